Background: an optimization exercise with open tools, aiming at small area and a short achievable clock period. Do not read the settings as production practice.
At most, simulation tests tie the RTL to the original design; equivalence was not proved.
The runs stand in the order in which they began. Some may have run side by side, so a run need not build on the results above it, and the first need not be the original design.
The series may have gaps, and a smaller design here may also do less where the tests do not look.
Function not checked in runs 2 to 6, 8 to 10, 15, 17 and 19 to 21: the RTL went through the layout flow alone.
Power and IR drop assume default switching activity.

## flow/config.mk

```make
export PLATFORM = sky130hd
export DESIGN_NAME = lif_tdm_scheduler
export DESIGN_NICKNAME = lif_tdm_scheduler
export VERILOG_FILES = /design/flow/design.v
export SDC_FILE = /design/flow/constraint.sdc
export NUM_CORES = 4
export LEC_CHECK = 0
export CAP_MARGIN = 20
export CORE_MARGIN = 2
export CORE_UTILIZATION = 30
export PLACE_DENSITY = 0.4
export SLEW_MARGIN = 20
```

## flow/constraint.sdc

```tcl
create_clock -name core_clock -period 13.0 [get_ports {clk}]
set_input_delay 2.6000 -clock core_clock [delete_from_list [all_inputs] [get_ports {clk}]]
set_output_delay 2.6000 -clock core_clock [all_outputs]
set_load 0.01 [all_outputs]
```

## flow/design.v

```verilog
module lif_update_core #(
    parameter int  RW         = 2,
    parameter logic signed [16-1:0] V_TH       = 16'sd4096,
    parameter logic signed [16-1:0] V_RESET    = 16'sd0,
    parameter logic signed [16-1:0] V_REST     = 16'sd0,
    parameter logic signed [16-1:0] LEAK_A     = 16'sd3932,
    parameter int  REFR_TICKS = 2
) (
    input  logic signed [16-1:0] v,
    input  logic [RW-1:0]       refr,
    input  logic signed [16-1:0] i,
    output logic signed [16-1:0] v_next,
    output logic [RW-1:0]       refr_next,
    output logic                fire
);
    localparam int W  = 16;
    localparam int Q  = 12;
    localparam int SW = 2 * W + 2;
    localparam logic signed [W-1:0] FX_MAX = {1'b0, {(W-1){1'b1}}};
    localparam logic signed [W-1:0] FX_MIN = {1'b1, {(W-1){1'b0}}};
    function automatic logic signed [W-1:0] sat_fx(input logic signed [SW-1:0] x);
        if (x > $signed({{(SW-W){1'b0}}, FX_MAX}))
            sat_fx = FX_MAX;
        else if (x < $signed({{(SW-W){1'b1}}, FX_MIN}))
            sat_fx = FX_MIN;
        else
            sat_fx = x[W-1:0];
    endfunction
    localparam logic [RW-1:0] REFR_INIT = REFR_TICKS;
    logic signed [SW-1:0] dv;
    logic signed [SW-1:0] prod;
    logic signed [SW-1:0] sum;
    logic signed [W-1:0]   v_int;
    always_comb begin
        dv        = $signed({{(SW-W){v[W-1]}}, v}) - $signed({{(SW-W){V_REST[W-1]}}, V_REST});
        prod      = dv * $signed({{(SW-W){LEAK_A[W-1]}}, LEAK_A});
        sum       = $signed({{(SW-W){V_REST[W-1]}}, V_REST}) + (prod >>> Q) + $signed({{(SW-W){i[W-1]}}, i});
        v_int     = sat_fx(sum);
        fire      = 1'b0;
        v_next    = v_int;
        refr_next = refr;
        if (refr != '0) begin
            refr_next = refr - 1'b1;
            v_next    = V_RESET;
        end else if (v_int >= V_TH) begin
            fire      = 1'b1;
            v_next    = V_RESET;
            refr_next = REFR_INIT;
        end
    end
endmodule
module lif_tdm_scheduler #(
    parameter int  N_NEURONS  = 32,
    parameter int  IDX_W      = $clog2(N_NEURONS),
    parameter logic signed [16-1:0] V_TH       = 16'sd4096,
    parameter logic signed [16-1:0] V_RESET    = 16'sd0,
    parameter logic signed [16-1:0] V_REST     = 16'sd0,
    parameter logic signed [16-1:0] LEAK_A     = 16'sd3932,
    parameter int  REFR_TICKS = 2
) (
    input  logic                clk,
    input  logic                rst_n,
    input  logic                tick_in,
    input  logic                i_wr_en,
    input  logic [IDX_W-1:0]    i_wr_idx,
    input  logic signed [16-1:0] i_wr_data,
    output logic                busy,
    output logic                done,
    output logic                tick_overrun,
    output logic                spk_valid,
    output logic [IDX_W-1:0]    spk_idx,
    input  logic                spk_ready
);
    localparam int W  = 16;
    localparam int Q  = 12;
    localparam int SW = 2 * W + 2;
    localparam logic signed [W-1:0] FX_MAX = {1'b0, {(W-1){1'b1}}};
    localparam logic signed [W-1:0] FX_MIN = {1'b1, {(W-1){1'b0}}};
    function automatic logic signed [W-1:0] sat_fx(input logic signed [SW-1:0] x);
        if (x > $signed({{(SW-W){1'b0}}, FX_MAX}))
            sat_fx = FX_MAX;
        else if (x < $signed({{(SW-W){1'b1}}, FX_MIN}))
            sat_fx = FX_MIN;
        else
            sat_fx = x[W-1:0];
    endfunction
    localparam logic [1:0] IDLE = 2'd0, SWEEP = 2'd1, DONE = 2'd2;
    localparam logic [IDX_W-1:0] LAST_IDX = N_NEURONS - 1;
    localparam int RW = (REFR_TICKS < 1) ? 1 : $clog2(REFR_TICKS + 1);
    logic [1:0]          state;
    logic [IDX_W-1:0]    idx;
    logic signed [W-1:0]                 v_mem [N_NEURONS];
    logic [RW-1:0]       refr  [N_NEURONS];
    logic signed [W-1:0]                 acc   [N_NEURONS];
    logic signed [W-1:0]                 v_nxt;
    logic [RW-1:0]       refr_nxt;
    logic                fire;
    logic                stall;
    logic                commit;
    logic                last;
    logic signed [W-1:0]                 acc_add;
    logic signed [W-1:0]                 acc_rd;
    lif_update_core #(
        .RW         (RW),
        .V_TH       (V_TH),
        .V_RESET    (V_RESET),
        .V_REST     (V_REST),
        .LEAK_A     (LEAK_A),
        .REFR_TICKS (REFR_TICKS)
    ) u_core (
        .v          (v_mem[idx]),
        .refr       (refr[idx]),
        .i          (acc[idx]),
        .v_next     (v_nxt),
        .refr_next  (refr_nxt),
        .fire       (fire)
    );
    assign stall   = (state == SWEEP) && fire && spk_valid && !spk_ready;
    assign commit  = (state == SWEEP) && !stall;
    assign last    = (idx == LAST_IDX);
    assign acc_rd  = acc[i_wr_idx];
    assign acc_add = sat_fx($signed({{(SW-W){acc_rd[W-1]}}, acc_rd}) + $signed({{(SW-W){i_wr_data[W-1]}}, i_wr_data}));
    always_ff @(posedge clk or negedge rst_n) begin
        if (!rst_n) begin
            state        <= IDLE;
            idx          <= '0;
            busy         <= 1'b0;
            done         <= 1'b0;
            tick_overrun <= 1'b0;
            spk_valid    <= 1'b0;
            spk_idx      <= '0;
            for (int k = 0; k < N_NEURONS; k++) begin
                v_mem[k] <= V_REST;
                refr[k]  <= '0;
            end
        end else begin
            done <= 1'b0;
            if (tick_in && state != IDLE)
                tick_overrun <= 1'b1;
            if (spk_valid && spk_ready)
                spk_valid <= 1'b0;
            case (state)
                IDLE: begin
                    if (tick_in) begin
                        state <= SWEEP;
                        idx   <= '0;
                        busy  <= 1'b1;
                    end
                end
                SWEEP: begin
                    if (commit) begin
                        v_mem[idx] <= v_nxt;
                        refr[idx]  <= refr_nxt;
                        if (fire) begin
                            spk_valid <= 1'b1;
                            spk_idx   <= idx;
                        end
                        if (last) begin
                            state <= DONE;
                            busy  <= 1'b0;
                            done  <= 1'b1;
                        end else begin
                            idx <= idx + 1'b1;
                        end
                    end
                end
                DONE:    state <= IDLE;
                default: state <= IDLE;
            endcase
        end
    end
    always_ff @(posedge clk or negedge rst_n) begin
        if (!rst_n) begin
            for (int k = 0; k < N_NEURONS; k++)
                acc[k] <= '0;
        end else begin
            for (int k = 0; k < N_NEURONS; k++) begin
                if (commit && idx == k)
                    acc[k] <= (i_wr_en && i_wr_idx == k) ? i_wr_data : '0;
                else if (i_wr_en && i_wr_idx == k)
                    acc[k] <= acc_add;
            end
        end
    end
endmodule
```

## flow/run.sh

```bash
#!/bin/bash
# synth_recipe.tcl (not shown) runs the flow's synth.tcl, then flattens the netlist and writes it again
# the make line also repeats each setting of config.mk as NAME=value (left out here)
make -C /OpenROAD-flow-scripts/flow DESIGN_CONFIG=/design/flow/config.mk WORK_HOME=/design/flow/orfs CLKGATE_MAP_FILE= SYNTH_SCRIPT=/design/flow/synth_recipe.tcl finish
```

==> results of run 1 <==
[logic make-up after synthesis]
family,Yosys count,synth area share
AOI/OAI and AO/OA,2186,0.256
buffers and inverters,806,0.0510
adders and majority gates,200,0.0503
and+or+nand+nor,1233,0.0958
DFF,1104,0.442
xor gates and xnor gates,34,0.00476
muxes,559,0.100
[cell type report]
class / count / share of cell area
antenna: 24 / 0.000816
inverter: 186 / 0.00948
sequential: 1104 / 0.375
tap: 2788 / 0.0474
clock inverter: 47 / 0.00953
timing repair buffer: 470 / 0.0580
clock buffer: 206 / 0.0564
multi-input combinational: 4212 / 0.443
[registers in the layout, indices dropped and copies added (netlist names)]
| register | cells |
|---|---|
| acc | 512 |
| v_mem | 512 |
| refr | 64 |
| idx | 5 |
| spk_idx | 5 |
| state | 2 |
| busy | 1 |
| done | 1 |
| spk_valid | 1 |
| tick_overrun | 1 |
[path summary, 6_finish.rpt]
kind,endpoint,cells after the start,from
min in group asynchronous,acc[27][11]$_DFFE_PN0P_,1,rst_n
setup reg to reg,v_mem[9][4]$_DFFE_PN0P_,40,idx[0]$_DFFE_PN0P_
hold reg to reg,tick_overrun$_DFFE_PN0P_,1,tick_overrun$_DFFE_PN0P_
max in group asynchronous,idx[3]$_DFFE_PN0P_,3,rst_n
hold / removal,tick_overrun$_DFFE_PN0P_,1,tick_overrun$_DFFE_PN0P_
setup / recovery,v_mem[9][4]$_DFFE_PN0P_,40,idx[0]$_DFFE_PN0P_
[layer usage]
layer / global-route usage / routed length [um]
met5: 0.00184 / 146
met4: 0.178 / 23300
met3: 0.105 / 39500
met2: 0.510 / 160000
met1: 0.500 / 169000
[worst register-to-register path, delay by kind of cell, from the launching register on]
| kind | cells | cell delay [ps] |
|---|---|---|
| xor+xnor | 1 | 170 |
| flops | 1 | 440 |
| fa+ha+maj | 8 | 3290 |
| compound gates | 11 | 2980 |
| mux | 1 | 380 |
| buf+inv | 9 | 1260 |
| simple gates | 10 | 3530 |
[per-stage QoR]
stage                     std cells  hold WS, ps  utilization
after floorplan                6122          457            -
after global placement         8759          466        0.332
after detailed placement       8759          471        0.332
after CTS                      9012          488        0.355
after global routing           9014          496        0.355
final                          9037          477        0.356
[synthesized netlist by cell type, drive strengths merged (6+ instances only)]
| cell type | number |
|---|---|
| dfrtp | 1104 |
| o21ai | 566 |
| mux2 | 526 |
| a22o | 452 |
| clkbuf | 452 |
| nand2 | 361 |
| a22oi | 318 |
| nor2 | 249 |
| a221oi | 201 |
| a21oi | 195 |
| inv | 186 |
| a32o | 172 |
| buf | 168 |
| or3 | 154 |
| nand3 | 135 |
| ha | 114 |
| nand4 | 112 |
| nor3 | 94 |
| fa | 86 |
| a222oi | 46 |
| o2bb2ai | 43 |
| o211ai | 39 |
| mux2i | 32 |
| nor2b | 26 |
| o21a | 25 |
| xnor2 | 25 |
| nand2b | 24 |
| and2 | 23 |
| a21o | 20 |
| and3 | 15 |
| a211oi | 13 |
| nor4 | 13 |
| a31oi | 12 |
| o22ai | 9 |
| xor2 | 9 |
| o31a | 8 |
| o221ai | 7 |
| a21boi | 6 |
| a31o | 6 |
| nand3b | 6 |
| o211a | 6 |
==> out/metrics.yaml, run 1 <==
run_status:
  status: "finished clean"
cts:
  cts_resized: 0
  post_cts_buffers: 0
  clkTransAtPathRegs_ps: 60
  cts_hold_buffers: 0
  clockBufferDepth: 3
  cts_root_buf: "clkbuf_16"
  clk_latency_ps: 850
  cts_buffers: 142
  cts_htree_levels: 4
  cts_tree: "done"
  cts_sinks: 1104
worst_setup_path:
  cpPeakStageDelay_ps: 760
  worst_path_max_delay_cell: "a221oi_1"
  reg2reg_slack_ps: 840
  worstSetupEndpointType: "flip-flop"
  worstPathMaxFanout: 72
  crit_buf_inv: 9
  startpoint_type: "flip-flop"
  cp.required_ps: 13710
  critPathTopFamily: "simple AND/OR/NAND/NOR gates"
  crit_top_cell: "inv_1"
  critPathKind: "flip-flop to flip-flop"
  cp.arrival_ps: 12870
drt:
  wl_per_cell_um: 43.4
  finalWirelength_mm: 392
  drtIter0Drc: 8635
  antenna_left: 0
  vias: 59400
  viasPerCell: 6.57
  firstDrtPassIters: 9
  drc: 0
floorplanning:
  core_area_um2: 207000
  initial_core_util: 0.302
  die_x_um: 461
  fp-row-count: 167
  dieArea_um2: 212000
  ios: 35
  die_height_um: 461
timing:
  tns_ps: 0
  finClkSkew_ps: 90.2
  fmax_mhz: 82.3
  worst_slew_pin_slew_ps: 1360
  post-route-min-period_ps: 12160
  rsz0062_at_grt: "false"
  period_share: 0.935
  slew_violations: 0
  hold_violations: 0
  final-setup-viol-count: 0
  worst_slack_ps: 843
  max_slew_margin: 0.0895
global_route:
  grt_overflow_total: 0
  grt_pass1_wl_mm: 523
  track_usage: 0.362
  grt_pass1_vias: 55800
  antenna_found_initial: 27
  grt_max_degree: 162
logic_synthesis:
  syn_area_um2: 62500
  synthCells: 6122
  synth_top_cell_by_area: "dfrtp_1"
  ys_seq_area_frac: 0.442
  yosys_warnings: 8
  yosys-top-cells-area: "dfrtp_1 (44%), mux2_2 (8.3%), a22o_1 (6.3%), o21ai_0 (4.5%), a22oi_1 (3.8%)"
  synth_cell_types: 79
  synthFlopType: "dfrtp_1"
  syn_area_per_cell_um2: 10.2
  ys_seq_elements: 1104
  synth_edf_count: 0
  synth.top_cell.area_share: 0.442
  synthArstFlopShare: 1.00
  syn-num-nets: 6348
finish:
  num-nets-final: 6342
  final-seq-area_um2: 27600
  final_common_cell: "dfrtp_1"
  syn_to_final_growth_pct: 17.8
  drive_gt1_frac: 0.212
  n_fill_cell: 20700
  mostFrequentLayoutCells: "dfrtp_1 (1103), o21ai_0 (563), mux2_2 (463), a22o_1 (452), buf_4 (382)"
  final_area_um2: 73600
  multi_input_area_um2: 32600
run:
  max-cap-violations: 0
placement:
  dp_slack_ps: 1070
  placed_area_um2: 68700
  port_buffers: 34
  dp_hpwl_mm: 266
  gp_congestion: 1.01
worst_hold_path:
  hp-class: "flip-flop to flip-flop"
Power of run 1 is left out: the tool's default activity adds up to more than one toggle a clock period on the data nets, which glitch-free logic cannot reach.
==> run 2, diff against run 1 <==
==> flow/design.v (replaced) <==
module lif_update_core (
    input  logic signed [15:0] lh,
    input  logic [1:0]         rh,
    input  logic signed [15:0] h,
    input  logic signed [15:0] pd,
    input  logic               hit,
    output logic               fire,
    output logic signed [15:0] v_next,
    output logic [1:0]         refr_next,
    output logic signed [15:0] h_add
);
    logic signed [16:0] s_hp;    
    logic signed [16:0] s_lh;    
    logic signed [17:0] s_lhp;   
    logic               ovp, ovn;
    logic               fire_h, fire_p;
    logic signed [15:0] a_eff;
    logic signed [16:0] s_v;
    logic signed [15:0] p;
    always_comb begin
        s_hp   = {h[15], h} + {pd[15], pd};
        s_lh   = {lh[15], lh} + {h[15], h};
        s_lhp  = {{2{lh[15]}}, lh} + {{2{h[15]}}, h} + {{2{pd[15]}}, pd};
        ovp    = (s_hp[16:15] == 2'b01);
        ovn    = (s_hp[16:15] == 2'b10);
        h_add  = ovp ? 16'sh7fff : ovn ? 16'sh8000 : s_hp[15:0];
        fire_h = (s_lh >= 17'sd4096);
        fire_p = ovp ? (lh >= -16'sd28671) : ovn ? 1'b0 : (s_lhp >= 18'sd4096);
        fire   = (rh == 2'd0) && (hit ? fire_p : fire_h);
        a_eff  = hit ? h_add : h;
        s_v    = {lh[15], lh} + {a_eff[15], a_eff};
        p      = (s_v[16:15] == 2'b01) ? 16'sh7fff : (s_v[16:15] == 2'b10) ? 16'sh8000 : s_v[15:0];
        v_next = (rh != 2'd0 || fire) ? 16'sd0 : p;
        refr_next = (rh != 2'd0) ? rh - 2'd1 : fire ? 2'd2 : 2'd0;
    end
endmodule
module lif_tdm_scheduler #(
    parameter int N_NEURONS = 32,
    parameter int IDX_W     = $clog2(N_NEURONS)
) (
    input  logic                clk,
    input  logic                rst_n,
    input  logic                tick_in,
    input  logic                i_wr_en,
    input  logic [IDX_W-1:0]    i_wr_idx,
    input  logic signed [15:0]  i_wr_data,
    output logic                busy,
    output logic                done,
    output logic                tick_overrun,
    output logic                spk_valid,
    output logic [IDX_W-1:0]    spk_idx,
    input  logic                spk_ready
);
    localparam int N = N_NEURONS;
    localparam logic [IDX_W-1:0] LAST_IDX = N - 1;
    logic [IDX_W-1:0]   idx;           
    logic               swept;         
    logic signed [15:0] lh;
    logic [1:0]         rh;
    logic signed [15:0] h;
    logic               pv;
    logic [IDX_W-1:0]   pidx;
    logic signed [15:0] pd;
    logic               cq;            
    logic signed [15:0] wb_v;
    logic [1:0]         wb_r;
    logic signed [15:0] ring_l [N];
    logic [1:0]         ring_r [N];
    logic signed [15:0] acc    [N];
    logic [N-1:0]       acc_ok;
    logic               fire, stall, commit, last, hit;
    logic signed [15:0] v_nxt, h_add;
    logic [1:0]         r_nxt;
    assign last = (idx == LAST_IDX);
    assign hit  = pv && (pidx == idx);
    lif_update_core u_core (
        .lh        (lh),
        .rh        (rh),
        .h         (h),
        .pd        (pd),
        .hit       (hit),
        .fire      (fire),
        .v_next    (v_nxt),
        .refr_next (r_nxt),
        .h_add     (h_add)
    );
    assign stall  = fire && spk_valid && !spk_ready;
    assign commit = busy && !stall;
    always_ff @(posedge clk or negedge rst_n) begin
        if (!rst_n) begin
            busy         <= 1'b0;
            done         <= 1'b0;
            tick_overrun <= 1'b0;
            spk_valid    <= 1'b0;
            spk_idx      <= '0;
            idx          <= '0;
            swept        <= 1'b0;
            cq           <= 1'b0;
        end else begin
            done <= 1'b0;
            cq   <= commit;
            if (tick_in && (busy || done))
                tick_overrun <= 1'b1;
            if (spk_valid && spk_ready)
                spk_valid <= 1'b0;
            if (!busy && !done && tick_in)
                busy <= 1'b1;
            if (commit) begin
                idx <= idx + 1'b1;
                if (fire) begin
                    spk_valid <= 1'b1;
                    spk_idx   <= idx;
                end
                if (last) begin
                    busy  <= 1'b0;
                    done  <= 1'b1;
                    swept <= 1'b1;
                end
            end
        end
    end
    logic [IDX_W-1:0]   idx1;
    logic signed [15:0] nx_l;
    logic [1:0]         nx_r;
    logic               nx_ok;
    logic signed [15:0] a_p, a_1, acc_add;
    logic               ap_ovp, ap_ovn;
    logic signed [16:0] s_ap;
    assign idx1  = idx + 1'b1;
    assign nx_ok = swept || last;
    assign nx_l  = cq ? ring_l[2] : ring_l[1];
    assign nx_r  = cq ? ring_r[2] : ring_r[1];
    assign a_p   = acc_ok[pidx] ? acc[pidx] : 16'sd0;
    assign a_1   = acc_ok[idx1] ? acc[idx1] : 16'sd0;
    assign s_ap  = {a_p[15], a_p} + {pd[15], pd};
    assign ap_ovp = (s_ap[16:15] == 2'b01);
    assign ap_ovn = (s_ap[16:15] == 2'b10);
    assign acc_add = ap_ovp ? 16'sh7fff : ap_ovn ? 16'sh8000 : s_ap[15:0];
    always_ff @(posedge clk or negedge rst_n) begin
        if (!rst_n) begin
            lh <= '0;
            rh <= '0;
            h  <= '0;
            pv <= 1'b0;
        end else begin
            pv <= i_wr_en;
            if (commit) begin
                lh <= nx_ok ? nx_l : 16'sd0;
                rh <= nx_ok ? nx_r : 2'd0;
                h  <= (pv && pidx == idx1) ? acc_add : a_1;
            end else if (hit) begin
                h  <= h_add;
            end
        end
    end
    always_ff @(posedge clk) begin
        pidx <= i_wr_idx;
        pd   <= i_wr_data;
        wb_v <= v_nxt;
        wb_r <= r_nxt;
    end
    logic signed [28:0] wb_prod;
    assign wb_prod = ($signed(wb_v) <<< 12) - ($signed(wb_v) <<< 7) - ($signed(wb_v) <<< 5) - ($signed(wb_v) <<< 2);
    always_ff @(posedge clk) begin
        if (cq) begin
            for (int k = 0; k < N - 1; k++) begin
                ring_l[k] <= ring_l[k+1];
                ring_r[k] <= ring_r[k+1];
            end
            ring_l[N-1] <= wb_prod[27:12];
            ring_r[N-1] <= wb_r;
        end
    end
    always_ff @(posedge clk) begin
        for (int k = 0; k < N; k++)
            if (pv && pidx == k)
                acc[k] <= acc_add;
    end
    always_ff @(posedge clk or negedge rst_n) begin
        if (!rst_n)
            acc_ok <= '0;
        else
            for (int k = 0; k < N; k++)
                if (idx == k)
                    acc_ok[k] <= 1'b0;
                else if (pv && pidx == k)
                    acc_ok[k] <= 1'b1;
    end
endmodule
==> run 2 against run 1 <==
Net effect: still clean on timing, DRC and antenna; synthesized cell count fell by 42%; sequential share of layout area is 21 points higher; final cell count decreased by 33%.
==> out/metrics.yaml, run 2 <==
global_route:
  use_met3: 0.0685  # was 0.105
  antenna_found_initial: 14  # was 27
  grt_overflow_total: 0  # unchanged
  grt_pass1_wl_mm: 293  # was 523 mm
  grtUsageMet1: 0.321  # was 0.500
  grt_use_met2: 0.361  # was 0.510
  grt_max_degree: 184  # was 162
  track_usage: 0.244  # was 0.362
  top_usage_layer: "met2"  # unchanged
  grt_pass1_vias: 34500  # was 55800
drt:
  firstDrtPassIters: 7  # was 9
  vias: 35500  # was 59400
  viasPerCell: 5.88  # was 6.57
  drc: 0  # unchanged
  wl_per_cell_um: 35.8  # was 43.4 um
  finalWirelength_mm: 216  # was 392 mm
  drtIter0Drc: 5460  # was 8635
  antenna_left: 0  # unchanged
logic_synthesis:
  synth_edf_count: 1052  # was 0
  netlist_top_cells_count: "edfxtp_1 (1052), nor2_1 (228), nand2_1 (181)"  # was dfrtp_1 (1104), o21ai_0 (563), mux2_2 (463)
  syn_area_per_cell_um2: 14.5  # was 10.2 um^2
  synth_top_cell_by_area: "edfxtp_1"  # was dfrtp_1
  synthFlopType: "edfxtp_1"  # was dfrtp_1
  synth.top_cell.area_share: 0.617  # was 0.442
  syn_area_um2: 51200  # was 62500 um^2
  yosys-top-cells-area: "edfxtp_1 (62%), dfrtp_1 (4.1%), ha_1 (3.0%), a22oi_1 (2.6%), dfxtp_1 (2.2%)"  # was dfrtp_1 (44%), mux2_2 (8.3%), a22o_1 (6.3%), o21ai_0 (4.5%), a22oi_1 (3.8%)
  syn-num-nets: 3728  # was 6348
  ys_seq_area_frac: 0.679  # was 0.442
  yosys_warnings: 5  # was 8
  yosys.cell_count.top_type: "edfxtp_1"  # was dfrtp_1
  synth_cell_types: 108  # was 79
  synthArstFlopShare: 0.0696  # was 1.00
  synthCells: 3533  # was 6122
  ys_seq_elements: 1192  # was 1104
pwr:
  power.density_nw_per_um2: 274
  power_w: 0.0163
  leakage_nw: 20.7
  ir_drop_v: 0.000161
finish:
  syn_to_final_growth_pct: 16.4  # was 17.8%
  drive_gt1_frac: 0.145  # was 0.212
  reg_top3: "acc (512), ring_l (496), ring_r (62)"  # was acc (512), v_mem (512), refr (64)
  final_common_cell: "edfxtp_1"  # was dfrtp_1
  mostFrequentLayoutCells: "edfxtp_1 (1052), nor2_1 (193), nand2_1 (181), a22oi_1 (179), a21oi_1 (159)"  # was dfrtp_1 (1103), o21ai_0 (563), mux2_2 (463), a22o_1 (452), buf_4 (382)
  final_cells: 6030  # was 9037
  n_fill_cell: 16300  # was 20700
  num-nets-final: 3897  # was 6342
  top_register: "acc"
  largest_reg_flops: 512
  fin_util: 0.352  # was 0.356
floorplanning:
  core_area_um2: 169000  # was 207000 um^2
  dieArea_um2: 174000  # was 212000 um^2
  die_x_um: 417  # was 461 um
  initial_core_util: 0.302  # about the same
  ios: 35  # unchanged
  fp-row-count: 151  # was 167
  die_height_um: 417  # was 461 um
cts:
  post_cts_buffers: 0  # unchanged
  cts_root_buf: "clkbuf_16"  # unchanged
  cts_tree: "done"  # unchanged
  cts_htree_levels: 4  # unchanged
  cts_sinks: 1192  # was 1104
  clkTransAtPathRegs_ps: 60  # about the same
  clk_latency_ps: 810  # was 850 ps
  cts_resized: 0  # unchanged
  cts_buffers: 139  # was 142
  cts_hold_buffers: 0  # unchanged
  clockBufferDepth: 3  # unchanged
worst_setup_path:
  worstPathMaxFanout: 32  # was 72
  cpPeakStageDelay_ps: 1070  # was 760 ps
  cp.arrival_ps: 7970  # was 12870 ps
  startpoint_type: "flip-flop"  # unchanged
  critPathKind: "flip-flop to flip-flop"  # unchanged
  worstSetupEndpointType: "flip-flop"  # unchanged
  worst_path_max_delay_cell: "dfxtp_1"  # was a221oi_1
  cp.required_ps: 13420  # was 13710 ps
  crit_top_cell: "nor2_1"  # was inv_1
  crit_chain: "nor2_1, nand3_1, nor2_1, buf_4, a22o_1, a221oi_1, nand4_1, o22ai_1, nor2_1, ha_1, nand4_1, a21oi_1, o21ai_0, o21ai_1, a211oi_1, xnor2_2, maj3_1"
timing:
  max_slew_margin: 0.163  # was 0.0895
  post-route-min-period_ps: 7550  # was 12160 ps
  hold_violations: 0  # unchanged
  finClkSkew_ps: 56.0  # was 90.2 ps
  rsz0062_at_grt: "false"  # unchanged
  fmax_mhz: 132  # was 82.3 MHz
  slew_violations: 0  # unchanged
  worst_slew_pin_slew_ps: 1260  # was 1360 ps
  period_share: 0.581  # was 0.935
  tns_ps: 0  # unchanged
  final-setup-viol-count: 0  # unchanged
  worst_slack_ps: 5450  # was 843 ps
placement:
  dp_slack_ps: 5700  # was 1070 ps
  dp_hpwl_mm: 140  # was 266 mm
  place_inst: 5778  # was 8759
  port_buffers: 34  # unchanged
  gp_congestion: 0.999  # was 1.01
run_status:
  status: "finished clean"  # unchanged
worst_hold_path:
  hp-class: "flip-flop to flip-flop"  # unchanged
run:
  max-cap-violations: 0  # unchanged
[run 2: cell count changes in the layout (fill, tap and decap cells not counted), sizes merged, moves of 63 or more]
cell,delta
a221oi,-93
a22o,-335
a22oi,-139
a32o,-167
buf,-284
dfrtp,-1021
edfxtp,+1052
inv,-99
mux2,-482
nand2,-180
nand3,-68
nor3,-63
o21ai,-422
or3,-143
[run 2: where the power goes]
| part | total (W) | switching [W] | internal, W |
|---|---|---|---|
| Combinational | 0.00590 | 0.00410 | 0.00180 |
| Sequential | 0.00659 | 0.000499 | 0.00609 |
| Clock | 0.00386 | 0.00168 | 0.00218 |
[run 2: per-layer routing]
metal	part of all wire	routed length (um)
met1	0.41	88200
met2	0.43	92200
met3	0.097	21000
met4	0.066	14200
met5	0.00038	81
[run 2: cell families (layout without fill, tap and decap cells)]
| family | count (synthesis) | after routing | share of synthesized area |
|---|---|---|---|
| buf+inv | 245 | 521 | 0.0201 |
| mux | 92 | 92 | 0.0244 |
| other cells | 0 | 3 | 0 |
| flops | 1192 | 1192 | 0.679 |
| fa+ha+maj | 177 | 177 | 0.0494 |
| xor+xnor | 66 | 66 | 0.0113 |
| compound gates | 1043 | 1043 | 0.149 |
| simple gates | 718 | 718 | 0.0667 |
[run 2: critical path, delay by kind of cell (launching register included)]
kind | cells | cell delay [ps]
fa+ha+maj | 2 | 1460
xor+xnor | 1 | 840
buf+inv | 1 | 300
compound gates | 7 | 2080
flops | 1 | 1070
simple gates | 6 | 1380
[run 2: path summary, 6_finish.rpt]
| kind | start | endpoint | slack, ps | cells past startpoint |
|---|---|---|---|---|
| setup reg to reg | pidx[0]$_DFF_P_ | acc[21][8]$_DFFE_PP_ | 5450 | 17 |
| setup / recovery | pidx[0]$_DFF_P_ | acc[21][8]$_DFFE_PP_ | 5450 | 17 |
| hold reg to reg | ring_l[18][5]$_DFFE_PP_ | ring_l[17][5]$_DFFE_PP_ | 390 | 0 |
| min in group asynchronous | rst_n | idx[0]$_DFFE_PN0P_ | 1700 | 1 |
| hold / removal | ring_l[18][5]$_DFFE_PP_ | ring_l[17][5]$_DFFE_PP_ | 390 | 0 |
| max in group asynchronous | rst_n | cq$_DFF_PN0_ | 9950 | 2 |
[run 2: metrics by stage]
step | area [um^2] | hold slack [ps]
final | 59600 | 386
after global routing | 59600 | 407
after CTS | 59600 | 382
after detailed placement | 55100 | 390
after global placement | 55100 | 387
after floorplan | 51200 | 386
[run 2: cell type report]
type / count / area, um^2 / area share
clock buffer: 178 / 3700 / 0.0621
clock inverter: 70 / 823 / 0.0138
timing repair buffer: 190 / 1530 / 0.0256
tap: 2218 / 2780 / 0.0465
antenna: 3 / 7.51 / 0.000126
sequential: 1192 / 34800 / 0.584
inverter: 83 / 312 / 0.00522
multi-input combinational: 2096 / 15700 / 0.263
==> run 3, diff against run 2 <==
--- a/flow/design.v
+++ b/flow/design.v
@@ -62,10 +62,7 @@
     logic [IDX_W-1:0]   pidx;
     logic signed [15:0] pd;
     logic               cq;            
-    logic signed [15:0] wb_v;
-    logic [1:0]         wb_r;
-    logic signed [15:0] ring_l [N];
-    logic [1:0]         ring_r [N];
+    logic signed [15:0] ring   [N];
     logic signed [15:0] acc    [N];
     logic [N-1:0]       acc_ok;
     logic               fire, stall, commit, last, hit;
@@ -120,16 +117,19 @@
         end
     end
     logic [IDX_W-1:0]   idx1;
-    logic signed [15:0] nx_l;
+    logic signed [15:0] nx_v, nx_vz;
     logic [1:0]         nx_r;
+    logic signed [28:0] nx_prod;
     logic               nx_ok;
     logic signed [15:0] a_p, a_1, acc_add;
     logic               ap_ovp, ap_ovn;
     logic signed [16:0] s_ap;
     assign idx1  = idx + 1'b1;
     assign nx_ok = swept || last;
-    assign nx_l  = cq ? ring_l[2] : ring_l[1];
-    assign nx_r  = cq ? ring_r[2] : ring_r[1];
+    assign nx_v  = cq ? ring[1] : ring[0];
+    assign nx_r  = (nx_v == 16'sh7fff) ? 2'd1 : (nx_v == 16'sh7ffe) ? 2'd2 : 2'd0;
+    assign nx_vz = (nx_r != 2'd0) ? 16'sd0 : nx_v;
+    assign nx_prod = ($signed(nx_vz) <<< 12) - ($signed(nx_vz) <<< 7) - ($signed(nx_vz) <<< 5) - ($signed(nx_vz) <<< 2);
     assign a_p   = acc_ok[pidx] ? acc[pidx] : 16'sd0;
     assign a_1   = acc_ok[idx1] ? acc[idx1] : 16'sd0;
     assign s_ap  = {a_p[15], a_p} + {pd[15], pd};
@@ -145,7 +145,7 @@
         end else begin
             pv <= i_wr_en;
             if (commit) begin
-                lh <= nx_ok ? nx_l : 16'sd0;
+                lh <= nx_ok ? nx_prod[27:12] : 16'sd0;
                 rh <= nx_ok ? nx_r : 2'd0;
                 h  <= (pv && pidx == idx1) ? acc_add : a_1;
             end else if (hit) begin
@@ -156,20 +156,13 @@
     always_ff @(posedge clk) begin
         pidx <= i_wr_idx;
         pd   <= i_wr_data;
-        wb_v <= v_nxt;
-        wb_r <= r_nxt;
     end
-    logic signed [28:0] wb_prod;
-    assign wb_prod = ($signed(wb_v) <<< 12) - ($signed(wb_v) <<< 7) - ($signed(wb_v) <<< 5) - ($signed(wb_v) <<< 2);
     always_ff @(posedge clk) begin
-        if (cq) begin
-            for (int k = 0; k < N - 1; k++) begin
-                ring_l[k] <= ring_l[k+1];
-                ring_r[k] <= ring_r[k+1];
-            end
-            ring_l[N-1] <= wb_prod[27:12];
-            ring_r[N-1] <= wb_r;
-        end
+        if (cq)
+            for (int k = 0; k < N - 1; k++)
+                ring[k] <= ring[k+1];
+        if (commit)
+            ring[N-1] <= (r_nxt == 2'd1) ? 16'sh7fff : (r_nxt == 2'd2) ? 16'sh7ffe : v_nxt;
     end
     always_ff @(posedge clk) begin
         for (int k = 0; k < N; k++)
--- a/flow/config.mk
+++ b/flow/config.mk
@@ -7,6 +7,8 @@
 export LEC_CHECK = 0
 export CAP_MARGIN = 20
 export CORE_MARGIN = 2
-export CORE_UTILIZATION = 30
-export PLACE_DENSITY = 0.4
+export CORE_UTILIZATION = 60
+export CTS_BUF_LIST = sky130_fd_sc_hd__clkbuf_4 sky130_fd_sc_hd__clkbuf_8
+export CTS_CLUSTER_SIZE = 30
+export PLACE_DENSITY = 0.7
 export SLEW_MARGIN = 20
==> run 3 against run 2 <==
Net effect: first-iteration DRC count is 28% higher; global-route usage grew 22 points; via count grew 2.9%; largest cell class unchanged.
==> out/metrics.yaml, run 3 <==
finish:
  mostFrequentLayoutCells: "edfxtp_1 (1008), clkbuf_8 (181), a22oi_1 (180), nor2_1 (164), buf_4 (157)"  # was edfxtp_1 (1052), nor2_1 (193), nand2_1 (181), a22oi_1 (179), a21oi_1 (159)
  n_fill_cell: 5203  # was 16300
  drive_gt1_frac: 0.169  # was 0.145
  final_common_cell: "edfxtp_1"  # unchanged
  num-nets-final: 3726  # was 3897
  syn_to_final_growth_pct: 13.7  # was 16.4%
  reg_top3: "acc (512), ring (512), acc_ok (32)"  # was acc (512), ring_l (496), ring_r (62)
timing:
  max_slew_margin: 0.101  # was 0.163
  hold_violations: 0  # unchanged
  slew_violations: 0  # unchanged
  post-route-min-period_ps: 7770  # was 7550 ps
  tns_ps: 0  # unchanged
  finClkSkew_ps: 51.2  # was 56.0 ps
  timing.hold.ws_ps: 409  # was 386 ps
  worst_slew_pin_slew_ps: 1350  # was 1260 ps
  rsz0062_at_grt: "false"  # unchanged
  period_share: 0.598  # was 0.581
  fmax_mhz: 129  # was 132 MHz
  final-setup-viol-count: 0  # unchanged
floorplanning:
  fp-row-count: 104  # was 151
  die_x_um: 289  # was 417 um
  initial_core_util: 0.605  # was 0.302
  dieArea_um2: 83400  # was 174000 um^2
  core_area_um2: 80400  # was 169000 um^2
  ios: 35  # unchanged
  die_height_um: 289  # was 417 um
worst_setup_path:
  critPathKind: "flip-flop to flip-flop"  # unchanged
  cp.arrival_ps: 8570  # was 7970 ps
  worstSetupEndpointType: "flip-flop"  # unchanged
  startpoint_type: "flip-flop"  # unchanged
  cp.required_ps: 13800  # was 13420 ps
  worstPathMaxFanout: 97  # was 32
global_route:
  antenna_found_initial: 12  # was 14
  grt_max_degree: 98  # was 184
  grt_overflow_total: 0  # unchanged
  track_usage: 0.466  # was 0.244
  grt_pass1_wl_mm: 266  # was 293 mm
  grt_pass1_vias: 35400  # was 34500
drt:
  antenna_left: 0  # unchanged
  finalWirelength_mm: 193  # was 216 mm
  vias: 36500  # was 35500
  viasPerCell: 7.69  # was 5.88
  wl_per_cell_um: 40.7  # was 35.8 um
  drc: 0  # unchanged
  firstDrtPassIters: 10  # was 7
  drtIter0Drc: 6974  # was 5460
cts:
  cts_root_buf: "clkbuf_8"  # was clkbuf_16
  clockBufferDepth: 3  # unchanged
  cts_buffers: 173  # was 139
  cts_hold_buffers: 0  # unchanged
  clk_latency_ps: 890  # was 810 ps
  post_cts_buffers: 0  # unchanged
  cts_resized: 0  # unchanged
  cts_htree_levels: 4  # unchanged
  clkTransAtPathRegs_ps: 70  # was 60 ps
  cts_sinks: 1128  # was 1192
  cts_tree: "done"  # unchanged
placement:
  port_buffers: 34  # unchanged
  gp_congestion: 1.11  # was 0.999
  dp_hpwl_mm: 123  # was 140 mm
logic_synthesis:
  synth_top_cell_by_area: "edfxtp_1"  # unchanged
  ys_seq_area_frac: 0.680  # was 0.679
  synth_cell_types: 100  # was 108
  synthFlopType: "edfxtp_1"  # unchanged
  syn_area_per_cell_um2: 14.7  # was 14.5 um^2
  synth_edf_count: 1008  # was 1052
  yosys_warnings: 4  # was 5
  synthArstFlopShare: 0.0736  # was 0.0696
  ys_seq_elements: 1128  # was 1192
  synth.top_cell.area_share: 0.622  # was 0.617
  syn-num-nets: 3491  # was 3728
  syn_area_um2: 48700  # was 51200 um^2
  synthCells: 3299  # was 3533
  yosys.cell_count.top_type: "edfxtp_1"  # unchanged
  yosys-top-cells-area: "edfxtp_1 (62%), dfrtp_1 (4.3%), ha_1 (3.1%), a22oi_1 (2.8%), a22o_1 (2.0%)"  # was edfxtp_1 (62%), dfrtp_1 (4.1%), ha_1 (3.0%), a22oi_1 (2.6%), dfxtp_1 (2.2%)
  netlist_top_cells_count: "edfxtp_1 (1008), nor2_1 (182), a22oi_1 (180)"  # was edfxtp_1 (1052), nor2_1 (228), nand2_1 (181)
run_status:
  status: "finished clean"  # unchanged
worst_hold_path:
  hp-class: "flip-flop to flip-flop"  # unchanged
run:
  max-cap-violations: 0  # unchanged
run 3: kinds of logic after synthesis:
family / Yosys count / share of synthesized area
flip-flops: 1128 / 0.680
buffers and inverters: 244 / 0.0205
AO/OA/AOI/OAI: 898 / 0.141
AND/OR/NAND/NOR: 701 / 0.0713
multiplexers: 103 / 0.0274
adder cells (fa/ha/maj): 171 / 0.0505
XOR/XNOR: 54 / 0.00972
run 3: stage by stage:
step / worst slack [ps] / instances / utilization / instance area (um^2)
global placement: 5730 / 4417 / 0.638 / 51300
CTS: 5110 / 4740 / 0.687 / 55200
floorplan: 1890 / 3299 / - / 48700
detailed placement: 5110 / 4418 / 0.639 / 51400
finish: 5230 / 4748 / 0.688 / 55300
global route: 4850 / 4742 / 0.688 / 55300
run 3: per-layer routing:
layer,GRT usage,up-vias,share of wire
met4,0.361,14,0.10
li1,-,13800,-
met5,0.0153,-,0.0012
met1,0.546,17600,0.31
met3,0.197,1367,0.16
met2,0.679,3757,0.42
run 3: critical path: stages (launching register included):
cell and delay [ps]:
dfrtp_4 830, buf_6 690, mux2i_1 330, nor4_1 300
and3_1 250, and2_0 630, inv_1 280, nand2_1 240
inv_1 140, fa_1 530, inv_1 50, fa_1 450
ha_1 380, a21o_1 220, a21oi_1 210, o21ai_0 200
a21o_1 250, a211o_1 310, a2111oi_0 700, nor4b_1 160
a2111oi_0 330, mux2_2 220
run 3: final timing paths:
check,from,to,slack [ps],depth (start not counted)
max in group asynchronous,rst_n,cq$_DFF_PN0_,10070,2
worst max-delay path,cq$_DFF_PN0_,lh[15]$_DFFE_PN0P_,5230,21
worst max register to register,cq$_DFF_PN0_,lh[15]$_DFFE_PN0P_,5230,21
worst min register to register,ring[29][0]$_DFFE_PP_,ring[28][0]$_DFFE_PP_,410,0
min in group asynchronous,rst_n,spk_idx[3]$_DFFE_PN0P_,1680,1
worst min-delay path,ring[29][0]$_DFFE_PP_,ring[28][0]$_DFFE_PP_,410,0
run 3: cell type report:
cell class,instances,area [um^2],area share
flip-flops and latches,1128,33100,0.598
inverters,110,413,0.00747
clock inverters,107,1080,0.0195
repair buffers,194,1590,0.0287
well taps,1060,1330,0.0240
multi-input cells,1927,15000,0.272
clock buffers,215,2750,0.0497
diodes,7,17.5,0.000317
Power of run 3 is not shown: the default activity estimate is doubtful for this run.
==> run 4, diff against run 3 <==
==> flow/design.v (replaced) <==
module lif_add #(
    parameter int W = 16
) (
    input  logic [W-1:0] a,
    input  logic [W-1:0] b,
    input  logic         cin,
    output logic [W-1:0] s
);
    logic [W-1:0] p0;
    logic [W-1:0] g [0:$clog2(W)];
    logic [W-1:0] p [0:$clog2(W)];
    always_comb begin
        p0   = a ^ b;
        g[0] = a & b;
        p[0] = p0;
        g[0][0] = (a[0] & b[0]) | (p0[0] & cin);
        for (int l = 0; l < $clog2(W); l++) begin
            for (int i = 0; i < W; i++) begin
                if (i >= (1 << l)) begin
                    g[l+1][i] = g[l][i] | (p[l][i] & g[l][i-(1<<l)]);
                    p[l+1][i] = p[l][i] & p[l][i-(1<<l)];
                end else begin
                    g[l+1][i] = g[l][i];
                    p[l+1][i] = p[l][i];
                end
            end
        end
        s[0] = p0[0] ^ cin;
        for (int i = 1; i < W; i++)
            s[i] = p0[i] ^ g[$clog2(W)][i-1];
    end
endmodule
module lif_sat17 (
    input  logic [16:0] x,
    output logic [15:0] y
);
    assign y = (x[16:15] == 2'b01) ? 16'h7fff : (x[16:15] == 2'b10) ? 16'h8000 : x[15:0];
endmodule
module lif_leak (
    input  logic [15:0] v,
    output logic [15:0] l
);
    logic [27:0] t1, t2, t3, cs_s, cs_c, m;
    logic [27:0] ve;
    always_comb begin
        ve = {{12{v[15]}}, v};
        t1 = (ve << 12);
        t2 = ~(ve << 7);
        t3 = ~(ve << 5);
        cs_s = t1 ^ t2 ^ t3;
        cs_c = (((t1 & t2) | (t1 & t3) | (t2 & t3)) << 1) | 28'd1;
    end
    logic [27:0] t4, cs2_s, cs2_c;
    always_comb begin
        t4 = ~(ve << 2);
        cs2_s = cs_s ^ cs_c ^ t4;
        cs2_c = (((cs_s & cs_c) | (cs_s & t4) | (cs_c & t4)) << 1) | 28'd1;
    end
    lif_add #(.W(28)) u_add (.a(cs2_s), .b(cs2_c), .cin(1'b1), .s(m));
    assign l = (v == 16'h7fff || v == 16'h7ffe) ? v : m[27:12];
endmodule
module lif_update_core (
    input  logic signed [15:0] lh,
    input  logic [1:0]         rh,
    input  logic signed [15:0] h,
    input  logic signed [15:0] pd,
    input  logic               hit,
    output logic               fire,
    output logic [15:0]        wb,       
    output logic signed [15:0] h_add     
);
    logic [17:0] lh18, h18, pd18;
    assign lh18 = {{2{lh[15]}}, lh};
    assign h18  = {{2{h[15]}}, h};
    assign pd18 = {{2{pd[15]}}, pd};
    logic [16:0] s_hp;
    lif_add #(.W(17)) u_hp (.a(h18[16:0]), .b(pd18[16:0]), .cin(1'b0), .s(s_hp));
    logic ovp, ovn;
    assign ovp = (s_hp[16:15] == 2'b01);
    assign ovn = (s_hp[16:15] == 2'b10);
    lif_sat17 u_sat_hp (.x(s_hp), .y(h_add));
    localparam logic [17:0] M4096 = -18'sd4096;
    logic [17:0] f1_s, f1_c, f1;
    assign f1_s = lh18 ^ h18 ^ M4096;
    assign f1_c = ((lh18 & h18) | (lh18 & M4096) | (h18 & M4096)) << 1;
    lif_add #(.W(18)) u_f1 (.a(f1_s), .b(f1_c), .cin(1'b0), .s(f1));
    logic [17:0] f2_s, f2_c, f2;
    assign f2_s = f1_s ^ f1_c ^ pd18;
    assign f2_c = ((f1_s & f1_c) | (f1_s & pd18) | (f1_c & pd18)) << 1;
    lif_add #(.W(18)) u_f2 (.a(f2_s), .b(f2_c), .cin(1'b0), .s(f2));
    logic fire_h, fire_p;
    assign fire_h = !f1[17];
    assign fire_p = ovp ? (lh >= -16'sd28671) : ovn ? 1'b0 : !f2[17];
    assign fire   = (rh == 2'd0) && (hit ? fire_p : fire_h);
    logic signed [15:0] a_eff;
    logic [16:0] s_v;
    assign a_eff = hit ? h_add : h;
    lif_add #(.W(17)) u_v (.a(lh18[16:0]), .b({a_eff[15], a_eff}), .cin(1'b0), .s(s_v));
    always_comb begin
        if (rh == 2'd2)
            wb = 16'h7fff;                   
        else if (rh == 2'd1)
            wb = 16'h0000;                   
        else if (fire)
            wb = 16'h7ffe;                   
        else if (s_v[16:15] == 2'b10)
            wb = 16'h8000;
        else
            wb = s_v[15:0];
    end
endmodule
module lif_tdm_scheduler #(
    parameter int N_NEURONS = 32,
    parameter int IDX_W     = $clog2(N_NEURONS)
) (
    input  logic                clk,
    input  logic                rst_n,
    input  logic                tick_in,
    input  logic                i_wr_en,
    input  logic [IDX_W-1:0]    i_wr_idx,
    input  logic signed [15:0]  i_wr_data,
    output logic                busy,
    output logic                done,
    output logic                tick_overrun,
    output logic                spk_valid,
    output logic [IDX_W-1:0]    spk_idx,
    input  logic                spk_ready
);
    localparam int N = N_NEURONS;
    localparam logic [IDX_W-1:0] LAST_IDX = N - 1;
    logic [IDX_W-1:0]   idx;           
    logic               swept;         
    logic signed [15:0] lh;
    logic [1:0]         rh;
    logic signed [15:0] h;
    logic               pv;
    logic [IDX_W-1:0]   pidx;
    logic signed [15:0] pd;
    logic               cq;            
    logic [15:0]        ring   [N];
    logic signed [15:0] acc    [N];
    logic [N-1:0]       acc_ok;
    logic               fire, stall, commit, last, hit;
    logic [15:0]        wb;
    logic signed [15:0] h_add;
    assign last = (idx == LAST_IDX);
    assign hit  = pv && (pidx == idx);
    lif_update_core u_core (
        .lh    (lh),
        .rh    (rh),
        .h     (h),
        .pd    (pd),
        .hit   (hit),
        .fire  (fire),
        .wb    (wb),
        .h_add (h_add)
    );
    assign stall  = fire && spk_valid && !spk_ready;
    assign commit = busy && !stall;
    always_ff @(posedge clk or negedge rst_n) begin
        if (!rst_n) begin
            busy         <= 1'b0;
            done         <= 1'b0;
            tick_overrun <= 1'b0;
            spk_valid    <= 1'b0;
            spk_idx      <= '0;
            idx          <= '0;
            swept        <= 1'b0;
            cq           <= 1'b0;
        end else begin
            done <= 1'b0;
            cq   <= commit;
            if (tick_in && (busy || done))
                tick_overrun <= 1'b1;
            if (spk_valid && spk_ready)
                spk_valid <= 1'b0;
            if (!busy && !done && tick_in)
                busy <= 1'b1;
            if (commit) begin
                idx <= idx + 1'b1;
                if (fire) begin
                    spk_valid <= 1'b1;
                    spk_idx   <= idx;
                end
                if (last) begin
                    busy  <= 1'b0;
                    done  <= 1'b1;
                    swept <= 1'b1;
                end
            end
        end
    end
    logic [IDX_W-1:0]   idx1;
    logic [15:0]        nx;
    logic [1:0]         nx_r;
    logic               nx_ok;
    logic signed [15:0] a_p, a_1, acc_add;
    logic [16:0]        s_ap;
    assign idx1  = idx + 1'b1;
    assign nx_ok = swept || last;
    assign nx    = cq ? ring[1] : ring[0];
    assign nx_r  = (nx == 16'h7fff) ? 2'd1 : (nx == 16'h7ffe) ? 2'd2 : 2'd0;
    assign a_p   = acc_ok[pidx] ? acc[pidx] : 16'sd0;
    assign a_1   = acc_ok[idx1] ? acc[idx1] : 16'sd0;
    lif_add #(.W(17)) u_ap (.a({a_p[15], a_p}), .b({pd[15], pd}), .cin(1'b0), .s(s_ap));
    lif_sat17 u_sat_ap (.x(s_ap), .y(acc_add));
    always_ff @(posedge clk or negedge rst_n) begin
        if (!rst_n) begin
            lh <= '0;
            rh <= '0;
            h  <= '0;
            pv <= 1'b0;
        end else begin
            pv <= i_wr_en;
            if (commit) begin
                lh <= (nx_ok && nx_r == 2'd0) ? nx : 16'sd0;
                rh <= nx_ok ? nx_r : 2'd0;
                h  <= (pv && pidx == idx1) ? acc_add : a_1;
            end else if (hit) begin
                h  <= h_add;
            end
        end
    end
    always_ff @(posedge clk) begin
        pidx <= i_wr_idx;
        pd   <= i_wr_data;
    end
    logic [15:0] wb_l;
    lif_leak u_leak (.v(ring[N-1]), .l(wb_l));
    always_ff @(posedge clk) begin
        ring[N-1] <= wb;
        if (cq) begin
            for (int k = 0; k < N - 2; k++)
                ring[k] <= ring[k+1];
            ring[N-2] <= wb_l;
        end
    end
    always_ff @(posedge clk) begin
        for (int k = 0; k < N; k++)
            if (pv && pidx == k)
                acc[k] <= acc_add;
    end
    always_ff @(posedge clk or negedge rst_n) begin
        if (!rst_n)
            acc_ok <= '0;
        else
            for (int k = 0; k < N; k++)
                if (idx == k)
                    acc_ok[k] <= 1'b0;
                else if (pv && pidx == k)
                    acc_ok[k] <= 1'b1;
    end
endmodule
==> flow/flow/run.sh (new file) <==
#!/bin/bash
# Standard synthesis, then the standard layout with a tighter setup-repair target (the
# constraints and clock period are unchanged) and a clock tree without dummy loads.
set -euo pipefail
bash standard.sh synth > synth.log 2>&1
bash standard.sh \
  SETUP_SLACK_MARGIN=9 \
  CTS_ARGS="-sink_clustering_enable -repair_clock_nets -dont_use_dummy_load -sink_clustering_size 30 -buf_list sky130_fd_sc_hd__clkbuf_4 sky130_fd_sc_hd__clkbuf_8" \
  finish > layout.log 2>&1
==> flow/standard.sh (new file) <==
#!/bin/bash
# synth_recipe.tcl (not shown) runs the flow's synth.tcl, then flattens the netlist and writes it again
# the make line also repeats each setting of config.mk as NAME=value (left out here)
make -C /OpenROAD-flow-scripts/flow DESIGN_CONFIG=/design/flow/config.mk WORK_HOME=/design/flow/orfs CLKGATE_MAP_FILE= SYNTH_SCRIPT=/design/flow/synth_recipe.tcl "${@:-finish}"
==> flow/config.mk (replaced) <==
export PLATFORM = sky130hd
export DESIGN_NAME = lif_tdm_scheduler
export DESIGN_NICKNAME = lif_tdm_scheduler
export VERILOG_FILES = /design/flow/design.v
export SDC_FILE = /design/flow/constraint.sdc
export NUM_CORES = 4
export LEC_CHECK = 0
export CAP_MARGIN = 20
export CORE_MARGIN = 2
export CORE_UTILIZATION = 45
export PLACE_DENSITY = 0.6
export SLEW_MARGIN = 20
removed: flow/run.sh
==> run 4 against run 3 <==
Net effect: the flow now stops in clock tree synthesis (4_1_cts); synthesized area rose by 4.6%; synthesized cell count is 12% higher.
==> out/metrics.yaml, run 4 <==
placement:
  gp_congestion: 1.04  # was 1.11
  port_buffers: 34  # unchanged
  dp_hpwl_mm: 152  # was 123 mm
floorplanning:
  die_height_um: 340  # was 289 um
  initial_core_util: 0.453  # was 0.605
  die_x_um: 340  # was 289 um
  ios: 35  # unchanged
  fp-row-count: 123  # was 104
run_status:
  status: "stopped before the end"  # was finished clean
  haltStage: "clock tree synthesis (4_1_cts)"
  first-error: "[ERROR STA-0564] clock_tree_synthesis positional arguments not supported."
logic_synthesis:
  ys_seq_area_frac: 0.647  # was 0.680
  synthArstFlopShare: 0.0736  # unchanged
  netlist_top_cells_count: "edfxtp_1 (992), a22oi_1 (240), nor2_1 (194)"  # was edfxtp_1 (1008), nor2_1 (182), a22oi_1 (180)
  syn-num-nets: 3918  # was 3491
  synth_edf_count: 992  # was 1008
  yosys_warnings: 16  # was 4
  ys_seq_elements: 1128  # unchanged
  yosys-top-cells-area: "edfxtp_1 (59%), dfrtp_1 (4.1%), ha_1 (3.6%), a22oi_1 (3.5%), dfxtp_1 (2.1%)"  # was edfxtp_1 (62%), dfrtp_1 (4.3%), ha_1 (3.1%), a22oi_1 (2.8%), a22o_1 (2.0%)
  synthFlopType: "edfxtp_1"  # unchanged
  syn_area_um2: 50900  # was 48700 um^2
  synth_cell_types: 90  # was 100
  synth.top_cell.area_share: 0.585  # was 0.622
  synth_top_cell_by_area: "edfxtp_1"  # unchanged
  yosys.cell_count.top_type: "edfxtp_1"  # unchanged
  synthCells: 3705  # was 3299
  syn_area_per_cell_um2: 13.7  # was 14.7 um^2
==> run 4: cell types whose count changed after synthesis, moves of 17 or more <==
cell and change:
o21ai_0 +32, inv_1 +48, clkbuf_1 +47, xnor2_1 +17, o22ai_1 +17, and2_1 +30, nand2_1 +54, a22oi_1 +60
nand3_1 -18, ha_1 +23, a21oi_1 +22
==> run 4: cells by family after synthesis <==
kind of cell / after synthesis / synth area share
DFF: 1128 / 0.647
AOI/OAI and AO/OA: 1088 / 0.159
and+or+nand+nor: 763 / 0.0729
buffers and inverters: 344 / 0.0266
adders and majority gates: 198 / 0.0543
muxes: 108 / 0.0267
xor gates and xnor gates: 76 / 0.0135
==> run 4: how the worst max path moves through the flow <==
stage / from / to / slack, ps / cells past startpoint
global placement: pidx[0]$_DFF_P_ / acc[13][1]$_DFFE_PP_ / 6000 / 17
detailed placement: pidx[0]$_DFF_P_ / acc[13][14]$_DFFE_PP_ / 5890 / 17
floorplan: cq$_DFF_PN0_ / lh[9]$_DFFE_PN0P_ / 7580 / 8
==> run 4: stage by stage <==
step | instances | utilization | setup WS, ps | cell area [um^2]
2_1_floorplan | 3705 | - | 7580 | 51700
3_5_place_dp | 5185 | 0.483 | 5890 | 54200
3_3_place_gp | 5185 | 0.483 | 6000 | 54200
==> run 5, diff against run 4 <==
--- a/flow/design.v
+++ b/flow/design.v
@@ -61,12 +61,12 @@
 endmodule
 module lif_update_core (
     input  logic signed [15:0] lh,
-    input  logic [1:0]         rh,
+    input  logic               rz,       
     input  logic signed [15:0] h,
     input  logic signed [15:0] pd,
     input  logic               hit,
     output logic               fire,
-    output logic [15:0]        wb,       
+    output logic [16:0]        s_v,      
     output logic signed [15:0] h_add     
 );
     logic [17:0] lh18, h18, pd18;
@@ -79,35 +79,20 @@
     assign ovp = (s_hp[16:15] == 2'b01);
     assign ovn = (s_hp[16:15] == 2'b10);
     lif_sat17 u_sat_hp (.x(s_hp), .y(h_add));
-    localparam logic [17:0] M4096 = -18'sd4096;
-    logic [17:0] f1_s, f1_c, f1;
-    assign f1_s = lh18 ^ h18 ^ M4096;
-    assign f1_c = ((lh18 & h18) | (lh18 & M4096) | (h18 & M4096)) << 1;
-    lif_add #(.W(18)) u_f1 (.a(f1_s), .b(f1_c), .cin(1'b0), .s(f1));
-    logic [17:0] f2_s, f2_c, f2;
-    assign f2_s = f1_s ^ f1_c ^ pd18;
-    assign f2_c = ((f1_s & f1_c) | (f1_s & pd18) | (f1_c & pd18)) << 1;
-    lif_add #(.W(18)) u_f2 (.a(f2_s), .b(f2_c), .cin(1'b0), .s(f2));
+    logic [16:0] s1;
+    lif_add #(.W(17)) u_s1 (.a(lh18[16:0]), .b(h18[16:0]), .cin(1'b0), .s(s1));
+    logic [17:0] c3_s, c3_c, s3;
+    assign c3_s = lh18 ^ h18 ^ pd18;
+    assign c3_c = ((lh18 & h18) | (lh18 & pd18) | (h18 & pd18)) << 1;
+    lif_add #(.W(18)) u_s3 (.a(c3_s), .b(c3_c), .cin(1'b0), .s(s3));
+    logic [16:0] s_sp, s_sn;
+    lif_add #(.W(17)) u_sp (.a({1'b0, ~lh[15], lh[14:0]}), .b(17'h1ffff), .cin(1'b0), .s(s_sp));
+    assign s_sn = {1'b1, ~lh[15], lh[14:0]};
     logic fire_h, fire_p;
-    assign fire_h = !f1[17];
-    assign fire_p = ovp ? (lh >= -16'sd28671) : ovn ? 1'b0 : !f2[17];
-    assign fire   = (rh == 2'd0) && (hit ? fire_p : fire_h);
-    logic signed [15:0] a_eff;
-    logic [16:0] s_v;
-    assign a_eff = hit ? h_add : h;
-    lif_add #(.W(17)) u_v (.a(lh18[16:0]), .b({a_eff[15], a_eff}), .cin(1'b0), .s(s_v));
-    always_comb begin
-        if (rh == 2'd2)
-            wb = 16'h7fff;                   
-        else if (rh == 2'd1)
-            wb = 16'h0000;                   
-        else if (fire)
-            wb = 16'h7ffe;                   
-        else if (s_v[16:15] == 2'b10)
-            wb = 16'h8000;
-        else
-            wb = s_v[15:0];
-    end
+    assign fire_h = !s1[16] && (s1[15:12] != 4'd0);
+    assign fire_p = ovp ? (lh >= -16'sd28671) : ovn ? 1'b0 : (!s3[17] && (s3[16:12] != 5'd0));
+    assign fire   = rz && (hit ? fire_p : fire_h);
+    assign s_v = !hit ? s1 : ovp ? s_sp : ovn ? s_sn : s3[16:0];
 endmodule
 module lif_tdm_scheduler #(
     parameter int N_NEURONS = 32,
@@ -131,28 +116,37 @@
     logic [IDX_W-1:0]   idx;           
     logic               swept;         
     logic signed [15:0] lh;
-    logic [1:0]         rh;
+    logic               rz, r1;
     logic signed [15:0] h;
-    logic               pv;
+    logic               pv;            
     logic [IDX_W-1:0]   pidx;
+    logic [N-1:0]       psel;          
     logic signed [15:0] pd;
+    logic               phit, phit1;   
+    logic               pfwd;          
+    logic               hw;            
+    logic signed [15:0] h_eff;
+    logic               wv;            
+    logic [IDX_W-1:0]   widx;
+    logic signed [15:0] wd;
     logic               cq;            
-    logic [15:0]        ring   [N];
+    logic [16:0]        ring_wb;
+    logic [1:0]         ring_wc;       
+    logic [15:0]        ring   [N-1];
     logic signed [15:0] acc    [N];
     logic [N-1:0]       acc_ok;
-    logic               fire, stall, commit, last, hit;
-    logic [15:0]        wb;
+    logic               fire, stall, commit, last;
+    logic [16:0]        s_v;
     logic signed [15:0] h_add;
     assign last = (idx == LAST_IDX);
-    assign hit  = pv && (pidx == idx);
     lif_update_core u_core (
         .lh    (lh),
-        .rh    (rh),
-        .h     (h),
+        .rz    (rz),
+        .h     (h_eff),
         .pd    (pd),
-        .hit   (hit),
+        .hit   (phit),
         .fire  (fire),
-        .wb    (wb),
+        .s_v   (s_v),
         .h_add (h_add)
     );
     assign stall  = fire && spk_valid && !spk_ready;
@@ -190,55 +184,85 @@
             end
         end
     end
-    logic [IDX_W-1:0]   idx1;
+    logic [IDX_W-1:0]   idx1, idx2;
+    logic signed [15:0] a_p, a_1, a_pf, a_1f, acc_add;
+    logic [16:0]        s_ap;
+    assign idx1 = idx + 1'b1;
+    assign idx2 = idx + 2'd2;
+    always_comb begin
+        a_p = '0;
+        for (int k = 0; k < N; k++)
+            a_p = a_p | ((psel[k] && acc_ok[k]) ? acc[k] : 16'sd0);
+    end
+    assign a_1  = acc_ok[idx1] ? acc[idx1] : 16'sd0;
+    assign a_pf = pfwd ? wd : a_p;
+    assign h_eff = hw ? wd : h;
+    assign a_1f = (wv && widx == idx1) ? wd : a_1;
+    lif_add #(.W(17)) u_ap (.a({a_pf[15], a_pf}), .b({pd[15], pd}), .cin(1'b0), .s(s_ap));
+    lif_sat17 u_sat_ap (.x(s_ap), .y(acc_add));
     logic [15:0]        nx;
-    logic [1:0]         nx_r;
     logic               nx_ok;
-    logic signed [15:0] a_p, a_1, acc_add;
-    logic [16:0]        s_ap;
-    assign idx1  = idx + 1'b1;
     assign nx_ok = swept || last;
     assign nx    = cq ? ring[1] : ring[0];
-    assign nx_r  = (nx == 16'h7fff) ? 2'd1 : (nx == 16'h7ffe) ? 2'd2 : 2'd0;
-    assign a_p   = acc_ok[pidx] ? acc[pidx] : 16'sd0;
-    assign a_1   = acc_ok[idx1] ? acc[idx1] : 16'sd0;
-    lif_add #(.W(17)) u_ap (.a({a_p[15], a_p}), .b({pd[15], pd}), .cin(1'b0), .s(s_ap));
-    lif_sat17 u_sat_ap (.x(s_ap), .y(acc_add));
     always_ff @(posedge clk or negedge rst_n) begin
         if (!rst_n) begin
-            lh <= '0;
-            rh <= '0;
-            h  <= '0;
-            pv <= 1'b0;
+            lh    <= '0;
+            rz    <= 1'b1;
+            r1    <= 1'b0;
+            h     <= '0;
+            pv    <= 1'b0;
+            phit  <= 1'b0;
+            phit1 <= 1'b0;
+            wv    <= 1'b0;
+            pfwd  <= 1'b0;
+            hw    <= 1'b0;
         end else begin
-            pv <= i_wr_en;
+            pfwd  <= i_wr_en && pv && !phit && (i_wr_idx == pidx);
+            hw    <= commit && phit1;
+            pv    <= i_wr_en;
+            phit  <= i_wr_en && (i_wr_idx == (commit ? idx1 : idx));
+            phit1 <= i_wr_en && (i_wr_idx == (commit ? idx2 : idx1));
+            wv    <= pv && !phit;
             if (commit) begin
-                lh <= (nx_ok && nx_r == 2'd0) ? nx : 16'sd0;
-                rh <= nx_ok ? nx_r : 2'd0;
-                h  <= (pv && pidx == idx1) ? acc_add : a_1;
-            end else if (hit) begin
+                lh <= (nx_ok && nx != 16'h7fff && nx != 16'h7ffe) ? nx : 16'sd0;
+                rz <= !(nx_ok && (nx == 16'h7fff || nx == 16'h7ffe));
+                r1 <= nx_ok && nx == 16'h7fff;
+                h  <= a_1f;
+            end else if (phit) begin
                 h  <= h_add;
+            end else begin
+                h  <= h_eff;
             end
         end
     end
     always_ff @(posedge clk) begin
         pidx <= i_wr_idx;
         pd   <= i_wr_data;
-    end
-    logic [15:0] wb_l;
-    lif_leak u_leak (.v(ring[N-1]), .l(wb_l));
+        for (int k = 0; k < N; k++)
+            psel[k] <= (i_wr_idx == k);
+        widx <= pidx;
+        wd   <= acc_add;
+    end
+    logic [15:0] ring_v, ring_l;
+    assign ring_v = (ring_wc == 2'd1) ? 16'h7fff :
+                    (ring_wc == 2'd2) ? 16'h0000 :
+                    (ring_wc == 2'd3) ? 16'h7ffe :
+                    (ring_wb[16:15] == 2'b10) ? 16'h8000 : ring_wb[15:0];
+    lif_leak u_leak (.v(ring[N-2]), .l(ring_l));
     always_ff @(posedge clk) begin
-        ring[N-1] <= wb;
+        ring_wb <= s_v;
+        ring_wc <= !rz ? (r1 ? 2'd2 : 2'd1) : fire ? 2'd3 : 2'd0;
         if (cq) begin
-            for (int k = 0; k < N - 2; k++)
+            for (int k = 0; k < N - 3; k++)
                 ring[k] <= ring[k+1];
-            ring[N-2] <= wb_l;
+            ring[N-3] <= ring_l;
+            ring[N-2] <= ring_v;
         end
     end
     always_ff @(posedge clk) begin
         for (int k = 0; k < N; k++)
-            if (pv && pidx == k)
-                acc[k] <= acc_add;
+            if (wv && widx == k)
+                acc[k] <= wd;
     end
     always_ff @(posedge clk or negedge rst_n) begin
         if (!rst_n)
@@ -247,7 +271,7 @@
             for (int k = 0; k < N; k++)
                 if (idx == k)
                     acc_ok[k] <= 1'b0;
-                else if (pv && pidx == k)
+                else if (wv && widx == k)
                     acc_ok[k] <= 1'b1;
     end
 endmodule
==> flow/flow/run.sh (replaced) <==
#!/bin/bash
# Standard synthesis, then the standard layout with a tighter setup-repair target (the
# constraints and clock period are unchanged) and a clock tree without dummy loads.
set -euo pipefail
bash standard.sh synth > synth.log 2>&1
bash standard.sh \
  SETUP_SLACK_MARGIN=8.9 \
  CTS_ARGS="-sink_clustering_enable -repair_clock_nets -dont_use_dummy_load -sink_clustering_size 30 -buf_list {sky130_fd_sc_hd__clkbuf_4 sky130_fd_sc_hd__clkbuf_8}" \
  finish > layout.log 2>&1
--- a/flow/config.mk
+++ b/flow/config.mk
@@ -7,6 +7,6 @@
 export LEC_CHECK = 0
 export CAP_MARGIN = 20
 export CORE_MARGIN = 2
-export CORE_UTILIZATION = 45
-export PLACE_DENSITY = 0.6
+export CORE_UTILIZATION = 40
+export PLACE_DENSITY = 0.5
 export SLEW_MARGIN = 20
==> run 5 against run 4 <==
Net effect: the run now finishes clean; synthesized area fell by 2.6%; synthesized cell count fell by 8.2%.
==> out/metrics.yaml, run 5 <==
run_status:
  status: "finished clean"  # was stopped before the end
finish:
  n_fill_cell: 10700
  drive_gt1_frac: 0.220
  reg_top3: "acc (512), ring (496)"
  mostFrequentLayoutCells: "edfxtp_1 (992), buf_4 (223), clkbuf_8 (191), nor2_1 (173), a22oi_1 (158)"
  final_area_um2: 58600
  top_register: "acc"
  largest_reg_flops: 512
  final_common_cell: "edfxtp_1"
  syn_to_final_growth_pct: 18.3
  num-nets-final: 3944
logic_synthesis:
  ys_seq_area_frac: 0.690  # was 0.647
  synth_cell_types: 92  # was 90
  netlist_top_cells_count: "edfxtp_1 (992), nor2_1 (217), a22oi_1 (159)"  # was edfxtp_1 (992), a22oi_1 (240), nor2_1 (194)
  synthCells: 3402  # was 3705
  ys_seq_elements: 1189  # was 1128
  syn-num-nets: 3588  # was 3918
  synthFlopType: "edfxtp_1"  # unchanged
  syn_area_per_cell_um2: 14.6  # was 13.7 um^2
  yosys_warnings: 15  # was 16
  synth_edf_count: 992  # unchanged
  synth.top_cell.area_share: 0.601  # was 0.585
  synthArstFlopShare: 0.0740  # was 0.0736
  yosys-top-cells-area: "edfxtp_1 (60%), dfxtp_1 (4.4%), dfrtp_1 (4.4%), ha_1 (2.9%), a221oi_1 (2.7%)"  # was edfxtp_1 (59%), dfrtp_1 (4.1%), ha_1 (3.6%), a22oi_1 (3.5%), dfxtp_1 (2.1%)
  yosys.cell_count.top_type: "edfxtp_1"  # unchanged
  syn_area_um2: 49500  # was 50900 um^2
  synth_top_cell_by_area: "edfxtp_1"  # unchanged
pwr:
  ir_drop_v: 0.000579
  p_sw_w: 0.00662
  p_int_w: 0.0101
  pwr-share-seq: 0.389
  clockPowerShare: 0.157
  p_comb_frac: 0.454
  p_sw_frac: 0.396
  leakage_nw: 20.9
  power.density_nw_per_um2: 285
placement:
  dp_hpwl_mm: 113  # was 152 mm
  gp_congestion: 0.956  # was 1.04
  placed_area_um2: 52700  # was 54200 um^2
  port_buffers: 34  # unchanged
cts:
  clkTransAtPathRegs_ps: 60
  cts_sinks: 1189
  cts_root_buf: "clkbuf_8"
  clockBufferDepth: 3
  cts_hold_buffers: 0
  cts_tree: "done"
  clk_latency_ps: 940
  cts_buffers: 191
  cts_htree_levels: 4
global_route:
  grt_overflow_total: 0
  grt_pass1_wl_mm: 263
  antenna_found_initial: 15
  grt_max_degree: 171
  track_usage: 0.297
  grt_pass1_vias: 35200
worst_setup_path:
  critPathTopFamily: "compound AO/OA/AOI/OAI gates"
  cp.arrival_ps: 5420
  cp.required_ps: 13740
  cpPeakStageDelay_ps: 810
  startpoint_type: "flip-flop"
  crit_chain: "inv_1, ha_1, buf_6, nand2b_2, nor2_1, buf_4, a22o_1, a221oi_2, o2111ai_1, a211oi_1, a31oi_1, a21oi_1, o21ai_2"
  worstPathMaxFanout: 27
  worstSetupEndpointType: "flip-flop"
  worst_path_max_delay_cell: "dfrtp_1"
  critPathKind: "flip-flop to flip-flop"
  crit_buf_inv: 3
floorplanning:
  core_area_um2: 123000
  dieArea_um2: 127000
  die_x_um: 356  # was 340 um
  fp-row-count: 129  # was 123
  ios: 35  # unchanged
  initial_core_util: 0.402  # was 0.453
  die_height_um: 356  # was 340 um
timing:
  worst_slew_pin_slew_ps: 1170
  hold_violations: 0
  rsz0062_at_grt: "true"
  timing.hold.ws_ps: 346
  slew_violations: 0
  fmax_mhz: 214
  tns_ps: 0
  final-setup-viol-count: 0
  finClkSkew_ps: 97.2
  period_share: 0.360
  max_slew_margin: 0.219
  post-route-min-period_ps: 4680
drt:
  firstDrtPassIters: 13
  wl_per_cell_um: 35.6
  antenna_left: 0
  drtIter0Drc: 5939
  drc: 0
  finalWirelength_mm: 192
  viasPerCell: 6.62
  vias: 35800
worst_hold_path:
  hp-class: "flip-flop to flip-flop"
run:
  max-cap-violations: 0
[run 5: layout make-up]
type	instances	area, um^2	share of cell area
clock buffer	191	2630	0.0449
multi-input combinational	1967	16000	0.274
timing repair buffer	323	3310	0.0564
sequential	1189	34200	0.584
tap	1637	2050	0.0349
antenna	9	22.5	0.000384
inverter	86	353	0.00602
[run 5: cells by family after synthesis]
group,count (synthesis),share of synthesized area
DFF,1189,0.690
AOI/OAI and AO/OA,946,0.142
and+or+nand+nor,703,0.0692
buffers and inverters,247,0.0195
adders and majority gates,161,0.0473
xor gates and xnor gates,93,0.0166
muxes,63,0.0159
[run 5: power groups by stage]
stage          Sequential [W]  Combinational (W)  Clock (W)
6_report              0.00650            0.00759    0.00262
4_1_cts               0.00651            0.00696    0.00268
5_1_grt               0.00661            0.00806    0.00283
3_5_place_dp          0.00656            0.00606          0
3_3_place_gp          0.00655            0.00600          0
2_1_floorplan         0.00648            0.00383          0
[run 5: path summary, 6_finish.rpt]
check | startpoint | endpoint | slack, ps | cells past startpoint
setup / recovery | idx[4]$_DFF_PN0_ | h[7]$_DFF_PN0_ | 8320 | 13
hold / removal | ring[26][15]$_DFFE_PP_ | ring[25][15]$_DFFE_PP_ | 350 | 0
setup reg to reg | idx[4]$_DFF_PN0_ | h[7]$_DFF_PN0_ | 8320 | 13
hold reg to reg | ring[26][15]$_DFFE_PP_ | ring[25][15]$_DFFE_PP_ | 350 | 0
max in group asynchronous | rst_n | hw$_DFF_PN0_ | 9960 | 2
min in group asynchronous | rst_n | spk_idx[3]$_DFFE_PN0P_ | 1620 | 1
[run 5: routing by layer]
| layer | up-vias | GRT usage | routed length (um) | part of all wire |
|---|---|---|---|---|
| met5 | - | 0 | 236 | 0.0012 |
| met4 | 20 | 0.170 | 13800 | 0.072 |
| met3 | 979 | 0.122 | 25500 | 0.13 |
| met2 | 2916 | 0.430 | 81000 | 0.42 |
| met1 | 17700 | 0.376 | 71800 | 0.37 |
| li1 | 14100 | - | - | - |
[run 5: repair_timing]
item                                    in CTS  in global routing
cloned                                       9                  2
resized for setup                          289                110
endpoints found under the setup margin     102                 88
pin swaps                                   58                 66
setup buffers                              130                 45
[run 5: worst reg2reg max path: stages (launching register included)]
cell,delay [ps]
dfrtp_1,810
inv_1,280
ha_1,370
buf_6,360
nand2b_2,330
nor2_1,160
buf_4,340
a22o_1,270
a221oi_2,410
o2111ai_1,360
a211oi_1,320
a31oi_1,190
a21oi_1,280
o21ai_2,90
[run 5: metrics by stage]
stage | setup slack, ps | total power [W] | std cells | util
4_1_cts | 8490 | 0.0161 | 5345 | 0.467
2_1_floorplan | 7870 | 0.0103 | 3402 | -
5_1_grt | 8280 | 0.0175 | 5396 | 0.475
3_3_place_gp | 7200 | 0.0126 | 5002 | 0.425
6_report | 8320 | 0.0167 | 5402 | 0.475
3_5_place_dp | 7080 | 0.0126 | 5015 | 0.428
==> run 6, diff against run 5 <==
--- a/flow/design.v
+++ b/flow/design.v
@@ -122,10 +122,12 @@
     logic [IDX_W-1:0]   pidx;
     logic [N-1:0]       psel;          
     logic signed [15:0] pd;
-    logic               phit, phit1;   
+    logic               phit, phit1, phit2;   
     logic               pfwd;          
-    logic               hw;            
-    logic signed [15:0] h_eff;
+    logic signed [15:0] h1;            
+    logic               h1w;           
+    logic signed [15:0] h1_eff, h1_add;
+    logic [16:0]        s_h1;
     logic               wv;            
     logic [IDX_W-1:0]   widx;
     logic signed [15:0] wd;
@@ -142,7 +144,7 @@
     lif_update_core u_core (
         .lh    (lh),
         .rz    (rz),
-        .h     (h_eff),
+        .h     (h),
         .pd    (pd),
         .hit   (phit),
         .fire  (fire),
@@ -184,20 +186,23 @@
             end
         end
     end
-    logic [IDX_W-1:0]   idx1, idx2;
-    logic signed [15:0] a_p, a_1, a_pf, a_1f, acc_add;
+    logic [IDX_W-1:0]   idx1, idx2, idx3;
+    logic signed [15:0] a_p, a_2, a_pf, a_2f, acc_add;
     logic [16:0]        s_ap;
     assign idx1 = idx + 1'b1;
     assign idx2 = idx + 2'd2;
+    assign idx3 = idx + 2'd3;
     always_comb begin
         a_p = '0;
         for (int k = 0; k < N; k++)
             a_p = a_p | ((psel[k] && acc_ok[k]) ? acc[k] : 16'sd0);
     end
-    assign a_1  = acc_ok[idx1] ? acc[idx1] : 16'sd0;
+    assign a_2  = acc_ok[idx2] ? acc[idx2] : 16'sd0;
     assign a_pf = pfwd ? wd : a_p;
-    assign h_eff = hw ? wd : h;
-    assign a_1f = (wv && widx == idx1) ? wd : a_1;
+    assign a_2f = (wv && widx == idx2) ? wd : a_2;
+    assign h1_eff = h1w ? wd : h1;
+    lif_add #(.W(17)) u_h1 (.a({h1_eff[15], h1_eff}), .b({pd[15], pd}), .cin(1'b0), .s(s_h1));
+    lif_sat17 u_sat_h1 (.x(s_h1), .y(h1_add));
     lif_add #(.W(17)) u_ap (.a({a_pf[15], a_pf}), .b({pd[15], pd}), .cin(1'b0), .s(s_ap));
     lif_sat17 u_sat_ap (.x(s_ap), .y(acc_add));
     logic [15:0]        nx;
@@ -215,10 +220,14 @@
             phit1 <= 1'b0;
             wv    <= 1'b0;
             pfwd  <= 1'b0;
-            hw    <= 1'b0;
+            h1    <= '0;
+            h1w   <= 1'b0;
+            phit2 <= 1'b0;
         end else begin
             pfwd  <= i_wr_en && pv && !phit && (i_wr_idx == pidx);
-            hw    <= commit && phit1;
+            phit2 <= i_wr_en && (i_wr_idx == (commit ? idx3 : idx2));
+            h1w   <= commit ? phit2 : phit1;
+            h1    <= commit ? a_2f : h1_eff;
             pv    <= i_wr_en;
             phit  <= i_wr_en && (i_wr_idx == (commit ? idx1 : idx));
             phit1 <= i_wr_en && (i_wr_idx == (commit ? idx2 : idx1));
@@ -227,11 +236,9 @@
                 lh <= (nx_ok && nx != 16'h7fff && nx != 16'h7ffe) ? nx : 16'sd0;
                 rz <= !(nx_ok && (nx == 16'h7fff || nx == 16'h7ffe));
                 r1 <= nx_ok && nx == 16'h7fff;
-                h  <= a_1f;
+                h  <= phit1 ? h1_add : h1_eff;
             end else if (phit) begin
                 h  <= h_add;
-            end else begin
-                h  <= h_eff;
             end
         end
     end
==> run 6 against run 5 <==
Net effect: still clean; synthesized area is 3.1% higher; clock-buffer cell count grew 10; non-clock buffer count up 40; register-to-register slack gained 120 ps; synthesized cell count grew 5.6%; utilization is 0.49 points higher; critical path depth grew 10; global-route usage is 0.56 points lower; final cell count is 4.3% higher; critical endpoint is now wd[10]$_SDFF_PN1_.
==> out/metrics.yaml, run 6 <==
logic_synthesis:
  netlist_top_cells_count: "edfxtp_1 (992), nor2_1 (224), a21oi_1 (192)"  # was edfxtp_1 (992), nor2_1 (217), a22oi_1 (159)
  synth_cell_types: 88  # was 92
  synth_edf_count: 992  # unchanged
  synth_top_cell_by_area: "edfxtp_1"  # unchanged
  ys_seq_area_frac: 0.677  # was 0.690
  ys_seq_elements: 1206  # was 1189
  synthArstFlopShare: 0.0871  # was 0.0740
  syn-num-nets: 3796  # was 3588
  synth.top_cell.area_share: 0.583  # was 0.601
  syn_area_um2: 51100  # was 49500 um^2
  synth_comb_area_leader: "compound AO/OA/AOI/OAI gates"  # unchanged
  synth_adder_area_share: 0.0506  # was 0.0473
  synthCells: 3591  # was 3402
  synthFlopType: "edfxtp_1"  # unchanged
  synthMuxAreaShare: 0.0149  # was 0.0159
  yosys.area_share.simple: 0.0702  # was 0.0692
  yosys-top-cells-area: "edfxtp_1 (58%), dfrtp_1 (5.1%), dfxtp_1 (4.3%), ha_1 (3.3%), a221oi_1 (2.7%)"  # was edfxtp_1 (60%), dfxtp_1 (4.4%), dfrtp_1 (4.4%), ha_1 (2.9%), a221oi_1 (2.7%)
  synth_xor_xnor_area_share: 0.0196  # was 0.0166
  yosys_warnings: 15  # unchanged
  yosys.cell_count.top_type: "edfxtp_1"  # unchanged
  synth_compound_area_frac: 0.145  # was 0.142
  syn_area_per_cell_um2: 14.2  # was 14.6 um^2
cts:
  cts_tree: "done"  # unchanged
  cts_htree_levels: 4  # unchanged
  cts_buffers: 201  # was 191
  cts_hold_buffers: 0  # unchanged
  clockBufferDepth: 3  # unchanged
  cts_sinks: 1206  # was 1189
  clk_latency_ps: 940  # about the same
  clkTransAtPathRegs_ps: 60  # about the same
  cts_root_buf: "clkbuf_8"  # unchanged
finish:
  final_area_um2: 61100  # was 58600 um^2
  drive_gt1_frac: 0.232  # was 0.220
  syn_to_final_growth_pct: 19.5  # was 18.3%
  largest_reg_flops: 512  # unchanged
  final_common_cell: "edfxtp_1"  # unchanged
  top_register: "acc"  # unchanged
  mostFrequentLayoutCells: "edfxtp_1 (992), buf_4 (247), clkbuf_8 (201), nor2_1 (191), a22oi_1 (168)"  # was edfxtp_1 (992), buf_4 (223), clkbuf_8 (191), nor2_1 (173), a22oi_1 (158)
  num-nets-final: 4175  # was 3944
  reg_top3: "acc (512), ring (496)"  # unchanged
  n_fill_cell: 11000  # was 10700
worst_setup_path:
  cp.arrival_ps: 5370  # was 5420 ps
  worstSetupEndpointType: "flip-flop"  # unchanged
  startpoint_type: "flip-flop"  # unchanged
  critPathKind: "flip-flop to flip-flop"  # unchanged
  cp.required_ps: 13810  # was 13740 ps
  worstPathMaxFanout: 4  # was 27
drt:
  drc: 0  # unchanged
  vias: 36300  # was 35800
  viasPerCell: 6.45  # was 6.62
  antenna_left: 0  # unchanged
  firstDrtPassIters: 14  # was 13
  finalWirelength_mm: 194  # was 192 mm
  wl_per_cell_um: 34.4  # was 35.6 um
  drtIter0Drc: 6034  # was 5939
floorplanning:
  dieArea_um2: 131000  # was 127000 um^2
  die_x_um: 361  # was 356 um
  initial_core_util: 0.402  # about the same
  fp-row-count: 131  # was 129
  ios: 35  # unchanged
  die_height_um: 361  # was 356 um
  core_area_um2: 127000  # was 123000 um^2
timing:
  slew_violations: 0  # unchanged
  final-setup-viol-count: 0  # unchanged
  hold_violations: 0  # unchanged
  post-route-min-period_ps: 4560  # was 4680 ps
  rsz0062_at_grt: "true"  # unchanged
  worst_slack_ps: 8440  # was 8320 ps
  fmax_mhz: 220  # was 214 MHz
  worst_slew_pin_slew_ps: 1320  # was 1170 ps
  period_share: 0.350  # was 0.360
  max_slew_margin: 0.116  # was 0.219
  tns_ps: 0  # unchanged
  finClkSkew_ps: 113  # was 97.2 ps
global_route:
  antenna_found_initial: 7  # was 15
  grtUsageMet1: 0.390  # was 0.376
  grt_pass1_wl_mm: 267  # was 263 mm
  use_met3: 0.115  # was 0.122
  grt_pass1_vias: 35000  # was 35200
  grt_use_met2: 0.407  # was 0.430
  track_usage: 0.292  # was 0.297
  top_usage_layer: "met2"  # unchanged
  grt_overflow_total: 0  # unchanged
  grt_max_degree: 171  # unchanged
worst_hold_path:
  hp-class: "flip-flop to flip-flop"  # unchanged
placement:
  gp_congestion: 0.942  # was 0.956
  port_buffers: 34  # unchanged
  dp_hpwl_mm: 114  # was 113 mm
  placed_area_um2: 54400  # was 52700 um^2
  dp_slack_ps: 7430  # was 7080 ps
run:
  max-cap-violations: 0  # unchanged
run_status:
  status: "finished clean"  # unchanged
-- run 6: critical path, stage by stage (launching register included) --
cell and delay, ps:
dfrtp_1 380, and2_4 170, buf_12 130, a22o_1 220, a221oi_2 230, nand4_1 220, nor3_4 510, a21oi_2 60
ha_2 230, fa_2 370, nand3_4 90, a21oi_4 70, o21ai_2 170, a21oi_2 90, o21ai_2 170, a21oi_2 80
o31a_1 270, o21a_1 190, o21ai_2 180, a31oi_4 140, nor2_4 200, buf_6 130, buf_6 100, o21ai_2 60
-- run 6: path summary, 6_finish.rpt --
kind | startpoint | endpoint | slack, ps | depth (start not counted)
setup / recovery | acc_ok[10]$_DFFE_PN0P_ | wd[10]$_SDFF_PN1_ | 8440 | 23
hold / removal | pidx[1]$_DFF_P_ | widx[1]$_DFF_P_ | 370 | 0
setup reg to reg | acc_ok[10]$_DFFE_PN0P_ | wd[10]$_SDFF_PN1_ | 8440 | 23
hold reg to reg | pidx[1]$_DFF_P_ | widx[1]$_DFF_P_ | 370 | 0
max in group asynchronous | rst_n | h[8]$_DFFE_PN0P_ | 9810 | 2
min in group asynchronous | rst_n | idx[0]$_DFF_PN0_ | 1810 | 1
-- run 6: metal layers --
layer / wire length [um] / vias up
met4: 12600 / 4
met1: 75400 / 18000
met2: 79800 / 2668
met3: 26200 / 798
met5: 47 / -
li1: - / 14800
-- run 6: timing repair --
action	4_1_cts	5_1_grt
endpoints found under the setup margin	114	91
setup buffers	124	56
gates resized for setup	388	132
gates cloned	18	2
pin swaps	96	88
-- run 6: stage by stage --
stage,util,hold WS (ps),std cells
after floorplan,-,350,3591
after global placement,0.425,356,5216
after detailed placement,0.427,357,5227
after CTS,0.472,364,5570
after global routing,0.480,376,5634
final,0.480,372,5636
-- run 6: area by class of cell --
type                            instances  area (um^2)  area share
Antenna cell                            6         15.0    0.000246
Multi-Input combinational cell       2096        17300       0.283
Timing Repair inverter                  2         41.3    0.000676
Clock buffer                          201         2770      0.0453
Sequential cell                      1206        34700       0.568
Tap cell                             1662         2080      0.0340
Timing Repair Buffer                  363         3830      0.0627
Inverter                              100          392     0.00641
-- run 6: cells by family after synthesis --
family | count (synthesis)
mux | 62
fa+ha+maj | 180
xor+xnor | 111
flops | 1206
simple gates | 728
compound gates | 1013
buf+inv | 291
Power of run 6 is not shown: the default activity estimate is doubtful for this run.
==> run 7, diff against run 6 <==
--- a/flow/design.v
+++ b/flow/design.v
@@ -79,20 +79,22 @@
     assign ovp = (s_hp[16:15] == 2'b01);
     assign ovn = (s_hp[16:15] == 2'b10);
     lif_sat17 u_sat_hp (.x(s_hp), .y(h_add));
-    logic [16:0] s1;
-    lif_add #(.W(17)) u_s1 (.a(lh18[16:0]), .b(h18[16:0]), .cin(1'b0), .s(s1));
-    logic [17:0] c3_s, c3_c, s3;
-    assign c3_s = lh18 ^ h18 ^ pd18;
-    assign c3_c = ((lh18 & h18) | (lh18 & pd18) | (h18 & pd18)) << 1;
-    lif_add #(.W(18)) u_s3 (.a(c3_s), .b(c3_c), .cin(1'b0), .s(s3));
-    logic [16:0] s_sp, s_sn;
-    lif_add #(.W(17)) u_sp (.a({1'b0, ~lh[15], lh[14:0]}), .b(17'h1ffff), .cin(1'b0), .s(s_sp));
-    assign s_sn = {1'b1, ~lh[15], lh[14:0]};
+    localparam logic [17:0] M4096 = -18'sd4096;
+    logic [17:0] f1_s, f1_c, f1;
+    assign f1_s = lh18 ^ h18 ^ M4096;
+    assign f1_c = ((lh18 & h18) | (lh18 & M4096) | (h18 & M4096)) << 1;
+    lif_add #(.W(18)) u_f1 (.a(f1_s), .b(f1_c), .cin(1'b0), .s(f1));
+    logic [17:0] f2_s, f2_c, f2;
+    assign f2_s = f1_s ^ f1_c ^ pd18;
+    assign f2_c = ((f1_s & f1_c) | (f1_s & pd18) | (f1_c & pd18)) << 1;
+    lif_add #(.W(18)) u_f2 (.a(f2_s), .b(f2_c), .cin(1'b0), .s(f2));
     logic fire_h, fire_p;
-    assign fire_h = !s1[16] && (s1[15:12] != 4'd0);
-    assign fire_p = ovp ? (lh >= -16'sd28671) : ovn ? 1'b0 : (!s3[17] && (s3[16:12] != 5'd0));
+    assign fire_h = !f1[17];
+    assign fire_p = ovp ? (lh >= -16'sd28671) : ovn ? 1'b0 : !f2[17];
     assign fire   = rz && (hit ? fire_p : fire_h);
-    assign s_v = !hit ? s1 : ovp ? s_sp : ovn ? s_sn : s3[16:0];
+    logic signed [15:0] a_eff;
+    assign a_eff = hit ? h_add : h;
+    lif_add #(.W(17)) u_v (.a(lh18[16:0]), .b({a_eff[15], a_eff}), .cin(1'b0), .s(s_v));
 endmodule
 module lif_tdm_scheduler #(
     parameter int N_NEURONS = 32,
@@ -122,12 +124,7 @@
     logic [IDX_W-1:0]   pidx;
     logic [N-1:0]       psel;          
     logic signed [15:0] pd;
-    logic               phit, phit1, phit2;   
-    logic               pfwd;          
-    logic signed [15:0] h1;            
-    logic               h1w;           
-    logic signed [15:0] h1_eff, h1_add;
-    logic [16:0]        s_h1;
+    logic               phit, phit1;   
     logic               wv;            
     logic [IDX_W-1:0]   widx;
     logic signed [15:0] wd;
@@ -186,23 +183,19 @@
             end
         end
     end
-    logic [IDX_W-1:0]   idx1, idx2, idx3;
-    logic signed [15:0] a_p, a_2, a_pf, a_2f, acc_add;
+    logic [IDX_W-1:0]   idx1, idx2;
+    logic signed [15:0] a_p, a_1, a_pf, a_1f, acc_add;
     logic [16:0]        s_ap;
     assign idx1 = idx + 1'b1;
     assign idx2 = idx + 2'd2;
-    assign idx3 = idx + 2'd3;
     always_comb begin
         a_p = '0;
         for (int k = 0; k < N; k++)
             a_p = a_p | ((psel[k] && acc_ok[k]) ? acc[k] : 16'sd0);
     end
-    assign a_2  = acc_ok[idx2] ? acc[idx2] : 16'sd0;
-    assign a_pf = pfwd ? wd : a_p;
-    assign a_2f = (wv && widx == idx2) ? wd : a_2;
-    assign h1_eff = h1w ? wd : h1;
-    lif_add #(.W(17)) u_h1 (.a({h1_eff[15], h1_eff}), .b({pd[15], pd}), .cin(1'b0), .s(s_h1));
-    lif_sat17 u_sat_h1 (.x(s_h1), .y(h1_add));
+    assign a_1  = acc_ok[idx1] ? acc[idx1] : 16'sd0;
+    assign a_pf = (wv && widx == pidx) ? wd : a_p;
+    assign a_1f = (wv && widx == idx1) ? wd : a_1;
     lif_add #(.W(17)) u_ap (.a({a_pf[15], a_pf}), .b({pd[15], pd}), .cin(1'b0), .s(s_ap));
     lif_sat17 u_sat_ap (.x(s_ap), .y(acc_add));
     logic [15:0]        nx;
@@ -219,15 +212,7 @@
             phit  <= 1'b0;
             phit1 <= 1'b0;
             wv    <= 1'b0;
-            pfwd  <= 1'b0;
-            h1    <= '0;
-            h1w   <= 1'b0;
-            phit2 <= 1'b0;
         end else begin
-            pfwd  <= i_wr_en && pv && !phit && (i_wr_idx == pidx);
-            phit2 <= i_wr_en && (i_wr_idx == (commit ? idx3 : idx2));
-            h1w   <= commit ? phit2 : phit1;
-            h1    <= commit ? a_2f : h1_eff;
             pv    <= i_wr_en;
             phit  <= i_wr_en && (i_wr_idx == (commit ? idx1 : idx));
             phit1 <= i_wr_en && (i_wr_idx == (commit ? idx2 : idx1));
@@ -236,7 +221,7 @@
                 lh <= (nx_ok && nx != 16'h7fff && nx != 16'h7ffe) ? nx : 16'sd0;
                 rz <= !(nx_ok && (nx == 16'h7fff || nx == 16'h7ffe));
                 r1 <= nx_ok && nx == 16'h7fff;
-                h  <= phit1 ? h1_add : h1_eff;
+                h  <= phit1 ? acc_add : a_1f;
             end else if (phit) begin
                 h  <= h_add;
             end
--- a/flow/flow/run.sh
+++ b/flow/flow/run.sh
@@ -4,6 +4,6 @@
 set -euo pipefail
 bash standard.sh synth > synth.log 2>&1
 bash standard.sh \
-  SETUP_SLACK_MARGIN=8.9 \
+  SETUP_SLACK_MARGIN=9 \
   CTS_ARGS="-sink_clustering_enable -repair_clock_nets -dont_use_dummy_load -sink_clustering_size 30 -buf_list {sky130_fd_sc_hd__clkbuf_4 sky130_fd_sc_hd__clkbuf_8}" \
   finish > layout.log 2>&1
--- a/flow/config.mk
+++ b/flow/config.mk
@@ -7,6 +7,6 @@
 export LEC_CHECK = 0
 export CAP_MARGIN = 20
 export CORE_MARGIN = 2
-export CORE_UTILIZATION = 40
-export PLACE_DENSITY = 0.5
+export CORE_UTILIZATION = 45
+export PLACE_DENSITY = 0.6
 export SLEW_MARGIN = 20
==> run 7 against run 6 <==
Net effect: maximum frequency decreased by 2.5%; final area decreased by 3.7%; synthesized area decreased by 2.5%; critical endpoint is now ring_wb[14]$_DFF_P_; sequential share of layout area increased by 1.3 points; register-to-register slack got worse by 120 ps; via count decreased by 1.8%; worst hold slack got worse by 35 ps; routed wire length decreased by 3.3%.
==> out/metrics.yaml, run 7 <==
finish:
  num-nets-final: 4031  # was 4175
  top_register: "acc"  # unchanged
  final_cells: 5313  # was 5636
  drive_gt1_frac: 0.228  # was 0.232
  syn_to_final_growth_pct: 18.1  # was 19.5%
  mostFrequentLayoutCells: "edfxtp_1 (992), a22oi_1 (235), buf_4 (213), clkbuf_8 (190), nor2_1 (165)"  # was edfxtp_1 (992), buf_4 (247), clkbuf_8 (201), nor2_1 (191), a22oi_1 (168)
  final_area_um2: 58800  # was 61100 um^2
  reg_top3: "acc (512), ring (496)"  # unchanged
  final_common_cell: "edfxtp_1"  # unchanged
  largest_reg_flops: 512  # unchanged
global_route:
  use_met3: 0.129  # was 0.115
  grt_pass1_vias: 33400  # was 35000
  grtUsageMet1: 0.443  # was 0.390
  grt_pass1_wl_mm: 254  # was 267 mm
  grt_overflow_total: 0  # unchanged
  grt_use_met2: 0.430  # was 0.407
  track_usage: 0.323  # was 0.292
  antenna_found_initial: 3  # was 7
  top_usage_layer: "met1"  # was met2
  grt_max_degree: 176  # was 171
drt:
  vias: 35700  # was 36300
  drtIter0Drc: 5602  # was 6034
  viasPerCell: 6.71  # was 6.45
  drc: 0  # unchanged
  finalWirelength_mm: 188  # was 194 mm
  wl_per_cell_um: 35.3  # was 34.4 um
  antenna_left: 0  # unchanged
  firstDrtPassIters: 8  # was 14
timing:
  finClkSkew_ps: 83.4  # was 113 ps
  worst_slew_pin_slew_ps: 1250  # was 1320 ps
  final-setup-viol-count: 0  # unchanged
  timing.hold.ws_ps: 337  # was 372 ps
  tns_ps: 0  # unchanged
  fmax_mhz: 214  # was 220 MHz
  worst_slack_ps: 8330  # was 8440 ps
  slew_violations: 0  # unchanged
  period_share: 0.359  # was 0.350
  rsz0062_at_grt: "true"  # unchanged
  max_slew_margin: 0.166  # was 0.116
  post-route-min-period_ps: 4670  # was 4560 ps
  hold_violations: 0  # unchanged
logic_synthesis:
  synth_cell_types: 93  # was 88
  synth.top_cell.area_share: 0.598  # was 0.583
  syn_area_um2: 49800  # was 51100 um^2
  syn_area_per_cell_um2: 14.4  # was 14.2 um^2
  synth_edf_count: 992  # unchanged
  yosys_warnings: 15  # unchanged
  synthFlopType: "edfxtp_1"  # unchanged
  ys_seq_elements: 1187  # was 1206
  netlist_top_cells_count: "edfxtp_1 (992), a22oi_1 (238), nor2_1 (238)"  # was edfxtp_1 (992), nor2_1 (224), a21oi_1 (192)
  yosys.cell_count.top_type: "edfxtp_1"  # unchanged
  synthCells: 3469  # was 3591
  synth_top_cell_by_area: "edfxtp_1"  # unchanged
  synthArstFlopShare: 0.0725  # was 0.0871
  ys_seq_area_frac: 0.685  # was 0.677
  syn-num-nets: 3680  # was 3796
  yosys-top-cells-area: "edfxtp_1 (60%), dfxtp_1 (4.4%), dfrtp_1 (4.3%), ha_1 (3.6%), a22oi_1 (3.6%)"  # was edfxtp_1 (58%), dfrtp_1 (5.1%), dfxtp_1 (4.3%), ha_1 (3.3%), a221oi_1 (2.7%)
run:
  max-cap-violations: 0  # unchanged
worst_hold_path:
  holdPathStages: 0  # unchanged
  hp-class: "flip-flop to flip-flop"  # unchanged
cts:
  clkTransAtPathRegs_ps: 60  # about the same
  cts_buffers: 190  # was 201
  cts_root_buf: "clkbuf_8"  # unchanged
  clockBufferDepth: 3  # unchanged
  cts_tree: "done"  # unchanged
  cts_hold_buffers: 0  # unchanged
  cts_htree_levels: 4  # unchanged
  cts_sinks: 1187  # was 1206
  clk_latency_ps: 930  # was 940 ps
floorplanning:
  die_height_um: 337  # was 361 um
  core_area_um2: 110000  # was 127000 um^2
  die_x_um: 337  # was 361 um
  fp-row-count: 122  # was 131
  dieArea_um2: 113000  # was 131000 um^2
  initial_core_util: 0.452  # was 0.402
  ios: 35  # unchanged
placement:
  gp_congestion: 0.997  # was 0.942
  dp_hpwl_mm: 111  # was 114 mm
  place_inst: 4924  # was 5227
  placed_area_um2: 52700  # was 54400 um^2
  port_buffers: 34  # unchanged
  dp_slack_ps: 7340  # was 7430 ps
run_status:
  status: "finished clean"  # unchanged
worst_setup_path:
  rr_worst_depth: 22  # was 23
  startpoint_type: "flip-flop"  # unchanged
  worstPathMaxFanout: 3  # was 4
  cp.required_ps: 13740  # was 13810 ps
  cp.arrival_ps: 5410  # was 5370 ps
  worstSetupEndpointType: "flip-flop"  # unchanged
  critPathKind: "flip-flop to flip-flop"  # unchanged
pwr:
  ir_drop_v: 0.000284
  power.density_nw_per_um2: 286
  leakage_nw: 21.1
run 7: changes by cell type after synthesis, moves of 28 or more:
cell      previous run  this run
a22oi_1            168       238
a21oi_1            192       139
inv_1               97       150
a221oi_1           157       110
a22o_1             141       100
nor3_1              76        39
clkbuf_1           169       141
run 7: power by group:
group	switching [W]	internal (W)	leakage, nW
logic	0.00472	0.00313	8.23
registers	0.000492	0.00584	11.5
clock network	0.00133	0.00128	1.37
total	0.00655	0.0102	21.1
run 7: stage by stage:
step / total power [W] / util
detailed placement: 0.0126 / 0.479
global placement: 0.0126 / 0.478
global route: 0.0175 / 0.534
CTS: 0.0160 / 0.521
floorplan: 0.0104 / -
finish: 0.0168 / 0.534
run 7: path summary, 6_finish.rpt:
kind,startpoint,endpoint,slack [ps]
worst max register to register,h[0]$_DFF_PN0_,ring_wb[14]$_DFF_P_,8330
min in group asynchronous,rst_n,cq$_DFF_PN0_,1710
worst min-delay path,pidx[2]$_DFF_P_,widx[2]$_DFF_P_,340
worst max-delay path,h[0]$_DFF_PN0_,ring_wb[14]$_DFF_P_,8330
worst min register to register,pidx[2]$_DFF_P_,widx[2]$_DFF_P_,340
max in group asynchronous,rst_n,lh[2]$_DFFE_PN0P_,10060
run 7: final cells by class:
type,instances,area (um^2)
Antenna cell,7,17.5
Timing Repair Buffer,330,3220
Fill cell,9065,51400
Tap cell,1488,1860
Inverter,154,588
Clock buffer,190,2620
Sequential cell,1187,34200
Multi-Input combinational cell,1957,16400
run 7: cell families after synthesis:
family,synth area share
AOI/OAI and AO/OA,0.135
buffers and inverters,0.0259
and+or+nand+nor,0.0674
xor gates and xnor gates,0.0151
muxes,0.0161
DFF,0.685
adders and majority gates,0.0548
run 7: routing by layer:
layer	vias to the layer above	share of wire
met4	6	0.074
met5	-	0.00071
met2	2979	0.39
met3	881	0.14
met1	17600	0.39
li1	14200	-
run 7: repair_timing:
action / in CTS / in global routing
resized for setup: 287 / 133
pin swaps: 101 / 122
setup endpoints to repair: 86 / 81
setup buffers: 105 / 72
gates cloned: 8 / 2
run 7: critical path, cell delays in order (launching register included):
cell and delay (ps):
dfrtp_2 430, ha_4 170, fa_2 420, a211oi_4 300
o21ai_2 120, nand4_1 150, and2_4 170, nand3b_1 110
a21o_4 260, a21oi_4 140, a21oi_2 70, ha_2 220
fa_2 390, a21o_1 170, a21oi_2 160, o21bai_1 120
a21oi_2 170, nor2_1 70, o2111ai_2 240, nand3_2 130
a31o_4 240, a211oi_2 190, nor2_2 80
==> run 8, diff against run 7 <==
==> flow/design.v: back to that of run 6 <==
==> flow/flow/run.sh (replaced) <==
#!/bin/bash
# Standard synthesis, then the standard layout with a tighter setup-repair target (the
# constraints and clock period are unchanged) and a clock tree without dummy loads and
# with larger sink clusters.
set -euo pipefail
bash standard.sh synth > synth.log 2>&1
bash standard.sh \
  SETUP_SLACK_MARGIN=8.9 \
  CTS_ARGS="-sink_clustering_enable -repair_clock_nets -dont_use_dummy_load -sink_clustering_size 20 -sink_clustering_max_diameter 60 -buf_list {sky130_fd_sc_hd__clkbuf_8 sky130_fd_sc_hd__clkbuf_16}" \
  finish > layout.log 2>&1
--- a/flow/config.mk
+++ b/flow/config.mk
@@ -7,6 +7,6 @@
 export LEC_CHECK = 0
 export CAP_MARGIN = 20
 export CORE_MARGIN = 2
-export CORE_UTILIZATION = 45
-export PLACE_DENSITY = 0.6
+export CORE_UTILIZATION = 40
+export PLACE_DENSITY = 0.5
 export SLEW_MARGIN = 20
==> run 8 against run 7 <==
Net effect: utilization down 5.4 points; die area increased by 15%; global-route usage fell by 3.5 points; register-to-register slack improved by 40 ps; critical path type unchanged; still clean; critical endpoint is now wd[8]$_SDFF_PN1_.
==> out/metrics.yaml, run 8 <==
run_status:
  status: "finished clean"  # unchanged
logic_synthesis:
  ys_seq_area_frac: 0.677  # was 0.685
  yosys.cell_count.top_type: "edfxtp_1"  # unchanged
  syn_area_um2: 51100  # was 49800 um^2
  syn_area_per_cell_um2: 14.2  # was 14.4 um^2
  yosys_warnings: 15  # unchanged
  ys_seq_elements: 1206  # was 1187
  synthArstFlopShare: 0.0871  # was 0.0725
  synth_top_cell_by_area: "edfxtp_1"  # unchanged
  syn-num-nets: 3796  # was 3680
  synthFlopType: "edfxtp_1"  # unchanged
  synth_edf_count: 992  # unchanged
  synth_cell_types: 88  # was 93
  synth.top_cell.area_share: 0.583  # was 0.598
  netlist_top_cells_count: "edfxtp_1 (992), nor2_1 (224), a21oi_1 (192)"  # was edfxtp_1 (992), a22oi_1 (238), nor2_1 (238)
  synthCells: 3591  # was 3469
  yosys-top-cells-area: "edfxtp_1 (58%), dfrtp_1 (5.1%), dfxtp_1 (4.3%), ha_1 (3.3%), a221oi_1 (2.7%)"  # was edfxtp_1 (60%), dfxtp_1 (4.4%), dfrtp_1 (4.3%), ha_1 (3.6%), a22oi_1 (3.6%)
worst_setup_path:
  cp.arrival_ps: 5210  # was 5410 ps
  crit_start: "acc_ok[28]$_DFFE_PN0P_"  # was h[0]$_DFF_PN0_
  rr_worst_depth: 23  # was 22
  worstPathMaxFanout: 6  # was 3
  worst_path_max_delay_cell: "nor3_4"  # was dfrtp_2
  crit_buf_inv: 3  # was 0
  startpoint_type: "flip-flop"  # unchanged
  crit_chain: "and2_4, buf_12, a22o_1, a221oi_2, nand4_1, nor3_4, a21oi_2, ha_2, fa_2, nand3_4, a21oi_4, o21ai_2, a21oi_2, o21ai_2, a21oi_2, o31a_1, o21a_1, o21ai_2, a31oi_4, nor2_4, buf_6, buf_12, o21ai_0"  # was ha_4, fa_2, a211oi_4, o21ai_2, nand4_1, and2_4, nand3b_1, a21o_4, a21oi_4, a21oi_2, ha_2, fa_2, a21o_1, a21oi_2, o21bai_1, a21oi_2, nor2_1, o2111ai_2, nand3_2, a31o_4, a211oi_2, nor2_2
  reg2reg_slack_ps: 8360  # was 8330 ps
  cp.required_ps: 13570  # was 13740 ps
  cpPeakStageDelay_ps: 550  # was 430 ps
  critPathTopFamily: "compound AO/OA/AOI/OAI gates"  # unchanged
  worstSetupEndpointType: "flip-flop"  # unchanged
  crit-reg2reg-launch: "acc_ok[28]$_DFFE_PN0P_"  # was h[0]$_DFF_PN0_
  crit_cells: 23  # was 22
  critPathKind: "flip-flop to flip-flop"  # unchanged
  r2r_end: "wd[8]$_SDFF_PN1_"  # was ring_wb[14]$_DFF_P_
  setup.worst_path.end: "wd[8]$_SDFF_PN1_"  # was ring_wb[14]$_DFF_P_
finish:
  largest_reg_flops: 512  # unchanged
  mostFrequentLayoutCells: "edfxtp_1 (992), buf_4 (267), nor2_1 (188), a22oi_1 (168), a21oi_1 (158)"  # was edfxtp_1 (992), a22oi_1 (235), buf_4 (213), clkbuf_8 (190), nor2_1 (165)
  n_fill_cell: 11000  # was 9065
  drive_gt1_frac: 0.216  # was 0.228
  final_area_um2: 61000  # was 58800 um^2
  reg_top3: "acc (512), ring (496)"  # unchanged
  multi_input_area_um2: 17200  # was 16400 um^2
  num-nets-final: 4098  # was 4031
  top_register: "acc"  # unchanged
  final_common_cell: "edfxtp_1"  # unchanged
  syn_to_final_growth_pct: 19.5  # was 18.1%
  final-seq-area_um2: 34700  # was 34200 um^2
cts:
  cts_hold_buffers: 0  # unchanged
  cts_sinks: 1206  # was 1187
  cts_root_buf: "clkbuf_16"  # was clkbuf_8
  clkTransAtPathRegs_ps: 60  # about the same
  clk_latency_ps: 750  # was 930 ps
  clockBufferDepth: 3  # unchanged
  cts_buffers: 104  # was 190
  cts_htree_levels: 3  # was 4
  cts_tree: "done"  # unchanged
drt:
  viasPerCell: 6.50  # was 6.71
  firstDrtPassIters: 14  # was 8
  antenna_left: 0  # unchanged
  drc: 0  # unchanged
  vias: 36100  # was 35700
  wl_per_cell_um: 34.9  # was 35.3 um
  finalWirelength_mm: 194  # was 188 mm
  drtIter0Drc: 6280  # was 5602
timing:
  finClkSkew_ps: 106  # was 83.4 ps
  period_share: 0.357  # was 0.359
  final-setup-viol-count: 0  # unchanged
  max_slew_margin: 0.146  # was 0.166
  slew_violations: 0  # unchanged
  hold_violations: 0  # unchanged
  rsz0062_at_grt: "true"  # unchanged
  worst_slew_pin_slew_ps: 1280  # was 1250 ps
  fmax_mhz: 216  # was 214 MHz
  post-route-min-period_ps: 4640  # was 4670 ps
  tns_ps: 0  # unchanged
placement:
  dp_hpwl_mm: 114  # was 111 mm
  gp_congestion: 0.942  # was 0.997
  port_buffers: 34  # unchanged
  placed_area_um2: 54400  # was 52700 um^2
worst_hold_path:
  hp-class: "flip-flop to flip-flop"  # unchanged
global_route:
  grt_pass1_wl_mm: 264  # was 254 mm
  antenna_found_initial: 6  # was 3
  grt_overflow_total: 0  # unchanged
  track_usage: 0.288  # was 0.323
  grt_max_degree: 171  # was 176
  grt_pass1_vias: 34100  # was 33400
run:
  max-cap-violations: 0  # unchanged
floorplanning:
  initial_core_util: 0.402  # was 0.452
  die_height_um: 361  # was 337 um
  ios: 35  # unchanged
  die_x_um: 361  # was 337 um
  dieArea_um2: 131000  # was 113000 um^2
  core_area_um2: 127000  # was 110000 um^2
  fp-row-count: 131  # was 122
-- run 8: worst min path at each step --
stage                         start         endpoint  slack, ps  cells after the start
finish              pidx[3]$_DFF_P_  widx[3]$_DFF_P_        330                      0
global route        pidx[3]$_DFF_P_  widx[3]$_DFF_P_        340                      0
CTS                 pidx[3]$_DFF_P_  widx[3]$_DFF_P_        330                      0
detailed placement  pidx[3]$_DFF_P_  widx[3]$_DFF_P_        360                      0
global placement    pidx[0]$_DFF_P_  widx[0]$_DFF_P_        360                      0
floorplan           pidx[0]$_DFF_P_  widx[0]$_DFF_P_        350                      0
-- run 8: area by class of cell --
type                    instances  area share
flip-flops and latches       1206       0.568
multi-input cells            2095       0.283
repair buffers                385      0.0659
clock buffers                 104      0.0426
well taps                    1662      0.0341
inverters                     100     0.00644
repair inverters                1    0.000492
diodes                          2   0.0000820
-- run 8: metrics by stage --
| step | hold slack, ps | cells | utilization | worst slack, ps |
|---|---|---|---|---|
| after detailed placement | 357 | 5227 | 0.427 | 7430 |
| after CTS | 332 | 5485 | 0.466 | 8630 |
| after floorplan | 350 | 3591 | - | 7810 |
| final | 334 | 5555 | 0.480 | 8360 |
| after global routing | 339 | 5553 | 0.480 | 8290 |
| after global placement | 356 | 5216 | 0.425 | 7450 |
-- run 8: layer usage --
layer | share of wire | wire length, um | vias up | track usage
met5 | 0.000052 | 10 | - | 0
met4 | 0.065 | 12600 | 2 | 0.148
met3 | 0.13 | 25600 | 772 | 0.0980
met2 | 0.41 | 79500 | 2653 | 0.404
met1 | 0.39 | 76400 | 18000 | 0.395
li1 | - | - | 14700 | -
-- run 8: logic make-up (layout without fill, tap and decap cells) --
group	Yosys count	count (layout)	share of synthesized area
DFF	1206	1206	0.677
xor gates and xnor gates	111	111	0.0196
and+or+nand+nor	728	729	0.0702
other	0	2	0
AOI/OAI and AO/OA	1013	1013	0.145
muxes	62	62	0.0149
buffers and inverters	291	590	0.0220
adders and majority gates	180	180	0.0506
-- run 8: worst register-to-register path: stages, from the launching register on --
cell and delay [ps]:
dfrtp_1 380, and2_4 150, buf_12 140, a22o_1 200, a221oi_2 220, nand4_1 210
nor3_4 550, a21oi_2 70, ha_2 230, fa_2 370, nand3_4 90, a21oi_4 70
o21ai_2 160, a21oi_2 80, o21ai_2 170, a21oi_2 90, o31a_1 300, o21a_1 190
o21ai_2 180, a31oi_4 140, nor2_4 120, buf_6 120, buf_12 110, o21ai_0 110
-- run 8: timing repair --
action,4_1_cts,5_1_grt
pin swaps,79,84
cloned,9,9
setup buffers,145,54
endpoints found under the setup margin,118,92
resized for setup,271,209
Power of run 8 is not shown: the default activity estimate is doubtful for this run.
==> run 9, diff against run 8 <==
--- a/flow/design.v
+++ b/flow/design.v
@@ -61,7 +61,9 @@
 endmodule
 module lif_update_core (
     input  logic signed [15:0] lh,
+    input  logic               lbig,     
     input  logic               rz,       
+    input  logic [16:0]        s,        
     input  logic signed [15:0] h,
     input  logic signed [15:0] pd,
     input  logic               hit,
@@ -69,30 +71,22 @@
     output logic [16:0]        s_v,      
     output logic signed [15:0] h_add     
 );
-    logic [17:0] lh18, h18, pd18;
-    assign lh18 = {{2{lh[15]}}, lh};
-    assign h18  = {{2{h[15]}}, h};
-    assign pd18 = {{2{pd[15]}}, pd};
     logic [16:0] s_hp;
-    lif_add #(.W(17)) u_hp (.a(h18[16:0]), .b(pd18[16:0]), .cin(1'b0), .s(s_hp));
+    lif_add #(.W(17)) u_hp (.a({h[15], h}), .b({pd[15], pd}), .cin(1'b0), .s(s_hp));
     logic ovp, ovn;
     assign ovp = (s_hp[16:15] == 2'b01);
     assign ovn = (s_hp[16:15] == 2'b10);
     lif_sat17 u_sat_hp (.x(s_hp), .y(h_add));
-    logic [16:0] s1;
-    lif_add #(.W(17)) u_s1 (.a(lh18[16:0]), .b(h18[16:0]), .cin(1'b0), .s(s1));
-    logic [17:0] c3_s, c3_c, s3;
-    assign c3_s = lh18 ^ h18 ^ pd18;
-    assign c3_c = ((lh18 & h18) | (lh18 & pd18) | (h18 & pd18)) << 1;
-    lif_add #(.W(18)) u_s3 (.a(c3_s), .b(c3_c), .cin(1'b0), .s(s3));
+    logic [17:0] s3;
+    lif_add #(.W(18)) u_s3 (.a({s[16], s}), .b({{2{pd[15]}}, pd}), .cin(1'b0), .s(s3));
     logic [16:0] s_sp, s_sn;
     lif_add #(.W(17)) u_sp (.a({1'b0, ~lh[15], lh[14:0]}), .b(17'h1ffff), .cin(1'b0), .s(s_sp));
     assign s_sn = {1'b1, ~lh[15], lh[14:0]};
     logic fire_h, fire_p;
-    assign fire_h = !s1[16] && (s1[15:12] != 4'd0);
-    assign fire_p = ovp ? (lh >= -16'sd28671) : ovn ? 1'b0 : (!s3[17] && (s3[16:12] != 5'd0));
+    assign fire_h = !s[16] && (s[15:12] != 4'd0);
+    assign fire_p = ovp ? lbig : ovn ? 1'b0 : (!s3[17] && (s3[16:12] != 5'd0));
     assign fire   = rz && (hit ? fire_p : fire_h);
-    assign s_v = !hit ? s1 : ovp ? s_sp : ovn ? s_sn : s3[16:0];
+    assign s_v = !hit ? s : ovp ? s_sp : ovn ? s_sn : s3[16:0];
 endmodule
 module lif_tdm_scheduler #(
     parameter int N_NEURONS = 32,
@@ -116,7 +110,10 @@
     logic [IDX_W-1:0]   idx;           
     logic               swept;         
     logic signed [15:0] lh;
-    logic               rz, r1;
+    logic               rz, r1, lbig;
+    logic signed [15:0] l1;
+    logic               rz1, r11;
+    logic [16:0]        s;
     logic signed [15:0] h;
     logic               pv;            
     logic [IDX_W-1:0]   pidx;
@@ -143,7 +140,9 @@
     assign last = (idx == LAST_IDX);
     lif_update_core u_core (
         .lh    (lh),
+        .lbig  (lbig),
         .rz    (rz),
+        .s     (s),
         .h     (h),
         .pd    (pd),
         .hit   (phit),
@@ -198,7 +197,7 @@
             a_p = a_p | ((psel[k] && acc_ok[k]) ? acc[k] : 16'sd0);
     end
     assign a_2  = acc_ok[idx2] ? acc[idx2] : 16'sd0;
-    assign a_pf = pfwd ? wd : a_p;
+    assign a_pf = a_p | (pfwd ? wd : 16'sd0);    
     assign a_2f = (wv && widx == idx2) ? wd : a_2;
     assign h1_eff = h1w ? wd : h1;
     lif_add #(.W(17)) u_h1 (.a({h1_eff[15], h1_eff}), .b({pd[15], pd}), .cin(1'b0), .s(s_h1));
@@ -206,14 +205,44 @@
     lif_add #(.W(17)) u_ap (.a({a_pf[15], a_pf}), .b({pd[15], pd}), .cin(1'b0), .s(s_ap));
     lif_sat17 u_sat_ap (.x(s_ap), .y(acc_add));
     logic [15:0]        nx;
-    logic               nx_ok;
-    assign nx_ok = swept || last;
-    assign nx    = cq ? ring[1] : ring[0];
+    logic               nx_ok, nx_code, nx_r1;
+    logic signed [15:0] lh_n, h_n;
+    logic [16:0]        s_n;
+    logic               e0, e1, e2, e3, fwd_n;
+    assign nx_ok   = swept || (idx >= LAST_IDX - 1'b1);
+    assign nx      = cq ? ring[2] : ring[1];
+    assign nx_code = nx_ok && (nx == 16'h7fff || nx == 16'h7ffe);
+    assign nx_r1   = nx_ok && (nx == 16'h7fff);
+    assign lh_n    = l1;
+    assign h_n     = phit1 ? h1_add : h1_eff;
+    logic [16:0] sa, sp1;
+    logic [17:0] sb_s, sb_c, sb;
+    logic        ovp1, ovn1;
+    lif_add #(.W(17)) u_sa (.a({lh_n[15], lh_n}), .b({h1_eff[15], h1_eff}), .cin(1'b0), .s(sa));
+    assign sb_s = {{2{lh_n[15]}}, lh_n} ^ {{2{h1_eff[15]}}, h1_eff} ^ {{2{pd[15]}}, pd};
+    assign sb_c = (({{2{lh_n[15]}}, lh_n} & {{2{h1_eff[15]}}, h1_eff}) |
+                   ({{2{lh_n[15]}}, lh_n} & {{2{pd[15]}}, pd}) |
+                   ({{2{h1_eff[15]}}, h1_eff} & {{2{pd[15]}}, pd})) << 1;
+    lif_add #(.W(18)) u_sb (.a(sb_s), .b(sb_c), .cin(1'b0), .s(sb));
+    lif_add #(.W(17)) u_sp1 (.a({1'b0, ~lh_n[15], lh_n[14:0]}), .b(17'h1ffff), .cin(1'b0), .s(sp1));
+    assign ovp1 = (s_h1[16:15] == 2'b01);
+    assign ovn1 = (s_h1[16:15] == 2'b10);
+    assign s_n  = !phit1 ? sa : ovp1 ? sp1 : ovn1 ? {1'b1, ~lh_n[15], lh_n[14:0]} : sb[16:0];
+    assign e0 = i_wr_en && (i_wr_idx == idx);
+    assign e1 = i_wr_en && (i_wr_idx == idx1);
+    assign e2 = i_wr_en && (i_wr_idx == idx2);
+    assign e3 = i_wr_en && (i_wr_idx == idx3);
+    assign fwd_n = pv && !phit && (i_wr_idx == pidx);
     always_ff @(posedge clk or negedge rst_n) begin
         if (!rst_n) begin
             lh    <= '0;
             rz    <= 1'b1;
+            lbig  <= 1'b1;
+            s     <= '0;
             r1    <= 1'b0;
+            l1    <= '0;
+            rz1   <= 1'b1;
+            r11   <= 1'b0;
             h     <= '0;
             pv    <= 1'b0;
             phit  <= 1'b0;
@@ -224,21 +253,27 @@
             h1w   <= 1'b0;
             phit2 <= 1'b0;
         end else begin
-            pfwd  <= i_wr_en && pv && !phit && (i_wr_idx == pidx);
-            phit2 <= i_wr_en && (i_wr_idx == (commit ? idx3 : idx2));
+            pfwd  <= i_wr_en && fwd_n;
+            phit2 <= commit ? e3 : e2;
             h1w   <= commit ? phit2 : phit1;
             h1    <= commit ? a_2f : h1_eff;
             pv    <= i_wr_en;
-            phit  <= i_wr_en && (i_wr_idx == (commit ? idx1 : idx));
-            phit1 <= i_wr_en && (i_wr_idx == (commit ? idx2 : idx1));
+            phit  <= commit ? e1 : e0;
+            phit1 <= commit ? e2 : e1;
             wv    <= pv && !phit;
             if (commit) begin
-                lh <= (nx_ok && nx != 16'h7fff && nx != 16'h7ffe) ? nx : 16'sd0;
-                rz <= !(nx_ok && (nx == 16'h7fff || nx == 16'h7ffe));
-                r1 <= nx_ok && nx == 16'h7fff;
-                h  <= phit1 ? h1_add : h1_eff;
+                lh   <= lh_n;
+                lbig <= (lh_n >= -16'sd28671);
+                rz   <= rz1;
+                r1   <= r11;
+                l1   <= (nx_ok && !nx_code) ? nx : 16'sd0;
+                rz1  <= !nx_code;
+                r11  <= nx_r1;
+                h    <= h_n;
+                s    <= s_n;
             end else if (phit) begin
-                h  <= h_add;
+                h    <= h_add;
+                s    <= s_v;
             end
         end
     end
@@ -246,7 +281,7 @@
         pidx <= i_wr_idx;
         pd   <= i_wr_data;
         for (int k = 0; k < N; k++)
-            psel[k] <= (i_wr_idx == k);
+            psel[k] <= (i_wr_idx == k) && !fwd_n;
         widx <= pidx;
         wd   <= acc_add;
     end
==> flow/flow/run.sh (replaced) <==
#!/bin/bash
# Standard synthesis, then the standard layout with a tighter setup-repair target (the
# constraints and clock period are unchanged) and a clock tree without dummy loads.
set -euo pipefail
bash standard.sh synth > synth.log 2>&1
bash standard.sh \
  SETUP_SLACK_MARGIN=8.9 \
  CTS_ARGS="-sink_clustering_enable -repair_clock_nets -dont_use_dummy_load -sink_clustering_size 30 -buf_list {sky130_fd_sc_hd__clkbuf_4 sky130_fd_sc_hd__clkbuf_8}" \
  finish > layout.log 2>&1
==> run 9 against run 8 <==
Net effect: still clean; critical path depth shrank 5; first-iteration DRC count grew 2.9%; synthesized cell count grew 8.8%; maximum frequency grew 8.6%; global-route usage is essentially flat; sequential cell count grew 20; utilization shrank 0.93 points; synthesized area grew 5.6%; final cell count grew 8.2%; via count grew 8.2%; critical endpoint is now wd[2]$_SDFF_PN1_; largest cell class unchanged.
==> out/metrics.yaml, run 9 <==
run_status:
  status: "finished clean"  # unchanged
logic_synthesis:
  synthArstFlopShare: 0.115  # was 0.0871
  netlist_top_cells_count: "edfxtp_1 (976), nor2_1 (260), a22oi_1 (227)"  # was edfxtp_1 (992), nor2_1 (224), a21oi_1 (192)
  yosys.cell_count.top_type: "edfxtp_1"  # unchanged
  yosys_warnings: 15  # unchanged
  syn-num-nets: 4130  # was 3796
  synthCells: 3908  # was 3591
  syn_area_per_cell_um2: 13.8  # was 14.2 um^2
  synth_edf_count: 976  # was 992
  synth_cell_types: 89  # was 88
  yosys-top-cells-area: "edfxtp_1 (54%), dfrtp_1 (6.4%), dfxtp_1 (4.0%), ha_1 (3.5%), a22oi_1 (3.2%)"  # was edfxtp_1 (58%), dfrtp_1 (5.1%), dfxtp_1 (4.3%), ha_1 (3.3%), a221oi_1 (2.7%)
  synth_top_cell_by_area: "edfxtp_1"  # unchanged
  synth.top_cell.area_share: 0.543  # was 0.583
  syn_area_um2: 53900  # was 51100 um^2
  ys_seq_area_frac: 0.649  # was 0.677
  ys_seq_elements: 1226  # was 1206
  synthFlopType: "edfxtp_1"  # unchanged
cts:
  cts_htree_levels: 4  # was 3
  cts_root_buf: "clkbuf_8"  # was clkbuf_16
  clk_latency_ps: 950  # was 750 ps
  cts_tree: "done"  # unchanged
  clockBufferDepth: 3  # unchanged
  clkTransAtPathRegs_ps: 50  # was 60 ps
  cts_hold_buffers: 0  # unchanged
  cts_buffers: 206  # was 104
  cts_sinks: 1226  # was 1206
worst_hold_path:
  hp-class: "flip-flop to flip-flop"  # unchanged
  min_from: "pidx[0]$_DFF_P_"  # was pidx[3]$_DFF_P_
  holdPathStages: 0  # unchanged
  hold_path_end: "widx[0]$_DFF_P_"  # was widx[3]$_DFF_P_
global_route:
  track_usage: 0.288  # about the same
  grt_pass1_wl_mm: 278  # was 264 mm
  top_usage_layer: "met1"  # was met2
  grt_overflow_total: 0  # unchanged
  grt_max_degree: 88  # was 171
  antenna_found_initial: 8  # was 6
  use_met3: 0.123  # was 0.0980
  grtUsageMet1: 0.396  # was 0.395
  grt_use_met2: 0.393  # was 0.404
  grt_pass1_vias: 36800  # was 34100
placement:
  place_inst: 5649  # was 5227
  port_buffers: 34  # unchanged
  dp_slack_ps: 7340  # was 7430 ps
  gp_congestion: 0.921  # was 0.942
  dp_hpwl_mm: 115  # was 114 mm
drt:
  drc: 0  # unchanged
  finalWirelength_mm: 204  # was 194 mm
  viasPerCell: 6.50  # about the same
  firstDrtPassIters: 10  # was 14
  wl_per_cell_um: 33.9  # was 34.9 um
  vias: 39100  # was 36100
  antenna_left: 0  # unchanged
  drtIter0Drc: 6464  # was 6280
pwr:
  leakage_nw: 22.9
  p_comb_frac: 0.476
  p_sw_frac: 0.399
  clockPowerShare: 0.157
  pwr-share-seq: 0.368
  power_w: 0.0179
  ir_drop_v: 0.000286
  p_sw_w: 0.00712
  p_int_w: 0.0107
  power.density_nw_per_um2: 284
worst_setup_path:
  r2r_end: "wd[2]$_SDFF_PN1_"  # was wd[8]$_SDFF_PN1_
  worstSetupEndpointType: "flip-flop"  # unchanged
  crit-reg2reg-launch: "acc_ok[20]$_DFFE_PN0P_"  # was acc_ok[28]$_DFFE_PN0P_
  critPathTopFamily: "simple AND/OR/NAND/NOR gates"  # was compound AO/OA/AOI/OAI gates
  cp.required_ps: 13830  # was 13570 ps
  crit_start: "acc_ok[20]$_DFFE_PN0P_"  # was acc_ok[28]$_DFFE_PN0P_
  cpPeakStageDelay_ps: 430  # was 550 ps
  crit_buf_inv: 4  # was 3
  critPathKind: "flip-flop to flip-flop"  # unchanged
  reg2reg_slack_ps: 8730  # was 8360 ps
  worst_path_max_delay_cell: "ha_1"  # was nor3_4
  worstPathMaxFanout: 5  # was 6
  cp.arrival_ps: 5100  # was 5210 ps
  startpoint_type: "flip-flop"  # unchanged
  crit_chain: "and2_4, buf_12, bufbuf_16, a22o_1, a221oi_1, nand3_1, nor4_2, nand2_1, ha_1, nand2_1, nor2_1, a221o_1, o41ai_4, xnor2_2, buf_12, nor2_4, buf_6, a21oi_2"  # was and2_4, buf_12, a22o_1, a221oi_2, nand4_1, nor3_4, a21oi_2, ha_2, fa_2, nand3_4, a21oi_4, o21ai_2, a21oi_2, o21ai_2, a21oi_2, o31a_1, o21a_1, o21ai_2, a31oi_4, nor2_4, buf_6, buf_12, o21ai_0
  rr_worst_depth: 18  # was 23
floorplanning:
  die_height_um: 371  # was 361 um
  fp-row-count: 134  # was 131
  ios: 35  # unchanged
  initial_core_util: 0.404  # was 0.402
  die_x_um: 371  # was 361 um
  core_area_um2: 134000  # was 127000 um^2
  dieArea_um2: 138000  # was 131000 um^2
timing:
  post-route-min-period_ps: 4270  # was 4640 ps
  slew_violations: 0  # unchanged
  worst_slew_pin_slew_ps: 1260  # was 1280 ps
  hold_violations: 0  # unchanged
  period_share: 0.328  # was 0.357
  tns_ps: 0  # unchanged
  rsz0062_at_grt: "true"  # unchanged
  max_slew_margin: 0.160  # was 0.146
  final-setup-viol-count: 0  # unchanged
  fmax_mhz: 234  # was 216 MHz
  worst_slack_ps: 8730  # was 8360 ps
  finClkSkew_ps: 80.6  # was 106 ps
finish:
  mostFrequentLayoutCells: "edfxtp_1 (976), nor2_1 (228), a22oi_1 (225), clkbuf_8 (206), buf_4 (205)"  # was edfxtp_1 (992), buf_4 (267), nor2_1 (188), a22oi_1 (168), a21oi_1 (158)
  syn_to_final_growth_pct: 16.5  # was 19.5%
  largest_reg_flops: 512  # unchanged
  top_register: "acc"  # unchanged
  drive_gt1_frac: 0.203  # was 0.216
  final_cells: 6009  # was 5555
  num-nets-final: 4458  # was 4098
  final_common_cell: "edfxtp_1"  # unchanged
  reg_top3: "acc (512), ring (480)"  # was acc (512), ring (496)
run:
  max-cap-violations: 0  # unchanged
-- run 9: repair_timing --
item	CTS	global route
endpoints found under the setup margin	148	153
pin swaps	63	71
resized for setup	286	123
gates cloned	7	8
setup buffers	82	47
-- run 9: worst register-to-register path: cells and delay by family, from the launching register on --
family / cells / cell delay [ps]
AO/OA/AOI/OAI: 5 / 1200
XOR/XNOR: 1 / 160
adder cells (fa/ha/maj): 1 / 430
buffers and inverters: 4 / 740
flip-flops: 1 / 370
AND/OR/NAND/NOR: 7 / 1290
-- run 9: power by group through the flow --
stage / combinational (W) / sequential, W / clock, W
2_1_floorplan: 0.00474 / 0.00671 / 0
3_3_place_gp: 0.00725 / 0.00662 / 0
3_5_place_dp: 0.00724 / 0.00664 / 0
4_1_cts: 0.00786 / 0.00657 / 0.00287
5_1_grt: 0.00912 / 0.00668 / 0.00303
6_report: 0.00850 / 0.00657 / 0.00280
-- run 9: kinds of logic (layout without fill, tap and decap cells) --
kind of cell	after synthesis	in the layout	synth area share
flops	1226	1226	0.649
compound gates	1069	1069	0.146
simple gates	823	825	0.0749
buf+inv	303	626	0.0228
fa+ha+maj	208	208	0.0541
mux	162	163	0.0343
xor+xnor	117	117	0.0190
other cells	0	7	0
-- run 9: final cells by class --
cell class	instances	area [um^2]
Tap cell	1768	2210
Clock buffer	206	2840
Multi-Input combinational cell	2382	19100
Antenna cell	7	17.5
Fill cell	11800	70800
Sequential cell	1226	35100
Timing Repair Buffer	308	3180
Inverter	112	430
-- run 9: worst max path at each step --
stage | end | slack (ps) | cells past startpoint
3_3_place_gp | h1[3]$_DFF_PN0_ | 7360 | 8
6_report | wd[2]$_SDFF_PN1_ | 8730 | 18
3_5_place_dp | lh[3]$_DFFE_PN0P_ | 7340 | 8
5_1_grt | wd[2]$_SDFF_PN1_ | 8580 | 18
2_1_floorplan | l1[12]$_DFFE_PN0P_ | 7720 | 8
4_1_cts | wd[2]$_SDFF_PN1_ | 8790 | 21
-- run 9: routing by layer --
layer | routed length (um) | up-vias | share of wire
met5 | 170 | - | 0.00083
met4 | 11100 | 12 | 0.054
met3 | 29000 | 753 | 0.14
met2 | 81100 | 2964 | 0.40
met1 | 82300 | 19400 | 0.40
li1 | - | 16000 | -
-- run 9: per-stage QoR --
step | hold WS [ps] | utilization | area [um^2]
floorplan | 349 | - | 54000
global placement | 353 | 0.426 | 57000
detailed placement | 355 | 0.427 | 57000
CTS | 363 | 0.462 | 61700
global route | 367 | 0.470 | 62900
finish | 362 | 0.471 | 62900
==> run 10, diff against run 9 <==
--- a/flow/flow/run.sh
+++ b/flow/flow/run.sh
@@ -4,6 +4,6 @@
 set -euo pipefail
 bash standard.sh synth > synth.log 2>&1
 bash standard.sh \
-  SETUP_SLACK_MARGIN=8.9 \
+  SETUP_SLACK_MARGIN=8.9 TNS_END_PERCENT=0 \
   CTS_ARGS="-sink_clustering_enable -repair_clock_nets -dont_use_dummy_load -sink_clustering_size 30 -buf_list {sky130_fd_sc_hd__clkbuf_4 sky130_fd_sc_hd__clkbuf_8}" \
   finish > layout.log 2>&1
==> run 10 against run 9 <==
Net effect: register-to-register slack got worse by 170 ps; sequential cell count unchanged; via count is 2.2% lower; critical path depth increased by 3; die area stayed put; setup slack worse by 170 ps; final area down 2.6%; sequential power grew 0.8%; worst hold slack got worse by 29 ps; critical path type unchanged.
==> out/metrics.yaml, run 10 <==
drt:
  antenna_left: 0  # unchanged
  finalWirelength_mm: 198  # was 204 mm
  viasPerCell: 6.46  # was 6.50
  drc: 0  # unchanged
  drtIter0Drc: 6699  # was 6464
  firstDrtPassIters: 9  # was 10
  vias: 38200  # was 39100
  wl_per_cell_um: 33.5  # was 33.9 um
global_route:
  grt_max_degree: 79  # was 88
  grt_overflow_total: 0  # unchanged
  grt_pass1_vias: 36200  # was 36800
  track_usage: 0.284  # was 0.288
  grt_pass1_wl_mm: 274  # was 278 mm
  antenna_found_initial: 10  # was 8
pwr:
  leakage_nw: 22.2  # was 22.9 nW
  p_sw_w: 0.00690  # was 0.00712 W
  ir_drop_v: 0.000187  # was 0.000286 V
  power.density_nw_per_um2: 281  # was 284 nW/um^2
  p_sw_frac: 0.401  # was 0.399
  clockPowerShare: 0.163  # was 0.157
  p_int_w: 0.0103  # was 0.0107 W
  p_comb_frac: 0.453  # was 0.476
  pwr-share-seq: 0.385  # was 0.368
worst_hold_path:
  min_from: "ring[23][0]$_DFFE_PP_"  # was pidx[0]$_DFF_P_
  hp-class: "flip-flop to flip-flop"  # unchanged
floorplanning:
  initial_core_util: 0.404  # unchanged
  dieArea_um2: 138000  # unchanged
  die_x_um: 371  # unchanged
  core_area_um2: 134000  # unchanged
  fp-row-count: 134  # unchanged
  die_height_um: 371  # unchanged
  ios: 35  # unchanged
logic_synthesis:
  yosys_warnings: 15  # unchanged
  ys_seq_elements: 1226  # unchanged
  synth.top_cell.area_share: 0.543  # unchanged
  syn_area_per_cell_um2: 13.8  # unchanged
  synth_edf_count: 976  # unchanged
  syn_area_um2: 53900  # unchanged
  synthFlopType: "edfxtp_1"  # unchanged
  synth_cell_types: 89  # unchanged
  synthCells: 3908  # unchanged
  yosys.cell_count.top_type: "edfxtp_1"  # unchanged
  synth_top_cell_by_area: "edfxtp_1"  # unchanged
  netlist_top_cells_count: "edfxtp_1 (976), nor2_1 (260), a22oi_1 (227)"  # unchanged
  synthArstFlopShare: 0.115  # unchanged
  yosys-top-cells-area: "edfxtp_1 (54%), dfrtp_1 (6.4%), dfxtp_1 (4.0%), ha_1 (3.5%), a22oi_1 (3.2%)"  # unchanged
  syn-num-nets: 4130  # unchanged
  ys_seq_area_frac: 0.649  # unchanged
timing:
  hold_violations: 0  # unchanged
  tns_ps: 0  # unchanged
  slew_violations: 0  # unchanged
  finClkSkew_ps: 101  # was 80.6 ps
  rsz0062_at_grt: "true"  # unchanged
  worst_slew_pin_slew_ps: 1210  # was 1260 ps
  period_share: 0.341  # was 0.328
  fmax_mhz: 225  # was 234 MHz
  max_slew_margin: 0.191  # was 0.160
  final-setup-viol-count: 0  # unchanged
  post-route-min-period_ps: 4440  # was 4270 ps
placement:
  gp_congestion: 0.924  # was 0.921
  dp_hpwl_mm: 117  # was 115 mm
  port_buffers: 34  # unchanged
run:
  max-cap-violations: 0  # unchanged
finish:
  top_register: "acc"  # unchanged
  syn_to_final_growth_pct: 13.5  # was 16.5%
  multi_input_area_um2: 18500  # was 19100 um^2
  fin_util: 0.458  # was 0.471
  final_common_cell: "edfxtp_1"  # unchanged
  reg_top3: "acc (512), ring (480)"  # unchanged
  n_fill_cell: 11800  # about the same
  drive_gt1_frac: 0.161  # was 0.203
  num-nets-final: 4364  # was 4458
  mostFrequentLayoutCells: "edfxtp_1 (976), nor2_1 (232), a22oi_1 (227), clkbuf_8 (208), a21oi_1 (151)"  # was edfxtp_1 (976), nor2_1 (228), a22oi_1 (225), clkbuf_8 (206), buf_4 (205)
  largest_reg_flops: 512  # unchanged
  final-seq-area_um2: 35100  # about the same
worst_setup_path:
  critPathKind: "flip-flop to flip-flop"  # unchanged
  worstSetupEndpointType: "flip-flop"  # unchanged
  crit_start: "acc_ok[31]$_DFFE_PN0P_"  # was acc_ok[20]$_DFFE_PN0P_
  cp.arrival_ps: 5160  # was 5100 ps
  crit-reg2reg-launch: "acc_ok[31]$_DFFE_PN0P_"  # was acc_ok[20]$_DFFE_PN0P_
  startpoint_type: "flip-flop"  # unchanged
  cp.required_ps: 13730  # was 13830 ps
  worstPathMaxFanout: 16  # was 5
cts:
  cts_tree: "done"  # unchanged
  clockBufferDepth: 3  # unchanged
  cts_buffers: 208  # was 206
  clkTransAtPathRegs_ps: 60  # was 50 ps
  cts_sinks: 1226  # unchanged
  cts_root_buf: "clkbuf_8"  # unchanged
  clk_latency_ps: 930  # was 950 ps
  cts_htree_levels: 4  # unchanged
run_status:
  status: "finished clean"  # unchanged
-- run 10: cell types whose count changed in the layout (fill, tap and decap cells not counted), sizes merged --
cell / before / now
buf: 277 / 179
bufbuf: 1 / 2
clkbuf: 212 / 208
clkdlybuf4s50: 23 / 24
clkinvlp: 1 / 0
diode: 7 / 9
dlygate4sd2: 0 / 9
dlymetal6s2s: 1 / 0
inv: 110 / 111
mux2: 86 / 85
nor2: 263 / 262
-- run 10: power groups by stage --
| stage | Sequential (W) | Combinational (W) | Clock [W] |
|---|---|---|---|
| after floorplan | 0.00671 | 0.00474 | 0 |
| after global placement | 0.00667 | 0.00726 | 0 |
| after detailed placement | 0.00670 | 0.00725 | 0 |
| after CTS | 0.00663 | 0.00764 | 0.00287 |
| after global routing | 0.00674 | 0.00838 | 0.00302 |
| final | 0.00662 | 0.00779 | 0.00280 |
-- run 10: cells by family after synthesis --
group	share of synthesized area
mux	0.0343
buf+inv	0.0228
xor+xnor	0.0190
compound gates	0.146
flops	0.649
fa+ha+maj	0.0541
simple gates	0.0749
-- run 10: per-stage QoR --
| step | cell area, um^2 | power (W) | cells | setup slack (ps) | hold WS (ps) |
|---|---|---|---|---|---|
| floorplan | 54000 | 0.0114 | 3908 | 7720 | 349 |
| global placement | 57000 | 0.0139 | 5647 | 7000 | 355 |
| detailed placement | 57100 | 0.0139 | 5652 | 6850 | 361 |
| CTS | 61100 | 0.0171 | 5907 | 8650 | 307 |
| global route | 61200 | 0.0181 | 5913 | 8410 | 327 |
| finish | 61200 | 0.0172 | 5917 | 8560 | 333 |
-- run 10: cell type report --
cell class,instances,share of cell area
sequential,1226,0.573
timing repair buffer,214,0.0346
inverter,112,0.00689
clock buffer,208,0.0468
antenna,9,0.000368
tap,1768,0.0361
multi-input combinational,2380,0.303
-- run 10: worst paths after layout --
path                                    endpoint  slack, ps  cells past startpoint
max in group asynchronous           cq$_DFF_PN0_       9350                      3
max                             wd[1]$_SDFF_PN1_       8560                     21
max reg2reg                     wd[1]$_SDFF_PN1_       8560                     21
min in group asynchronous  acc_ok[5]$_DFFE_PN0P_       1590                      1
min                        ring[22][0]$_DFFE_PP_        330                      0
min reg2reg                ring[22][0]$_DFFE_PP_        330                      0
-- run 10: what timing repair did --
action	4_1_cts	5_1_grt
hold buffers	0	0
setup buffers	43	0
resized for setup	184	13
gates cloned	4	0
endpoints found under the setup margin	168	180
pin swaps	39	16
-- run 10: critical path: stages (launching register included) --
cell and delay, ps:
dfrtp_1 390, and2_2 210, buf_8 200, a22o_1 240, a221oi_2 210, nand3_1 170, nor4_4 290, nand2_2 200
ha_4 230, inv_2 50, fa_2 210, nor2b_2 50, o21ai_2 130, a21boi_1 90, o211ai_1 240, a21oi_2 100
o31a_1 350, o31ai_4 250, a31oi_4 200, nor2_4 260, buf_6 140, a21oi_2 20
-- run 10: layer usage --
| metal | part of all wire | up-vias | routed length [um] | global-route usage |
|---|---|---|---|---|
| met4 | 0.052 | 10 | 10300 | 0.129 |
| met1 | 0.41 | 18900 | 81800 | 0.400 |
| met2 | 0.39 | 2863 | 78200 | 0.381 |
| met5 | 0.00050 | - | 99 | 0.00280 |
| li1 | - | 15800 | - | - |
| met3 | 0.14 | 717 | 27900 | 0.111 |
==> run 11, diff against run 10 <==
--- a/flow/design.v
+++ b/flow/design.v
@@ -131,9 +131,9 @@
     logic               cq;            
     logic [16:0]        ring_wb;
     logic [1:0]         ring_wc;       
-    logic [15:0]        ring   [N-1];
+    logic [15:0]        ring   [N-2];
     logic signed [15:0] acc    [N];
-    logic [N-1:0]       acc_ok;
+    logic [N-1:0]       acc_ok, acc_ok_n;
     logic               fire, stall, commit, last;
     logic [16:0]        s_v;
     logic signed [15:0] h_add;
@@ -194,7 +194,7 @@
     always_comb begin
         a_p = '0;
         for (int k = 0; k < N; k++)
-            a_p = a_p | ((psel[k] && acc_ok[k]) ? acc[k] : 16'sd0);
+            a_p = a_p | (psel[k] ? acc[k] : 16'sd0);
     end
     assign a_2  = acc_ok[idx2] ? acc[idx2] : 16'sd0;
     assign a_pf = a_p | (pfwd ? wd : 16'sd0);    
@@ -210,7 +210,7 @@
     logic [16:0]        s_n;
     logic               e0, e1, e2, e3, fwd_n;
     assign nx_ok   = swept || (idx >= LAST_IDX - 1'b1);
-    assign nx      = cq ? ring[2] : ring[1];
+    assign nx      = cq ? ring[1] : ring[0];
     assign nx_code = nx_ok && (nx == 16'h7fff || nx == 16'h7ffe);
     assign nx_r1   = nx_ok && (nx == 16'h7fff);
     assign lh_n    = l1;
@@ -281,7 +281,7 @@
         pidx <= i_wr_idx;
         pd   <= i_wr_data;
         for (int k = 0; k < N; k++)
-            psel[k] <= (i_wr_idx == k) && !fwd_n;
+            psel[k] <= (i_wr_idx == k) && !fwd_n && acc_ok_n[k];
         widx <= pidx;
         wd   <= acc_add;
     end
@@ -290,15 +290,15 @@
                     (ring_wc == 2'd2) ? 16'h0000 :
                     (ring_wc == 2'd3) ? 16'h7ffe :
                     (ring_wb[16:15] == 2'b10) ? 16'h8000 : ring_wb[15:0];
-    lif_leak u_leak (.v(ring[N-2]), .l(ring_l));
+    lif_leak u_leak (.v(ring[N-3]), .l(ring_l));
     always_ff @(posedge clk) begin
         ring_wb <= s_v;
         ring_wc <= !rz ? (r1 ? 2'd2 : 2'd1) : fire ? 2'd3 : 2'd0;
         if (cq) begin
-            for (int k = 0; k < N - 3; k++)
+            for (int k = 0; k < N - 4; k++)
                 ring[k] <= ring[k+1];
-            ring[N-3] <= ring_l;
-            ring[N-2] <= ring_v;
+            ring[N-4] <= ring_l;
+            ring[N-3] <= ring_v;
         end
     end
     always_ff @(posedge clk) begin
@@ -306,14 +306,14 @@
             if (wv && widx == k)
                 acc[k] <= wd;
     end
+    always_comb begin
+        for (int k = 0; k < N; k++)
+            acc_ok_n[k] = (idx != k) && ((wv && widx == k) || acc_ok[k]);
+    end
     always_ff @(posedge clk or negedge rst_n) begin
         if (!rst_n)
             acc_ok <= '0;
         else
-            for (int k = 0; k < N; k++)
-                if (idx == k)
-                    acc_ok[k] <= 1'b0;
-                else if (wv && widx == k)
-                    acc_ok[k] <= 1'b1;
+            acc_ok <= acc_ok_n;
     end
 endmodule
--- a/flow/flow/run.sh
+++ b/flow/flow/run.sh
@@ -4,6 +4,6 @@
 set -euo pipefail
 bash standard.sh synth > synth.log 2>&1
 bash standard.sh \
-  SETUP_SLACK_MARGIN=8.9 TNS_END_PERCENT=0 \
+  SETUP_SLACK_MARGIN=8.9 \
   CTS_ARGS="-sink_clustering_enable -repair_clock_nets -dont_use_dummy_load -sink_clustering_size 30 -buf_list {sky130_fd_sc_hd__clkbuf_4 sky130_fd_sc_hd__clkbuf_8}" \
   finish > layout.log 2>&1
--- a/flow/config.mk
+++ b/flow/config.mk
@@ -7,6 +7,6 @@
 export LEC_CHECK = 0
 export CAP_MARGIN = 20
 export CORE_MARGIN = 2
-export CORE_UTILIZATION = 40
-export PLACE_DENSITY = 0.5
+export CORE_UTILIZATION = 55
+export PLACE_DENSITY = 0.65
 export SLEW_MARGIN = 20
==> run 11 against run 10 <==
Net effect: critical path depth fell by 15; highest routed layer unchanged; clock-buffer cell count down 19; synthesized area decreased by 0.29%; still clean on timing, DRC and antenna; global-route usage is 7.4 points higher; die area shrank 27%; clock skew grew 15 ps; clock power shrank 7.1%; sequential power hardly changed.
==> out/metrics.yaml, run 11 <==
run_status:
  status: "finished clean"  # unchanged
worst_hold_path:
  hp-class: "flip-flop to flip-flop"  # unchanged
  min_from: "ring[8][14]$_DFFE_PP_"  # was ring[23][0]$_DFFE_PP_
global_route:
  grt_overflow_total: 0  # unchanged
  grt_max_degree: 158  # was 79
  grt_pass1_wl_mm: 253  # was 274 mm
  antenna_found_initial: 7  # was 10
  grt_pass1_vias: 35800  # was 36200
  track_usage: 0.358  # was 0.284
finish:
  syn_to_final_growth_pct: 12.0  # was 13.5%
  reg_top3: "acc (512), ring (480)"  # unchanged
  largest_reg_flops: 512  # unchanged
  final_cells: 5378  # was 5917
  final_area_um2: 60200  # was 61200 um^2
  n_fill_cell: 7309  # was 11800
  drive_gt1_frac: 0.161  # about the same
  final_common_cell: "edfxtp_1"  # unchanged
  num-nets-final: 4317  # was 4364
  mostFrequentLayoutCells: "edfxtp_1 (976), nand2_1 (208), a22oi_1 (196), clkbuf_8 (189), buf_4 (152)"  # was edfxtp_1 (976), nor2_1 (232), a22oi_1 (227), clkbuf_8 (208), a21oi_1 (151)
  top_register: "acc"  # unchanged
timing:
  worst_slew_pin_slew_ps: 1280  # was 1210 ps
  slew_violations: 0  # unchanged
  fmax_mhz: 240  # was 225 MHz
  final-setup-viol-count: 0  # unchanged
  post-route-min-period_ps: 4170  # was 4440 ps
  finClkSkew_ps: 116  # was 101 ps
  max_slew_margin: 0.148  # was 0.191
  rsz0062_at_grt: "true"  # unchanged
  tns_ps: 0  # unchanged
  period_share: 0.321  # was 0.341
  hold_violations: 0  # unchanged
logic_synthesis:
  synthCells: 3909  # was 3908
  synthFlopType: "edfxtp_1"  # unchanged
  syn-num-nets: 4128  # was 4130
  ys_seq_area_frac: 0.651  # was 0.649
  syn_area_um2: 53800  # was 53900 um^2
  synthArstFlopShare: 0.115  # unchanged
  syn_area_per_cell_um2: 13.8  # about the same
  yosys_warnings: 15  # unchanged
  netlist_top_cells_count: "edfxtp_1 (976), nand2_1 (218), a22oi_1 (196)"  # was edfxtp_1 (976), nor2_1 (260), a22oi_1 (227)
  yosys.cell_count.top_type: "edfxtp_1"  # unchanged
  yosys-top-cells-area: "edfxtp_1 (54%), dfrtp_1 (6.4%), dfxtp_1 (4.1%), ha_1 (3.4%), a22oi_1 (2.7%)"  # was edfxtp_1 (54%), dfrtp_1 (6.4%), dfxtp_1 (4.0%), ha_1 (3.5%), a22oi_1 (3.2%)
  ys_seq_elements: 1226  # unchanged
  synth_compound_area_frac: 0.157  # was 0.146
  synth_adder_area_share: 0.0524  # was 0.0541
  synth.top_cell.area_share: 0.545  # was 0.543
  synth_comb_area_leader: "compound AO/OA/AOI/OAI gates"  # unchanged
  synth_xor_xnor_area_share: 0.0208  # was 0.0190
  synthMuxAreaShare: 0.0152  # was 0.0343
  synth_edf_count: 976  # unchanged
  synth_top_cell_by_area: "edfxtp_1"  # unchanged
  yosys.area_share.simple: 0.0778  # was 0.0749
  synth_cell_types: 115  # was 89
worst_setup_path:
  critPathKind: "input port to flip-flop"  # was flip-flop to flip-flop
  cp.required_ps: 13750  # was 13730 ps
  crit-reg2reg-launch: "idx[1]$_DFFE_PN0P_"  # was acc_ok[31]$_DFFE_PN0P_
  cp.arrival_ps: 4930  # was 5160 ps
  crit_top_cell: "and3_1"  # was a21oi_2
  cpPeakStageDelay_ps: 890  # was 390 ps
  startpoint_type: "input port"  # was flip-flop
  crit_chain: "clkdlybuf4s50_1, xor2_1, nor4_1, and3_1, nor3_1, and3_1"  # was and2_2, buf_8, a22o_1, a221oi_2, nand3_1, nor4_4, nand2_2, ha_4, inv_2, fa_2, nor2b_2, o21ai_2, a21boi_1, o211ai_1, a21oi_2, o31a_1, o31ai_4, a31oi_4, nor2_4, buf_6, a21oi_2
  worst_path_max_delay_cell: "clkdlybuf4s50_1"  # was dfrtp_1
  worstSetupEndpointType: "flip-flop"  # unchanged
  crit_start: "i_wr_idx[1]"  # was acc_ok[31]$_DFFE_PN0P_
  worstPathMaxFanout: 11  # was 16
run:
  max-cap-violations: 0  # unchanged
floorplanning:
  die_x_um: 317  # was 371 um
  initial_core_util: 0.555  # was 0.404
  dieArea_um2: 100000  # was 138000 um^2
  die_height_um: 317  # was 371 um
  fp-row-count: 114  # was 134
  core_area_um2: 96900  # was 134000 um^2
  ios: 35  # unchanged
cts:
  cts_tree: "done"  # unchanged
  cts_htree_levels: 4  # unchanged
  clk_latency_ps: 910  # was 930 ps
  clockBufferDepth: 3  # unchanged
  cts_root_buf: "clkbuf_8"  # unchanged
  cts_hold_buffers: 0  # unchanged
  cts_buffers: 189  # was 208
  cts_sinks: 1226  # unchanged
  clkTransAtPathRegs_ps: 60  # about the same
drt:
  vias: 38900  # was 38200
  finalWirelength_mm: 182  # was 198 mm
  viasPerCell: 7.23  # was 6.46
  wl_per_cell_um: 33.9  # was 33.5 um
  drtIter0Drc: 7534  # was 6699
  drc: 0  # unchanged
  antenna_left: 0  # unchanged
  firstDrtPassIters: 22  # was 9
placement:
  dp_hpwl_mm: 106  # was 117 mm
  port_buffers: 34  # unchanged
  placed_area_um2: 55900  # was 57100 um^2
  place_inst: 5099  # was 5652
  gp_congestion: 0.973  # was 0.924
pwr:
  p_int_w: 0.0103  # about the same
  pwr-share-seq: 0.385  # about the same
  power.density_nw_per_um2: 285  # was 281 nW/um^2
  p_sw_frac: 0.397  # was 0.401
  clockPowerShare: 0.152  # was 0.163
  leakage_nw: 21.9  # was 22.2 nW
  ir_drop_v: 0.000390  # was 0.000187 V
  p_comb_frac: 0.464  # was 0.453
  p_sw_w: 0.00680  # was 0.00690 W
[run 11: cell types whose count changed in the layout (fill, tap and decap cells not counted), sizes merged, moves of 22 or more]
cell,change
a22oi,-32
nand2,+76
buf,+22
a21oi,-26
mux2i,-36
mux2,-59
and3,+64
nand3,-30
nor2,-93
[run 11: cell type report]
| cell class | instances | area, um^2 | area share |
|---|---|---|---|
| Multi-Input combinational cell | 2345 | 18400 | 0.306 |
| Sequential cell | 1226 | 35100 | 0.582 |
| Inverter | 104 | 407 | 0.00675 |
| Antenna cell | 6 | 15.0 | 0.000249 |
| Timing Repair Buffer | 228 | 2120 | 0.0352 |
| Clock buffer | 189 | 2600 | 0.0432 |
| Timing Repair inverter | 4 | 32.5 | 0.000540 |
| Tap cell | 1276 | 1600 | 0.0265 |
[run 11: stage by stage]
| step | hold WS (ps) | setup WS (ps) | power (W) | util |
|---|---|---|---|---|
| floorplan | 349 | 7960 | 0.0114 | - |
| global placement | 354 | 7510 | 0.0134 | 0.577 |
| detailed placement | 356 | 7500 | 0.0135 | 0.577 |
| CTS | 349 | 8850 | 0.0164 | 0.610 |
| global route | 368 | 8800 | 0.0180 | 0.622 |
| finish | 345 | 8830 | 0.0171 | 0.622 |
[run 11: power groups by stage]
stage | combinational (W) | sequential, W | clock [W]
after global placement | 0.00675 | 0.00662 | 0
after detailed placement | 0.00681 | 0.00667 | 0
after CTS | 0.00722 | 0.00659 | 0.00263
after floorplan | 0.00471 | 0.00669 | 0
final | 0.00794 | 0.00659 | 0.00260
after global routing | 0.00851 | 0.00670 | 0.00279
[run 11: path summary, 6_finish.rpt]
kind / endpoint / slack (ps) / cells past startpoint
setup / recovery: psel[12]$_DFF_P_ / 8830 / 6
hold / removal: ring[7][14]$_DFFE_PP_ / 340 / 0
setup reg to reg: h1[6]$_DFF_PN0_ / 8860 / 12
hold reg to reg: ring[7][14]$_DFFE_PP_ / 340 / 0
max in group asynchronous: h[11]$_DFFE_PN0P_ / 9720 / 2
min in group asynchronous: wv$_DFF_PN0_ / 1820 / 1
[run 11: cell families after synthesis]
logic type,after synthesis
compound gates,1121
flops,1226
fa+ha+maj,199
simple gates,831
mux,66
buf+inv,339
xor+xnor,127
[run 11: what timing repair did]
| item | in CTS | in global routing |
|---|---|---|
| gates cloned | 3 | 4 |
| pin swaps | 20 | 46 |
| setup buffers | 32 | 35 |
| setup endpoints to repair | 230 | 118 |
| resized for setup | 132 | 118 |
[run 11: worst max-delay path, delay by kind of cell]
kind                      cells  cell delay [ps]
xor gates and xnor gates      1              200
and+or+nand+nor               4             1220
buffers and inverters         1              890
[run 11: layer usage]
metal | up-vias | GRT usage | part of all wire
met5 | - | 0.00805 | 0.0012
met4 | 12 | 0.168 | 0.063
met3 | 887 | 0.188 | 0.18
met2 | 3524 | 0.458 | 0.38
met1 | 18800 | 0.498 | 0.38
li1 | 15700 | - | -
==> run 12, diff against run 11 <==
--- a/flow/config.mk
+++ b/flow/config.mk
@@ -7,6 +7,6 @@
 export LEC_CHECK = 0
 export CAP_MARGIN = 20
 export CORE_MARGIN = 2
-export CORE_UTILIZATION = 55
-export PLACE_DENSITY = 0.65
+export CORE_UTILIZATION = 40
+export PLACE_DENSITY = 0.5
 export SLEW_MARGIN = 20
==> run 12 against run 11 <==
Net effect: routed wire length is 12% higher; via count is 1.4% lower; clock-buffer cell count is 13 higher; non-clock buffer count is 29 higher; maximum frequency is 2.9% higher; synthesized cell count stayed put; first-iteration DRC count is 27% lower; worst hold slack better by 15 ps; sequential share of layout area is 1.2 points lower; register-to-register slack better by 80 ps; final area is 2.4% higher; critical endpoint is now h1[11]$_DFF_PN0_.
==> out/metrics.yaml, run 12 <==
run_status:
  status: "finished clean"  # unchanged
cts:
  cts_root_buf: "clkbuf_8"  # unchanged
  clockBufferDepth: 3  # unchanged
  clkTransAtPathRegs_ps: 60  # about the same
  cts_buffers: 202  # was 189
  cts_hold_buffers: 0  # unchanged
  cts_htree_levels: 4  # unchanged
  clk_latency_ps: 910  # about the same
  cts_tree: "done"  # unchanged
  cts_sinks: 1226  # unchanged
timing:
  worst_slew_pin_slew_ps: 1240  # was 1280 ps
  fmax_mhz: 246  # was 240 MHz
  finClkSkew_ps: 99.1  # was 116 ps
  final-setup-viol-count: 0  # unchanged
  max_slew_margin: 0.172  # was 0.148
  period_share: 0.312  # was 0.321
  hold_violations: 0  # unchanged
  worst_slack_ps: 8940  # was 8830 ps
  slew_violations: 0  # unchanged
  rsz0062_at_grt: "true"  # unchanged
  tns_ps: 0  # unchanged
  post-route-min-period_ps: 4060  # was 4170 ps
logic_synthesis:
  synth_top_cell_by_area: "edfxtp_1"  # unchanged
  syn-num-nets: 4128  # unchanged
  netlist_top_cells_count: "edfxtp_1 (976), nand2_1 (218), a22oi_1 (196)"  # unchanged
  synthCells: 3909  # unchanged
  synth_edf_count: 976  # unchanged
  yosys-top-cells-area: "edfxtp_1 (54%), dfrtp_1 (6.4%), dfxtp_1 (4.1%), ha_1 (3.4%), a22oi_1 (2.7%)"  # unchanged
  ys_seq_elements: 1226  # unchanged
  yosys_warnings: 15  # unchanged
  synth.top_cell.area_share: 0.545  # unchanged
  syn_area_per_cell_um2: 13.8  # unchanged
  synthFlopType: "edfxtp_1"  # unchanged
  ys_seq_area_frac: 0.651  # unchanged
  yosys.cell_count.top_type: "edfxtp_1"  # unchanged
  synth_cell_types: 115  # unchanged
  syn_area_um2: 53800  # unchanged
  synthArstFlopShare: 0.115  # unchanged
placement:
  gp_congestion: 0.906  # was 0.973
  port_buffers: 34  # unchanged
  dp_slack_ps: 7090  # was 7500 ps
  dp_hpwl_mm: 118  # was 106 mm
  placed_area_um2: 56400  # was 55900 um^2
global_route:
  track_usage: 0.289  # was 0.358
  grt_pass1_wl_mm: 278  # was 253 mm
  antenna_found_initial: 13  # was 7
  grt_overflow_total: 0  # unchanged
  grt_pass1_vias: 37100  # was 35800
  grt_max_degree: 184  # was 158
worst_setup_path:
  cp.arrival_ps: 4750  # was 4930 ps
  cpPeakStageDelay_ps: 630  # was 890 ps
  worst_path_max_delay_cell: "dfrtp_4"  # was clkdlybuf4s50_1
  setup.worst_path.end: "h1[11]$_DFF_PN0_"  # was psel[12]$_DFF_P_
  crit_chain: "ha_4, and2_4, nor2_1, buf_4, mux4_2, mux2i_1, or2_2, inv_1, buf_4, o41ai_1, buf_4, a31oi_1"  # was clkdlybuf4s50_1, xor2_1, nor4_1, and3_1, nor3_1, and3_1
  crit_cells: 12  # was 6
  r2r_end: "h1[11]$_DFF_PN0_"  # was h1[6]$_DFF_PN0_
  startpoint_type: "flip-flop"  # was input port
  crit-reg2reg-launch: "idx[2]$_DFFE_PN0P_"  # was idx[1]$_DFFE_PN0P_
  crit_buf_inv: 4  # was 1
  worstPathMaxFanout: 23  # was 11
  cp.required_ps: 13690  # was 13750 ps
  reg2reg_slack_ps: 8940  # was 8860 ps
  worstSetupEndpointType: "flip-flop"  # unchanged
  rr_worst_depth: 12  # unchanged
  critPathTopFamily: "multiplexers"  # was simple AND/OR/NAND/NOR gates
  crit_top_cell: "buf_4"  # was and3_1
  critPathKind: "flip-flop to flip-flop"  # was input port to flip-flop
  crit_start: "idx[2]$_DFFE_PN0P_"  # was i_wr_idx[1]
drt:
  viasPerCell: 6.48  # was 7.23
  drc: 0  # unchanged
  vias: 38300  # was 38900
  finalWirelength_mm: 204  # was 182 mm
  wl_per_cell_um: 34.4  # was 33.9 um
  drtIter0Drc: 5472  # was 7534
  firstDrtPassIters: 9  # was 22
  antenna_left: 0  # unchanged
floorplanning:
  dieArea_um2: 137000  # was 100000 um^2
  core_area_um2: 133000  # was 96900 um^2
  fp-row-count: 134  # was 114
  die_height_um: 371  # was 317 um
  die_x_um: 371  # was 317 um
  ios: 35  # unchanged
  initial_core_util: 0.403  # was 0.555
finish:
  largest_reg_flops: 512  # unchanged
  syn_to_final_growth_pct: 14.6  # was 12.0%
  mostFrequentLayoutCells: "edfxtp_1 (976), nand2_1 (207), clkbuf_8 (202), a22oi_1 (196), buf_4 (180)"  # was edfxtp_1 (976), nand2_1 (208), a22oi_1 (196), clkbuf_8 (189), buf_4 (152)
  final_common_cell: "edfxtp_1"  # unchanged
  final_area_um2: 61700  # was 60200 um^2
  top_register: "acc"  # unchanged
  drive_gt1_frac: 0.189  # was 0.161
  num-nets-final: 4357  # was 4317
  reg_top3: "acc (512), ring (480)"  # unchanged
run:
  max-cap-violations: 0  # unchanged
worst_hold_path:
  hp-class: "flip-flop to flip-flop"  # unchanged
  holdPathStages: 0  # unchanged
run 12: cell counts after synthesis:
Identical to the previous run, type by type.
run 12: logic make-up (layout without fill, tap and decap cells):
logic type / Yosys count / after routing / synth area share
compound gates: 1121 / 1121 / 0.157
flops: 1226 / 1226 / 0.651
mux: 66 / 67 / 0.0152
fa+ha+maj: 199 / 199 / 0.0524
buf+inv: 339 / 564 / 0.0259
simple gates: 831 / 832 / 0.0778
xor+xnor: 127 / 127 / 0.0208
other cells: 0 / 8 / 0
run 12: repair_timing:
item,CTS,global route
endpoints found under the setup margin,232,186
gates resized for setup,203,132
pin swaps,33,67
cloned,6,3
setup buffers,60,57
run 12: worst min path at each step:
stage	startpoint	end	slack, ps
global route	ring[27][3]$_DFFE_PP_	ring[26][3]$_DFFE_PP_	350
floorplan	pidx[1]$_DFF_P_	widx[1]$_DFF_P_	350
detailed placement	pidx[1]$_DFF_P_	widx[1]$_DFF_P_	360
finish	pidx[1]$_DFF_P_	widx[1]$_DFF_P_	360
CTS	ring[25][6]$_DFFE_PP_	ring[24][6]$_DFFE_PP_	350
global placement	pidx[3]$_DFF_P_	widx[3]$_DFF_P_	350
run 12: per-layer routing:
metal / part of all wire / GRT usage / vias to the layer above
li1: - / - / 15800
met1: 0.38 / 0.375 / 19000
met2: 0.43 / 0.424 / 2734
met3: 0.12 / 0.0893 / 816
met4: 0.071 / 0.176 / 10
met5: 0.00035 / 0.000350 / -
run 12: area by class of cell:
class                   instances  area (um^2)
fillers                     12000        71800
flip-flops and latches       1226        35200
multi-input cells            2346        18700
clock buffers                 202         2780
repair buffers                257         2400
well taps                    1768         2210
inverters                     104          407
diodes                          8         20.0
repair inverters                1         7.51
run 12: metrics by stage:
| stage | cells | hold slack, ps | util |
|---|---|---|---|
| after global placement | 5574 | 353 | 0.422 |
| final | 5912 | 360 | 0.462 |
| after global routing | 5905 | 353 | 0.462 |
| after floorplan | 3909 | 349 | - |
| after CTS | 5843 | 354 | 0.453 |
| after detailed placement | 5575 | 355 | 0.423 |
Power of run 12 is not shown: the default activity estimate is doubtful for this run.
==> run 13, diff against run 12 <==
--- a/flow/flow/run.sh
+++ b/flow/flow/run.sh
@@ -4,6 +4,6 @@
 set -euo pipefail
 bash standard.sh synth > synth.log 2>&1
 bash standard.sh \
-  SETUP_SLACK_MARGIN=8.9 \
+  SETUP_SLACK_MARGIN=8.7 \
   CTS_ARGS="-sink_clustering_enable -repair_clock_nets -dont_use_dummy_load -sink_clustering_size 30 -buf_list {sky130_fd_sc_hd__clkbuf_4 sky130_fd_sc_hd__clkbuf_8}" \
   finish > layout.log 2>&1
==> run 13 against run 12 <==
Net effect: highest routed layer unchanged; synthesized area did not move; final cell count fell by 1.2%; worst hold slack got worse by 14 ps; die area did not move; clock skew rose by 19 ps; critical path depth fell by 1; still clean; first-iteration DRC count rose by 11%; sequential cell count did not move; final area fell by 2.2%; non-clock buffer count fell by 68.
==> out/metrics.yaml, run 13 <==
run_status:
  status: "finished clean"  # unchanged
cts:
  clkTransAtPathRegs_ps: 60  # about the same
  cts_htree_levels: 4  # unchanged
  clk_latency_ps: 920  # was 910 ps
  cts_root_buf: "clkbuf_8"  # unchanged
  cts_buffers: 201  # was 202
  cts_tree: "done"  # unchanged
  clockBufferDepth: 3  # unchanged
  cts_sinks: 1226  # unchanged
  cts_hold_buffers: 0  # unchanged
drt:
  vias: 38100  # was 38300
  antenna_left: 0  # unchanged
  drtIter0Drc: 6087  # was 5472
  drc: 0  # unchanged
  viasPerCell: 6.52  # was 6.48
  wl_per_cell_um: 34.8  # was 34.4 um
  firstDrtPassIters: 11  # was 9
  finalWirelength_mm: 203  # was 204 mm
logic_synthesis:
  synth_top_cell_by_area: "edfxtp_1"  # unchanged
  yosys_warnings: 15  # unchanged
  yosys.cell_count.top_type: "edfxtp_1"  # unchanged
  synthFlopType: "edfxtp_1"  # unchanged
  syn-num-nets: 4128  # unchanged
  synth_cell_types: 115  # unchanged
  syn_area_per_cell_um2: 13.8  # unchanged
  syn_area_um2: 53800  # unchanged
  synth_edf_count: 976  # unchanged
  synth.top_cell.area_share: 0.545  # unchanged
  ys_seq_elements: 1226  # unchanged
  yosys-top-cells-area: "edfxtp_1 (54%), dfrtp_1 (6.4%), dfxtp_1 (4.1%), ha_1 (3.4%), a22oi_1 (2.7%)"  # unchanged
  ys_seq_area_frac: 0.651  # unchanged
  synthCells: 3909  # unchanged
  synthArstFlopShare: 0.115  # unchanged
  netlist_top_cells_count: "edfxtp_1 (976), nand2_1 (218), a22oi_1 (196)"  # unchanged
floorplanning:
  core_area_um2: 133000  # unchanged
  initial_core_util: 0.403  # unchanged
  fp-row-count: 134  # unchanged
  ios: 35  # unchanged
  die_x_um: 371  # unchanged
  die_height_um: 371  # unchanged
  dieArea_um2: 137000  # unchanged
timing:
  max_slew_margin: 0.192  # was 0.172
  post-route-min-period_ps: 4290  # was 4060 ps
  slew_violations: 0  # unchanged
  tns_ps: 0  # unchanged
  hold_violations: 0  # unchanged
  rsz0062_at_grt: "true"  # unchanged
  final-setup-viol-count: 0  # unchanged
  fmax_mhz: 233  # was 246 MHz
  finClkSkew_ps: 118  # was 99.1 ps
  worst_slew_pin_slew_ps: 1210  # was 1240 ps
  period_share: 0.330  # was 0.312
  timing.hold.ws_ps: 346  # was 360 ps
worst_setup_path:
  critPathKind: "flip-flop to flip-flop"  # unchanged
  cp.arrival_ps: 5020  # was 4750 ps
  startpoint_type: "flip-flop"  # unchanged
  worstPathMaxFanout: 18  # was 23
  cp.required_ps: 13730  # was 13690 ps
  worstSetupEndpointType: "flip-flop"  # unchanged
global_route:
  antenna_found_initial: 4  # was 13
  grt_max_degree: 197  # was 184
  grt_pass1_wl_mm: 279  # was 278 mm
  grt_overflow_total: 0  # unchanged
  track_usage: 0.289  # about the same
  grt_pass1_vias: 36600  # was 37100
finish:
  n_fill_cell: 12100  # was 12000
  final_common_cell: "edfxtp_1"  # unchanged
  final_area_um2: 60300  # was 61700 um^2
  drive_gt1_frac: 0.151  # was 0.189
  top_register: "acc"  # unchanged
  largest_reg_flops: 512  # unchanged
  final_cells: 5841  # was 5912
  num-nets-final: 4288  # was 4357
  final-seq-area_um2: 35100  # was 35200 um^2
  syn_to_final_growth_pct: 12.1  # was 14.6%
  multi_input_area_um2: 18100  # was 18700 um^2
  reg_top3: "acc (512), ring (480)"  # unchanged
  mostFrequentLayoutCells: "edfxtp_1 (976), nand2_1 (210), clkbuf_8 (201), a22oi_1 (196), ha_1 (140)"  # was edfxtp_1 (976), nand2_1 (207), clkbuf_8 (202), a22oi_1 (196), buf_4 (180)
worst_hold_path:
  hp-class: "flip-flop to flip-flop"  # unchanged
pwr:
  power.density_nw_per_um2: 285
  leakage_nw: 21.8
  ir_drop_v: 0.000303
run:
  max-cap-violations: 0  # unchanged
placement:
  gp_congestion: 0.932  # was 0.906
  place_inst: 5584  # was 5575
  port_buffers: 34  # unchanged
  dp_hpwl_mm: 120  # was 118 mm
  placed_area_um2: 56500  # was 56400 um^2
run 13: timing repair:
action	CTS	global route
hold endpoints to repair	0	0
endpoints found under the setup margin	149	111
setup buffers	12	33
gates resized for setup	84	82
gates cloned	1	4
pin swaps	7	21
run 13: cells by family (layout without fill, tap and decap cells):
family	after synthesis	after routing	synth area share
xor gates and xnor gates	127	127	0.0208
DFF	1226	1226	0.651
muxes	66	66	0.0152
AOI/OAI and AO/OA	1121	1121	0.157
and+or+nand+nor	831	831	0.0778
adders and majority gates	199	199	0.0524
other	0	6	0
buffers and inverters	339	497	0.0259
run 13: area by class of cell:
class                           instances  share of cell area
Timing Repair inverter                  3            0.000415
Antenna cell                            6            0.000249
Timing Repair Buffer                  189              0.0284
Sequential cell                      1226               0.582
Inverter                              104             0.00680
Multi-Input combinational cell       2344               0.299
Tap cell                             1768              0.0367
Clock buffer                          201              0.0459
run 13: per-layer routing:
metal / track usage / vias to the layer above / share of wire
met5: 0 / - / 0.00029
met4: 0.140 / 2 / 0.062
met3: 0.0999 / 801 / 0.12
met2: 0.435 / 2691 / 0.43
met1: 0.372 / 19000 / 0.38
li1: - / 15700 / -
run 13: through the flow:
stage	power, W	setup WS, ps	utilization
floorplan	0.0114	7960	-
global placement	0.0139	7440	0.423
detailed placement	0.0139	7430	0.423
CTS	0.0169	8580	0.447
global route	0.0182	8670	0.452
finish	0.0172	8710	0.452
run 13: power breakdown:
part | switching [W] | total [W] | internal, W
Combinational | 0.00507 | 0.00786 | 0.00279
Sequential | 0.000580 | 0.00661 | 0.00603
Clock | 0.00139 | 0.00274 | 0.00135
Total | 0.00703 | 0.0172 | 0.0102
run 13: worst paths after layout:
check | startpoint | end | slack, ps | cells after the start
min | pidx[2]$_DFF_P_ | widx[2]$_DFF_P_ | 350 | 0
max in group asynchronous | rst_n | busy$_DFF_PN0_ | 9210 | 3
min in group asynchronous | rst_n | lh[13]$_DFFE_PN0P_ | 1630 | 1
max | idx[1]$_DFFE_PN0P_ | h1[10]$_DFF_PN0_ | 8710 | 11
min reg2reg | pidx[2]$_DFF_P_ | widx[2]$_DFF_P_ | 350 | 0
max reg2reg | idx[1]$_DFFE_PN0P_ | h1[10]$_DFF_PN0_ | 8710 | 11
run 13: worst max-delay path, stage by stage (launching register included):
cell and delay, ps:
dfrtp_4 610, ha_1 380, nor2b_1 230, a21oi_4 90, o22ai_2 500, and3_4 620, nor4_1 80, and4_1 380
nand3_1 170, nor4b_1 730, o211ai_1 160, o21a_1 140
==> run 14, diff against run 13 <==
--- a/flow/flow/run.sh
+++ b/flow/flow/run.sh
@@ -4,6 +4,6 @@
 set -euo pipefail
 bash standard.sh synth > synth.log 2>&1
 bash standard.sh \
-  SETUP_SLACK_MARGIN=8.7 \
+  SETUP_SLACK_MARGIN=9.05 \
   CTS_ARGS="-sink_clustering_enable -repair_clock_nets -dont_use_dummy_load -sink_clustering_size 30 -buf_list {sky130_fd_sc_hd__clkbuf_4 sky130_fd_sc_hd__clkbuf_8}" \
   finish > layout.log 2>&1
==> run 14 against run 13 <==
Net effect: worst hold slack improved by 17 ps; register-to-register slack improved by 240 ps; via count grew 0.69%; die area did not move; global-route usage down 0.24 points; clock power is 1% higher; critical path depth is 10 lower; largest power group unchanged.
==> out/metrics.yaml, run 14 <==
worst_setup_path:
  worstSetupEndpointType: "output port"  # was flip-flop
  cpPeakStageDelay_ps: 400  # was 730 ps
  critPathKind: "flip-flop to output port"  # was flip-flop to flip-flop
  crit_chain: "buf_2"  # was ha_1, nor2b_1, a21oi_4, o22ai_2, and3_4, nor4_1, and4_1, nand3_1, nor4b_1, o211ai_1, o21a_1
  startpoint_type: "flip-flop"  # unchanged
  cp.arrival_ps: 1470  # was 5020 ps
  worst_path_max_delay_cell: "dfrtp_1"  # was nor4b_1
  crit_buf_inv: 1  # was 0
  critPathTopFamily: "flip-flops"  # was simple AND/OR/NAND/NOR gates
  worstPathMaxFanout: 2  # was 18
  cp.required_ps: 10400  # was 13730 ps
timing:
  period_share: 0.313  # was 0.330
  tns_ps: 0  # unchanged
  fmax_mhz: 246  # was 233 MHz
  worst_slew_pin_slew_ps: 1190  # was 1210 ps
  rsz0062_at_grt: "true"  # unchanged
  final-setup-viol-count: 0  # unchanged
  hold_violations: 0  # unchanged
  slew_violations: 0  # unchanged
  max_slew_margin: 0.204  # was 0.192
  timing.hold.ws_ps: 363  # was 346 ps
  post-route-min-period_ps: 4070  # was 4290 ps
  finClkSkew_ps: 93.1  # was 118 ps
placement:
  dp_hpwl_mm: 117  # was 120 mm
  port_buffers: 34  # unchanged
  gp_congestion: 0.893  # was 0.932
logic_synthesis:
  synth_cell_types: 115  # unchanged
  synthArstFlopShare: 0.115  # unchanged
  syn-num-nets: 4128  # unchanged
  syn_area_per_cell_um2: 13.8  # unchanged
  syn_area_um2: 53800  # unchanged
  synth_top_cell_by_area: "edfxtp_1"  # unchanged
  netlist_top_cells_count: "edfxtp_1 (976), nand2_1 (218), a22oi_1 (196)"  # unchanged
  synth.top_cell.area_share: 0.545  # unchanged
  ys_seq_elements: 1226  # unchanged
  yosys.cell_count.top_type: "edfxtp_1"  # unchanged
  yosys_warnings: 15  # unchanged
  ys_seq_area_frac: 0.651  # unchanged
  yosys-top-cells-area: "edfxtp_1 (54%), dfrtp_1 (6.4%), dfxtp_1 (4.1%), ha_1 (3.4%), a22oi_1 (2.7%)"  # unchanged
  synthCells: 3909  # unchanged
  synth_edf_count: 976  # unchanged
  synthFlopType: "edfxtp_1"  # unchanged
finish:
  n_fill_cell: 11800  # was 12100
  largest_reg_flops: 512  # unchanged
  final_common_cell: "edfxtp_1"  # unchanged
  num-nets-final: 4428  # was 4288
  reg_top3: "acc (512), ring (480)"  # unchanged
  mostFrequentLayoutCells: "edfxtp_1 (976), buf_4 (233), nand2_1 (204), clkbuf_8 (204), a22oi_1 (194)"  # was edfxtp_1 (976), nand2_1 (210), clkbuf_8 (201), a22oi_1 (196), ha_1 (140)
  top_register: "acc"  # unchanged
  drive_gt1_frac: 0.209  # was 0.151
  syn_to_final_growth_pct: 16.5  # was 12.1%
cts:
  cts_root_buf: "clkbuf_8"  # unchanged
  clkTransAtPathRegs_ps: 60  # about the same
  cts_htree_levels: 4  # unchanged
  cts_tree: "done"  # unchanged
  clockBufferDepth: 3  # unchanged
  cts_hold_buffers: 0  # unchanged
  cts_buffers: 204  # was 201
  clk_latency_ps: 930  # was 920 ps
  cts_sinks: 1226  # unchanged
drt:
  drc: 0  # unchanged
  firstDrtPassIters: 9  # was 11
  antenna_left: 0  # unchanged
  wl_per_cell_um: 33.9  # was 34.8 um
  viasPerCell: 6.42  # was 6.52
  finalWirelength_mm: 202  # was 203 mm
  vias: 38400  # was 38100
  drtIter0Drc: 5733  # was 6087
worst_hold_path:
  hp-class: "flip-flop to flip-flop"  # unchanged
global_route:
  track_usage: 0.287  # was 0.289
  grt_max_degree: 170  # was 197
  antenna_found_initial: 10  # was 4
  grt_pass1_wl_mm: 278  # was 279 mm
  grt_pass1_vias: 37200  # was 36600
  grt_overflow_total: 0  # unchanged
run_status:
  status: "finished clean"  # unchanged
floorplanning:
  initial_core_util: 0.403  # unchanged
  die_x_um: 371  # unchanged
  core_area_um2: 133000  # unchanged
  fp-row-count: 134  # unchanged
  ios: 35  # unchanged
  die_height_um: 371  # unchanged
  dieArea_um2: 137000  # unchanged
pwr:
  power.density_nw_per_um2: 287  # was 285 nW/um^2
  leakage_nw: 22.7  # was 21.8 nW
  ir_drop_v: 0.000232  # was 0.000303 V
run:
  max-cap-violations: 0  # unchanged
## run 14: timing repair
action,CTS,global route
setup buffers,61,101
gates cloned,5,6
endpoints found under the setup margin,155,122
endpoints found under the hold margin,0,0
resized for setup,279,144
pin swaps,62,96
## run 14: area by class of cell
cell class / instances / area [um^2] / share of cell area
flip-flops and latches: 1226 / 35100 / 0.560
inverters: 104 / 424 / 0.00677
well taps: 1768 / 2210 / 0.0353
diodes: 5 / 12.5 / 0.000200
clock buffers: 204 / 2810 / 0.0448
repair buffers: 326 / 3090 / 0.0492
multi-input cells: 2345 / 19000 / 0.303
repair inverters: 2 / 16.3 / 0.000259
## run 14: logic make-up after synthesis
| kind of cell | after synthesis | synth area share |
|---|---|---|
| multiplexers | 66 | 0.0152 |
| adder cells (fa/ha/maj) | 199 | 0.0524 |
| flip-flops | 1226 | 0.651 |
| AO/OA/AOI/OAI | 1121 | 0.157 |
| buffers and inverters | 339 | 0.0259 |
| XOR/XNOR | 127 | 0.0208 |
| AND/OR/NAND/NOR | 831 | 0.0778 |
## run 14: power breakdown
part	total (W)	switching [W]	leakage, nW	internal [W]
Combinational	0.00864	0.00526	9.22	0.00339
Clock	0.00278	0.00141	1.47	0.00137
Sequential	0.00659	0.000557	12.0	0.00603
## run 14: worst paths after layout
path,from,to,slack (ps),cells after the start
setup / recovery,spk_idx[0]$_DFFE_PN0P_,spk_idx[0],8930,1
hold / removal,pidx[4]$_DFF_P_,widx[4]$_DFF_P_,360,0
setup reg to reg,h1w$_DFF_PN0_,s[15]$_DFFE_PN0P_,8950,17
hold reg to reg,pidx[4]$_DFF_P_,widx[4]$_DFF_P_,360,0
max in group asynchronous,rst_n,idx[1]$_DFFE_PN0P_,9460,3
min in group asynchronous,rst_n,l1[6]$_DFFE_PN0P_,1660,1
## run 14: stage by stage
step / total power [W] / instances / utilization / setup WS, ps / cell area, um^2
floorplan: 0.0114 / 3909 / - / 7960 / 53900
global placement: 0.0138 / 5594 / 0.423 / 7800 / 56500
detailed placement: 0.0138 / 5596 / 0.424 / 7730 / 56600
CTS: 0.0173 / 5866 / 0.457 / 8840 / 61000
global route: 0.0190 / 5976 / 0.470 / 8850 / 62700
finish: 0.0180 / 5980 / 0.470 / 8930 / 62700
## run 14: metal layers
layer	vias to the layer above	share of wire	global-route usage
met5	-	0.00034	0
met4	10	0.067	0.149
met3	838	0.11	0.0910
met2	2650	0.44	0.437
met1	19000	0.38	0.366
li1	15900	-	-
==> run 15, diff against run 14 <==
--- a/flow/design.v
+++ b/flow/design.v
@@ -196,7 +196,11 @@
         for (int k = 0; k < N; k++)
             a_p = a_p | (psel[k] ? acc[k] : 16'sd0);
     end
-    assign a_2  = acc_ok[idx2] ? acc[idx2] : 16'sd0;
+    always_comb begin
+        a_2 = '0;
+        for (int k = 0; k < N; k++)
+            a_2 = a_2 | ((idx2 == k && acc_ok[k]) ? acc[k] : 16'sd0);
+    end
     assign a_pf = a_p | (pfwd ? wd : 16'sd0);    
     assign a_2f = (wv && widx == idx2) ? wd : a_2;
     assign h1_eff = h1w ? wd : h1;
--- a/flow/flow/run.sh
+++ b/flow/flow/run.sh
@@ -4,6 +4,6 @@
 set -euo pipefail
 bash standard.sh synth > synth.log 2>&1
 bash standard.sh \
-  SETUP_SLACK_MARGIN=9.05 \
+  SETUP_SLACK_MARGIN=8.9 \
   CTS_ARGS="-sink_clustering_enable -repair_clock_nets -dont_use_dummy_load -sink_clustering_size 30 -buf_list {sky130_fd_sc_hd__clkbuf_4 sky130_fd_sc_hd__clkbuf_8}" \
   finish > layout.log 2>&1
==> run 15 against run 14 <==
Net effect: sequential power barely moved; setup slack got worse by 100 ps; first-iteration DRC count rose by 9.6%; final cell count fell by 0.64%.
==> out/metrics.yaml, run 15 <==
run_status:
  status: "finished clean"  # unchanged
worst_setup_path:
  crit_buf_inv: 1  # unchanged
  critPathTopFamily: "compound AO/OA/AOI/OAI gates"  # was flip-flops
  worst_path_max_delay_cell: "fa_1"  # was dfrtp_1
  crit_chain: "buf_6, fa_1, fa_1, ha_4, or2_4, a21o_1, a21o_1, o41a_1, a221oi_2, o21ai_2, o41ai_4, o21ai_2, nand2_1, or3b_4"  # was buf_2
  cp.arrival_ps: 4770  # was 1470 ps
  crit-reg2reg-launch: "ring[29][1]$_SDFFCE_PN1P_"  # was h1w$_DFF_PN0_
  critPathKind: "flip-flop to flip-flop"  # was flip-flop to output port
  r2r_end: "ring[28][15]$_DFFE_PP_"  # was s[15]$_DFFE_PN0P_
  startpoint_type: "flip-flop"  # unchanged
  worstSetupEndpointType: "flip-flop"  # was output port
  reg2reg_slack_ps: 8830  # was 8950 ps
  rr_worst_depth: 14  # was 17
  cpPeakStageDelay_ps: 550  # was 400 ps
  cp.required_ps: 13600  # was 10400 ps
  worstPathMaxFanout: 3  # was 2
finish:
  largest_reg_flops: 512  # unchanged
  n_fill_cell: 11700  # was 11800
  reg_top3: "acc (512), ring (480)"  # unchanged
  final_common_cell: "edfxtp_1"  # unchanged
  num-nets-final: 4406  # was 4428
  final_cells: 5942  # was 5980
  drive_gt1_frac: 0.179  # was 0.209
  syn_to_final_growth_pct: 15.5  # was 16.5%
  top_register: "acc"  # unchanged
  mostFrequentLayoutCells: "edfxtp_1 (976), nand2_1 (256), clkbuf_8 (204), a22oi_1 (192), nor2_1 (189)"  # was edfxtp_1 (976), buf_4 (233), nand2_1 (204), clkbuf_8 (204), a22oi_1 (194)
cts:
  clk_latency_ps: 950  # was 930 ps
  clkTransAtPathRegs_ps: 60  # about the same
  cts_htree_levels: 4  # unchanged
  cts_tree: "done"  # unchanged
  cts_buffers: 204  # unchanged
  clockBufferDepth: 3  # unchanged
  cts_hold_buffers: 0  # unchanged
  cts_root_buf: "clkbuf_8"  # unchanged
  cts_sinks: 1226  # unchanged
logic_synthesis:
  yosys_warnings: 15  # unchanged
  syn-num-nets: 4142  # was 4128
  synth.top_cell.area_share: 0.551  # was 0.545
  synth_top_cell_by_area: "edfxtp_1"  # unchanged
  yosys-top-cells-area: "edfxtp_1 (55%), dfrtp_1 (6.5%), dfxtp_1 (4.1%), ha_1 (3.5%), a22oi_1 (2.7%)"  # was edfxtp_1 (54%), dfrtp_1 (6.4%), dfxtp_1 (4.1%), ha_1 (3.4%), a22oi_1 (2.7%)
  syn_area_um2: 53200  # was 53800 um^2
  yosys.cell_count.top_type: "edfxtp_1"  # unchanged
  synth_cell_types: 87  # was 115
  synthCells: 3920  # was 3909
  synthFlopType: "edfxtp_1"  # unchanged
  ys_seq_elements: 1226  # unchanged
  synth_edf_count: 976  # unchanged
  syn_area_per_cell_um2: 13.6  # was 13.8 um^2
  synthArstFlopShare: 0.115  # unchanged
  ys_seq_area_frac: 0.659  # was 0.651
  netlist_top_cells_count: "edfxtp_1 (976), nand2_1 (267), nor2_1 (223)"  # was edfxtp_1 (976), nand2_1 (218), a22oi_1 (196)
placement:
  dp_slack_ps: 6330  # was 7730 ps
  port_buffers: 34  # unchanged
  dp_hpwl_mm: 116  # was 117 mm
  place_inst: 5619  # was 5596
  gp_congestion: 0.929  # was 0.893
pwr:
  ir_drop_v: 0.000251  # was 0.000232 V
  p_sw_frac: 0.380  # was 0.401
  p_sw_w: 0.00627  # was 0.00722 W
  p_comb_frac: 0.433  # was 0.480
  power.density_nw_per_um2: 268  # was 287 nW/um^2
  p_int_w: 0.0102  # was 0.0108 W
  pwr-share-seq: 0.398  # was 0.366
  clockPowerShare: 0.169  # was 0.154
  power_w: 0.0165  # was 0.0180 W
  leakage_nw: 22.4  # was 22.7 nW
worst_hold_path:
  holdPathStages: 0  # unchanged
  hp-class: "flip-flop to flip-flop"  # unchanged
  min_from: "pidx[3]$_DFF_P_"  # was pidx[4]$_DFF_P_
  hold_path_end: "widx[3]$_DFF_P_"  # was widx[4]$_DFF_P_
drt:
  wl_per_cell_um: 33.8  # was 33.9 um
  viasPerCell: 6.49  # was 6.42
  drtIter0Drc: 6283  # was 5733
  vias: 38600  # was 38400
  drc: 0  # unchanged
  finalWirelength_mm: 201  # was 202 mm
  antenna_left: 0  # unchanged
  firstDrtPassIters: 9  # unchanged
floorplanning:
  fp-row-count: 133  # was 134
  core_area_um2: 132000  # was 133000 um^2
  die_height_um: 369  # was 371 um
  ios: 35  # unchanged
  dieArea_um2: 136000  # was 137000 um^2
  initial_core_util: 0.404  # was 0.403
  die_x_um: 369  # was 371 um
timing:
  final-setup-viol-count: 0  # unchanged
  hold_violations: 0  # unchanged
  worst_slew_pin_slew_ps: 1260  # was 1190 ps
  period_share: 0.321  # was 0.313
  worst_slack_ps: 8830  # was 8930 ps
  max_slew_margin: 0.160  # was 0.204
  finClkSkew_ps: 95.6  # was 93.1 ps
  rsz0062_at_grt: "true"  # unchanged
  fmax_mhz: 240  # was 246 MHz
  slew_violations: 0  # unchanged
  tns_ps: 0  # unchanged
  post-route-min-period_ps: 4170  # was 4070 ps
global_route:
  grt_overflow_total: 0  # unchanged
  grt_pass1_vias: 36300  # was 37200
  grt_pass1_wl_mm: 277  # was 278 mm
  grt_max_degree: 183  # was 170
  antenna_found_initial: 8  # was 10
  track_usage: 0.289  # was 0.287
run:
  max-cap-violations: 0  # unchanged
run 15: repair_timing:
action,in CTS,in global routing
setup endpoints to repair,147,127
setup buffers,57,47
pin swaps,61,53
resized for setup,240,145
cloned,8,0
run 15: worst max-delay path by stage:
stage | start | end | slack (ps) | cells past startpoint
2_1_floorplan | cq$_DFF_PN0_ | l1[10]$_DFFE_PN0P_ | 7890 | 8
3_3_place_gp | pd[1]$_DFF_P_ | h1[3]$_DFF_PN0_ | 6480 | 15
3_5_place_dp | pd[1]$_DFF_P_ | h1[15]$_DFF_PN0_ | 6330 | 15
4_1_cts | ring[29][1]$_SDFFCE_PN1P_ | ring[28][15]$_DFFE_PP_ | 8820 | 16
5_1_grt | ring[29][1]$_SDFFCE_PN1P_ | ring[28][15]$_DFFE_PP_ | 8700 | 15
6_report | ring[29][1]$_SDFFCE_PN1P_ | ring[28][15]$_DFFE_PP_ | 8830 | 14
run 15: cells by family (layout without fill, tap and decap cells):
family,Yosys count,in the layout,synth area share
compound gates,1113,1114,0.153
xor+xnor,127,127,0.0209
fa+ha+maj,200,200,0.0534
buf+inv,307,568,0.0220
flops,1226,1226,0.659
mux,57,57,0.0113
other cells,0,5,0
simple gates,890,890,0.0806
run 15: metal layers:
| layer | GRT usage | up-vias | routed length (um) |
|---|---|---|---|
| met5 | 0 | - | 0 |
| met4 | 0.123 | 0 | 9670 |
| met3 | 0.111 | 654 | 29600 |
| met2 | 0.376 | 2970 | 77500 |
| met1 | 0.425 | 19200 | 83900 |
| li1 | - | 15800 | - |
run 15: area by class of cell:
cell class	instances	area (um^2)	share of cell area
timing repair inverter	2	17.5	0.000285
inverter	105	410	0.00668
multi-input combinational	2388	18400	0.299
timing repair buffer	257	2470	0.0402
sequential	1226	35100	0.572
clock buffer	204	2810	0.0457
antenna	5	12.5	0.000204
tap	1755	2200	0.0358
run 15: per-stage QoR:
stage / util / cell area, um^2 / hold slack (ps)
floorplan: - / 53200 / 350
global placement: 0.426 / 56100 / 356
detailed placement: 0.426 / 56100 / 361
CTS: 0.458 / 60300 / 365
global route: 0.466 / 61400 / 378
finish: 0.466 / 61400 / 365
run 15: worst reg2reg max path, delay by kind of cell, from the launching register on:
family          cells  cell delay, ps
compound gates      7            1350
fa+ha+maj           3            1230
buf+inv             1             170
flops               1             450
simple gates        3             700
run 15: power groups by stage:
stage	clock network [W]	logic [W]	registers (W)
2_1_floorplan	0	0.00393	0.00678
3_3_place_gp	0	0.00601	0.00663
3_5_place_dp	0	0.00600	0.00665
5_1_grt	0.00301	0.00776	0.00668
4_1_cts	0.00285	0.00667	0.00657
6_report	0.00279	0.00713	0.00657
==> run 16, diff against run 15 <==
--- a/flow/design.v
+++ b/flow/design.v
@@ -57,7 +57,7 @@
         cs2_c = (((cs_s & cs_c) | (cs_s & t4) | (cs_c & t4)) << 1) | 28'd1;
     end
     lif_add #(.W(28)) u_add (.a(cs2_s), .b(cs2_c), .cin(1'b1), .s(m));
-    assign l = (v == 16'h7fff || v == 16'h7ffe) ? v : m[27:12];
+    assign l = m[27:12];
 endmodule
 module lif_update_core (
     input  logic signed [15:0] lh,
@@ -215,8 +215,8 @@
     logic               e0, e1, e2, e3, fwd_n;
     assign nx_ok   = swept || (idx >= LAST_IDX - 1'b1);
     assign nx      = cq ? ring[1] : ring[0];
-    assign nx_code = nx_ok && (nx == 16'h7fff || nx == 16'h7ffe);
-    assign nx_r1   = nx_ok && (nx == 16'h7fff);
+    assign nx_code = nx_ok && (nx == 16'd31455 || nx == 16'd31454);
+    assign nx_r1   = nx_ok && (nx == 16'd31455);
     assign lh_n    = l1;
     assign h_n     = phit1 ? h1_add : h1_eff;
     logic [16:0] sa, sp1;
==> run 16 against run 15 <==
Net effect: still clean on timing, DRC and antenna; synthesized cell count is 1.1% lower; global-route usage fell by 0.38 points; sequential power fell by 0.9%; final cell count decreased by 2.0%; first-iteration DRC count increased by 9.6%; via count is 1.2% lower; synthesized area up 0.18%; setup slack improved by 68 ps; critical path depth down 3; worst hold slack worse by 11 ps; maximum frequency rose by 1.7%.
==> out/metrics.yaml, run 16 <==
drt:
  wl_per_cell_um: 34.0  # was 33.8 um
  drc: 0  # unchanged
  antenna_left: 0  # unchanged
  viasPerCell: 6.55  # was 6.49
  firstDrtPassIters: 13  # was 9
  finalWirelength_mm: 198  # was 201 mm
  vias: 38100  # was 38600
  drtIter0Drc: 6884  # was 6283
pwr:
  power.density_nw_per_um2: 256  # was 268 nW/um^2
  ir_drop_v: 0.000235  # was 0.000251 V
  leakage_nw: 21.7  # was 22.4 nW
cts:
  cts_tree: "done"  # unchanged
  clkTransAtPathRegs_ps: 60  # about the same
  cts_root_buf: "clkbuf_8"  # unchanged
  cts_hold_buffers: 0  # unchanged
  cts_sinks: 1226  # unchanged
  cts_buffers: 202  # was 204
  clockBufferDepth: 3  # unchanged
  clk_latency_ps: 920  # was 950 ps
  cts_htree_levels: 4  # unchanged
global_route:
  grt_overflow_total: 0  # unchanged
  grt_max_degree: 83  # was 183
  grt_pass1_vias: 36100  # was 36300
  grt_pass1_wl_mm: 274  # was 277 mm
  antenna_found_initial: 11  # was 8
  track_usage: 0.286  # was 0.289
floorplanning:
  die_height_um: 369  # about the same
  core_area_um2: 132000  # about the same
  die_x_um: 369  # about the same
  fp-row-count: 133  # unchanged
  dieArea_um2: 136000  # about the same
  ios: 35  # unchanged
  initial_core_util: 0.404  # about the same
worst_setup_path:
  critPathKind: "flip-flop to flip-flop"  # unchanged
  crit_start: "idx[1]$_DFFE_PN0P_"  # was ring[29][1]$_SDFFCE_PN1P_
  startpoint_type: "flip-flop"  # unchanged
  reg2reg_slack_ps: 8890  # was 8830 ps
  worst_path_max_delay_cell: "and4_2"  # was fa_1
  cp.required_ps: 13750  # was 13600 ps
  cpPeakStageDelay_ps: 1000  # was 550 ps
  crit_chain: "inv_1, ha_2, inv_1, nor2_1, and4_2, a32oi_1, nand4_1, nor2_1, nand4_1, o22ai_1, o21ai_0"  # was buf_6, fa_1, fa_1, ha_4, or2_4, a21o_1, a21o_1, o41a_1, a221oi_2, o21ai_2, o41ai_4, o21ai_2, nand2_1, or3b_4
  cp.arrival_ps: 4860  # was 4770 ps
  worstPathMaxFanout: 16  # was 3
  crit-reg2reg-launch: "idx[1]$_DFFE_PN0P_"  # was ring[29][1]$_SDFFCE_PN1P_
  worstSetupEndpointType: "flip-flop"  # unchanged
logic_synthesis:
  yosys_warnings: 15  # unchanged
  synthMuxAreaShare: 0.0162  # was 0.0113
  synthArstFlopShare: 0.115  # unchanged
  yosys.area_share.simple: 0.0796  # was 0.0806
  synth_top_cell_by_area: "edfxtp_1"  # unchanged
  synth_edf_count: 976  # unchanged
  synth_comb_area_leader: "compound AO/OA/AOI/OAI gates"  # unchanged
  synth_compound_area_frac: 0.150  # was 0.153
  yosys-top-cells-area: "edfxtp_1 (55%), dfrtp_1 (6.5%), dfxtp_1 (4.1%), a22oi_1 (3.6%), ha_1 (3.5%)"  # was edfxtp_1 (55%), dfrtp_1 (6.5%), dfxtp_1 (4.1%), ha_1 (3.5%), a22oi_1 (2.7%)
  synth.top_cell.area_share: 0.550  # was 0.551
  synth_xor_xnor_area_share: 0.0204  # was 0.0209
  ys_seq_elements: 1226  # unchanged
  synth_cell_types: 86  # was 87
  syn-num-nets: 4099  # was 4142
  netlist_top_cells_count: "edfxtp_1 (976), a22oi_1 (252), nand2_1 (203)"  # was edfxtp_1 (976), nand2_1 (267), nor2_1 (223)
  synthFlopType: "edfxtp_1"  # unchanged
  syn_area_um2: 53300  # was 53200 um^2
  ys_seq_area_frac: 0.657  # was 0.659
  syn_area_per_cell_um2: 13.7  # was 13.6 um^2
  synth_adder_area_share: 0.0535  # was 0.0534
  yosys.cell_count.top_type: "edfxtp_1"  # unchanged
  synthCells: 3877  # was 3920
run:
  max-cap-violations: 0  # unchanged
run_status:
  status: "finished clean"  # unchanged
worst_hold_path:
  min_from: "ring[24][10]$_DFFE_PP_"  # was pidx[3]$_DFF_P_
  hp-class: "flip-flop to flip-flop"  # unchanged
finish:
  final_common_cell: "edfxtp_1"  # unchanged
  num-nets-final: 4287  # was 4406
  mostFrequentLayoutCells: "edfxtp_1 (976), a22oi_1 (252), clkbuf_8 (202), nand2_1 (196), nor2_1 (154)"  # was edfxtp_1 (976), nand2_1 (256), clkbuf_8 (204), a22oi_1 (192), nor2_1 (189)
  top_register: "acc"  # unchanged
  drive_gt1_frac: 0.157  # was 0.179
  largest_reg_flops: 512  # unchanged
  syn_to_final_growth_pct: 13.1  # was 15.5%
  final_area_um2: 60300  # was 61400 um^2
  n_fill_cell: 11800  # was 11700
  reg_top3: "acc (512), ring (480)"  # unchanged
timing:
  finClkSkew_ps: 98.5  # was 95.6 ps
  post-route-min-period_ps: 4110  # was 4170 ps
  worst_slew_pin_slew_ps: 1300  # was 1260 ps
  slew_violations: 0  # unchanged
  period_share: 0.316  # was 0.321
  rsz0062_at_grt: "true"  # unchanged
  hold_violations: 0  # unchanged
  max_slew_margin: 0.135  # was 0.160
  final-setup-viol-count: 0  # unchanged
  fmax_mhz: 244  # was 240 MHz
  tns_ps: 0  # unchanged
placement:
  placed_area_um2: 56400  # was 56100 um^2
  port_buffers: 34  # unchanged
  gp_congestion: 0.937  # was 0.929
  dp_hpwl_mm: 121  # was 116 mm
## run 16: cell count changes in the layout (fill, tap and decap cells not counted), sizes merged, moves of 25 or more
cell / previous run / this run
nor2: 223 / 190
nand2: 267 / 203
a22oi: 192 / 252
nand3: 51 / 76
a221oi: 148 / 106
a21oi: 174 / 148
buf: 229 / 170
a22o: 143 / 96
## run 16: metrics by stage
stage                     power (W)  cells  setup slack [ps]  hold WS, ps   util
after floorplan              0.0103   3877              7770          349      -
after global placement       0.0123   5561              7460          351  0.426
after detailed placement     0.0123   5574              7530          357  0.428
after CTS                    0.0153   5796              8830          343  0.453
after global routing         0.0164   5821              8850          364  0.457
final                        0.0155   5822              8890          354  0.457
## run 16: path summary, 6_finish.rpt
check / end / depth (start not counted)
setup / recovery: h1[15]$_DFF_PN0_ / 11
hold / removal: ring[23][10]$_DFFE_PP_ / 0
setup reg to reg: h1[15]$_DFF_PN0_ / 11
hold reg to reg: ring[23][10]$_DFFE_PP_ / 0
max in group asynchronous: cq$_DFF_PN0_ / 3
min in group asynchronous: spk_idx[4]$_DFFE_PN0P_ / 1
## run 16: power by group
part / switching (W) / internal, W / total (W)
clock: 0.00138 / 0.00136 / 0.00274
combinational: 0.00396 / 0.00224 / 0.00620
sequential: 0.000519 / 0.00599 / 0.00651
total: 0.00586 / 0.00959 / 0.0155
## run 16: layout make-up
cell class,count,area [um^2],share of cell area
Multi-Input combinational cell,2332,17800,0.296
Clock buffer,202,2780,0.0461
Timing Repair Buffer,194,1890,0.0314
Tap cell,1755,2200,0.0364
Sequential cell,1226,35100,0.583
Antenna cell,4,10.0,0.000166
Inverter,109,425,0.00706
## run 16: what timing repair did
action                     CTS  global route
pin swaps                   15            23
setup buffers               20            21
resized for setup          130            99
cloned                       0             1
setup endpoints to repair  153           104
## run 16: kinds of logic (layout without fill, tap and decap cells)
| kind of cell | count (synthesis) | in the layout |
|---|---|---|
| mux | 81 | 81 |
| fa+ha+maj | 201 | 201 |
| xor+xnor | 122 | 122 |
| simple gates | 843 | 843 |
| other cells | 0 | 4 |
| compound gates | 1084 | 1085 |
| flops | 1226 | 1226 |
| buf+inv | 320 | 505 |
## run 16: routing by layer
metal	track usage	share of wire	vias up
met2	0.381	0.39	3048
li1	-	-	15600
met3	0.119	0.15	856
met1	0.395	0.40	18600
met4	0.141	0.064	11
met5	0.00392	0.00091	-
## run 16: critical path, delay by kind of cell (launching register included)
kind	cells	cell delay [ps]
buf+inv	2	450
simple gates	5	1810
compound gates	3	670
fa+ha+maj	1	550
flops	1	510
==> run 17, diff against run 16 <==
--- a/flow/design.v
+++ b/flow/design.v
@@ -237,6 +237,11 @@
     assign e2 = i_wr_en && (i_wr_idx == idx2);
     assign e3 = i_wr_en && (i_wr_idx == idx3);
     assign fwd_n = pv && !phit && (i_wr_idx == pidx);
+    logic [N-1:0] wsel_n;
+    always_comb begin
+        for (int k = 0; k < N; k++)
+            wsel_n[k] = pv && !phit && (pidx == k);
+    end
     always_ff @(posedge clk or negedge rst_n) begin
         if (!rst_n) begin
             lh    <= '0;
@@ -285,7 +290,7 @@
         pidx <= i_wr_idx;
         pd   <= i_wr_data;
         for (int k = 0; k < N; k++)
-            psel[k] <= (i_wr_idx == k) && !fwd_n && acc_ok_n[k];
+            psel[k] <= (i_wr_idx == k) && !wsel_n[k] && acc_ok_n[k];
         widx <= pidx;
         wd   <= acc_add;
     end
==> run 17 against run 16 <==
Net effect: critical endpoint is now s[14]$_DFFE_PN0P_; sequential cell count stayed put; clock-buffer cell count down 1; synthesized cell count up 0.10%; still clean; sequential power about the same; via count rose by 0.24%; die area is 1.0% higher; routed wire length is 0.36% lower; final area up 2.2%.
==> out/metrics.yaml, run 17 <==
cts:
  cts_buffers: 201  # was 202
  cts_tree: "done"  # unchanged
  cts_sinks: 1226  # unchanged
  cts_htree_levels: 4  # unchanged
  cts_root_buf: "clkbuf_8"  # unchanged
  clkTransAtPathRegs_ps: 50  # was 60 ps
  clk_latency_ps: 940  # was 920 ps
  clockBufferDepth: 3  # unchanged
floorplanning:
  initial_core_util: 0.403  # was 0.404
  dieArea_um2: 137000  # was 136000 um^2
  fp-row-count: 134  # was 133
  die_x_um: 371  # was 369 um
  die_height_um: 371  # was 369 um
  core_area_um2: 133000  # was 132000 um^2
  ios: 35  # unchanged
worst_setup_path:
  rr_worst_depth: 15  # was 11
  crit_start: "h1w$_DFF_PN0_"  # was idx[1]$_DFFE_PN0P_
  r2r_end: "s[14]$_DFFE_PN0P_"  # was h1[15]$_DFF_PN0_
  cp.arrival_ps: 4920  # was 4860 ps
  worstPathMaxFanout: 6  # was 16
  critPathKind: "flip-flop to flip-flop"  # unchanged
  worstSetupEndpointType: "flip-flop"  # unchanged
  startpoint_type: "flip-flop"  # unchanged
  crit-reg2reg-launch: "h1w$_DFF_PN0_"  # was idx[1]$_DFFE_PN0P_
  reg2reg_slack_ps: 8840  # was 8890 ps
  cp.required_ps: 13770  # was 13750 ps
logic_synthesis:
  synthArstFlopShare: 0.115  # unchanged
  synthFlopType: "edfxtp_1"  # unchanged
  syn-num-nets: 4103  # was 4099
  netlist_top_cells_count: "edfxtp_1 (976), a22oi_1 (213), clkbuf_1 (184)"  # was edfxtp_1 (976), a22oi_1 (252), nand2_1 (203)
  synth_top_cell_by_area: "edfxtp_1"  # unchanged
  ys_seq_area_frac: 0.651  # was 0.657
  synth.top_cell.area_share: 0.545  # was 0.550
  synthCells: 3881  # was 3877
  yosys_warnings: 15  # unchanged
  yosys.cell_count.top_type: "edfxtp_1"  # unchanged
  syn_area_per_cell_um2: 13.9  # was 13.7 um^2
  ys_seq_elements: 1226  # unchanged
  synth_cell_types: 105  # was 86
  yosys-top-cells-area: "edfxtp_1 (54%), dfrtp_1 (6.4%), dfxtp_1 (4.1%), ha_1 (3.5%), a22oi_1 (3.0%)"  # was edfxtp_1 (55%), dfrtp_1 (6.5%), dfxtp_1 (4.1%), a22oi_1 (3.6%), ha_1 (3.5%)
  synth_edf_count: 976  # unchanged
  syn_area_um2: 53800  # was 53300 um^2
drt:
  finalWirelength_mm: 197  # was 198 mm
  vias: 38200  # was 38100
  drc: 0  # unchanged
  wl_per_cell_um: 33.5  # was 34.0 um
  drtIter0Drc: 5545  # was 6884
  viasPerCell: 6.49  # was 6.55
  firstDrtPassIters: 8  # was 13
  antenna_left: 0  # unchanged
placement:
  placed_area_um2: 56500  # was 56400 um^2
  dp_hpwl_mm: 115  # was 121 mm
  port_buffers: 34  # unchanged
  gp_congestion: 0.911  # was 0.937
finish:
  reg_top3: "acc (512), ring (480)"  # unchanged
  num-nets-final: 4337  # was 4287
  final_common_cell: "edfxtp_1"  # unchanged
  mostFrequentLayoutCells: "edfxtp_1 (976), a22oi_1 (213), clkbuf_8 (202), nand2_1 (157), nor2_1 (147)"  # was edfxtp_1 (976), a22oi_1 (252), clkbuf_8 (202), nand2_1 (196), nor2_1 (154)
  largest_reg_flops: 512  # unchanged
  syn_to_final_growth_pct: 14.4  # was 13.1%
  drive_gt1_frac: 0.172  # was 0.157
  top_register: "acc"  # unchanged
  final_area_um2: 61600  # was 60300 um^2
timing:
  fmax_mhz: 240  # was 244 MHz
  finClkSkew_ps: 96.1  # was 98.5 ps
  hold_violations: 0  # unchanged
  final-setup-viol-count: 0  # unchanged
  timing.hold.ws_ps: 369  # was 354 ps
  rsz0062_at_grt: "true"  # unchanged
  max_slew_margin: 0.182  # was 0.135
  tns_ps: 0  # unchanged
  slew_violations: 0  # unchanged
  worst_slew_pin_slew_ps: 1210  # was 1300 ps
  period_share: 0.320  # was 0.316
  post-route-min-period_ps: 4160  # was 4110 ps
global_route:
  grt_overflow_total: 0  # unchanged
  grt_pass1_vias: 36300  # was 36100
  grt_pass1_wl_mm: 273  # was 274 mm
  track_usage: 0.282  # was 0.286
  grt_max_degree: 85  # was 83
  antenna_found_initial: 13  # was 11
worst_hold_path:
  hold_path_end: "ring[21][11]$_DFFE_PP_"  # was ring[23][10]$_DFFE_PP_
  min_from: "ring[22][11]$_DFFE_PP_"  # was ring[24][10]$_DFFE_PP_
  holdPathStages: 0  # unchanged
  hp-class: "flip-flop to flip-flop"  # unchanged
pwr:
  power.density_nw_per_um2: 263  # was 256 nW/um^2
  ir_drop_v: 0.000272  # was 0.000235 V
  leakage_nw: 22.2  # was 21.7 nW
run_status:
  status: "finished clean"  # unchanged
run:
  max-cap-violations: 0  # unchanged
run 17: kinds of logic (layout without fill, tap and decap cells):
group                    Yosys count  in the layout  synth area share
AND/OR/NAND/NOR                  792            795            0.0744
other                              0              8                 0
flip-flops                      1226           1226             0.651
buffers and inverters            318            542            0.0239
adder cells (fa/ha/maj)          203            203            0.0533
XOR/XNOR                         130            130            0.0214
multiplexers                      99             99            0.0215
AO/OA/AOI/OAI                   1113           1118             0.155
run 17: worst max-delay path, cell delays in order (launching register included):
cell	delay, ps
dfrtp_1	390
buf_12	160
buf_8	150
mux2_4	360
fa_1	570
ha_4	240
a21o_1	170
a31o_2	280
a2111o_1	360
and3_1	220
o21ai_2	160
nand2b_1	110
xnor2_2	180
a31oi_1	120
a32o_2	300
mux2_2	260
run 17: metal layers:
layer,track usage,vias to the layer above,share of wire
met4,0.128,14,0.050
met5,0.00699,-,0.0011
met1,0.402,18900,0.41
li1,-,15700,-
met3,0.114,666,0.14
met2,0.370,2885,0.39
run 17: timing repair:
item / CTS / global route
endpoints found under the setup margin: 207 / 259
setup buffers: 52 / 39
gates cloned: 9 / 3
pin swaps: 26 / 46
resized for setup: 183 / 150
hold buffers: 0 / 0
run 17: where the power goes:
| part | internal [W] | switching [W] | leakage [nW] |
|---|---|---|---|
| sequential | 0.00599 | 0.000492 | 12.1 |
| combinational | 0.00272 | 0.00426 | 8.71 |
| clock | 0.00135 | 0.00139 | 1.45 |
run 17: layout make-up:
type                    instances  area (um^2)
repair inverters                2         32.5
fillers                     11900        71900
multi-input cells            2345        18700
diodes                          8         20.0
inverters                     100          403
well taps                    1768         2210
flip-flops and latches       1226        35100
repair buffers                239         2340
clock buffers                 201         2770
run 17: worst max path at each step:
stage                               to  depth (start not counted)
floorplan           l1[15]$_DFFE_PN0P_                          8
global placement      s[0]$_DFFE_PN0P_                          6
detailed placement    s[2]$_DFFE_PN0P_                          6
CTS                   s[0]$_DFFE_PN0P_                         15
global route         s[14]$_DFFE_PN0P_                         17
finish               s[14]$_DFFE_PN0P_                         15
run 17: through the flow:
step / setup WS [ps] / std cells / utilization / total power (W)
after floorplan: 7850 / 3881 / - / 0.0107
after global placement: 7410 / 5570 / 0.423 / 0.0126
after detailed placement: 7390 / 5571 / 0.424 / 0.0126
after CTS: 8860 / 5833 / 0.453 / 0.0158
after global routing: 8710 / 5884 / 0.461 / 0.0171
final: 8840 / 5889 / 0.461 / 0.0162
==> run 18, diff against run 17 <==
--- a/flow/design.v
+++ b/flow/design.v
@@ -237,11 +237,6 @@
     assign e2 = i_wr_en && (i_wr_idx == idx2);
     assign e3 = i_wr_en && (i_wr_idx == idx3);
     assign fwd_n = pv && !phit && (i_wr_idx == pidx);
-    logic [N-1:0] wsel_n;
-    always_comb begin
-        for (int k = 0; k < N; k++)
-            wsel_n[k] = pv && !phit && (pidx == k);
-    end
     always_ff @(posedge clk or negedge rst_n) begin
         if (!rst_n) begin
             lh    <= '0;
@@ -290,7 +285,7 @@
         pidx <= i_wr_idx;
         pd   <= i_wr_data;
         for (int k = 0; k < N; k++)
-            psel[k] <= (i_wr_idx == k) && !wsel_n[k] && acc_ok_n[k];
+            psel[k] <= (i_wr_idx == k) && !fwd_n && acc_ok_n[k];
         widx <= pidx;
         wd   <= acc_add;
     end
--- a/flow/flow/run.sh
+++ b/flow/flow/run.sh
@@ -4,6 +4,6 @@
 set -euo pipefail
 bash standard.sh synth > synth.log 2>&1
 bash standard.sh \
-  SETUP_SLACK_MARGIN=8.9 \
+  SETUP_SLACK_MARGIN=9.0 \
   CTS_ARGS="-sink_clustering_enable -repair_clock_nets -dont_use_dummy_load -sink_clustering_size 30 -buf_list {sky130_fd_sc_hd__clkbuf_4 sky130_fd_sc_hd__clkbuf_8}" \
   finish > layout.log 2>&1
==> run 18 against run 17 <==
Net effect: still clean on timing, DRC and antenna; sequential power is essentially flat; routed wire length grew 2.4%; synthesized area shrank 1.0%; synthesized cell count shrank 0.10%; power shrank 1.1%; utilization grew 0.50 points; worst hold slack lost 9.1 ps; setup slack gained 100 ps; register-to-register slack gained 100 ps; maximum frequency grew 2.6%; critical path depth grew 1; critical path type unchanged; critical endpoint is now s[16]$_DFFE_PN0P_.
==> out/metrics.yaml, run 18 <==
logic_synthesis:
  synthFlopType: "edfxtp_1"  # unchanged
  synth_edf_count: 976  # unchanged
  synthCells: 3877  # was 3881
  synth_comb_area_leader: "compound AO/OA/AOI/OAI gates"  # unchanged
  synthArstFlopShare: 0.115  # unchanged
  synth_xor_xnor_area_share: 0.0204  # was 0.0214
  yosys.area_share.simple: 0.0796  # was 0.0744
  ys_seq_elements: 1226  # unchanged
  yosys.cell_count.top_type: "edfxtp_1"  # unchanged
  yosys-top-cells-area: "edfxtp_1 (55%), dfrtp_1 (6.5%), dfxtp_1 (4.1%), a22oi_1 (3.6%), ha_1 (3.5%)"  # was edfxtp_1 (54%), dfrtp_1 (6.4%), dfxtp_1 (4.1%), ha_1 (3.5%), a22oi_1 (3.0%)
  yosys_warnings: 15  # unchanged
  netlist_top_cells_count: "edfxtp_1 (976), a22oi_1 (252), nand2_1 (203)"  # was edfxtp_1 (976), a22oi_1 (213), clkbuf_1 (184)
  synth_adder_area_share: 0.0535  # was 0.0533
  synth.top_cell.area_share: 0.550  # was 0.545
  synth_compound_area_frac: 0.150  # was 0.155
  syn_area_um2: 53300  # was 53800 um^2
  ys_seq_area_frac: 0.657  # was 0.651
  syn_area_per_cell_um2: 13.7  # was 13.9 um^2
  synth_cell_types: 86  # was 105
  syn-num-nets: 4099  # was 4103
  synth_top_cell_by_area: "edfxtp_1"  # unchanged
  synthMuxAreaShare: 0.0162  # was 0.0215
timing:
  slew_violations: 0  # unchanged
  final-setup-viol-count: 0  # unchanged
  worst_slew_pin_slew_ps: 1250  # was 1210 ps
  worst_slack_ps: 8950  # was 8840 ps
  tns_ps: 0  # unchanged
  post-route-min-period_ps: 4050  # was 4160 ps
  period_share: 0.312  # was 0.320
  fmax_mhz: 247  # was 240 MHz
  finClkSkew_ps: 119  # was 96.1 ps
  rsz0062_at_grt: "true"  # unchanged
  hold_violations: 0  # unchanged
  max_slew_margin: 0.165  # was 0.182
pwr:
  ir_drop_v: 0.000356  # was 0.000272 V
  p_int_w: 0.00996  # was 0.0101 W
  p_sw_frac: 0.379  # about the same
  clockPowerShare: 0.170  # was 0.169
  leakage_nw: 22.2  # about the same
  power.density_nw_per_um2: 261  # was 263 nW/um^2
  power_w: 0.0160  # was 0.0162 W
  pwr-share-seq: 0.405  # was 0.400
  p_sw_w: 0.00606  # was 0.00614 W
  p_comb_frac: 0.425  # was 0.431
worst_setup_path:
  cp.required_ps: 13690  # was 13770 ps
  critPathKind: "flip-flop to flip-flop"  # unchanged
  crit_start: "h1w$_DFF_PN0_"  # unchanged
  r2r_end: "s[16]$_DFFE_PN0P_"  # was s[14]$_DFFE_PN0P_
  reg2reg_slack_ps: 8950  # was 8840 ps
  worstPathMaxFanout: 5  # was 6
  setup.worst_path.end: "s[16]$_DFFE_PN0P_"  # was s[14]$_DFFE_PN0P_
  crit-reg2reg-launch: "h1w$_DFF_PN0_"  # unchanged
  worstSetupEndpointType: "flip-flop"  # unchanged
  cp.arrival_ps: 4750  # was 4920 ps
  startpoint_type: "flip-flop"  # unchanged
  rr_worst_depth: 16  # was 15
finish:
  final_cells: 5893  # was 5889
  n_fill_cell: 11700  # was 11900
  top_register: "acc"  # unchanged
  syn_to_final_growth_pct: 15.3  # was 14.4%
  num-nets-final: 4359  # was 4337
  largest_reg_flops: 512  # unchanged
  mostFrequentLayoutCells: "edfxtp_1 (976), a22oi_1 (252), clkbuf_8 (202), nand2_1 (198), buf_4 (180)"  # was edfxtp_1 (976), a22oi_1 (213), clkbuf_8 (202), nand2_1 (157), nor2_1 (147)
  reg_top3: "acc (512), ring (480)"  # unchanged
  final_common_cell: "edfxtp_1"  # unchanged
  drive_gt1_frac: 0.183  # was 0.172
  fin_util: 0.466  # was 0.461
global_route:
  grt_overflow_total: 0  # unchanged
  track_usage: 0.287  # was 0.282
  grt_max_degree: 84  # was 85
  grt_pass1_wl_mm: 275  # was 273 mm
  antenna_found_initial: 10  # was 13
  grt_pass1_vias: 36100  # was 36300
placement:
  port_buffers: 34  # unchanged
  gp_congestion: 0.953  # was 0.911
  place_inst: 5575  # was 5571
  dp_hpwl_mm: 118  # was 115 mm
  dp_slack_ps: 7280  # was 7390 ps
cts:
  cts_htree_levels: 4  # unchanged
  clkTransAtPathRegs_ps: 60  # was 50 ps
  clockBufferDepth: 3  # unchanged
  cts_sinks: 1226  # unchanged
  cts_tree: "done"  # unchanged
  cts_hold_buffers: 0  # unchanged
  clk_latency_ps: 920  # was 940 ps
  cts_buffers: 202  # was 201
  cts_root_buf: "clkbuf_8"  # unchanged
drt:
  antenna_left: 0  # unchanged
  drc: 0  # unchanged
  wl_per_cell_um: 34.3  # was 33.5 um
  drtIter0Drc: 6581  # was 5545
  firstDrtPassIters: 9  # was 8
  finalWirelength_mm: 202  # was 197 mm
  vias: 38700  # was 38200
  viasPerCell: 6.57  # was 6.49
worst_hold_path:
  hp-class: "flip-flop to flip-flop"  # unchanged
floorplanning:
  die_x_um: 369  # was 371 um
  fp-row-count: 133  # was 134
  initial_core_util: 0.404  # was 0.403
  ios: 35  # unchanged
  dieArea_um2: 136000  # was 137000 um^2
  die_height_um: 369  # was 371 um
  core_area_um2: 132000  # was 133000 um^2
run_status:
  status: "finished clean"  # unchanged
run:
  max-cap-violations: 0  # unchanged
==> run 18: cell types whose count changed after synthesis, sizes merged, moves of 15 or more <==
cell	delta
and3	-15
and4	+21
a221oi	-25
a22o	-28
nand2	+39
a22oi	+39
a211oi	-18
==> run 18: cells by family (layout without fill, tap and decap cells) <==
group	count (synthesis)	after routing
fa+ha+maj	201	201
compound gates	1084	1084
buf+inv	320	577
xor+xnor	122	122
flops	1226	1226
mux	81	81
other cells	0	3
simple gates	843	844
==> run 18: cell type report <==
| cell class | count | area [um^2] | share of cell area |
|---|---|---|---|
| Timing Repair Buffer | 266 | 2600 | 0.0423 |
| Sequential cell | 1226 | 35100 | 0.572 |
| Tap cell | 1755 | 2200 | 0.0357 |
| Antenna cell | 3 | 7.51 | 0.000122 |
| Inverter | 109 | 434 | 0.00707 |
| Multi-Input combinational cell | 2332 | 18300 | 0.298 |
| Clock buffer | 202 | 2780 | 0.0453 |
==> run 18: worst min-delay path by stage <==
stage	start	endpoint	slack, ps	cells past startpoint
3_5_place_dp	pidx[0]$_DFF_P_	widx[0]$_DFF_P_	350	0
2_1_floorplan	pidx[0]$_DFF_P_	widx[0]$_DFF_P_	350	0
4_1_cts	pidx[0]$_DFF_P_	widx[0]$_DFF_P_	360	0
3_3_place_gp	pidx[3]$_DFF_P_	widx[3]$_DFF_P_	350	0
6_report	pidx[0]$_DFF_P_	widx[0]$_DFF_P_	360	0
5_1_grt	ring[21][5]$_DFFE_PP_	ring[20][5]$_DFFE_PP_	370	0
==> run 18: what timing repair did <==
action | in CTS | in global routing
setup endpoints to repair | 413 | 212
resized for setup | 193 | 173
gates cloned | 4 | 4
pin swaps | 18 | 51
setup buffers | 31 | 71
==> run 18: worst max-delay path: stages, from the launching register on <==
cell      delay, ps
dfrtp_2         470
buf_12          170
buf_4           140
mux2i_4         180
inv_2           180
fa_1            490
ha_4            310
nand3_1          90
o211ai_1        200
buf_4           220
o211ai_1        150
a31oi_2         270
a21o_1          170
a21oi_2          70
xnor2_2         150
o311a_1         340
mux2_4          260
==> run 18: power by group through the flow <==
stage          sequential [W]  clock (W)  combinational (W)
2_1_floorplan         0.00662          0            0.00370
3_3_place_gp          0.00654          0            0.00571
3_5_place_dp          0.00657          0            0.00573
4_1_cts               0.00649    0.00279            0.00616
5_1_grt               0.00660    0.00295            0.00735
6_report              0.00648    0.00273            0.00680
==> run 18: per-layer routing <==
| layer | share of wire | routed length [um] | global-route usage | up-vias |
|---|---|---|---|---|
| met1 | 0.41 | 83500 | 0.416 | 19100 |
| met3 | 0.16 | 31300 | 0.123 | 755 |
| met5 | 0.00062 | 125 | 0.00321 | - |
| met2 | 0.38 | 77000 | 0.370 | 3112 |
| met4 | 0.050 | 10000 | 0.122 | 8 |
| li1 | - | - | - | 15700 |
==> run 18: through the flow <==
step	area [um^2]	hold WS [ps]
after floorplan	53300	349
after global placement	56200	352
after detailed placement	56200	354
after CTS	59900	361
after global routing	61400	369
final	61400	360
==> run 19, diff against run 18 <==
--- a/flow/design.v
+++ b/flow/design.v
@@ -108,6 +108,7 @@
     localparam int N = N_NEURONS;
     localparam logic [IDX_W-1:0] LAST_IDX = N - 1;
     logic [IDX_W-1:0]   idx;           
+    logic [IDX_W-1:0]   idx2;          
     logic               swept;         
     logic signed [15:0] lh;
     logic               rz, r1, lbig;
@@ -160,6 +161,7 @@
             spk_valid    <= 1'b0;
             spk_idx      <= '0;
             idx          <= '0;
+            idx2         <= 5'd2;
             swept        <= 1'b0;
             cq           <= 1'b0;
         end else begin
@@ -172,7 +174,8 @@
             if (!busy && !done && tick_in)
                 busy <= 1'b1;
             if (commit) begin
-                idx <= idx + 1'b1;
+                idx  <= idx + 1'b1;
+                idx2 <= idx2 + 1'b1;
                 if (fire) begin
                     spk_valid <= 1'b1;
                     spk_idx   <= idx;
@@ -185,11 +188,10 @@
             end
         end
     end
-    logic [IDX_W-1:0]   idx1, idx2, idx3;
+    logic [IDX_W-1:0]   idx1, idx3;
     logic signed [15:0] a_p, a_2, a_pf, a_2f, acc_add;
     logic [16:0]        s_ap;
     assign idx1 = idx + 1'b1;
-    assign idx2 = idx + 2'd2;
     assign idx3 = idx + 2'd3;
     always_comb begin
         a_p = '0;
--- a/flow/flow/run.sh
+++ b/flow/flow/run.sh
@@ -4,6 +4,6 @@
 set -euo pipefail
 bash standard.sh synth > synth.log 2>&1
 bash standard.sh \
-  SETUP_SLACK_MARGIN=9.0 \
+  SETUP_SLACK_MARGIN=8.9 \
   CTS_ARGS="-sink_clustering_enable -repair_clock_nets -dont_use_dummy_load -sink_clustering_size 30 -buf_list {sky130_fd_sc_hd__clkbuf_4 sky130_fd_sc_hd__clkbuf_8}" \
   finish > layout.log 2>&1
==> run 19 against run 18 <==
Net effect: still clean on timing, DRC and antenna; die area up 0.43%; critical path depth decreased by 9; register-to-register slack better by 50 ps; utilization is 1.2 points lower; routed wire length fell by 2.4%; first-iteration DRC count rose by 11%; via count shrank 0.76%; clock power is essentially flat; critical path type is now input port to flip-flop; critical endpoint is now psel[1]$_DFF_P_; highest routed layer unchanged.
==> out/metrics.yaml, run 19 <==
timing:
  final-setup-viol-count: 0  # unchanged
  hold_violations: 0  # unchanged
  period_share: 0.316  # was 0.312
  tns_ps: 0  # unchanged
  worst_slew_pin_slew_ps: 1210  # was 1250 ps
  post-route-min-period_ps: 4110  # was 4050 ps
  rsz0062_at_grt: "true"  # unchanged
  fmax_mhz: 243  # was 247 MHz
  slew_violations: 0  # unchanged
  finClkSkew_ps: 97.2  # was 119 ps
  max_slew_margin: 0.191  # was 0.165
run:
  max-cap-violations: 0  # unchanged
drt:
  drc: 0  # unchanged
  vias: 38400  # was 38700
  wl_per_cell_um: 33.5  # was 34.3 um
  firstDrtPassIters: 13  # was 9
  viasPerCell: 6.53  # was 6.57
  drtIter0Drc: 7290  # was 6581
  finalWirelength_mm: 197  # was 202 mm
  antenna_left: 0  # unchanged
global_route:
  grt_pass1_wl_mm: 272  # was 275 mm
  grt_overflow_total: 0  # unchanged
  track_usage: 0.281  # was 0.287
  grt_max_degree: 193  # was 84
  grt_pass1_vias: 36000  # was 36100
  antenna_found_initial: 7  # was 10
logic_synthesis:
  ys_seq_elements: 1231  # was 1226
  netlist_top_cells_count: "edfxtp_1 (976), a22oi_1 (293), nor2_1 (211)"  # was edfxtp_1 (976), a22oi_1 (252), nand2_1 (203)
  yosys_warnings: 15  # unchanged
  syn_area_per_cell_um2: 13.6  # was 13.7 um^2
  syn_area_um2: 53500  # was 53300 um^2
  yosys-top-cells-area: "edfxtp_1 (55%), dfrtp_1 (6.6%), a22oi_1 (4.1%), dfxtp_1 (4.1%), ha_1 (3.6%)"  # was edfxtp_1 (55%), dfrtp_1 (6.5%), dfxtp_1 (4.1%), a22oi_1 (3.6%), ha_1 (3.5%)
  synth.top_cell.area_share: 0.548  # was 0.550
  ys_seq_area_frac: 0.657  # about the same
  synthCells: 3935  # was 3877
  synth_cell_types: 87  # was 86
  synthFlopType: "edfxtp_1"  # unchanged
  syn-num-nets: 4161  # was 4099
  yosys.cell_count.top_type: "edfxtp_1"  # unchanged
  synth_edf_count: 976  # unchanged
  synth_top_cell_by_area: "edfxtp_1"  # unchanged
  synthArstFlopShare: 0.119  # was 0.115
pwr:
  pwr-share-seq: 0.407  # was 0.405
  clockPowerShare: 0.171  # was 0.170
  p_sw_frac: 0.380  # was 0.379
  ir_drop_v: 0.000212  # was 0.000356 V
  p_int_w: 0.0100  # was 0.00996 W
  leakage_nw: 21.9  # was 22.2 nW
  p_comb_frac: 0.422  # was 0.425
  power_w: 0.0161  # was 0.0160 W
  p_sw_w: 0.00613  # was 0.00606 W
  power.density_nw_per_um2: 267  # was 261 nW/um^2
placement:
  dp_hpwl_mm: 114  # was 118 mm
  port_buffers: 34  # unchanged
  gp_congestion: 0.933  # was 0.953
worst_hold_path:
  holdPathStages: 0  # unchanged
  hold_path_end: "widx[2]$_DFF_P_"  # was widx[0]$_DFF_P_
  min_from: "pidx[2]$_DFF_P_"  # was pidx[0]$_DFF_P_
  hp-class: "flip-flop to flip-flop"  # unchanged
floorplanning:
  initial_core_util: 0.402  # was 0.404
  ios: 35  # unchanged
  core_area_um2: 133000  # was 132000 um^2
  die_height_um: 370  # was 369 um
  die_x_um: 370  # was 369 um
  dieArea_um2: 137000  # was 136000 um^2
  fp-row-count: 134  # was 133
cts:
  cts_hold_buffers: 0  # unchanged
  cts_tree: "done"  # unchanged
  clkTransAtPathRegs_ps: 50  # was 60 ps
  cts_sinks: 1231  # was 1226
  clk_latency_ps: 940  # was 920 ps
  clockBufferDepth: 3  # unchanged
  cts_buffers: 205  # was 202
  cts_htree_levels: 4  # unchanged
  cts_root_buf: "clkbuf_8"  # unchanged
finish:
  final_common_cell: "edfxtp_1"  # unchanged
  num-nets-final: 4340  # was 4359
  n_fill_cell: 12000  # was 11700
  fin_util: 0.454  # was 0.466
  largest_reg_flops: 512  # unchanged
  reg_top3: "acc (512), ring (480)"  # unchanged
  mostFrequentLayoutCells: "edfxtp_1 (976), a22oi_1 (293), clkbuf_8 (205), nand2_1 (182), nor2_1 (175)"  # was edfxtp_1 (976), a22oi_1 (252), clkbuf_8 (202), nand2_1 (198), buf_4 (180)
  top_register: "acc"  # unchanged
  drive_gt1_frac: 0.150  # was 0.183
  syn_to_final_growth_pct: 12.9  # was 15.3%
worst_setup_path:
  worstPathMaxFanout: 7  # was 5
  rr_worst_depth: 14  # was 16
  crit-reg2reg-launch: "h1w$_DFF_PN0_"  # unchanged
  cp.arrival_ps: 4940  # was 4750 ps
  critPathKind: "input port to flip-flop"  # was flip-flop to flip-flop
  worstSetupEndpointType: "flip-flop"  # unchanged
  r2r_end: "s[12]$_DFFE_PN0P_"  # was s[16]$_DFFE_PN0P_
  reg2reg_slack_ps: 9000  # was 8950 ps
  startpoint_type: "input port"  # was flip-flop
  cp.required_ps: 13830  # was 13690 ps
run_status:
  status: "finished clean"  # unchanged
[run 19: final cells by class]
type                            count  area (um^2)  share of cell area
Sequential cell                  1231        35200               0.583
Antenna cell                        2         5.00           0.0000828
Tap cell                         1768         2210              0.0366
Timing Repair Buffer              191         1810              0.0300
Inverter                          115          438             0.00725
Multi-Input combinational cell   2370        17900               0.296
Clock buffer                      205         2820              0.0467
[run 19: worst max-delay path: stages]
cell             delay [ps]
clkdlybuf4s50_1         720
xor2_1                  210
nor4_1                   60
and3_1                  220
nor2b_1                 270
nor2b_1                 550
and3_1                  300
[run 19: worst max-delay path by stage]
| stage | start | to | slack (ps) | cells after the start |
|---|---|---|---|---|
| after floorplan | cq$_DFF_PN0_ | l1[2]$_DFFE_PN0P_ | 7890 | 7 |
| after global placement | wd[0]$_SDFF_PN1_ | s[6]$_DFFE_PN0P_ | 7400 | 15 |
| after detailed placement | wd[0]$_SDFF_PN1_ | s[6]$_DFFE_PN0P_ | 7400 | 15 |
| after CTS | psel[16]$_DFF_P_ | wd[7]$_SDFF_PN1_ | 8890 | 16 |
| after global routing | h1w$_DFF_PN0_ | s[12]$_DFFE_PN0P_ | 8820 | 14 |
| final | i_wr_idx[0] | psel[1]$_DFF_P_ | 8890 | 7 |
[run 19: logic make-up after synthesis]
kind of cell / after synthesis / share of synthesized area
buf+inv: 334 / 0.0241
flops: 1231 / 0.657
compound gates: 1094 / 0.149
simple gates: 885 / 0.0829
fa+ha+maj: 207 / 0.0545
xor+xnor: 125 / 0.0210
mux: 59 / 0.0116
[run 19: repair_timing]
item / in CTS / in global routing
pin swaps: 11 / 30
gates resized for setup: 130 / 110
endpoints found under the setup margin: 158 / 127
cloned: 1 / 3
setup buffers: 22 / 34
[run 19: per-stage QoR]
stage	cells	setup slack [ps]	instance area, um^2	hold slack [ps]
6_report	5882	8890	60400	354
5_1_grt	5882	8820	60400	360
4_1_cts	5839	8890	59500	354
3_5_place_dp	5611	7400	56200	355
3_3_place_gp	5610	7400	56100	353
2_1_floorplan	3935	7890	53600	349
[run 19: layer usage]
layer,up-vias,share of wire,global-route usage
met5,-,0.0017,0.0178
met4,15,0.052,0.122
met3,752,0.15,0.126
met2,3062,0.37,0.357
met1,18900,0.42,0.406
li1,15700,-,-
[run 19: power groups by stage]
| stage | logic, W | registers [W] | clock network (W) |
|---|---|---|---|
| floorplan | 0.00427 | 0.00663 | 0 |
| CTS | 0.00648 | 0.00657 | 0.00284 |
| finish | 0.00681 | 0.00657 | 0.00276 |
| global route | 0.00748 | 0.00670 | 0.00300 |
| global placement | 0.00620 | 0.00662 | 0 |
| detailed placement | 0.00622 | 0.00664 | 0 |
==> run 20, diff against run 19 <==
--- a/flow/design.v
+++ b/flow/design.v
@@ -239,6 +239,11 @@
     assign e2 = i_wr_en && (i_wr_idx == idx2);
     assign e3 = i_wr_en && (i_wr_idx == idx3);
     assign fwd_n = pv && !phit && (i_wr_idx == pidx);
+    logic [N-1:0] wsel_n;
+    always_comb begin
+        for (int k = 0; k < N; k++)
+            wsel_n[k] = pv && !phit && (pidx == k);
+    end
     always_ff @(posedge clk or negedge rst_n) begin
         if (!rst_n) begin
             lh    <= '0;
@@ -287,7 +292,7 @@
         pidx <= i_wr_idx;
         pd   <= i_wr_data;
         for (int k = 0; k < N; k++)
-            psel[k] <= (i_wr_idx == k) && !fwd_n && acc_ok_n[k];
+            psel[k] <= (i_wr_idx == k) && !wsel_n[k] && acc_ok_n[k];
         widx <= pidx;
         wd   <= acc_add;
     end
==> run 20 against run 19 <==
Net effect: sequential cell count stayed put; combinational power down 5.6%; final area grew 1.2%; largest cell class unchanged; synthesized cell count shrank 3.5%; non-clock buffer count grew 53; clock-buffer cell count is 1 lower; first-iteration DRC count is 15% lower; sequential share of layout area down 0.76 points; utilization grew 0.61 points.
==> out/metrics.yaml, run 20 <==
logic_synthesis:
  synth_xor_xnor_area_share: 0.0205  # was 0.0210
  netlist_top_cells_count: "edfxtp_1 (976), a22oi_1 (319), clkbuf_1 (190)"  # was edfxtp_1 (976), a22oi_1 (293), nor2_1 (211)
  synth_compound_area_frac: 0.141  # was 0.149
  synthCells: 3796  # was 3935
  yosys-top-cells-area: "edfxtp_1 (55%), dfrtp_1 (6.7%), a22oi_1 (4.5%), dfxtp_1 (4.1%), ha_1 (3.6%)"  # was edfxtp_1 (55%), dfrtp_1 (6.6%), a22oi_1 (4.1%), dfxtp_1 (4.1%), ha_1 (3.6%)
  yosys.area_share.simple: 0.0730  # was 0.0829
  synth_comb_area_leader: "compound AO/OA/AOI/OAI gates"  # unchanged
  synth_edf_count: 976  # unchanged
  yosys_warnings: 15  # unchanged
  synth.top_cell.area_share: 0.549  # was 0.548
  synthArstFlopShare: 0.119  # unchanged
  synthMuxAreaShare: 0.0304  # was 0.0116
  ys_seq_elements: 1231  # unchanged
  synth_cell_types: 88  # was 87
  syn_area_um2: 53400  # was 53500 um^2
  syn_area_per_cell_um2: 14.1  # was 13.6 um^2
  syn-num-nets: 4022  # was 4161
  synthFlopType: "edfxtp_1"  # unchanged
  synth_adder_area_share: 0.0539  # was 0.0545
  ys_seq_area_frac: 0.658  # was 0.657
  yosys.cell_count.top_type: "edfxtp_1"  # unchanged
  synth_top_cell_by_area: "edfxtp_1"  # unchanged
run:
  max-cap-violations: 0  # unchanged
timing:
  fmax_mhz: 235  # was 243 MHz
  post-route-min-period_ps: 4260  # was 4110 ps
  worst_slew_pin_slew_ps: 1270  # was 1210 ps
  worst_slack_ps: 8740  # was 8890 ps
  hold_violations: 0  # unchanged
  period_share: 0.328  # was 0.316
  rsz0062_at_grt: "true"  # unchanged
  tns_ps: 0  # unchanged
  finClkSkew_ps: 111  # was 97.2 ps
  slew_violations: 0  # unchanged
  max_slew_margin: 0.154  # was 0.191
  final-setup-viol-count: 0  # unchanged
drt:
  viasPerCell: 6.47  # was 6.53
  route.met3.wl_mm: 27.3  # was 30.3 mm
  topRoutingLayerUsed: "met5"  # unchanged
  wl_met1_mm: 83.4  # was 82.4 mm
  drc: 0  # unchanged
  vias: 37600  # was 38400
  finalWirelength_mm: 202  # was 197 mm
  wl_per_cell_um: 34.8  # was 33.5 um
  wl_met2_mm: 80.7  # was 73.7 mm
  firstDrtPassIters: 7  # was 13
  drtIter0Drc: 6168  # was 7290
  antenna_left: 0  # unchanged
floorplanning:
  ios: 35  # unchanged
  die_x_um: 369  # was 370 um
  fp-row-count: 134  # unchanged
  die_height_um: 369  # was 370 um
  dieArea_um2: 136000  # was 137000 um^2
  core_area_um2: 133000  # about the same
  initial_core_util: 0.401  # was 0.402
worst_setup_path:
  r2r_end: "wd[2]$_SDFF_PN1_"  # was s[12]$_DFFE_PN0P_
  crit-reg2reg-launch: "psel[19]$_DFF_P_"  # was h1w$_DFF_PN0_
  cp.required_ps: 13840  # was 13830 ps
  critPathKind: "flip-flop to flip-flop"  # was input port to flip-flop
  startpoint_type: "flip-flop"  # was input port
  reg2reg_slack_ps: 8740  # was 9000 ps
  worstSetupEndpointType: "flip-flop"  # unchanged
  worstPathMaxFanout: 17  # was 7
  rr_worst_depth: 18  # was 14
  cpPeakStageDelay_ps: 400  # was 720 ps
  crit_top_cell: "a21oi_2"
  worst_path_max_delay_cell: "a221oi_2"  # was clkdlybuf4s50_1
  cp.arrival_ps: 5110  # was 4940 ps
  crit_chain: "buf_4, a221oi_2, nand4_1, nor3_2, nand2_2, ha_4, a21o_1, a21oi_2, o21ai_2, a21oi_2, o21ai_1, buf_4, a211o_1, a21o_1, a21o_4, buf_12, mux2_4, a21oi_2"  # was clkdlybuf4s50_1, xor2_1, nor4_1, and3_1, nor2b_1, nor2b_1, and3_1
placement:
  gp_congestion: 0.912  # was 0.933
  placed_area_um2: 56200  # about the same
  dp_slack_ps: 7380  # was 7400 ps
  dp_hpwl_mm: 118  # was 114 mm
  port_buffers: 34  # unchanged
finish:
  final_common_cell: "edfxtp_1"  # unchanged
  final_area_um2: 61200  # was 60400 um^2
  fin_util: 0.460  # was 0.454
  syn_to_final_growth_pct: 14.6  # was 12.9%
  drive_gt1_frac: 0.186  # was 0.150
  reg_top3: "acc (512), ring (480)"  # unchanged
  num-nets-final: 4271  # was 4340
  largest_reg_flops: 512  # unchanged
  top_register: "acc"  # unchanged
  mostFrequentLayoutCells: "edfxtp_1 (976), a22oi_1 (319), clkbuf_8 (204), buf_4 (153), nor2_1 (144)"  # was edfxtp_1 (976), a22oi_1 (293), clkbuf_8 (205), nand2_1 (182), nor2_1 (175)
global_route:
  grt_overflow_total: 0  # unchanged
  grt_pass1_vias: 35900  # was 36000
  grt_pass1_wl_mm: 276  # was 272 mm
  track_usage: 0.290  # was 0.281
  antenna_found_initial: 8  # was 7
  grt_max_degree: 125  # was 193
cts:
  clkTransAtPathRegs_ps: 60  # was 50 ps
  cts_tree: "done"  # unchanged
  cts_htree_levels: 4  # unchanged
  cts_buffers: 204  # was 205
  cts_sinks: 1231  # unchanged
  clk_latency_ps: 950  # was 940 ps
  cts_root_buf: "clkbuf_8"  # unchanged
  clockBufferDepth: 3  # unchanged
  cts_hold_buffers: 0  # unchanged
pwr:
  leakage_nw: 22.2  # was 21.9 nW
  ir_drop_v: 0.000225  # was 0.000212 V
  power.density_nw_per_um2: 261  # was 267 nW/um^2
worst_hold_path:
  min_from: "ring[27][2]$_DFFE_PP_"  # was pidx[2]$_DFF_P_
  holdPathStages: 0  # unchanged
  hp-class: "flip-flop to flip-flop"  # unchanged
  hold_path_end: "ring[26][2]$_DFFE_PP_"  # was widx[2]$_DFF_P_
run_status:
  status: "finished clean"  # unchanged
-- run 20: cell count changes after synthesis, moves of 18 or more --
cell	before	now
mux2_2	19	84
nand2_1	191	135
nor2_1	211	179
a22oi_1	293	319
mux2i_1	39	63
o21ai_0	125	102
o22a_1	10	33
a221oi_1	96	77
a22o_1	86	68
-- run 20: kinds of logic after synthesis --
logic type,Yosys count
flops,1231
compound gates,1021
simple gates,755
buf+inv,311
fa+ha+maj,203
mux,150
xor+xnor,125
-- run 20: worst max-delay path, delay by kind of cell, from the launching register on --
| family | cells | cell delay (ps) |
|---|---|---|
| simple gates | 3 | 610 |
| flops | 1 | 320 |
| fa+ha+maj | 1 | 240 |
| buf+inv | 3 | 600 |
| mux | 1 | 390 |
| compound gates | 10 | 2000 |
-- run 20: layout make-up --
cell class                 count  area, um^2
antenna                        4        10.0
clock buffer                 204        2810
fill                       11800       71800
inverter                     103         417
multi-input combinational   2257       18000
sequential                  1231       35200
tap                         1768        2210
timing repair buffer         244        2400
timing repair inverter         4        73.8
-- run 20: how the worst max path moves through the flow --
stage          slack [ps]  cells after the start              from            endpoint
3_3_place_gp         7410                      7         spk_ready   s[14]$_DFFE_PN0P_
3_5_place_dp         7380                      7         spk_ready   s[10]$_DFFE_PN0P_
2_1_floorplan        7860                      9      cq$_DFF_PN0_  l1[10]$_DFFE_PN0P_
4_1_cts              8860                     14     h1w$_DFF_PN0_    s[4]$_DFFE_PN0P_
6_report             8740                     18  psel[19]$_DFF_P_    wd[2]$_SDFF_PN1_
5_1_grt              8660                     19  psel[22]$_DFF_P_    wd[4]$_SDFF_PN1_
-- run 20: timing repair --
action | 4_1_cts | 5_1_grt
gates resized for setup | 153 | 137
pin swaps | 26 | 50
gates cloned | 9 | 4
setup buffers | 56 | 51
setup endpoints to repair | 133 | 127
-- run 20: report_power, final --
part	leakage [nW]	switching (W)	internal, W
Sequential	12.1	0.000672	0.00605
Clock	1.47	0.00142	0.00137
Combinational	8.65	0.00383	0.00259
Total	22.2	0.00592	0.0100
-- run 20: per-layer routing --
metal,GRT usage,up-vias
met5,0,-
met4,0.140,2
met3,0.0994,645
met2,0.390,2885
met1,0.414,18700
li1,-,15400
-- run 20: through the flow --
step	total power [W]	instances	hold WS (ps)
detailed placement	0.0124	5485	405
CTS	0.0156	5754	317
finish	0.0159	5815	315
floorplan	0.0105	3796	329
global placement	0.0124	5483	400
global route	0.0168	5812	321
==> run 21, diff against run 20 <==
--- a/flow/flow/run.sh
+++ b/flow/flow/run.sh
@@ -4,6 +4,6 @@
 set -euo pipefail
 bash standard.sh synth > synth.log 2>&1
 bash standard.sh \
-  SETUP_SLACK_MARGIN=8.9 \
+  SETUP_SLACK_MARGIN=9.0 \
   CTS_ARGS="-sink_clustering_enable -repair_clock_nets -dont_use_dummy_load -sink_clustering_size 30 -buf_list {sky130_fd_sc_hd__clkbuf_4 sky130_fd_sc_hd__clkbuf_8}" \
   finish > layout.log 2>&1
==> run 21 against run 20 <==
Net effect: critical path type unchanged; final cell count grew 0.34%; sequential power shrank 2%; global-route usage shrank 0.63 points; critical path depth grew 2; sequential share of layout area shrank 0.65 points; synthesized cell count is the same.
==> out/metrics.yaml, run 21 <==
logic_synthesis:
  ys_seq_area_frac: 0.658  # unchanged
  syn_area_um2: 53400  # unchanged
  syn_area_per_cell_um2: 14.1  # unchanged
  synthArstFlopShare: 0.119  # unchanged
  synth_cell_types: 88  # unchanged
  ys_seq_elements: 1231  # unchanged
  yosys.cell_count.top_type: "edfxtp_1"  # unchanged
  synthCells: 3796  # unchanged
  yosys-top-cells-area: "edfxtp_1 (55%), dfrtp_1 (6.7%), a22oi_1 (4.5%), dfxtp_1 (4.1%), ha_1 (3.6%)"  # unchanged
  synth.top_cell.area_share: 0.549  # unchanged
  synth_top_cell_by_area: "edfxtp_1"  # unchanged
  syn-num-nets: 4022  # unchanged
  yosys_warnings: 15  # unchanged
  synthFlopType: "edfxtp_1"  # unchanged
  synth_edf_count: 976  # unchanged
  netlist_top_cells_count: "edfxtp_1 (976), a22oi_1 (319), clkbuf_1 (190)"  # unchanged
floorplanning:
  die_x_um: 369  # unchanged
  dieArea_um2: 136000  # unchanged
  fp-row-count: 134  # unchanged
  initial_core_util: 0.401  # unchanged
  ios: 35  # unchanged
  core_area_um2: 133000  # unchanged
  die_height_um: 369  # unchanged
drt:
  drc: 0  # unchanged
  antenna_left: 0  # unchanged
  vias: 38000  # was 37600
  viasPerCell: 6.51  # was 6.47
  finalWirelength_mm: 198  # was 202 mm
  wl_per_cell_um: 34.0  # was 34.8 um
  firstDrtPassIters: 10  # was 7
  drtIter0Drc: 6560  # was 6168
placement:
  dp_hpwl_mm: 112  # was 118 mm
  port_buffers: 34  # unchanged
  dp_slack_ps: 7200  # was 7380 ps
  place_inst: 5485  # unchanged
  gp_congestion: 0.884  # was 0.912
global_route:
  grt_max_degree: 188  # was 125
  antenna_found_initial: 10  # was 8
  grt_pass1_wl_mm: 272  # was 276 mm
  grt_pass1_vias: 35900  # about the same
  grt_overflow_total: 0  # unchanged
  track_usage: 0.284  # was 0.290
timing:
  post-route-min-period_ps: 4140  # was 4260 ps
  final-setup-viol-count: 0  # unchanged
  slew_violations: 0  # unchanged
  finClkSkew_ps: 93.3  # was 111 ps
  period_share: 0.319  # was 0.328
  fmax_mhz: 241  # was 235 MHz
  worst_slack_ps: 8860  # was 8740 ps
  max_slew_margin: 0.151  # was 0.154
  rsz0062_at_grt: "true"  # unchanged
  tns_ps: 0  # unchanged
  worst_slew_pin_slew_ps: 1270  # about the same
  hold_violations: 0  # unchanged
run_status:
  status: "finished clean"  # unchanged
cts:
  clkTransAtPathRegs_ps: 60  # about the same
  cts_root_buf: "clkbuf_8"  # unchanged
  cts_tree: "done"  # unchanged
  cts_hold_buffers: 0  # unchanged
  clk_latency_ps: 930  # was 950 ps
  cts_buffers: 207  # was 204
  cts_sinks: 1231  # unchanged
  cts_htree_levels: 4  # unchanged
  clockBufferDepth: 3  # unchanged
worst_setup_path:
  worstSetupEndpointType: "flip-flop"  # unchanged
  cp.required_ps: 13740  # was 13840 ps
  startpoint_type: "flip-flop"  # unchanged
  worstPathMaxFanout: 7  # was 17
  critPathKind: "flip-flop to flip-flop"  # unchanged
  cp.arrival_ps: 4890  # was 5110 ps
finish:
  num-nets-final: 4293  # was 4271
  reg_top3: "acc (512), ring (480)"  # unchanged
  top_register: "acc"  # unchanged
  syn_to_final_growth_pct: 15.9  # was 14.6%
  largest_reg_flops: 512  # unchanged
  final_cells: 5835  # was 5815
  mostFrequentLayoutCells: "edfxtp_1 (976), a22oi_1 (319), clkbuf_8 (207), buf_4 (154), nor2_1 (142)"  # was edfxtp_1 (976), a22oi_1 (319), clkbuf_8 (204), buf_4 (153), nor2_1 (144)
  drive_gt1_frac: 0.196  # was 0.186
  final_common_cell: "edfxtp_1"  # unchanged
worst_hold_path:
  hp-class: "flip-flop to flip-flop"  # unchanged
pwr:
  power_w: 0.0160  # was 0.0159 W
  ir_drop_v: 0.000220  # was 0.000225 V
  leakage_nw: 22.5  # was 22.2 nW
  power.density_nw_per_um2: 259  # was 261 nW/um^2
run:
  max-cap-violations: 0  # unchanged
==> run 21: worst paths after layout <==
kind | from | endpoint | slack [ps] | cells after the start
max reg2reg | h1w$_DFF_PN0_ | s[15]$_DFFE_PN0P_ | 8860 | 20
min reg2reg | ring[12][15]$_DFFE_PP_ | ring[11][15]$_DFFE_PP_ | 360 | 0
max in group asynchronous | rst_n | h1w$_DFF_PN0_ | 9910 | 2
max | h1w$_DFF_PN0_ | s[15]$_DFFE_PN0P_ | 8860 | 20
min in group asynchronous | rst_n | h[3]$_DFFE_PN0P_ | 1660 | 1
min | ring[12][15]$_DFFE_PP_ | ring[11][15]$_DFFE_PP_ | 360 | 0
==> run 21: cell type report <==
class	instances	area (um^2)
fill	11700	71100
sequential	1231	35200
multi-input combinational	2256	18300
timing repair buffer	268	2910
clock buffer	207	2850
tap	1768	2210
inverter	103	417
antenna	2	5.00
==> run 21: where the power goes <==
part,internal [W],leakage [nW],switching (W)
Sequential,0.00604,12.1,0.000574
Clock,0.00139,1.49,0.00141
Combinational,0.00270,8.97,0.00390
==> run 21: logic make-up (layout without fill, tap and decap cells) <==
| family | after synthesis | count (layout) | share of synthesized area |
|---|---|---|---|
| XOR/XNOR | 125 | 125 | 0.0205 |
| flip-flops | 1231 | 1231 | 0.658 |
| buffers and inverters | 311 | 578 | 0.0228 |
| AO/OA/AOI/OAI | 1021 | 1022 | 0.141 |
| AND/OR/NAND/NOR | 755 | 755 | 0.0730 |
| adder cells (fa/ha/maj) | 203 | 203 | 0.0539 |
| multiplexers | 150 | 151 | 0.0304 |
| other | 0 | 2 | 0 |
==> run 21: critical path: stages, from the launching register on <==
cell and delay [ps]:
dfrtp_2 410, buf_12 130, buf_16 140, mux2i_4 260
inv_2 80, ha_4 160, inv_2 60, fa_2 210
nor2b_2 50, o31a_1 350, nand4b_1 210, buf_4 150
nand3_2 90, a311oi_4 380, o22a_4 250, o21ai_2 90
buf_6 170, buf_12 140, o21a_1 180, a22o_1 220
mux2_2 250
==> run 21: what timing repair did <==
action	4_1_cts	5_1_grt
setup endpoints to repair	148	133
setup buffers	82	39
cloned	11	5
pin swaps	58	53
resized for setup	259	130
==> run 21: routing by layer <==
| metal | part of all wire | track usage | vias up | routed length, um |
|---|---|---|---|---|
| li1 | - | - | 15400 | - |
| met1 | 0.42 | 0.413 | 18800 | 83500 |
| met2 | 0.39 | 0.370 | 3000 | 76500 |
| met3 | 0.14 | 0.103 | 729 | 27400 |
| met4 | 0.054 | 0.136 | 8 | 10700 |
| met5 | 0.00025 | 0 | - | 50 |
==> run 21: metrics by stage <==
step / cell area [um^2] / hold WS, ps / utilization
after floorplan: 53500 / 329 / -
after global placement: 56100 / 400 / 0.422
after detailed placement: 56200 / 405 / 0.422
after CTS: 60800 / 359 / 0.458
after global routing: 61900 / 360 / 0.465
final: 61900 / 364 / 0.465

## static timing again, ports no longer ideal
No port has a modelled driver above. Below, the same layouts with a new extraction and two added sets of constraints. Step 1 (the two cells are an assumption about what drives the block):
set clk [get_ports {clk}]
set_driving_cell -lib_cell sky130_fd_sc_hd__clkbuf_16 $clk
set_driving_cell -lib_cell sky130_fd_sc_hd__buf_2 [delete_from_list [all_inputs] $clk]
Step 2 adds t to the input delays and takes it off the output delays; t is the mean of the earliest and latest rising clock arrival at the registers after step 1. Input paths then give back, and output paths get back, about the clock's delay inside the block. Three values: ideal ports, drivers, drivers and shift; two values: the first two.
run | t (ns) | setup slack, ns | hold WS [ns] | worst setup path at the end | worst register clock-pin slew, ns
run 1 | 0.897 | 0.843 / 0.843 / 0.843 | 0.477 / 0.477 / 0.477 | register to register | 0.07 / 0.07
run 2 | 0.866 | 5.450 / 5.450 / 5.450 | 0.386 / 0.386 / 0.386 | register to register | 0.07 / 0.07
run 3 | 0.925 | 5.231 / 5.231 / 5.231 | 0.409 / 0.409 / 0.409 | register to register | 0.10 / 0.10
run 5 | 0.954 | 8.323 / 8.323 / 8.223 | 0.346 / 0.346 / 0.346 | input to register | 0.07 / 0.07
run 6 | 0.964 | 8.444 / 8.444 / 8.328 | 0.372 / 0.372 / 0.372 | input to register | 0.07 / 0.07
run 7 | 0.952 | 8.328 / 8.328 / 8.160 | 0.337 / 0.337 / 0.337 | input to register | 0.07 / 0.07
run 8 | 0.783 | 8.364 / 8.364 / 8.364 | 0.334 / 0.334 / 0.334 | register to register | 0.08 / 0.08
run 9 | 0.972 | 8.732 / 8.732 / 8.109 | 0.362 / 0.362 / 0.362 | input to register | 0.07 / 0.07
run 10 | 0.942 | 8.563 / 8.563 / 7.837 | 0.333 / 0.333 / 0.333 | input to register | 0.07 / 0.07
run 11 | 0.916 | 8.825 / 8.859 / 7.947 | 0.345 / 0.345 / 0.345 | input to register | 0.07 / 0.07
run 12 | 0.936 | 8.941 / 8.902 / 8.192 | 0.360 / 0.360 / 0.360 | input to register | 0.07 / 0.07
run 13 | 0.935 | 8.705 / 8.705 / 8.091 | 0.346 / 0.346 / 0.346 | input to register | 0.07 / 0.07
run 14 | 0.959 | 8.929 / 8.849 / 8.109 | 0.363 / 0.363 / 0.363 | input to register | 0.07 / 0.07
run 15 | 0.980 | 8.825 / 8.825 / 8.023 | 0.365 / 0.365 / 0.365 | input to register | 0.07 / 0.07
run 16 | 0.936 | 8.893 / 8.893 / 8.056 | 0.354 / 0.354 / 0.354 | input to register | 0.07 / 0.07
run 17 | 0.965 | 8.841 / 8.841 / 8.257 | 0.369 / 0.369 / 0.369 | input to register | 0.07 / 0.07
run 18 | 0.939 | 8.946 / 8.918 / 8.175 | 0.360 / 0.360 / 0.360 | input to register | 0.07 / 0.07
run 19 | 0.965 | 8.888 / 8.928 / 7.963 | 0.354 / 0.354 / 0.354 | input to register | 0.06 / 0.06
run 20 | 0.963 | 8.736 / 8.736 / 8.155 | 0.315 / 0.315 / 0.315 | input to register | 0.07 / 0.07
run 21 | 0.964 | 8.857 / 8.857 / 8.143 | 0.364 / 0.364 / 0.364 | input to register | 0.07 / 0.07
After both steps setup and hold are still met in every run listed. The setup slack of run 19, which loses most, moves by +0.040 ns with the drivers and by -0.925 ns with both steps.
